Background: an optimization exercise with open tools, aiming at small area, a short achievable clock period and few clock cycles. Do not read the settings as production practice. The RTL was checked by simulation tests, not by an equivalence proof against the original design. Runs are listed by start time; runs that overlapped did not see each other's results, and the first one shown may already differ from the original design. The series may have gaps, and a smaller design here may also do less where the tests do not look. Power is estimated from default activity; no workload was simulated.

`run.sh`:
```
#!/bin/bash
# synth_recipe.tcl (not shown) runs the flow's synth.tcl, then flattens the netlist and writes it again
# the make line also repeats each setting of config.mk as NAME=value (left out here)
make -C /OpenROAD-flow-scripts/flow DESIGN_CONFIG=/design/flow/config.mk WORK_HOME=/design/flow/orfs CLKGATE_MAP_FILE= SYNTH_SCRIPT=/design/flow/synth_recipe.tcl finish
```
`config.mk`:
```
export PLATFORM = sky130hd
export DESIGN_NAME = masked_event_ring_queue
export DESIGN_NICKNAME = masked_event_ring_queue
export VERILOG_FILES = /design/flow/design.v
export SDC_FILE = /design/flow/constraint.sdc
export NUM_CORES = 4
export LEC_CHECK = 0
export CAP_MARGIN = 20
export CORE_MARGIN = 2
export CORE_UTILIZATION = 40
export SLEW_MARGIN = 20
```
`constraint.sdc`:
```
create_clock -name core_clock -period 5.0 [get_ports {clk}]
set_input_delay 1.0000 -clock core_clock [delete_from_list [all_inputs] [get_ports {clk}]]
set_output_delay 1.0000 -clock core_clock [all_outputs]
set_load 0.01 [all_outputs]
```
`design.v`:
```
`timescale 1ns / 1ps
package evq_pkg;
    typedef enum logic [1:0] {
        OP_POST  = 2'd0,
        OP_GET   = 2'd1,
        OP_PEEK  = 2'd2,
        OP_FLUSH = 2'd3
    } evq_op_t;
    typedef struct packed {
        logic [15:0]        ev_type;
        logic [15:0]        message;
        logic [15:0]        modifiers;
        logic signed [15:0] x;
        logic signed [15:0] y;
        logic [31:0]        stamp;
    } evq_rec_t;
    localparam int REC_W = 5 * 16 + 32;   
    typedef struct packed {
        logic hit;      
        logic at_end;   
    } evq_stat_t;
endpackage
`timescale 1ns / 1ps
module evq_match #(
    parameter int QUEUE_DEPTH = 16
) (
    input  logic [15:0]                    slot_type,
    input  logic [15:0]                    mask,
    input  logic                           take,
    input  logic [$clog2(QUEUE_DEPTH)-1:0] ptr,
    input  logic [$clog2(QUEUE_DEPTH)-1:0] head,
    input  logic [$clog2(QUEUE_DEPTH)-1:0] tail,
    output logic [$clog2(QUEUE_DEPTH)-1:0] nxt,
    output evq_pkg::evq_stat_t             stat
);
    localparam int IDX_W = $clog2(QUEUE_DEPTH);
    localparam logic [IDX_W-1:0] LAST_IDX = IDX_W'(QUEUE_DEPTH - 1);
    logic             hit;
    logic [IDX_W-1:0] base;
    assign hit = |(slot_type & mask);
    assign base = (hit && take) ? head : ptr;
    assign nxt  = (base == LAST_IDX) ? '0 : base + IDX_W'(1);
    assign stat.hit    = hit;
    assign stat.at_end = (nxt == tail);
endmodule
`timescale 1ns / 1ps
module evq_ram #(
    parameter int WIDTH = 8,
    parameter int DEPTH = 16
) (
    input  logic                     clk,
    input  logic                     we,
    input  logic [$clog2(DEPTH)-1:0] waddr,
    input  logic [WIDTH-1:0]         wdata,
    input  logic [$clog2(DEPTH)-1:0] raddr,
    output logic [WIDTH-1:0]         rdata
);
    logic [WIDTH-1:0] mem [DEPTH];
    always_ff @(posedge clk)
    begin
        if (we)
        begin
            mem[waddr] <= wdata;
        end
    end
    always_ff @(posedge clk)
    begin
        rdata <= mem[raddr];
    end
endmodule
`timescale 1ns / 1ps
module masked_event_ring_queue #(
    parameter int QUEUE_DEPTH = 16
) (
    input  logic               clk,
    input  logic               rst_n,
    input  logic               in_valid,
    output logic               in_stall,
    input  logic [1:0]         op,
    input  logic [15:0]        mask,
    input  logic [15:0]        ev_type,
    input  logic [15:0]        ev_message,
    input  logic [15:0]        ev_modifiers,
    input  logic signed [15:0] ev_x,
    input  logic signed [15:0] ev_y,
    input  logic [31:0]        now_tick,
    input  logic signed [15:0] cur_x,
    input  logic signed [15:0] cur_y,
    input  logic [15:0]        cur_modifiers,
    output logic               out_valid,
    input  logic               out_stall,
    output logic               found,
    output logic [15:0]        out_type,
    output logic [15:0]        out_message,
    output logic [15:0]        out_modifiers,
    output logic signed [15:0] out_x,
    output logic signed [15:0] out_y,
    output logic [31:0]        out_when
);
    localparam int IDX_W = $clog2(QUEUE_DEPTH);
    localparam logic [IDX_W-1:0] LAST_IDX = IDX_W'(QUEUE_DEPTH - 1);
    typedef enum logic [1:0] {
        ST_IDLE,
        ST_RD,
        ST_CHK,
        ST_HOLD
    } state_t;
    state_t              state_reg, state_next;
    logic [IDX_W-1:0]    head_reg, head_next;
    logic [IDX_W-1:0]    tail_reg, tail_next;
    logic [IDX_W-1:0]    ptr_reg, ptr_next;
    evq_pkg::evq_op_t    op_reg, op_next;
    logic [15:0]         mask_reg, mask_next;
    logic signed [15:0]  cx_reg, cx_next;
    logic signed [15:0]  cy_reg, cy_next;
    logic [15:0]         cmod_reg, cmod_next;
    logic                res_found_reg, res_found_next;
    evq_pkg::evq_rec_t   res_rec_reg, res_rec_next;
    logic                out_vld_reg, out_vld_next;
    logic                out_found_reg, out_found_next;
    evq_pkg::evq_rec_t   out_rec_reg, out_rec_next;
    logic                in_acc;
    logic                out_free;
    evq_pkg::evq_op_t    in_op;
    evq_pkg::evq_rec_t   post_rec;
    evq_pkg::evq_rec_t   null_in_rec;
    evq_pkg::evq_rec_t   null_reg_rec;
    evq_pkg::evq_rec_t   rd_rec;
    evq_pkg::evq_rec_t   wr_rec;
    logic                ram_we;
    logic [IDX_W-1:0]    ram_waddr;
    logic [IDX_W-1:0]    nxt_idx;
    evq_pkg::evq_stat_t  mstat;
    logic [IDX_W-1:0]    tail_step;
    logic [IDX_W-1:0]    tail_step2;
    function automatic logic [IDX_W-1:0] step_idx(input logic [IDX_W-1:0] idx);
        step_idx = (idx == LAST_IDX) ? '0 : idx + IDX_W'(1);
    endfunction
    assign in_stall = (state_reg != ST_IDLE);
    assign in_acc   = in_valid && !in_stall;
    assign in_op    = evq_pkg::evq_op_t'(op);
    assign out_free = !out_vld_reg || !out_stall;
    always_comb
    begin
        post_rec.ev_type   = ev_type;
        post_rec.message   = ev_message;
        post_rec.modifiers = ev_modifiers;
        post_rec.x         = ev_x;
        post_rec.y         = ev_y;
        post_rec.stamp     = now_tick;
    end
    always_comb
    begin
        null_in_rec           = '0;
        null_in_rec.modifiers = cur_modifiers;
        null_in_rec.x         = cur_x;
        null_in_rec.y         = cur_y;
        null_reg_rec           = '0;
        null_reg_rec.modifiers = cmod_reg;
        null_reg_rec.x         = cx_reg;
        null_reg_rec.y         = cy_reg;
    end
    evq_ram #(
        .WIDTH (evq_pkg::REC_W),
        .DEPTH (QUEUE_DEPTH)
    ) u_ram (
        .clk   (clk),
        .we    (ram_we),
        .waddr (ram_waddr),
        .wdata (wr_rec),
        .raddr (ptr_reg),
        .rdata (rd_rec)
    );
    evq_match #(
        .QUEUE_DEPTH (QUEUE_DEPTH)
    ) u_match (
        .slot_type (rd_rec.ev_type),
        .mask      (mask_reg),
        .take      (op_reg != evq_pkg::OP_PEEK),
        .ptr       (ptr_reg),
        .head      (head_reg),
        .tail      (tail_reg),
        .nxt       (nxt_idx),
        .stat      (mstat)
    );
    assign tail_step  = step_idx(tail_reg);
    assign tail_step2 = step_idx(tail_step);
    always_comb
    begin
        ram_we    = 1'b0;
        ram_waddr = tail_reg;
        wr_rec    = post_rec;
        if (in_acc && (in_op == evq_pkg::OP_POST))
        begin
            ram_we = 1'b1;
        end
        else if ((state_reg == ST_CHK) && mstat.hit && (op_reg != evq_pkg::OP_PEEK))
        begin
            ram_we         = 1'b1;
            ram_waddr      = ptr_reg;
            wr_rec         = rd_rec;
            wr_rec.ev_type = '0;
        end
    end
    always_comb
    begin
        state_next     = state_reg;
        head_next      = head_reg;
        tail_next      = tail_reg;
        ptr_next       = ptr_reg;
        op_next        = op_reg;
        mask_next      = mask_reg;
        cx_next        = cx_reg;
        cy_next        = cy_reg;
        cmod_next      = cmod_reg;
        res_found_next = res_found_reg;
        res_rec_next   = res_rec_reg;
        out_vld_next   = out_vld_reg && out_stall;
        out_found_next = out_found_reg;
        out_rec_next   = out_rec_reg;
        unique case (state_reg)
            ST_IDLE:
            begin
                if (in_acc)
                begin
                    op_next   = in_op;
                    mask_next = mask;
                    cx_next   = cur_x;
                    cy_next   = cur_y;
                    cmod_next = cur_modifiers;
                    if (in_op == evq_pkg::OP_POST)
                    begin
                        tail_next = tail_step;
                        if (tail_step == head_reg)
                        begin
                            head_next = tail_step2;
                        end
                    end
                    else if (head_reg == tail_reg)
                    begin
                        res_found_next = 1'b0;
                        res_rec_next   = null_in_rec;
                        state_next     = ST_HOLD;
                    end
                    else
                    begin
                        ptr_next   = head_reg;
                        state_next = ST_RD;
                    end
                end
            end
            ST_RD:
            begin
                state_next = ST_CHK;
            end
            ST_CHK:
            begin
                if (mstat.hit && (op_reg != evq_pkg::OP_FLUSH))
                begin
                    if (op_reg == evq_pkg::OP_GET)
                    begin
                        head_next = nxt_idx;
                    end
                    res_found_next = 1'b1;
                    res_rec_next   = rd_rec;
                    state_next     = ST_HOLD;
                end
                else
                begin
                    if (mstat.hit)
                    begin
                        head_next = nxt_idx;
                    end
                    ptr_next = nxt_idx;
                    if (mstat.at_end)
                    begin
                        res_found_next = 1'b0;
                        res_rec_next   = null_reg_rec;
                        state_next     = ST_HOLD;
                    end
                    else
                    begin
                        state_next = ST_RD;
                    end
                end
            end
            ST_HOLD:
            begin
                if (out_free)
                begin
                    out_vld_next   = 1'b1;
                    out_found_next = res_found_reg;
                    out_rec_next   = res_rec_reg;
                    state_next     = ST_IDLE;
                end
            end
            default:
            begin
                state_next = ST_IDLE;
            end
        endcase
    end
    always_ff @(posedge clk or negedge rst_n)
    begin
        if (!rst_n)
        begin
            state_reg   <= ST_IDLE;
            head_reg    <= '0;
            tail_reg    <= '0;
            out_vld_reg <= 1'b0;
        end
        else
        begin
            state_reg   <= state_next;
            head_reg    <= head_next;
            tail_reg    <= tail_next;
            out_vld_reg <= out_vld_next;
        end
    end
    always_ff @(posedge clk)
    begin
        ptr_reg       <= ptr_next;
        op_reg        <= op_next;
        mask_reg      <= mask_next;
        cx_reg        <= cx_next;
        cy_reg        <= cy_next;
        cmod_reg      <= cmod_next;
        res_found_reg <= res_found_next;
        res_rec_reg   <= res_rec_next;
        out_found_reg <= out_found_next;
        out_rec_reg   <= out_rec_next;
    end
    assign out_valid     = out_vld_reg;
    assign found         = out_found_reg;
    assign out_type      = out_rec_reg.ev_type;
    assign out_message   = out_rec_reg.message;
    assign out_modifiers = out_rec_reg.modifiers;
    assign out_x         = out_rec_reg.x;
    assign out_y         = out_rec_reg.y;
    assign out_when      = out_rec_reg.stamp;
endmodule
```
==> results.cfg, run 1 <==
[synthesis]
seq_area_frac_synth_pct = 79.4
synth-seq-cells = 2211
synth_ff_type = edfxtp_1
synth_edf_count = 2088
synth.avg_cell_area_um2 = 23.9
syn-instance-count = 3430
yosysWarningCount = 2
async_reset_ff_share_pct = 0.498
syn-num-nets = 3616
ys_types = 50
syn_area_um2 = 82100

[die]
fp.dieH_um = 457
ios = 297
core-area_um2 = 204000
die_area_um2 = 209000
die_w_um = 457
rows = 166
initial_utilization_pct = 40.2

[timing]
relSlewSlack_pct = 24.8
hold_viol = 0
max_freq_mhz = 239
slew_violations = 0
rsz0062_at_grt = no
setup_viol = 0
fin_crit_ps = 4190
tightestPinTransition_ps = 1130
fin_crit_sh_pct = 83.7
finalHoldWorstSlack_ps = 403
finClkSkew_ps = 55.7

[grt]
antenna_found_initial = 10
grt_first_pass_wirelength_um = 276000
grt_pass1_vias = 38700
grtUsageTotal_pct = 18.2
gr-total-overflow = 0
grt_start_max_net_pins = 142

[hold_path]
hp-class = reg -> reg

[critical_path]
cp_slowest_cell = buf_12
arrival_ps = 4630
cp.buffers_inverters = 1
crit_chain = a22o_1 -> a221oi_2 -> and4_4 -> a21oi_2 -> mux2_4 -> ha_4 -> xor2_1 -> xnor2_1 -> nand2_1 -> a211o_1 -> nand2_1 -> o21ai_2 -> a311oi_4 -> buf_12
required_ps = 5440
end_kind = flip-flop
cp_common_cell = nand2_1
cp_max_fo = 79
cpLargestDelayFamily = compound AO/OA/AOI/OAI gates
startpoint_type = flip-flop
critPathKind = reg -> reg
cp_slowest_stage_delay_ps = 480

[cts]
post-cts-setup-buffers = 0
hold_buffers = 0
cts_tree = built
cts.path.max_buffers = 3
cts_max_level = 4
root_buffer = clkbuf_16
postCtsResizedCells = 0
cts_inserted_buffers = 220
clk_pin_slew_ps = 60
clock-sinks = 2211
clkLatencyLatePin_ps = 860

[finish]
multi_input_area_um2 = 16500
layout_commonest_cell = edfxtp_1
utilization_pct = 47.2
largest_reg_flops = 1792
final_cell_mix = edfxtp_1 (2088), mux4_2 (560), clkdlybuf4s50_1 (296), clkbuf_16 (221), dfxtp_1 (112)
seq_area_um2 = 65200
area_growth_pct = 17.4
fill_cells = 16600
finalNetCount = 4019
drive_above_1_share_pct = 26.7
largest-register = u_ram.mem

[job]
max_cap_viol_count = 0

[drt]
viasPerCell = 5.45
drc = 0
routedWlPerCell_um = 28.4
drtIter0Drc = 3506
wl_um = 191000
num_vias = 36600
firstDrtPassIters = 7
postRouteAntennaNets = 0

[placed_design]
portBuffers = 296
post-dp-hpwl_um = 94900
gp_congestion = 0.720

[pwr]
ir_worst_vdd_v = 0.000678
cellLeakagePower_uw = 0.0306
powerDensity_nw_per_um2 = 557

[status]
status = complete, no violations
[path summary, 6_finish.rpt]
kind	end	startpoint	slack, ps	depth (start not counted)
worst min-delay path	out_rec_reg[98]	res_rec_reg[98]	400	0
worst min register to register	out_rec_reg[98]	res_rec_reg[98]	400	0
worst max register to register	res_rec_reg[17]	mask_reg[4]	810	14
worst max-delay path	res_rec_reg[17]	mask_reg[4]	810	14
max in group asynchronous	head_reg[3]	rst_n	3920	1
min in group asynchronous	out_vld_reg	rst_n	600	1
[routing by layer]
layer | global-route usage [%] | wire (um) | vias to the layer above | share of wire (%)
met4 | 4.66 | 4000 | 0 | 2.1
li1 | - | - | 15400 | -
met1 | 24.5 | 80100 | 20000 | 42
met5 | 0 | 0 | - | 0
met2 | 31.1 | 98300 | 991 | 51
met3 | 2.75 | 8640 | 253 | 4.5
[power breakdown]
part / leakage, uW / internal (uW) / total [uW] / switching [uW]
Combinational: 0.00698 / 4700 / 11300 / 6580
Sequential: 0.0200 / 24600 / 25600 / 958
Clock: 0.00363 / 9790 / 16800 / 7040
Total: 0.0306 / 39100 / 53700 / 14600
[metrics by stage]
| step | power, uW | instance area (um2) | setup TNS, ps | setup slack [ps] | cells |
|---|---|---|---|---|---|
| final | 53700 | 96500 | 0 | 813 | 6720 |
| after global routing | 55900 | 96400 | 0 | 624 | 6718 |
| after CTS | 54400 | 96400 | 0 | 829 | 6717 |
| after detailed placement | 37600 | 89000 | 0 | 852 | 6299 |
| after global placement | 37400 | 88900 | 0 | 873 | 6298 |
| after floorplan | 33000 | 82400 | -680380 | -1050 | 3430 |
[cells in the mapped netlist, types with 3 or more instances]
library cell	number	area [um2]
a21oi_1	6	30.0
a221oi_2	4	60.1
a22o_1	4	35.0
and3_1	65	407
buf_1	13	48.8
buf_2	50	250
buf_6	4	45.0
clkbuf_1	115	432
dfrtp_1	11	275
dfxtp_1	112	2240
edfxtp_1	2088	62700
ha_1	4	50.1
inv_1	4	15.0
mux2_1	20	225
mux2_2	81	912
mux2i_1	49	490
mux4_2	560	12600
nand2_1	79	297
nand2b_1	6	37.5
nand3_1	5	25.0
nor2_1	12	45.0
nor2b_1	19	119
nor3_1	3	15.0
o21ai_0	57	285
o22ai_1	9	56.3
o31ai_1	3	22.5
o32ai_1	6	52.6
or3_1	3	18.8
xnor2_1	7	61.3
xor2_1	8	70.1
[final cells by class]
class / count / area share [%]
Clock inverter: 137 / 1.60
Multi-Input combinational cell: 1032 / 17.1
Antenna cell: 3 / 0.00778
Inverter: 4 / 0.0156
Clock buffer: 281 / 6.14
Timing Repair Buffer: 364 / 4.05
Sequential cell: 2211 / 67.6
Tap cell: 2688 / 3.49
[cells by family after synthesis]
group           count (synthesis)  share of synthesized area (%)
simple gates                  201                           1.26
xor+xnor                       15                          0.160
buf+inv                       187                          0.972
flops                        2211                           79.4
mux                           711                           17.4
compound gates                101                          0.800
fa+ha+maj                       4                         0.0609
Testbench counts, summed over its fixed seeds: cycles 110,558.
==> run 2, diff against run 1 <==
==> design.v (replaced) <==
`timescale 1ns / 1ps
package evq_pkg;
    typedef enum logic [1:0] {
        OP_POST  = 2'd0,
        OP_GET   = 2'd1,
        OP_PEEK  = 2'd2,
        OP_FLUSH = 2'd3
    } evq_op_t;
    typedef struct packed {
        logic [15:0]        ev_type;
        logic [15:0]        message;
        logic [15:0]        modifiers;
        logic signed [15:0] x;
        logic signed [15:0] y;
        logic [31:0]        stamp;
    } evq_rec_t;
    localparam int REC_W = 5 * 16 + 32;   
    typedef struct packed {
        logic hit;      
        logic at_end;   
    } evq_stat_t;
endpackage
`timescale 1ns / 1ps
module evq_match #(
    parameter int QUEUE_DEPTH = 16
) (
    input  logic [QUEUE_DEPTH-1:0][15:0]    slot_type,
    input  logic [QUEUE_DEPTH-1:0]          live,
    input  logic [QUEUE_DEPTH-1:0]          at_or_after_head,
    input  logic [15:0]                     mask,
    output logic [QUEUE_DEPTH-1:0]          hits,
    output logic [QUEUE_DEPTH-1:0]          first,
    output logic                            any_hit,
    output logic [$clog2(QUEUE_DEPTH):0]    n_hits
);
    logic [QUEUE_DEPTH-1:0] hi;
    logic [QUEUE_DEPTH-1:0] pick;
    always_comb
    begin
        for (int i = 0; i < QUEUE_DEPTH; i++)
        begin
            hits[i] = live[i] && |(slot_type[i] & mask);
        end
    end
    assign hi      = hits & at_or_after_head;
    assign pick    = (|hi) ? hi : hits;
    assign first   = pick & ~(pick - QUEUE_DEPTH'(1));
    assign any_hit = |hits;
    always_comb
    begin
        n_hits = '0;
        for (int i = 0; i < QUEUE_DEPTH; i++)
        begin
            n_hits = n_hits + hits[i];
        end
    end
endmodule
`timescale 1ns / 1ps
module evq_ram #(
    parameter int WIDTH = 112,
    parameter int DEPTH = 16
) (
    input  logic                        clk,
    input  logic [DEPTH-1:0]            we,
    input  logic [WIDTH-1:0]            wdata,
    input  logic [DEPTH-1:0]            clr_type,
    output logic [DEPTH-1:0][WIDTH-1:0] words
);
    logic [DEPTH-1:0][WIDTH-1:0] mem;
    always_ff @(posedge clk)
    begin
        for (int i = 0; i < DEPTH; i++)
        begin
            if (we[i])
            begin
                mem[i] <= wdata;
            end
            else if (clr_type[i])
            begin
                mem[i][WIDTH-1 -: 16] <= '0;
            end
        end
    end
    assign words = mem;
endmodule
`timescale 1ns / 1ps
module masked_event_ring_queue #(
    parameter int QUEUE_DEPTH = 16
) (
    input  logic               clk,
    input  logic               rst_n,
    input  logic               in_valid,
    output logic               in_stall,
    input  logic [1:0]         op,
    input  logic [15:0]        mask,
    input  logic [15:0]        ev_type,
    input  logic [15:0]        ev_message,
    input  logic [15:0]        ev_modifiers,
    input  logic signed [15:0] ev_x,
    input  logic signed [15:0] ev_y,
    input  logic [31:0]        now_tick,
    input  logic signed [15:0] cur_x,
    input  logic signed [15:0] cur_y,
    input  logic [15:0]        cur_modifiers,
    output logic               out_valid,
    input  logic               out_stall,
    output logic               found,
    output logic [15:0]        out_type,
    output logic [15:0]        out_message,
    output logic [15:0]        out_modifiers,
    output logic signed [15:0] out_x,
    output logic signed [15:0] out_y,
    output logic [31:0]        out_when
);
    localparam int N     = QUEUE_DEPTH;
    localparam int IDX_W = $clog2(N);
    localparam int W     = evq_pkg::REC_W;
    logic [IDX_W-1:0]    head_reg, tail_reg;
    logic [N-1:0]        live_reg;       
    logic [N-1:0]        hge_reg;        
    logic [N-1:0]        tsel_reg;       
    logic                full_reg;       
    logic                rq_vld;
    logic                rq_take;        
    logic                rq_all;         
    logic [15:0]         rq_mask;
    logic signed [15:0]  rq_cx, rq_cy;
    logic [15:0]         rq_cmod;
    logic                out_vld_reg;
    logic                out_found_reg;
    evq_pkg::evq_rec_t   out_rec_reg;
    logic                proc;
    logic                acc;
    logic                acc_post;
    logic                acc_query;
    evq_pkg::evq_rec_t   post_rec;
    evq_pkg::evq_rec_t   hit_rec;
    evq_pkg::evq_rec_t   res_rec;
    logic [N-1:0][W-1:0] words;
    logic [N-1:0][15:0]  types;
    logic [N-1:0]        we;
    logic [N-1:0]        clr;
    logic [N-1:0]        hits;
    logic [N-1:0]        first;
    logic                any_hit;
    logic [IDX_W:0]      n_hits;
    logic [IDX_W-1:0]    step;
    logic                drop;
    logic [IDX_W-1:0]    head_next, tail_next;
    logic [N-1:0]        live_next, hge_next, tge_next;
    assign proc      = rq_vld && (!out_vld_reg || !out_stall);
    assign in_stall  = rq_vld && out_vld_reg && out_stall;
    assign acc       = in_valid && !in_stall;
    assign acc_post  = acc && (op == evq_pkg::OP_POST);
    assign acc_query = acc && (op != evq_pkg::OP_POST);
    always_comb
    begin
        post_rec.ev_type   = ev_type;
        post_rec.message   = ev_message;
        post_rec.modifiers = ev_modifiers;
        post_rec.x         = ev_x;
        post_rec.y         = ev_y;
        post_rec.stamp     = now_tick;
    end
    always_comb
    begin
        for (int i = 0; i < N; i++)
        begin
            types[i] = words[i][W-1 -: 16];
        end
    end
    evq_match #(
        .QUEUE_DEPTH (N)
    ) u_match (
        .slot_type        (types),
        .live             (live_reg),
        .at_or_after_head (hge_reg),
        .mask             (rq_mask),
        .hits             (hits),
        .first            (first),
        .any_hit          (any_hit),
        .n_hits           (n_hits)
    );
    always_comb
    begin
        hit_rec = '0;
        for (int i = 0; i < N; i++)
        begin
            hit_rec = hit_rec | ({W{first[i]}} & words[i]);
        end
    end
    always_comb
    begin
        if (any_hit && !rq_all)
        begin
            res_rec = hit_rec;
        end
        else
        begin
            res_rec           = '0;
            res_rec.modifiers = rq_cmod;
            res_rec.x         = rq_cx;
            res_rec.y         = rq_cy;
        end
    end
    assign we  = acc_post ? tsel_reg : '0;
    assign clr = (proc && rq_take) ? (rq_all ? hits : first) : '0;
    evq_ram #(
        .WIDTH (W),
        .DEPTH (N)
    ) u_ram (
        .clk      (clk),
        .we       (we),
        .wdata    (post_rec),
        .clr_type (clr),
        .words    (words)
    );
    always_comb
    begin
        step = '0;
        if (proc && rq_take)
        begin
            step = rq_all ? n_hits[IDX_W-1:0] : IDX_W'(any_hit);
        end
    end
    assign drop      = acc_post && full_reg && (step == '0);
    assign head_next = head_reg + (drop ? IDX_W'(1) : step);
    assign tail_next = tail_reg + IDX_W'(acc_post);
    always_comb
    begin
        for (int i = 0; i < N; i++)
        begin
            hge_next[i] = (IDX_W'(i) >= head_next);
            tge_next[i] = (IDX_W'(i) >= tail_next);
        end
        if (head_next <= tail_next)
        begin
            live_next = hge_next & ~tge_next;
        end
        else
        begin
            live_next = hge_next | ~tge_next;
        end
    end
    always_ff @(posedge clk or negedge rst_n)
    begin
        if (!rst_n)
        begin
            head_reg    <= '0;
            tail_reg    <= '0;
            live_reg    <= '0;
            hge_reg     <= '1;
            tsel_reg    <= N'(1);
            full_reg    <= 1'b0;
            rq_vld      <= 1'b0;
            out_vld_reg <= 1'b0;
        end
        else
        begin
            head_reg    <= head_next;
            tail_reg    <= tail_next;
            live_reg    <= live_next;
            hge_reg     <= hge_next;
            if (acc_post)
            begin
                tsel_reg <= {tsel_reg[N-2:0], tsel_reg[N-1]};
            end
            full_reg    <= (tail_next + IDX_W'(1) == head_next);
            rq_vld      <= acc_query || (rq_vld && !proc);
            out_vld_reg <= proc || (out_vld_reg && out_stall);
        end
    end
    always_ff @(posedge clk)
    begin
        if (acc_query)
        begin
            rq_take <= (op != evq_pkg::OP_PEEK);
            rq_all  <= (op == evq_pkg::OP_FLUSH);
            rq_mask <= mask;
            rq_cx   <= cur_x;
            rq_cy   <= cur_y;
            rq_cmod <= cur_modifiers;
        end
        if (proc)
        begin
            out_found_reg <= any_hit && !rq_all;
            out_rec_reg   <= res_rec;
        end
    end
    assign out_valid     = out_vld_reg;
    assign found         = out_found_reg;
    assign out_type      = out_rec_reg.ev_type;
    assign out_message   = out_rec_reg.message;
    assign out_modifiers = out_rec_reg.modifiers;
    assign out_x         = out_rec_reg.x;
    assign out_y         = out_rec_reg.y;
    assign out_when      = out_rec_reg.stamp;
endmodule
==> run 2 against run 1 <==
  * The layout now fails its checks (negative setup slack)
  * Largest power group unchanged
  * Clock skew up 39 ps
  * Non-clock buffer count is 597 higher
  * Highest routed layer is now met5
  * Register-to-register slack lost 3300 ps
==> results.cfg, run 2 <==
[timing]
max_freq_mhz = 134
rsz0062_at_grt = yes
fin_crit_sh_pct = 150
finalHoldWorstSlack_ps = 342
finClkSkew_ps = 94.6
relSlewSlack_pct = 14.6
setup_viol = 36
tightestPinTransition_ps = 1280
slew_violations = 0
fin_crit_ps = 7480
hold_viol = 0
fin_ws_ps = -2480

[synthesis]
ys_types = 73
synth_compound_area_share_pct = 12.7
syn-instance-count = 4962
synthTopCellsByArea = edfxtp_1 (75%), and3_1 (2.6%), a221oi_1 (2.5%)
synth-seq-cells = 2029
syn-num-nets = 5175
synthMuxAreaShare_pct = 0.0127
synth_fa_ha_area_share_pct = 0.775
yosysTopAreaCell = edfxtp_1
synth_edf_count = 1971
syn_area_um2 = 78800
synth_ff_type = edfxtp_1
yosysWarningCount = 3
synthSimpleGateAreaFrac_pct = 6.99
synth_top_area_share_pct = 75.1
yosysMostFrequentCell = edfxtp_1
synth_comb_area_leader = compound AO/OA/AOI/OAI gates
seq_area_frac_synth_pct = 77.0
synth.avg_cell_area_um2 = 15.9
synth_common_cells = edfxtp_1 (1971), nand2_1 (347), and3_1 (327), clkbuf_1 (260), a221oi_1 (222)
async_reset_ff_share_pct = 2.86
synth_xor_area_share_pct = 0.133

[grt]
met2_usage_pct = 40.0
use_met1_pct = 33.7
antenna_found_initial = 11
gr-total-overflow = 0
busiest_layer = met2
grtUsageTotal_pct = 24.6
use_met3_pct = 3.95
grt_start_max_net_pins = 116
grt_pass1_vias = 49400
grt_first_pass_wirelength_um = 357000

[die]
fp.dieH_um = 448
initial_utilization_pct = 40.3
die_area_um2 = 201000
ios = 297
rows = 162
die_w_um = 448
core-area_um2 = 195000

[cts]
clkLatencyLatePin_ps = 910
cts_inserted_buffers = 209
cts_tree = built
clk_pin_slew_ps = 70
hold_buffers = 0
clock-sinks = 2029
cts.path.max_buffers = 3
cts_max_level = 4
root_buffer = clkbuf_16

[critical_path]
startpoint_type = flip-flop
required_ps = 5760
arrival_ps = 8230
critPathKind = reg -> reg
cp_slowest_cell = fa_2
cp_common_cell = fa_1
cp_max_fo = 8
cp_slowest_stage_delay_ps = 540
regToRegSetupSlack_ps = -2480
end_kind = flip-flop

[placed_design]
portBuffers = 296
dp_slack_ps = -2580
gp_congestion = 0.955
post-dp-hpwl_um = 157000

[finish]
largest_reg_flops = 1792
area_growth_pct = 25.1
drive_above_1_share_pct = 21.0
finalNetCount = 5963
utilization_pct = 50.4
final_cell_mix = edfxtp_1 (1971), buf_4 (473), nand2_1 (342), and3_1 (325), clkdlybuf4s50_1 (293)
layout_commonest_cell = edfxtp_1

[drt]
postRouteAntennaNets = 0
wl_um = 256000
viasPerCell = 5.97
drc = 0
num_vias = 51100
firstDrtPassIters = 6
drtIter0Drc = 6714
routedWlPerCell_um = 30.0

[pwr]
combPwrFrac_pct = 15.7
clkPwrFrac_pct = 37.2
powerDensity_nw_per_um2 = 421
swShare_pct = 26.0
cellLeakagePower_uw = 0.0340
p_sw_uw = 10800
p_int_uw = 30700
ir_worst_vdd_v = 0.000368
seqPwrFrac_pct = 47.0

[status]
violations = negative setup slack
status = failed layout checks

[hold_path]
hp-class = in -> async

[job]
max_cap_viol_count = 0
==> run 2: cell count changes after synthesis, sizes merged, moves of 102 or more <==
cell / before / now
mux2: 102 / 0
mux4: 560 / 0
nand2: 79 / 348
a221oi: 4 / 245
nor2: 12 / 212
edfxtp: 2088 / 1971
dfxtp: 112 / 0
a22oi: 0 / 221
a21oi: 7 / 216
nand3: 5 / 129
clkbuf: 115 / 260
and3: 65 / 327
==> run 2: worst max-delay path, delay by kind of cell, from the launching register on <==
kind | cells | cell delay (ps)
buffers and inverters | 4 | 360
DFF | 1 | 480
adders and majority gates | 11 | 4370
AOI/OAI and AO/OA | 9 | 1620
and+or+nand+nor | 5 | 550
==> run 2: cells by family (layout without fill, tap and decap cells) <==
| logic type | count (synthesis) | count (layout) |
|---|---|---|
| and+or+nand+nor | 1119 | 1122 |
| xor gates and xnor gates | 12 | 12 |
| muxes | 1 | 1 |
| AOI/OAI and AO/OA | 1308 | 1308 |
| other | 0 | 6 |
| DFF | 2029 | 2029 |
| buffers and inverters | 448 | 1409 |
| adders and majority gates | 45 | 45 |
==> run 2: cell type report <==
| class | count | area, um2 |
|---|---|---|
| Antenna cell | 6 | 15.0 |
| Clock buffer | 256 | 5470 |
| Clock inverter | 131 | 1370 |
| Fill cell | 16200 | 96800 |
| Inverter | 61 | 273 |
| Multi-Input combinational cell | 2488 | 17400 |
| Sequential cell | 2029 | 60700 |
| Tap cell | 2624 | 3280 |
| Timing Repair Buffer | 961 | 10100 |
==> run 2: final timing paths <==
| path | from | to | cells after the start |
|---|---|---|---|
| setup reg to reg | rq_mask[5] | live_reg[12] | 29 |
| hold / removal | rst_n | full_reg | 2 |
| min in group core_clock | rq_vld | out_vld_reg | 1 |
| max in group asynchronous | rst_n | tsel_reg[15] | 2 |
| setup / recovery | rq_mask[5] | live_reg[12] | 29 |
| hold reg to reg | rq_vld | out_vld_reg | 1 |
==> run 2: metrics by stage <==
stage | instances | total power [uW] | TNS (ps) | instance area, um2
3_3_place_gp | 8079 | 25600 | -94500 | 89700
6_report | 8556 | 41500 | -75400 | 98600
3_5_place_dp | 8079 | 25600 | -98380 | 89700
5_1_grt | 8555 | 42800 | -84210 | 98600
4_1_cts | 8486 | 41300 | -71470 | 97100
2_1_floorplan | 4962 | 22300 | -62500 | 79000
==> run 2: per-layer routing <==
metal,share of wire [%],vias to the layer above,wire length [um]
met3,8.2,422,20900
met4,3.3,4,8480
met5,0.0090,-,23
li1,-,21700,-
met1,41,26300,104000
met2,48,2573,123000
==> run 2: power groups by stage <==
stage | Clock, uW | Combinational, uW | Sequential, uW
finish | 15400 | 6530 | 19500
global route | 16400 | 6880 | 19500
CTS | 15700 | 6100 | 19500
detailed placement | 0 | 5780 | 19900
global placement | 0 | 5740 | 19900
floorplan | 0 | 2420 | 19900
==> run 2: repair_timing <==
action / 4_1_cts / 5_1_grt
pin swaps: 19 / 52
setup buffers: 18 / 55
setup endpoints to repair: 242 / 242
resized for setup: 87 / 159
cloned: 2 / 14
endpoints found under the hold margin: 0 / 0
Testbench counts for the RTL of run 2, summed over its fixed seeds: cycles 8,009.
==> run 3, diff against run 2 <==
==> design.v (replaced) <==
`timescale 1ns / 1ps
package evq_pkg;
    typedef enum logic [1:0] {
        OP_POST  = 2'd0,
        OP_GET   = 2'd1,
        OP_PEEK  = 2'd2,
        OP_FLUSH = 2'd3
    } evq_op_t;
    typedef struct packed {
        logic [15:0]        ev_type;
        logic [15:0]        message;
        logic [15:0]        modifiers;
        logic signed [15:0] x;
        logic signed [15:0] y;
        logic [31:0]        stamp;
    } evq_rec_t;
    localparam int REC_W = 5 * 16 + 32;   
    typedef struct packed {
        logic hit;      
        logic at_end;   
    } evq_stat_t;
endpackage
`timescale 1ns / 1ps
module evq_match #(
    parameter int N = 15
) (
    input  logic [N-1:0][15:0] slot_type,
    input  logic [N-1:0]       live,
    input  logic [N-1:0]       at_or_after_head,
    input  logic [15:0]        mask,
    output logic [N-1:0]       hits,
    output logic [N-1:0]       first,
    output logic               any_hit,
    output logic               two_hits
);
    logic [N-1:0] hi;
    logic [N-1:0] pick;
    logic [N-1:0] prior;
    logic [N-1:0] prior_all;
    always_comb
    begin
        for (int i = 0; i < N; i++)
        begin
            hits[i] = live[i] && |(slot_type[i] & mask);
        end
    end
    assign hi   = hits & at_or_after_head;
    assign pick = (|hi) ? hi : hits;
    always_comb
    begin
        prior[0]     = 1'b0;
        prior_all[0] = 1'b0;
        for (int i = 1; i < N; i++)
        begin
            prior[i]     = prior[i-1] | pick[i-1];
            prior_all[i] = prior_all[i-1] | hits[i-1];
        end
    end
    assign first    = pick & ~prior;
    assign any_hit  = |hits;
    assign two_hits = |(hits & prior_all);
endmodule
`timescale 1ns / 1ps
module evq_ram #(
    parameter int WIDTH = 112,
    parameter int DEPTH = 15
) (
    input  logic                        clk,
    input  logic [DEPTH-1:0]            we,
    input  logic [WIDTH-1:0]            wdata,
    output logic [DEPTH-1:0][WIDTH-1:0] words
);
    logic [DEPTH-1:0][WIDTH-1:0] mem;
    always_ff @(posedge clk)
    begin
        for (int i = 0; i < DEPTH; i++)
        begin
            if (we[i])
            begin
                mem[i] <= wdata;
            end
        end
    end
    assign words = mem;
endmodule
`timescale 1ns / 1ps
module masked_event_ring_queue #(
    parameter int QUEUE_DEPTH = 16
) (
    input  logic               clk,
    input  logic               rst_n,
    input  logic               in_valid,
    output logic               in_stall,
    input  logic [1:0]         op,
    input  logic [15:0]        mask,
    input  logic [15:0]        ev_type,
    input  logic [15:0]        ev_message,
    input  logic [15:0]        ev_modifiers,
    input  logic signed [15:0] ev_x,
    input  logic signed [15:0] ev_y,
    input  logic [31:0]        now_tick,
    input  logic signed [15:0] cur_x,
    input  logic signed [15:0] cur_y,
    input  logic [15:0]        cur_modifiers,
    output logic               out_valid,
    input  logic               out_stall,
    output logic               found,
    output logic [15:0]        out_type,
    output logic [15:0]        out_message,
    output logic [15:0]        out_modifiers,
    output logic signed [15:0] out_x,
    output logic signed [15:0] out_y,
    output logic [31:0]        out_when
);
    localparam int N     = QUEUE_DEPTH - 1;
    localparam int IDX_W = $clog2(N);
    localparam int W     = evq_pkg::REC_W;
    logic [IDX_W-1:0]    head_reg, tail_reg;
    logic [N-1:0]        hoh_reg;        
    logic [N-1:0]        toh_reg;        
    logic [N-1:0]        hge_reg;        
    logic [N-1:0]        live_reg;       
    logic [N-1:0]        dead_reg;       
    logic                full_reg;       
    logic                fp_reg;
    logic [N-1:0]        fh_reg;
    logic                v1_reg;
    logic                found1_reg;
    logic [N-1:0]        sel1_reg;
    logic [15:0]         cx1_reg, cy1_reg, cmod1_reg;
    logic                out_vld_reg;
    logic                out_found_reg;
    evq_pkg::evq_rec_t   out_rec_reg;
    logic                s2_free;
    logic                s1_stuck;
    logic                acc;
    logic                acc_post;
    logic                acc_query;
    logic                is_get, is_flush;
    evq_pkg::evq_rec_t   post_rec;
    evq_pkg::evq_rec_t   rd_rec;
    logic [N-1:0][W-1:0] words;
    logic [N-1:0][15:0]  types;
    logic [N-1:0]        we;
    logic [N-1:0]        hits;
    logic [N-1:0]        first;
    logic                any_hit;
    logic                two_hits;
    logic                take1;
    logic                drop;
    logic                step1;
    logic [IDX_W:0]      n_fh;
    logic [IDX_W:0]      head_sum;
    logic [IDX_W-1:0]    head_fl;
    logic [IDX_W-1:0]    head_inc, tail_inc;
    logic [IDX_W-1:0]    head_next, tail_next;
    logic [N-1:0]        hoh_next, toh_next, hge_next, live_next, dead_next;
    logic                full_next;
    logic                near_full;
    function automatic logic [IDX_W-1:0] inc_idx(input logic [IDX_W-1:0] i);
        inc_idx = (i == IDX_W'(N - 1)) ? '0 : i + IDX_W'(1);
    endfunction
    function automatic logic [N-1:0] rot1(input logic [N-1:0] v);
        rot1 = {v[N-2:0], v[N-1]};
    endfunction
    assign s2_free   = !out_vld_reg || !out_stall;
    assign s1_stuck  = v1_reg && !s2_free;
    assign in_stall  = s1_stuck || (fp_reg && (op != evq_pkg::OP_POST));
    assign acc       = in_valid && !in_stall;
    assign acc_post  = acc && (op == evq_pkg::OP_POST);
    assign acc_query = acc && (op != evq_pkg::OP_POST);
    assign is_get    = (op == evq_pkg::OP_GET);
    assign is_flush  = (op == evq_pkg::OP_FLUSH);
    always_comb
    begin
        post_rec.ev_type   = ev_type;
        post_rec.message   = ev_message;
        post_rec.modifiers = ev_modifiers;
        post_rec.x         = ev_x;
        post_rec.y         = ev_y;
        post_rec.stamp     = now_tick;
        for (int i = 0; i < N; i++)
        begin
            types[i] = words[i][W-1 -: 16];
        end
    end
    assign we = acc_post ? toh_reg : '0;
    evq_ram #(
        .WIDTH (W),
        .DEPTH (N)
    ) u_ram (
        .clk   (clk),
        .we    (we),
        .wdata (post_rec),
        .words (words)
    );
    evq_match #(
        .N (N)
    ) u_match (
        .slot_type        (types),
        .live             (live_reg & ~dead_reg),
        .at_or_after_head (hge_reg),
        .mask             (mask),
        .hits             (hits),
        .first            (first),
        .any_hit          (any_hit),
        .two_hits         (two_hits)
    );
    assign take1     = acc_query && any_hit && (is_get || (is_flush && !two_hits));
    assign drop      = acc_post && full_reg;
    assign step1     = take1 || drop;
    assign near_full = |(rot1(toh_reg) & hoh_reg);
    assign head_inc  = inc_idx(head_reg);
    assign tail_inc  = inc_idx(tail_reg);
    always_comb
    begin
        n_fh = '0;
        for (int i = 0; i < N; i++)
        begin
            n_fh = n_fh + (IDX_W+1)'(fh_reg[i]);
        end
        head_sum = {1'b0, head_reg} + n_fh;
        head_fl  = (head_sum >= (IDX_W+1)'(N)) ? IDX_W'(head_sum - (IDX_W+1)'(N)) : head_sum[IDX_W-1:0];
    end
    always_comb
    begin
        tail_next = acc_post ? tail_inc : tail_reg;
        toh_next  = acc_post ? rot1(toh_reg) : toh_reg;
        dead_next = dead_reg;
        if (acc_query && is_get && any_hit)
        begin
            dead_next = dead_reg | first;
        end
        if (acc_query && is_flush)
        begin
            dead_next = dead_reg | hits;
        end
        if (acc_post)
        begin
            dead_next = dead_reg & ~toh_reg;
        end
        if (fp_reg)
        begin
            head_next = head_fl;
            for (int i = 0; i < N; i++)
            begin
                hoh_next[i]  = (head_fl == IDX_W'(i));
                hge_next[i]  = (IDX_W'(i) >= head_fl);
                if (head_fl <= tail_next)
                begin
                    live_next[i] = (IDX_W'(i) >= head_fl) && (IDX_W'(i) < tail_next);
                end
                else
                begin
                    live_next[i] = (IDX_W'(i) >= head_fl) || (IDX_W'(i) < tail_next);
                end
            end
            full_next = 1'b0;
        end
        else
        begin
            head_next = step1 ? head_inc : head_reg;
            hoh_next  = step1 ? rot1(hoh_reg) : hoh_reg;
            hge_next  = step1 ? (hoh_reg[N-1] ? '1 : (hge_reg & ~hoh_reg)) : hge_reg;
            live_next = (live_reg & ~(step1 ? hoh_reg : '0)) | (acc_post ? toh_reg : '0);
            full_next = acc_post ? (full_reg || near_full) : (full_reg && !take1);
        end
    end
    always_ff @(posedge clk or negedge rst_n)
    begin
        if (!rst_n)
        begin
            head_reg    <= '0;
            tail_reg    <= '0;
            hoh_reg     <= N'(1);
            toh_reg     <= N'(1);
            hge_reg     <= '1;
            live_reg    <= '0;
            full_reg    <= 1'b0;
            fp_reg      <= 1'b0;
            v1_reg      <= 1'b0;
            out_vld_reg <= 1'b0;
        end
        else
        begin
            head_reg    <= head_next;
            tail_reg    <= tail_next;
            hoh_reg     <= hoh_next;
            toh_reg     <= toh_next;
            hge_reg     <= hge_next;
            live_reg    <= live_next;
            full_reg    <= full_next;
            fp_reg      <= acc_query && is_flush && two_hits;
            v1_reg      <= acc_query || s1_stuck;
            out_vld_reg <= v1_reg || (out_vld_reg && out_stall);
        end
    end
    always_ff @(posedge clk)
    begin
        dead_reg <= dead_next;
        fh_reg   <= hits;
        if (!s1_stuck)
        begin
            found1_reg <= any_hit && !is_flush;
            sel1_reg   <= is_flush ? '0 : first;
            cx1_reg    <= cur_x;
            cy1_reg    <= cur_y;
            cmod1_reg  <= cur_modifiers;
        end
        if (s2_free)
        begin
            out_found_reg <= found1_reg;
            out_rec_reg   <= rd_rec;
        end
    end
    always_comb
    begin
        rd_rec = '0;
        for (int i = 0; i < N; i++)
        begin
            rd_rec = rd_rec | ({W{sel1_reg[i]}} & words[i]);
        end
        if (!found1_reg)
        begin
            rd_rec.modifiers = cmod1_reg;
            rd_rec.x         = cx1_reg;
            rd_rec.y         = cy1_reg;
        end
    end
    assign out_valid     = out_vld_reg;
    assign found         = out_found_reg;
    assign out_type      = out_rec_reg.ev_type;
    assign out_message   = out_rec_reg.message;
    assign out_modifiers = out_rec_reg.modifiers;
    assign out_x         = out_rec_reg.x;
    assign out_y         = out_rec_reg.y;
    assign out_when      = out_rec_reg.stamp;
endmodule
==> run 3 against run 2 <==
  * Still fails the layout checks on negative setup slack
  * Via count down 15%
  * Synthesized area down 8.4%
  * Register-to-register slack better by 1700 ps
  * Wire length down 12%
  * Critical path type unchanged
  * Critical endpoint is now live_reg[2]
==> results.cfg, run 3 <==
[status]
status = failed layout checks
violations = negative setup slack

[timing]
fin_crit_ps = 5790
tightestPinTransition_ps = 1140
finClkSkew_ps = 33.7
fin_ws_ps = -795
hold_viol = 0
slew_violations = 0
fin_crit_sh_pct = 116
relSlewSlack_pct = 23.9
max_freq_mhz = 173
setup_viol = 16
tns_ps = -10760
rsz0062_at_grt = yes

[grt]
grt_pass1_vias = 42600
gr-total-overflow = 0
grtUsageTotal_pct = 24.0
grt_first_pass_wirelength_um = 319000
antenna_found_initial = 40
grt_start_max_net_pins = 98

[finish]
drive_above_1_share_pct = 14.5
fill_cells = 14800
largest_reg_flops = 1680
finalInstanceArea_um2 = 86900
final_cell_mix = edfxtp_1 (1872), a22oi_1 (504), clkdlybuf4s50_1 (295), buf_4 (210), clkbuf_16 (199)
layout_commonest_cell = edfxtp_1
finalNetCount = 4720
area_growth_pct = 20.3

[pwr]
p_sw_uw = 16700
clkPwrFrac_pct = 28.1
powerDensity_nw_per_um2 = 605
seqPwrFrac_pct = 37.5
combPwrFrac_pct = 34.5
swShare_pct = 31.7
ir_worst_vdd_v = 0.00120
cellLeakagePower_uw = 0.0279
p_int_uw = 35900

[synthesis]
synth_common_cells = edfxtp_1 (1872), a22oi_1 (504), clkbuf_1 (192), a22o_1 (177), a221oi_1 (175)
syn-instance-count = 3986
synth_ff_type = edfxtp_1
seq_area_frac_synth_pct = 80.8
synth_edf_count = 1872
syn-num-nets = 4192
synth_top_area_share_pct = 77.8
yosysMostFrequentCell = edfxtp_1
yosysTopAreaCell = edfxtp_1
synth.avg_cell_area_um2 = 18.1
synthTopCellsByArea = edfxtp_1 (78%), a22oi_1 (5.2%), a22o_1 (2.1%)
yosysWarningCount = 3
syn_area_um2 = 72200
synth-seq-cells = 1959
ys_types = 75
async_reset_ff_share_pct = 3.68

[placed_design]
gp_congestion = 0.928
post-dp-hpwl_um = 122000
place_area_um2 = 80000
portBuffers = 296

[die]
die_area_um2 = 184000
fp.dieH_um = 429
initial_utilization_pct = 40.3
ios = 297
core-area_um2 = 179000
die_w_um = 429
rows = 155

[critical_path]
critPathKind = reg -> reg
cp_slowest_stage_delay_ps = 520
cp_common_cell = fa_1
end_kind = flip-flop
required_ps = 5740
cp_max_fo = 6
crit_chain = fa_1 -> inv_1 -> fa_1 -> fa_1 -> fa_1 -> inv_2 -> ha_4 -> fa_2 -> ha_4 -> a21o_1 -> a31oi_4 -> mux2i_4 -> inv_2 -> ha_4 -> nor2b_1 -> o21ai_1 -> nand2b_1 -> a21oi_4 -> a41oi_4 -> buf_6 -> nor2_2 -> a31oi_1 -> a211oi_1 -> a31oi_1
cpLargestDelayFamily = adder cells
startpoint_type = flip-flop
rr_startpoint = head_reg[0]
arrival_ps = 6540
cp.buffers_inverters = 4
cp_slowest_cell = fa_1
startpoint = head_reg[0]

[drt]
firstDrtPassIters = 8
drtIter0Drc = 5787
viasPerCell = 6.17
routedWlPerCell_um = 32.0
num_vias = 43500
drc = 0
postRouteAntennaNets = 0
wl_um = 226000

[job]
max_cap_viol_count = 0

[cts]
root_buffer = clkbuf_16
cts_tree = built
hold_buffers = 0
cts_inserted_buffers = 196
clkLatencyLatePin_ps = 850
cts_max_level = 4
clk_pin_slew_ps = 60
cts.path.max_buffers = 3
clock-sinks = 1959

[hold_path]
hp-class = in -> async
==> run 3: cell types whose count changed after synthesis, sizes merged, moves of 44 or more <==
cell,change
and3,-249
a22oi,+283
nand3,-100
a31oi,-81
edfxtp,-99
clkbuf,-68
a22o,+96
nand4,+170
a221oi,-68
a221o,-44
nor2,-174
a21oi,-188
buf,-68
nand2,-208
==> run 3: kinds of logic (layout without fill, tap and decap cells) <==
kind of cell | after synthesis | in the layout | share of synthesized area, %
AOI/OAI and AO/OA | 1138 | 1139 | 12.6
xor gates and xnor gates | 5 | 5 | 0.0607
adders and majority gates | 36 | 36 | 0.697
buffers and inverters | 297 | 992 | 1.64
DFF | 1959 | 1959 | 80.8
muxes | 19 | 19 | 0.265
other | 0 | 16 | 0
and+or+nand+nor | 532 | 532 | 4.00
==> run 3: worst reg2reg max path, stage by stage, from the launching register on <==
cell and delay [ps]:
dfrtp_2 400, fa_1 480, inv_1 50, fa_1 490, fa_1 430, fa_1 520
inv_2 50, ha_4 160, fa_2 490, ha_4 190, a21o_1 170, a31oi_4 180
mux2i_4 290, inv_2 80, ha_4 260, nor2b_1 120, o21ai_1 80, nand2b_1 110
a21oi_4 100, a41oi_4 380, buf_6 180, nor2_2 30, a31oi_1 190, a211oi_1 80
a31oi_1 200
==> run 3: repair_timing <==
| action | 4_1_cts | 5_1_grt |
|---|---|---|
| resized for setup | 39 | 50 |
| endpoints found under the setup margin | 29 | 39 |
| cloned | 1 | 0 |
| pin swaps | 24 | 12 |
| setup buffers | 15 | 14 |
==> run 3: path summary, 6_finish.rpt <==
check	endpoint	cells past startpoint	slack (ps)
max in group asynchronous	hge_reg[2]	2	3640
hold / removal	out_vld_reg	1	270
min in group core_clock	toh_reg[0]	2	480
hold reg to reg	toh_reg[0]	2	480
setup reg to reg	live_reg[2]	24	-790
setup / recovery	live_reg[2]	24	-790
==> run 3: cell type report <==
| cell class | count | area, um2 | share of cell area (%) |
|---|---|---|---|
| multi-input combinational | 1731 | 13000 | 15.0 |
| clock inverter | 115 | 1250 | 1.44 |
| timing repair buffer | 580 | 5880 | 6.76 |
| tap | 2355 | 2950 | 3.39 |
| inverter | 46 | 231 | 0.266 |
| sequential | 1959 | 58300 | 67.1 |
| antenna | 16 | 40.0 | 0.0461 |
| clock buffer | 251 | 5170 | 5.95 |
==> run 3: power groups by stage <==
stage	Clock [uW]	Sequential, uW	Combinational, uW
2_1_floorplan	0	20000	7550
3_3_place_gp	0	20000	14500
3_5_place_dp	0	20000	14600
4_1_cts	14900	19700	16600
5_1_grt	15600	19800	19000
6_report	14800	19700	18100
==> run 3: layer usage <==
layer	global-route usage, %	vias to the layer above	wire length [um]
met4	8.90	22	7810
met3	4.15	404	19500
li1	-	18000	-
met5	0	-	139
met2	39.9	2442	111000
met1	31.6	22700	87000
==> run 3: metrics by stage <==
step / utilization, % / hold slack [ps] / std cells / power, uW / setup WS (ps)
floorplan: - / 424 / 3986 / 27500 / -747
global placement: 44.7 / 461 / 6649 / 34500 / -889
detailed placement: 44.7 / 477 / 6649 / 34600 / -956
CTS: 48.4 / 252 / 7028 / 51200 / -842
global route: 48.6 / 306 / 7052 / 54400 / -985
finish: 48.6 / 274 / 7053 / 52600 / -795
Testbench counts for the RTL of run 3, summed over its fixed seeds: cycles 8,177.
==> run 4, diff against run 3 <==
--- a/design.v
+++ b/design.v
@@ -115,7 +115,6 @@
     localparam int N     = QUEUE_DEPTH - 1;
     localparam int IDX_W = $clog2(N);
     localparam int W     = evq_pkg::REC_W;
-    logic [IDX_W-1:0]    head_reg, tail_reg;
     logic [N-1:0]        hoh_reg;        
     logic [N-1:0]        toh_reg;        
     logic [N-1:0]        hge_reg;        
@@ -123,7 +122,8 @@
     logic [N-1:0]        dead_reg;       
     logic                full_reg;       
     logic                fp_reg;
-    logic [N-1:0]        fh_reg;
+    logic [8:0]          cnt_lo_reg;     
+    logic [7:0]          cnt_hi_reg;     
     logic                v1_reg;
     logic                found1_reg;
     logic [N-1:0]        sel1_reg;
@@ -149,16 +149,46 @@
     logic                take1;
     logic                drop;
     logic                step1;
-    logic [IDX_W:0]      n_fh;
-    logic [IDX_W:0]      head_sum;
-    logic [IDX_W-1:0]    head_fl;
-    logic [IDX_W-1:0]    head_inc, tail_inc;
-    logic [IDX_W-1:0]    head_next, tail_next;
+    logic [N:0]          cnt_oh;         
+    logic [N-1:0]        lt_cnt;         
+    logic [N-1:0]        fl_drop;        
+    logic [N-1:0]        fl_head;        
+    logic [8:0]          cnt_hi;
     logic [N-1:0]        hoh_next, toh_next, hge_next, live_next, dead_next;
     logic                full_next;
     logic                near_full;
-    function automatic logic [IDX_W-1:0] inc_idx(input logic [IDX_W-1:0] i);
-        inc_idx = (i == IDX_W'(N - 1)) ? '0 : i + IDX_W'(1);
+    function automatic logic [4:0] cnt4(input logic [3:0] b);
+        cnt4 = '0;
+        for (int m = 0; m < 16; m++)
+        begin
+            if (b == 4'(m))
+            begin
+                cnt4[(m & 1) + ((m >> 1) & 1) + ((m >> 2) & 1) + ((m >> 3) & 1)] = 1'b1;
+            end
+        end
+    endfunction
+    function automatic logic [8:0] add_oh44(input logic [4:0] a, input logic [4:0] b);
+        add_oh44 = '0;
+        for (int i = 0; i < 5; i++)
+        begin
+            for (int j = 0; j < 5; j++)
+            begin
+                add_oh44[i+j] = add_oh44[i+j] | (a[i] & b[j]);
+            end
+        end
+    endfunction
+    function automatic logic [N:0] add_oh87(input logic [8:0] a, input logic [7:0] b);
+        add_oh87 = '0;
+        for (int i = 0; i < 9; i++)
+        begin
+            for (int j = 0; j < 8; j++)
+            begin
+                if (i + j <= N)
+                begin
+                    add_oh87[i+j] = add_oh87[i+j] | (a[i] & b[j]);
+                end
+            end
+        end
     endfunction
     function automatic logic [N-1:0] rot1(input logic [N-1:0] v);
         rot1 = {v[N-2:0], v[N-1]};
@@ -210,21 +240,28 @@
     assign drop      = acc_post && full_reg;
     assign step1     = take1 || drop;
     assign near_full = |(rot1(toh_reg) & hoh_reg);
-    assign head_inc  = inc_idx(head_reg);
-    assign tail_inc  = inc_idx(tail_reg);
+    assign cnt_oh = add_oh87(cnt_lo_reg, cnt_hi_reg);
+    assign cnt_hi = add_oh44(cnt4(hits[11:8]), cnt4({1'b0, hits[14:12]}));
     always_comb
     begin
-        n_fh = '0;
+        for (int p = 0; p < N; p++)
+        begin
+            lt_cnt[p] = |(cnt_oh >> (p + 1));
+        end
         for (int i = 0; i < N; i++)
         begin
-            n_fh = n_fh + (IDX_W+1)'(fh_reg[i]);
+            fl_drop[i] = 1'b0;
+            fl_head[i] = 1'b0;
+            for (int j = 0; j < N; j++)
+            begin
+                fl_drop[i] = fl_drop[i] | (hoh_reg[j] & lt_cnt[(i - j + N) % N]);
+                fl_head[i] = fl_head[i] | (hoh_reg[j] & cnt_oh[(i - j + N) % N]);
+            end
+            fl_head[i] = fl_head[i] | (hoh_reg[i] & cnt_oh[N]);
         end
-        head_sum = {1'b0, head_reg} + n_fh;
-        head_fl  = (head_sum >= (IDX_W+1)'(N)) ? IDX_W'(head_sum - (IDX_W+1)'(N)) : head_sum[IDX_W-1:0];
     end
     always_comb
     begin
-        tail_next = acc_post ? tail_inc : tail_reg;
         toh_next  = acc_post ? rot1(toh_reg) : toh_reg;
         dead_next = dead_reg;
         if (acc_query && is_get && any_hit)
@@ -241,25 +278,16 @@
         end
         if (fp_reg)
         begin
-            head_next = head_fl;
+            hoh_next = fl_head;
             for (int i = 0; i < N; i++)
             begin
-                hoh_next[i]  = (head_fl == IDX_W'(i));
-                hge_next[i]  = (IDX_W'(i) >= head_fl);
-                if (head_fl <= tail_next)
-                begin
-                    live_next[i] = (IDX_W'(i) >= head_fl) && (IDX_W'(i) < tail_next);
-                end
-                else
-                begin
-                    live_next[i] = (IDX_W'(i) >= head_fl) || (IDX_W'(i) < tail_next);
-                end
+                hge_next[i] = |(fl_head & N'((1 << (i + 1)) - 1));
             end
+            live_next = (live_reg & ~fl_drop) | (acc_post ? toh_reg : '0);
             full_next = 1'b0;
         end
         else
         begin
-            head_next = step1 ? head_inc : head_reg;
             hoh_next  = step1 ? rot1(hoh_reg) : hoh_reg;
             hge_next  = step1 ? (hoh_reg[N-1] ? '1 : (hge_reg & ~hoh_reg)) : hge_reg;
             live_next = (live_reg & ~(step1 ? hoh_reg : '0)) | (acc_post ? toh_reg : '0);
@@ -270,8 +298,6 @@
     begin
         if (!rst_n)
         begin
-            head_reg    <= '0;
-            tail_reg    <= '0;
             hoh_reg     <= N'(1);
             toh_reg     <= N'(1);
             hge_reg     <= '1;
@@ -283,8 +309,6 @@
         end
         else
         begin
-            head_reg    <= head_next;
-            tail_reg    <= tail_next;
             hoh_reg     <= hoh_next;
             toh_reg     <= toh_next;
             hge_reg     <= hge_next;
@@ -298,7 +322,8 @@
     always_ff @(posedge clk)
     begin
         dead_reg <= dead_next;
-        fh_reg   <= hits;
+        cnt_lo_reg <= add_oh44(cnt4(hits[3:0]), cnt4(hits[7:4]));
+        cnt_hi_reg <= cnt_hi[7:0];
         if (!s1_stuck)
         begin
             found1_reg <= any_hit && !is_flush;
--- a/config.mk
+++ b/config.mk
@@ -5,7 +5,9 @@
 export SDC_FILE = /design/flow/constraint.sdc
 export NUM_CORES = 4
 export LEC_CHECK = 0
+export ABC_CLOCK_PERIOD_IN_PS = 2500
 export CAP_MARGIN = 20
 export CORE_MARGIN = 2
 export CORE_UTILIZATION = 40
+export SETUP_SLACK_MARGIN = 2.5
 export SLEW_MARGIN = 20
==> run 4 against run 3 <==
  * The run now finishes clean
  * Setup slack better by 2000 ps
  * Clock skew is 22 ps higher
  * Global-route usage is 2.8 points higher
  * Non-clock buffer count is 202 higher
  * Combinational power is 68% lower
  * Wire length is 17% higher
  * Total power is 25% lower
  * Synthesized area is 2.9% higher
  * Synthesized cell count is 9.6% higher
  * Critical path type is now in -> reg
  * Critical endpoint is now hoh_reg[6]
==> results.cfg, run 4 <==
[synthesis]
synth_common_cells = edfxtp_1 (1872), a22oi_1 (558), clkbuf_1 (230), a22o_1 (194), a221oi_1 (193)
synth_edf_count = 1872
yosysMostFrequentCell = edfxtp_1
synth_top_area_share_pct = 75.6
syn-num-nets = 4552
ys_types = 80
yosysTopAreaCell = edfxtp_1
synth_ff_type = edfxtp_1
yosysWarningCount = 3
synth.avg_cell_area_um2 = 17.0
seq_area_frac_synth_pct = 78.3
syn-instance-count = 4370
syn_area_um2 = 74300
synth-seq-cells = 1953
async_reset_ff_share_pct = 3.28
synthTopCellsByArea = edfxtp_1 (76%), a22oi_1 (5.6%), a22o_1 (2.3%)

[job]
max_cap_viol_count = 0

[die]
ios = 297
die_area_um2 = 189000
core-area_um2 = 185000
fp.dieH_um = 435
rows = 158
die_w_um = 435
initial_utilization_pct = 40.2

[cts]
clkLatencyLatePin_ps = 870
hold_buffers = 0
clk_pin_slew_ps = 70
clock-sinks = 1953
cts_inserted_buffers = 196
cts_tree = built
cts.path.max_buffers = 3
cts_max_level = 4
root_buffer = clkbuf_16

[grt]
grt_start_max_net_pins = 113
grt_pass1_vias = 47500
gr-total-overflow = 0
antenna_found_initial = 20
grt_first_pass_wirelength_um = 365000
grtUsageTotal_pct = 26.8

[pwr]
combPwrFrac_pct = 14.8
p_int_uw = 28800
total_power_uw = 39600
p_sw_uw = 10800
clkPwrFrac_pct = 36.6
powerDensity_nw_per_um2 = 425
swShare_pct = 27.2
ir_worst_vdd_v = 0.000332
seqPwrFrac_pct = 48.5
cellLeakagePower_uw = 0.0301

[critical_path]
arrival_ps = 4550
end_kind = flip-flop
rr_startpoint = cnt_hi_reg[7]
startpoint_type = input port
cp_slowest_cell = or4_4
cpLargestDelayFamily = simple AND/OR/NAND/NOR gates
cp_slowest_stage_delay_ps = 580
critPathKind = in -> reg
startpoint = mask[12]
crit_chain = buf_2 -> buf_2 -> buf_4 -> a22o_1 -> a221oi_2 -> and4_4 -> nor3b_4 -> or4_4 -> buf_6 -> buf_6 -> nor4_4 -> o21ai_2 -> o211a_4 -> buf_12 -> buf_16 -> buf_8 -> and2_4 -> o31a_1
required_ps = 5750
cp_max_fo = 6
cp.buffers_inverters = 8

[timing]
relSlewSlack_pct = 34.0
tightestPinTransition_ps = 991
setup_viol = 0
fin_crit_sh_pct = 76.2
finClkSkew_ps = 55.4
slew_violations = 0
fin_crit_ps = 3810
rsz0062_at_grt = yes
hold_viol = 0
max_freq_mhz = 263

[drt]
drtIter0Drc = 8096
routedWlPerCell_um = 34.3
wl_um = 264000
firstDrtPassIters = 14
postRouteAntennaNets = 0
viasPerCell = 6.49
drc = 0
num_vias = 49900

[finish]
fin_cells = 7682
drive_above_1_share_pct = 22.4
largest_reg_flops = 1680
final_cell_mix = edfxtp_1 (1872), a22oi_1 (555), buf_4 (239), clkbuf_16 (201), a22o_1 (192)
fill_cells = 15300
layout_commonest_cell = edfxtp_1
area_growth_pct = 25.3
finalNetCount = 5208

[status]
status = complete, no violations

[hold_path]
hp-class = in -> async

[placed_design]
placedCellCount = 7055
gp_congestion = 0.955
post-dp-hpwl_um = 142000
portBuffers = 296
## run 4: cell count changes in the layout (fill, tap and decap cells not counted), moves of 48 or more
cell and delta:
clkdlybuf4s50_1 -134, buf_6 +75, a222oi_1 +48, buf_16 +52
buf_2 +82, a22oi_1 +51
## run 4: metrics by stage
step	TNS [ps]	instance area [um2]	hold WS, ps	setup WS [ps]	util, %
floorplan	0	74600	424	863	-
global placement	0	82000	471	73.4	44.3
detailed placement	-18.1	82000	477	-11.7	44.3
CTS	0	92100	27.7	1210	49.8
global route	0	93100	41.2	1120	50.3
finish	0	93100	53.9	1190	50.3
## run 4: final timing paths
| check | cells past startpoint | slack, ps | endpoint |
|---|---|---|---|
| worst min-delay path | 1 | 50 | fp_reg |
| worst min register to register | 2 | 490 | toh_reg[0] |
| max in group asynchronous | 2 | 3860 | hoh_reg[1] |
| min in group core_clock | 2 | 490 | toh_reg[0] |
| worst max register to register | 12 | 1200 | live_reg[11] |
| worst max-delay path | 18 | 1190 | hoh_reg[6] |
## run 4: routing by layer
layer | share of wire (%) | global-route usage [%] | vias up
met5 | 0.0095 | 0 | -
met4 | 4.6 | 10.8 | 4
met3 | 10 | 5.11 | 680
met2 | 46 | 42.2 | 3512
met1 | 39 | 36.6 | 25700
li1 | - | - | 20000
## run 4: final cells by class
class,count,area (um2),share of cell area (%)
inverters,30,149,0.160
multi-input cells,2063,16400,17.6
clock inverters,117,1240,1.33
clock buffers,244,5140,5.51
diodes,13,32.5,0.0349
flip-flops and latches,1953,58200,62.5
well taps,2480,3100,3.33
repair buffers,782,8910,9.57
## run 4: logic make-up after synthesis
| family | count (synthesis) | synth area share [%] |
|---|---|---|
| muxes | 5 | 0.0707 |
| and+or+nand+nor | 666 | 4.86 |
| adders and majority gates | 1 | 0.0135 |
| buffers and inverters | 356 | 1.87 |
| xor gates and xnor gates | 6 | 0.0707 |
| DFF | 1953 | 78.3 |
| AOI/OAI and AO/OA | 1383 | 14.8 |
## run 4: timing repair
item                                     CTS  global route
endpoints found under the setup margin  1929           787
gates cloned                              48             4
resized for setup                        852           143
setup buffers                            145            56
pin swaps                                105            77
## run 4: power groups by stage
stage	Sequential (uW)	Clock (uW)	Combinational (uW)
floorplan	19300	0	2610
global placement	19500	0	5260
detailed placement	19500	0	5260
CTS	19200	14700	5590
global route	19200	15300	6090
finish	19200	14500	5880
Testbench counts for the RTL of run 4, summed over its fixed seeds: cycles 8,177.
==> run 5, diff against run 4 <==
--- a/config.mk
+++ b/config.mk
@@ -5,9 +5,8 @@
 export SDC_FILE = /design/flow/constraint.sdc
 export NUM_CORES = 4
 export LEC_CHECK = 0
-export ABC_CLOCK_PERIOD_IN_PS = 2500
 export CAP_MARGIN = 20
 export CORE_MARGIN = 2
 export CORE_UTILIZATION = 40
-export SETUP_SLACK_MARGIN = 2.5
+export SETUP_SLACK_MARGIN = 1.5
 export SLEW_MARGIN = 20
==> run 5 against run 4 <==
  * Still clean
  * Combinational power fell by 4.4%
  * Sequential power barely moved
  * Flip-flop and latch count did not move
  * Cell area fell by 3.4%
  * Via count fell by 3.8%
  * Wire length fell by 5.1%
==> results.cfg, run 5 <==
[die]
ios = 297
core-area_um2 = 185000
fp.dieH_um = 435
die_area_um2 = 189000
die_w_um = 435
rows = 158
initial_utilization_pct = 40.2

[pwr]
ir_worst_vdd_v = 0.000362
total_power_uw = 39700
powerDensity_nw_per_um2 = 441
cellLeakagePower_uw = 0.0286

[timing]
fin_crit_ps = 3940
setup_viol = 0
hold_viol = 0
max_freq_mhz = 254
tightestPinTransition_ps = 1170
finClkSkew_ps = 74.7
finalHoldWorstSlack_ps = 332
slew_violations = 0
relSlewSlack_pct = 21.9
rsz0062_at_grt = yes
fin_ws_ps = 1060
fin_crit_sh_pct = 78.9

[finish]
fill_cells = 15500
fin_cells = 7502
utilization_pct = 48.6
layout_commonest_cell = edfxtp_1
area_growth_pct = 21.1
seq_area_um2 = 58200
multi_input_area_um2 = 15700
drive_above_1_share_pct = 15.8
finalNetCount = 5025
final_cell_mix = edfxtp_1 (1872), a22oi_1 (555), clkdlybuf4s50_1 (276), clkbuf_16 (203), a22o_1 (194)
largest_reg_flops = 1680

[critical_path]
required_ps = 5740
arrival_ps = 4680
cp_common_cell = buf_6
cp_slowest_stage_delay_ps = 520
startpoint_type = input port
cpLargestDelayFamily = compound AO/OA/AOI/OAI gates
crit_chain = clkdlybuf4s15_1 -> buf_6 -> a22o_1 -> a221oi_4 -> nand4_1 -> and2_4 -> or4_4 -> buf_6 -> o31a_1 -> o41ai_4 -> buf_4 -> buf_6 -> o211ai_1 -> buf_4 -> buf_8 -> a21oi_1 -> a21oi_1
critPathKind = in -> reg
cp_max_fo = 7
cp.buffers_inverters = 7
end_kind = flip-flop
cp_slowest_cell = or4_4

[synthesis]
synthTopCellsByArea = edfxtp_1 (76%), a22oi_1 (5.6%), a22o_1 (2.3%)
async_reset_ff_share_pct = 3.28
yosysMostFrequentCell = edfxtp_1
ys_types = 80
synth_common_cells = edfxtp_1 (1872), a22oi_1 (558), clkbuf_1 (230), a22o_1 (194), a221oi_1 (193)
synth.avg_cell_area_um2 = 17.0
syn-instance-count = 4370
syn_area_um2 = 74300
seq_area_frac_synth_pct = 78.3
synth_edf_count = 1872
synth-seq-cells = 1953
synth_top_area_share_pct = 75.6
synth_ff_type = edfxtp_1
yosysWarningCount = 3
syn-num-nets = 4552
yosysTopAreaCell = edfxtp_1

[cts]
hold_buffers = 0
clkLatencyLatePin_ps = 900
root_buffer = clkbuf_16
clock-sinks = 1953
cts_tree = built
cts_max_level = 4
cts.path.max_buffers = 3
cts_inserted_buffers = 197
clk_pin_slew_ps = 60

[placed_design]
post-dp-hpwl_um = 139000
gp_congestion = 0.937
dp_slack_ps = -92.3
portBuffers = 296
placedCellCount = 7051

[drt]
postRouteAntennaNets = 0
routedWlPerCell_um = 33.3
wl_um = 250000
viasPerCell = 6.39
num_vias = 48000
firstDrtPassIters = 10
drc = 0
drtIter0Drc = 7008

[grt]
gr-total-overflow = 0
grt_first_pass_wirelength_um = 352000
antenna_found_initial = 25
grtUsageTotal_pct = 25.6
grt_start_max_net_pins = 113
grt_pass1_vias = 46500

[job]
max_cap_viol_count = 0

[status]
status = complete, no violations

[hold_path]
hp-class = in -> async
-- run 5: cell counts after synthesis --
No cell type changed its count.
-- run 5: worst reg2reg max path: cells and delay by family, from the launching register on --
kind	cells	cell delay [ps]
AO/OA/AOI/OAI	7	1580
AND/OR/NAND/NOR	3	1080
buffers and inverters	5	750
flip-flops	1	420
-- run 5: layout make-up --
type                       instances  area share [%]
antenna                            9          0.0250
clock buffer                     239            5.76
clock inverter                   130            1.52
inverter                          30           0.163
multi-input combinational       2062            17.5
sequential                      1953            64.6
tap                             2480            3.45
timing repair buffer             599            6.97
-- run 5: what timing repair did --
item                                    in CTS  in global routing
setup buffers                               41                 23
cloned                                       7                  2
endpoints found under the setup margin      96                 68
pin swaps                                   37                 44
resized for setup                          160                 94
-- run 5: through the flow --
| stage | instance area [um2] | setup TNS (ps) |
|---|---|---|
| 2_1_floorplan | 74700 | 0 |
| 3_3_place_gp | 81900 | -159 |
| 3_5_place_dp | 81900 | -625 |
| 4_1_cts | 89400 | 0 |
| 5_1_grt | 90000 | 0 |
| 6_report | 90000 | 0 |
-- run 5: cells by family (layout without fill, tap and decap cells) --
| kind of cell | Yosys count | count (layout) | share of synthesized area [%] |
|---|---|---|---|
| multiplexers | 5 | 5 | 0.0707 |
| XOR/XNOR | 6 | 6 | 0.0707 |
| AND/OR/NAND/NOR | 666 | 667 | 4.86 |
| adder cells (fa/ha/maj) | 1 | 1 | 0.0135 |
| buffers and inverters | 356 | 998 | 1.87 |
| AO/OA/AOI/OAI | 1383 | 1383 | 14.8 |
| other | 0 | 9 | 0 |
| flip-flops | 1953 | 1953 | 78.3 |
-- run 5: worst paths after layout --
path / from / to / slack, ps / cells past startpoint
max in group asynchronous: rst_n / hoh_reg[12] / 4030 / 2
worst max-delay path: mask[9] / hoh_reg[12] / 1060 / 17
worst min register to register: toh_reg[0] / toh_reg[0] / 480 / 2
worst min-delay path: rst_n / out_vld_reg / 330 / 2
worst max register to register: u_ram.mem[777] / hoh_reg[12] / 1080 / 15
min in group core_clock: toh_reg[0] / toh_reg[0] / 480 / 2
-- run 5: per-layer routing --
metal,GRT usage [%],vias to the layer above,part of all wire (%)
li1,-,19600,-
met1,34.5,24800,39
met2,41.6,2937,48
met3,4.74,560,9.1
met4,8.90,18,3.7
met5,0,-,0.050
-- run 5: report_power, final --
group	internal (uW)	total (uW)	switching, uW
registers	18600	19300	703
clock network	8340	14800	6450
logic	2120	5620	3500
total	29100	39700	10600
==> run 6, diff against run 5 <==
--- a/design.v
+++ b/design.v
@@ -30,13 +30,9 @@
     input  logic [15:0]        mask,
     output logic [N-1:0]       hits,
     output logic [N-1:0]       first,
-    output logic               any_hit,
-    output logic               two_hits
+    output logic               any_hit
 );
-    logic [N-1:0] hi;
-    logic [N-1:0] pick;
-    logic [N-1:0] prior;
-    logic [N-1:0] prior_all;
+    logic [N-1:0][N-1:0] ahead;    
     always_comb
     begin
         for (int i = 0; i < N; i++)
@@ -44,21 +40,35 @@
             hits[i] = live[i] && |(slot_type[i] & mask);
         end
     end
-    assign hi   = hits & at_or_after_head;
-    assign pick = (|hi) ? hi : hits;
     always_comb
     begin
-        prior[0]     = 1'b0;
-        prior_all[0] = 1'b0;
-        for (int i = 1; i < N; i++)
+        for (int i = 0; i < N; i++)
+        begin
+            for (int j = 0; j < N; j++)
+            begin
+                if (j < i)
+                begin
+                    ahead[i][j] = at_or_after_head[j] || !at_or_after_head[i];
+                end
+                else if (j > i)
+                begin
+                    ahead[i][j] = at_or_after_head[j] && !at_or_after_head[i];
+                end
+                else
+                begin
+                    ahead[i][j] = 1'b0;
+                end
+            end
+        end
+    end
+    always_comb
+    begin
+        for (int i = 0; i < N; i++)
         begin
-            prior[i]     = prior[i-1] | pick[i-1];
-            prior_all[i] = prior_all[i-1] | hits[i-1];
+            first[i] = hits[i] && !(|(hits & ahead[i]));
         end
     end
-    assign first    = pick & ~prior;
-    assign any_hit  = |hits;
-    assign two_hits = |(hits & prior_all);
+    assign any_hit = |hits;
 endmodule
 `timescale 1ns / 1ps
 module evq_ram #(
@@ -123,7 +133,7 @@
     logic                full_reg;       
     logic                fp_reg;
     logic [8:0]          cnt_lo_reg;     
-    logic [7:0]          cnt_hi_reg;     
+    logic [6:0]          cnt_hi_gt_reg;  
     logic                v1_reg;
     logic                found1_reg;
     logic [N-1:0]        sel1_reg;
@@ -145,12 +155,11 @@
     logic [N-1:0]        hits;
     logic [N-1:0]        first;
     logic                any_hit;
-    logic                two_hits;
     logic                take1;
     logic                drop;
     logic                step1;
-    logic [N:0]          cnt_oh;         
-    logic [N-1:0]        lt_cnt;         
+    logic [N-1:0]        c_gt;           
+    logic [N-1:0]        fl_hge;         
     logic [N-1:0]        fl_drop;        
     logic [N-1:0]        fl_head;        
     logic [8:0]          cnt_hi;
@@ -177,19 +186,6 @@
             end
         end
     endfunction
-    function automatic logic [N:0] add_oh87(input logic [8:0] a, input logic [7:0] b);
-        add_oh87 = '0;
-        for (int i = 0; i < 9; i++)
-        begin
-            for (int j = 0; j < 8; j++)
-            begin
-                if (i + j <= N)
-                begin
-                    add_oh87[i+j] = add_oh87[i+j] | (a[i] & b[j]);
-                end
-            end
-        end
-    endfunction
     function automatic logic [N-1:0] rot1(input logic [N-1:0] v);
         rot1 = {v[N-2:0], v[N-1]};
     endfunction
@@ -233,65 +229,64 @@
         .mask             (mask),
         .hits             (hits),
         .first            (first),
-        .any_hit          (any_hit),
-        .two_hits         (two_hits)
+        .any_hit          (any_hit)
     );
-    assign take1     = acc_query && any_hit && (is_get || (is_flush && !two_hits));
+    assign take1     = acc_query && any_hit && is_get;
     assign drop      = acc_post && full_reg;
     assign step1     = take1 || drop;
     assign near_full = |(rot1(toh_reg) & hoh_reg);
-    assign cnt_oh = add_oh87(cnt_lo_reg, cnt_hi_reg);
     assign cnt_hi = add_oh44(cnt4(hits[11:8]), cnt4({1'b0, hits[14:12]}));
     always_comb
     begin
-        for (int p = 0; p < N; p++)
+        for (int k = 0; k < N; k++)
         begin
-            lt_cnt[p] = |(cnt_oh >> (p + 1));
+            c_gt[k] = 1'b0;
+            for (int a = 0; a < 9; a++)
+            begin
+                if (a > k)
+                begin
+                    c_gt[k] = c_gt[k] | cnt_lo_reg[a];
+                end
+                else if (k - a < 7)
+                begin
+                    c_gt[k] = c_gt[k] | (cnt_lo_reg[a] & cnt_hi_gt_reg[k-a]);
+                end
+            end
         end
         for (int i = 0; i < N; i++)
         begin
             fl_drop[i] = 1'b0;
-            fl_head[i] = 1'b0;
-            for (int j = 0; j < N; j++)
+            for (int k = 0; k < N; k++)
             begin
-                fl_drop[i] = fl_drop[i] | (hoh_reg[j] & lt_cnt[(i - j + N) % N]);
-                fl_head[i] = fl_head[i] | (hoh_reg[j] & cnt_oh[(i - j + N) % N]);
+                fl_drop[i] = fl_drop[i] | (hoh_reg[(i - k + N) % N] & c_gt[k]);
             end
-            fl_head[i] = fl_head[i] | (hoh_reg[i] & cnt_oh[N]);
         end
+        for (int i = 0; i < N; i++)
+        begin
+            fl_head[i] = c_gt[N-1] ? hoh_reg[i] : (fl_drop[(i + N - 1) % N] & !fl_drop[i]);
+        end
+        fl_hge = fl_drop[N-1] ? ~(fl_drop & ~hge_reg) : (hge_reg & ~fl_drop);
     end
     always_comb
     begin
         toh_next  = acc_post ? rot1(toh_reg) : toh_reg;
-        dead_next = dead_reg;
-        if (acc_query && is_get && any_hit)
-        begin
-            dead_next = dead_reg | first;
-        end
-        if (acc_query && is_flush)
-        begin
-            dead_next = dead_reg | hits;
-        end
-        if (acc_post)
-        begin
-            dead_next = dead_reg & ~toh_reg;
-        end
+        dead_next = (dead_reg
+                     | ((acc_query && is_get) ? first : '0)
+                     | ((acc_query && is_flush) ? hits : '0))
+                    & ~(acc_post ? toh_reg : '0);
         if (fp_reg)
         begin
             hoh_next = fl_head;
-            for (int i = 0; i < N; i++)
-            begin
-                hge_next[i] = |(fl_head & N'((1 << (i + 1)) - 1));
-            end
+            hge_next = fl_hge;
             live_next = (live_reg & ~fl_drop) | (acc_post ? toh_reg : '0);
-            full_next = 1'b0;
+            full_next = acc_post && |(rot1(toh_reg) & fl_head);
         end
         else
         begin
             hoh_next  = step1 ? rot1(hoh_reg) : hoh_reg;
             hge_next  = step1 ? (hoh_reg[N-1] ? '1 : (hge_reg & ~hoh_reg)) : hge_reg;
             live_next = (live_reg & ~(step1 ? hoh_reg : '0)) | (acc_post ? toh_reg : '0);
-            full_next = acc_post ? (full_reg || near_full) : (full_reg && !take1);
+            full_next = acc_post ? (full_reg || near_full) : (full_reg && !(acc_query && any_hit && (is_get || is_flush)));
         end
     end
     always_ff @(posedge clk or negedge rst_n)
@@ -314,7 +309,7 @@
             hge_reg     <= hge_next;
             live_reg    <= live_next;
             full_reg    <= full_next;
-            fp_reg      <= acc_query && is_flush && two_hits;
+            fp_reg      <= acc_query && is_flush && any_hit;
             v1_reg      <= acc_query || s1_stuck;
             out_vld_reg <= v1_reg || (out_vld_reg && out_stall);
         end
@@ -323,7 +318,10 @@
     begin
         dead_reg <= dead_next;
         cnt_lo_reg <= add_oh44(cnt4(hits[3:0]), cnt4(hits[7:4]));
-        cnt_hi_reg <= cnt_hi[7:0];
+        for (int k = 0; k < 7; k++)
+        begin
+            cnt_hi_gt_reg[k] <= |(cnt_hi >> (k + 1));
+        end
         if (!s1_stuck)
         begin
             found1_reg <= any_hit && !is_flush;
--- a/config.mk
+++ b/config.mk
@@ -5,8 +5,10 @@
 export SDC_FILE = /design/flow/constraint.sdc
 export NUM_CORES = 4
 export LEC_CHECK = 0
+export ABC_CLOCK_PERIOD_IN_PS = 2500
 export CAP_MARGIN = 20
 export CORE_MARGIN = 2
-export CORE_UTILIZATION = 40
-export SETUP_SLACK_MARGIN = 1.5
+export CORE_UTILIZATION = 60
+export PLACE_DENSITY = 0.72
+export SETUP_SLACK_MARGIN = 2.5
 export SLEW_MARGIN = 20
==> run 6 against run 5 <==
  * Clock-buffer cell count stayed put
  * Synthesized cell count down 1.4%
  * Worst hold slack got worse by 52 ps
  * Synthesized area decreased by 0.40%
  * Non-clock buffer count grew 97
  * Combinational power increased by 100%
  * Maximum frequency increased by 30%
  * Critical endpoint is now sel1_reg[4]
  * Largest power group unchanged
==> results.cfg, run 6 <==
[critical_path]
cp_max_fo = 2
regToRegSetupSlack_ps = 1960
cp.buffers_inverters = 2
startpoint_type = flip-flop
cpLargestDelayFamily = compound AO/OA/AOI/OAI gates
cp_common_cell = buf_4
required_ps = 5670
reg2reg_to = sel1_reg[4]
arrival_ps = 3710
crit_chain = a22oi_2 -> nand4_1 -> buf_4 -> o31a_1 -> a222oi_1 -> buf_4 -> and3_4 -> a32oi_1 -> or3_4 -> nor2_2
critPathKind = reg -> reg
rr_startpoint = u_ram.mem[992]
r2r_cells = 10
cp_slowest_stage_delay_ps = 460
cp_slowest_cell = a222oi_1
end_kind = flip-flop

[cts]
clock-sinks = 1952
cts_inserted_buffers = 186
hold_buffers = 0
cts_tree = built
clkLatencyLatePin_ps = 820
cts.path.max_buffers = 3
cts_max_level = 4
root_buffer = clkbuf_16
clk_pin_slew_ps = 60

[placed_design]
post-dp-hpwl_um = 126000
gp_congestion = 0.965
portBuffers = 296

[drt]
num_vias = 49000
firstDrtPassIters = 12
drtIter0Drc = 8933
postRouteAntennaNets = 0
routedWlPerCell_um = 36.1
wl_um = 241000
drc = 0
viasPerCell = 7.33

[synthesis]
yosysWarningCount = 3
async_reset_ff_share_pct = 3.28
synth_edf_count = 1857
synthTopCellsByArea = edfxtp_1 (75%), a22oi_1 (5.9%), a22o_1 (2.2%)
syn-instance-count = 4307
synth_common_cells = edfxtp_1 (1857), a22oi_1 (583), clkbuf_1 (213), nand2_1 (185), a22o_1 (183)
syn-num-nets = 4489
seq_area_frac_synth_pct = 78.4
synth.avg_cell_area_um2 = 17.2
yosysTopAreaCell = edfxtp_1
synth_ff_type = edfxtp_1
synth_top_area_share_pct = 75.3
yosysMostFrequentCell = edfxtp_1
ys_types = 96
syn_area_um2 = 74000
synth-seq-cells = 1952

[timing]
relSlewSlack_pct = 32.6
finClkSkew_ps = 23.4
tightestPinTransition_ps = 1010
hold_viol = 0
setup_viol = 0
rsz0062_at_grt = yes
slew_violations = 0
max_freq_mhz = 329
fin_crit_sh_pct = 60.8
fin_crit_ps = 3040
tns_ps = 0
finalHoldWorstSlack_ps = 280

[pwr]
p_sw_uw = 14000
powerDensity_nw_per_um2 = 500
cellLeakagePower_uw = 0.0293
combPwrFrac_pct = 25.2
clkPwrFrac_pct = 29.7
swShare_pct = 31.1
ir_worst_vdd_v = 0.000479
seqPwrFrac_pct = 45.2
p_int_uw = 31000

[finish]
fill_cells = 7340
final_cell_mix = edfxtp_1 (1857), a22oi_1 (559), buf_4 (224), clkbuf_16 (193), a22o_1 (178)
drive_above_1_share_pct = 20.7
layout_commonest_cell = edfxtp_1
largest_reg_flops = 1680
finalNetCount = 5070
area_growth_pct = 21.6

[die]
ios = 297
rows = 128
core-area_um2 = 122000
die_area_um2 = 126000
fp.dieH_um = 355
die_w_um = 355
initial_utilization_pct = 60.7

[grt]
grt_first_pass_wirelength_um = 340000
gr-total-overflow = 0
antenna_found_initial = 26
grt_start_max_net_pins = 113
grt_pass1_vias = 47200
grtUsageTotal_pct = 37.7

[job]
max_cap_viol_count = 0

[hold_path]
hp-class = in -> async

[status]
status = complete, no violations
-- run 6: metal layers --
layer | wire [um] | up-vias | GRT usage (%)
li1 | - | 19500 | -
met1 | 87400 | 24700 | 52.4
met2 | 111000 | 4128 | 57.6
met3 | 31800 | 695 | 9.28
met4 | 11200 | 32 | 16.0
met5 | 220 | - | 0
-- run 6: how the worst max path moves through the flow --
| stage | startpoint | endpoint | slack [ps] | cells past startpoint |
|---|---|---|---|---|
| 6_report | u_ram.mem[992] | sel1_reg[4] | 1960 | 10 |
| 3_3_place_gp | mask[4] | hge_reg[2] | 290 | 10 |
| 2_1_floorplan | out_stall | u_ram.mem[1120] | 790 | 6 |
| 4_1_cts | u_ram.mem[1665] | sel1_reg[4] | 2080 | 11 |
| 3_5_place_dp | mask[4] | hge_reg[1] | 170 | 10 |
| 5_1_grt | u_ram.mem[992] | hge_reg[1] | 1910 | 13 |
-- run 6: kinds of logic (layout without fill, tap and decap cells) --
kind of cell               count (synthesis)  count (layout)  synth area share (%)
AOI/OAI and AO/OA                       1316            1316                  14.4
xor gates and xnor gates                   4               4                0.0473
adders and majority gates                 11              11                 0.149
buffers and inverters                    350            1090                  1.97
DFF                                     1952            1952                  78.4
muxes                                     13              13                 0.179
other                                      0              12                     0
and+or+nand+nor                          661             662                  4.91
-- run 6: metrics by stage --
| step | cells | power [uW] | util, % | setup WS [ps] | cell area [um2] |
|---|---|---|---|---|---|
| floorplan | 4307 | 25600 | - | 785 | 74100 |
| global placement | 6112 | 30200 | 65.6 | 288 | 80100 |
| detailed placement | 6112 | 30300 | 65.6 | 173 | 80100 |
| CTS | 6633 | 44300 | 73.1 | 2080 | 89200 |
| global route | 6680 | 46200 | 73.7 | 1910 | 90000 |
| finish | 6685 | 45000 | 73.7 | 1960 | 90000 |
-- run 6: worst register-to-register path: cells and delay by family (launching register included) --
family | cells | cell delay (ps)
compound gates | 4 | 1190
buf+inv | 2 | 390
flops | 1 | 420
simple gates | 4 | 890
-- run 6: area by class of cell --
class	count	area (um2)	area share, %
diodes	12	30.0	0.0334
clock buffers	239	4970	5.52
clock inverters	109	758	0.843
inverters	46	221	0.246
multi-input cells	2006	16200	18.0
flip-flops and latches	1952	58100	64.5
well taps	1625	2030	2.26
repair buffers	696	7740	8.60
-- run 6: power by group through the flow --
stage	registers, uW	clock network [uW]	logic (uW)
after global routing	20400	14100	11800
after global placement	20600	0	9640
after CTS	20300	13400	10600
after detailed placement	20600	0	9700
final	20300	13400	11300
after floorplan	20100	0	5440
-- run 6: what timing repair did --
item                                   in CTS  in global routing
cloned                                     23                  2
setup buffers                             150                 38
endpoints found under the hold margin       0                  0
gates resized for setup                   732                 99
pin swaps                                 140                 64
setup endpoints to repair                1888                549
Testbench counts for the RTL of run 6, summed over its fixed seeds: cycles 8,286.
==> run 7, diff against run 6 <==
--- a/config.mk
+++ b/config.mk
@@ -8,7 +8,7 @@
 export ABC_CLOCK_PERIOD_IN_PS = 2500
 export CAP_MARGIN = 20
 export CORE_MARGIN = 2
-export CORE_UTILIZATION = 60
-export PLACE_DENSITY = 0.72
+export CORE_UTILIZATION = 45
+export CTS_CLUSTER_SIZE = 30
 export SETUP_SLACK_MARGIN = 2.5
 export SLEW_MARGIN = 20
==> run 7 against run 6 <==
  * Sequential power barely moved
  * Worst hold slack improved by 230 ps
  * Register-to-register slack improved by 70 ps
  * Flip-flop and latch count did not move
  * Largest power group unchanged
==> results.cfg, run 7 <==
[status]
status = complete, no violations

[drt]
firstDrtPassIters = 10
wl_um = 252000
routedWlPerCell_um = 34.7
postRouteAntennaNets = 0
num_vias = 48200
drtIter0Drc = 7174
drc = 0
viasPerCell = 6.63

[die]
die_area_um2 = 168000
die_w_um = 410
ios = 297
core-area_um2 = 163000
fp.dieH_um = 410
rows = 148
initial_utilization_pct = 45.4

[synthesis]
seq_area_frac_synth_pct = 78.4
syn-num-nets = 4489
syn_area_um2 = 74000
synth_top_area_share_pct = 75.3
yosysMostFrequentCell = edfxtp_1
synth_common_cells = edfxtp_1 (1857), a22oi_1 (583), clkbuf_1 (213), nand2_1 (185), a22o_1 (183)
synth-seq-cells = 1952
synth_ff_type = edfxtp_1
yosysWarningCount = 3
synthTopCellsByArea = edfxtp_1 (75%), a22oi_1 (5.9%), a22o_1 (2.2%)
syn-instance-count = 4307
synth.avg_cell_area_um2 = 17.2
synth_edf_count = 1857
yosysTopAreaCell = edfxtp_1
ys_types = 96
async_reset_ff_share_pct = 3.28

[cts]
clock-sinks = 1952
cts_inserted_buffers = 193
clk_pin_slew_ps = 60
cts_tree = built
cts_max_level = 4
root_buffer = clkbuf_16
cts.path.max_buffers = 3
clkLatencyLatePin_ps = 830

[timing]
rsz0062_at_grt = yes
tightestPinTransition_ps = 1100
setup_viol = 0
hold_viol = 0
fin_crit_sh_pct = 59.4
fin_crit_ps = 2970
slew_violations = 0
relSlewSlack_pct = 26.9
tns_ps = 0
finClkSkew_ps = 33.9
max_freq_mhz = 337

[critical_path]
critPathKind = reg -> reg
crit_chain = a22oi_2 -> nand4_1 -> o31a_1 -> a222oi_1 -> buf_4 -> and3_4 -> a32oi_2 -> or3_4 -> nor2_1
end_kind = flip-flop
regToRegSetupSlack_ps = 2030
arrival_ps = 3650
cp_max_fo = 4
cp_slowest_stage_delay_ps = 470
cp_slowest_cell = o31a_1
cp.buffers_inverters = 1
required_ps = 5680
cpLargestDelayFamily = compound AO/OA/AOI/OAI gates
startpoint_type = flip-flop

[finish]
area_growth_pct = 23.4
final_cell_mix = edfxtp_1 (1857), a22oi_1 (565), buf_4 (249), clkbuf_16 (200), a22o_1 (177)
largest_reg_flops = 1680
layout_commonest_cell = edfxtp_1
fin_cells = 7270
drive_above_1_share_pct = 21.7
finalNetCount = 5113

[job]
max_cap_viol_count = 0

[placed_design]
portBuffers = 296
post-dp-hpwl_um = 143000
gp_congestion = 0.962
placedCellCount = 6724

[grt]
grt_start_max_net_pins = 113
grt_first_pass_wirelength_um = 351000
grt_pass1_vias = 46100
antenna_found_initial = 29
gr-total-overflow = 0
grtUsageTotal_pct = 29.3

[pwr]
total_power_uw = 45800
cellLeakagePower_uw = 0.0297
ir_worst_vdd_v = 0.000424
powerDensity_nw_per_um2 = 501

[hold_path]
hp-class = reg -> reg
[run 7: cell counts after synthesis]
Identical to the previous run, type by type.
[run 7: path summary, 6_finish.rpt]
kind                                 from            to  cells past startpoint
max reg2reg                u_ram.mem[992]   sel1_reg[4]                      9
max                        u_ram.mem[992]   sel1_reg[4]                      9
max in group asynchronous           rst_n    hoh_reg[6]                      3
min                          dead_reg[11]  dead_reg[11]                      2
min in group asynchronous           rst_n   out_vld_reg                      2
min reg2reg                  dead_reg[11]  dead_reg[11]                      2
[run 7: metal layers]
layer / vias to the layer above / global-route usage (%) / wire length (um)
met3: 525 / 6.14 / 26200
met1: 25000 / 41.8 / 101000
met2: 2999 / 44.9 / 116000
met4: 30 / 9.55 / 9170
li1: 19600 / - / -
met5: - / 0 / 197
[run 7: worst min-delay path: cells and delay by family (launching register included)]
kind,cells,cell delay [ps]
DFF,1,320
AOI/OAI and AO/OA,2,150
[run 7: timing repair]
item | CTS | global route
pin swaps | 127 | 79
setup buffers | 118 | 48
cloned | 17 | 3
setup endpoints to repair | 1920 | 498
endpoints found under the hold margin | 4 | 0
resized for setup | 744 | 122
hold buffers | 1 | 0
[run 7: power by group]
| part | internal, uW | switching, uW | total [uW] | leakage, uW |
|---|---|---|---|---|
| clock | 7950 | 6150 | 14100 | 0.00298 |
| sequential | 19200 | 1270 | 20500 | 0.0179 |
| combinational | 4490 | 6770 | 11300 | 0.00874 |
| total | 31600 | 14200 | 45800 | 0.0297 |
[run 7: cells by family (layout without fill, tap and decap cells)]
| kind of cell | count (synthesis) | after routing | synth area share [%] |
|---|---|---|---|
| compound gates | 1316 | 1316 | 14.4 |
| xor+xnor | 4 | 4 | 0.0473 |
| fa+ha+maj | 11 | 11 | 0.149 |
| buf+inv | 350 | 1130 | 1.97 |
| flops | 1952 | 1952 | 78.4 |
| mux | 13 | 13 | 0.179 |
| other cells | 0 | 8 | 0 |
| simple gates | 661 | 661 | 4.91 |
[run 7: cell type report]
cell class	count	area [um2]
diodes	8	20.0
clock buffers	242	5110
clock inverters	109	968
fillers	12500	71800
inverters	46	226
multi-input cells	2005	16100
flip-flops and latches	1952	58000
well taps	2175	2720
repair buffers	733	8130
[run 7: per-stage QoR]
stage | instance area (um2) | util, % | setup WS (ps) | hold slack [ps]
after floorplan | 74100 | - | 785 | 424
after global placement | 81600 | 50.0 | 23.4 | 485
after CTS | 90400 | 55.4 | 2100 | 512
after global routing | 91300 | 56.0 | 1940 | 539
after detailed placement | 81600 | 50.0 | 244 | 490
final | 91400 | 56.0 | 2030 | 514
==> run 8, diff against run 7 <==
--- a/design.v
+++ b/design.v
@@ -24,22 +24,15 @@
 module evq_match #(
     parameter int N = 15
 ) (
-    input  logic [N-1:0][15:0] slot_type,
-    input  logic [N-1:0]       live,
-    input  logic [N-1:0]       at_or_after_head,
-    input  logic [15:0]        mask,
-    output logic [N-1:0]       hits,
-    output logic [N-1:0]       first,
-    output logic               any_hit
+    input  logic [N-1:0] type_match,
+    input  logic [N-1:0] live,
+    input  logic [N-1:0] at_or_after_head,
+    output logic [N-1:0] hits,
+    output logic [N-1:0] first,
+    output logic         any_hit
 );
     logic [N-1:0][N-1:0] ahead;    
-    always_comb
-    begin
-        for (int i = 0; i < N; i++)
-        begin
-            hits[i] = live[i] && |(slot_type[i] & mask);
-        end
-    end
+    assign hits = type_match & live;
     always_comb
     begin
         for (int i = 0; i < N; i++)
@@ -48,11 +41,11 @@
             begin
                 if (j < i)
                 begin
-                    ahead[i][j] = at_or_after_head[j] || !at_or_after_head[i];
+                    ahead[i][j] = live[j] && (at_or_after_head[j] || !at_or_after_head[i]);
                 end
                 else if (j > i)
                 begin
-                    ahead[i][j] = at_or_after_head[j] && !at_or_after_head[i];
+                    ahead[i][j] = live[j] && at_or_after_head[j] && !at_or_after_head[i];
                 end
                 else
                 begin
@@ -65,7 +58,7 @@
     begin
         for (int i = 0; i < N; i++)
         begin
-            first[i] = hits[i] && !(|(hits & ahead[i]));
+            first[i] = hits[i] && !(|(type_match & ahead[i]));
         end
     end
     assign any_hit = |hits;
@@ -122,18 +115,21 @@
     output logic signed [15:0] out_y,
     output logic [31:0]        out_when
 );
-    localparam int N     = QUEUE_DEPTH - 1;
-    localparam int IDX_W = $clog2(N);
-    localparam int W     = evq_pkg::REC_W;
+    localparam int N = QUEUE_DEPTH;
+    localparam int W = evq_pkg::REC_W;
     logic [N-1:0]        hoh_reg;        
     logic [N-1:0]        toh_reg;        
     logic [N-1:0]        hge_reg;        
     logic [N-1:0]        live_reg;       
     logic [N-1:0]        dead_reg;       
-    logic                full_reg;       
     logic                fp_reg;
     logic [8:0]          cnt_lo_reg;     
-    logic [6:0]          cnt_hi_gt_reg;  
+    logic [7:0]          cnt_hi_gt_reg;  
+    logic                a_vld_reg;
+    logic                a_get_reg;
+    logic                a_flush_reg;
+    logic [N-1:0]        a_tm_reg;
+    logic [15:0]         a_cx_reg, a_cy_reg, a_cmod_reg;
     logic                v1_reg;
     logic                found1_reg;
     logic [N-1:0]        sel1_reg;
@@ -143,29 +139,30 @@
     evq_pkg::evq_rec_t   out_rec_reg;
     logic                s2_free;
     logic                s1_stuck;
+    logic                b_go;
     logic                acc;
     logic                acc_post;
     logic                acc_query;
-    logic                is_get, is_flush;
     evq_pkg::evq_rec_t   post_rec;
     evq_pkg::evq_rec_t   rd_rec;
     logic [N-1:0][W-1:0] words;
-    logic [N-1:0][15:0]  types;
+    logic [N-1:0]        tm_in;
     logic [N-1:0]        we;
     logic [N-1:0]        hits;
     logic [N-1:0]        first;
     logic                any_hit;
     logic                take1;
+    logic                took;
     logic                drop;
     logic                step1;
+    logic [8:0]          cnt_hi;
     logic [N-1:0]        c_gt;           
-    logic [N-1:0]        fl_hge;         
     logic [N-1:0]        fl_drop;        
     logic [N-1:0]        fl_head;        
-    logic [8:0]          cnt_hi;
+    logic [N-1:0]        fl_hge;         
     logic [N-1:0]        hoh_next, toh_next, hge_next, live_next, dead_next;
-    logic                full_next;
-    logic                near_full;
+    logic                full;
+    logic                fl_full;
     function automatic logic [4:0] cnt4(input logic [3:0] b);
         cnt4 = '0;
         for (int m = 0; m < 16; m++)
@@ -191,12 +188,11 @@
     endfunction
     assign s2_free   = !out_vld_reg || !out_stall;
     assign s1_stuck  = v1_reg && !s2_free;
-    assign in_stall  = s1_stuck || (fp_reg && (op != evq_pkg::OP_POST));
+    assign b_go      = a_vld_reg && !fp_reg && !s1_stuck;
+    assign in_stall  = s1_stuck || (a_vld_reg && fp_reg);
     assign acc       = in_valid && !in_stall;
     assign acc_post  = acc && (op == evq_pkg::OP_POST);
     assign acc_query = acc && (op != evq_pkg::OP_POST);
-    assign is_get    = (op == evq_pkg::OP_GET);
-    assign is_flush  = (op == evq_pkg::OP_FLUSH);
     always_comb
     begin
         post_rec.ev_type   = ev_type;
@@ -205,10 +201,6 @@
         post_rec.x         = ev_x;
         post_rec.y         = ev_y;
         post_rec.stamp     = now_tick;
-        for (int i = 0; i < N; i++)
-        begin
-            types[i] = words[i][W-1 -: 16];
-        end
     end
     assign we = acc_post ? toh_reg : '0;
     evq_ram #(
@@ -220,22 +212,30 @@
         .wdata (post_rec),
         .words (words)
     );
+    always_comb
+    begin
+        for (int i = 0; i < N; i++)
+        begin
+            tm_in[i] = |(words[i][W-1 -: 16] & mask);
+        end
+    end
     evq_match #(
         .N (N)
     ) u_match (
-        .slot_type        (types),
+        .type_match       (a_tm_reg),
         .live             (live_reg & ~dead_reg),
         .at_or_after_head (hge_reg),
-        .mask             (mask),
         .hits             (hits),
         .first            (first),
         .any_hit          (any_hit)
     );
-    assign take1     = acc_query && any_hit && is_get;
-    assign drop      = acc_post && full_reg;
+    assign took      = b_go && any_hit && (a_get_reg || a_flush_reg);
+    assign take1     = b_go && any_hit && a_get_reg;
+    assign full      = |(rot1(toh_reg) & hoh_reg);
+    assign drop      = acc_post && (fp_reg ? fl_full : (full && !took));
     assign step1     = take1 || drop;
-    assign near_full = |(rot1(toh_reg) & hoh_reg);
-    assign cnt_hi = add_oh44(cnt4(hits[11:8]), cnt4({1'b0, hits[14:12]}));
+    assign toh_next  = acc_post ? rot1(toh_reg) : toh_reg;
+    assign cnt_hi = add_oh44(cnt4(hits[11:8]), cnt4(hits[15:12]));
     always_comb
     begin
         for (int k = 0; k < N; k++)
@@ -247,7 +247,7 @@
                 begin
                     c_gt[k] = c_gt[k] | cnt_lo_reg[a];
                 end
-                else if (k - a < 7)
+                else if (k - a < 8)
                 begin
                     c_gt[k] = c_gt[k] | (cnt_lo_reg[a] & cnt_hi_gt_reg[k-a]);
                 end
@@ -263,30 +263,28 @@
         end
         for (int i = 0; i < N; i++)
         begin
-            fl_head[i] = c_gt[N-1] ? hoh_reg[i] : (fl_drop[(i + N - 1) % N] & !fl_drop[i]);
+            fl_head[i] = fl_drop[(i + N - 1) % N] & !fl_drop[i];
         end
+        fl_full = |(rot1(toh_reg) & fl_head);
         fl_hge = fl_drop[N-1] ? ~(fl_drop & ~hge_reg) : (hge_reg & ~fl_drop);
     end
     always_comb
     begin
-        toh_next  = acc_post ? rot1(toh_reg) : toh_reg;
         dead_next = (dead_reg
-                     | ((acc_query && is_get) ? first : '0)
-                     | ((acc_query && is_flush) ? hits : '0))
+                     | ((b_go && a_get_reg) ? first : '0)
+                     | ((b_go && a_flush_reg) ? hits : '0))
                     & ~(acc_post ? toh_reg : '0);
         if (fp_reg)
         begin
-            hoh_next = fl_head;
-            hge_next = fl_hge;
-            live_next = (live_reg & ~fl_drop) | (acc_post ? toh_reg : '0);
-            full_next = acc_post && |(rot1(toh_reg) & fl_head);
+            hoh_next  = drop ? rot1(fl_head) : fl_head;
+            hge_next  = drop ? (fl_head[N-1] ? '1 : (fl_hge & ~fl_head)) : fl_hge;
+            live_next = (live_reg & ~fl_drop & ~(drop ? fl_head : '0)) | (acc_post ? toh_reg : '0);
         end
         else
         begin
             hoh_next  = step1 ? rot1(hoh_reg) : hoh_reg;
             hge_next  = step1 ? (hoh_reg[N-1] ? '1 : (hge_reg & ~hoh_reg)) : hge_reg;
             live_next = (live_reg & ~(step1 ? hoh_reg : '0)) | (acc_post ? toh_reg : '0);
-            full_next = acc_post ? (full_reg || near_full) : (full_reg && !(acc_query && any_hit && (is_get || is_flush)));
         end
     end
     always_ff @(posedge clk or negedge rst_n)
@@ -297,8 +295,8 @@
             toh_reg     <= N'(1);
             hge_reg     <= '1;
             live_reg    <= '0;
-            full_reg    <= 1'b0;
             fp_reg      <= 1'b0;
+            a_vld_reg   <= 1'b0;
             v1_reg      <= 1'b0;
             out_vld_reg <= 1'b0;
         end
@@ -308,27 +306,36 @@
             toh_reg     <= toh_next;
             hge_reg     <= hge_next;
             live_reg    <= live_next;
-            full_reg    <= full_next;
-            fp_reg      <= acc_query && is_flush && any_hit;
-            v1_reg      <= acc_query || s1_stuck;
+            fp_reg      <= b_go && a_flush_reg && any_hit;
+            a_vld_reg   <= acc_query || (a_vld_reg && !b_go);
+            v1_reg      <= b_go || s1_stuck;
             out_vld_reg <= v1_reg || (out_vld_reg && out_stall);
         end
     end
     always_ff @(posedge clk)
     begin
-        dead_reg <= dead_next;
-        cnt_lo_reg <= add_oh44(cnt4(hits[3:0]), cnt4(hits[7:4]));
-        for (int k = 0; k < 7; k++)
+        dead_reg      <= dead_next;
+        cnt_lo_reg    <= add_oh44(cnt4(hits[3:0]), cnt4(hits[7:4]));
+        for (int k = 0; k < 8; k++)
         begin
             cnt_hi_gt_reg[k] <= |(cnt_hi >> (k + 1));
         end
+        if (acc_query)
+        begin
+            a_get_reg   <= (op == evq_pkg::OP_GET);
+            a_flush_reg <= (op == evq_pkg::OP_FLUSH);
+            a_tm_reg    <= tm_in;
+            a_cx_reg    <= cur_x;
+            a_cy_reg    <= cur_y;
+            a_cmod_reg  <= cur_modifiers;
+        end
         if (!s1_stuck)
         begin
-            found1_reg <= any_hit && !is_flush;
-            sel1_reg   <= is_flush ? '0 : first;
-            cx1_reg    <= cur_x;
-            cy1_reg    <= cur_y;
-            cmod1_reg  <= cur_modifiers;
+            found1_reg <= any_hit && !a_flush_reg;
+            sel1_reg   <= a_flush_reg ? '0 : first;
+            cx1_reg    <= a_cx_reg;
+            cy1_reg    <= a_cy_reg;
+            cmod1_reg  <= a_cmod_reg;
         end
         if (s2_free)
         begin
--- a/config.mk
+++ b/config.mk
@@ -8,7 +8,7 @@
 export ABC_CLOCK_PERIOD_IN_PS = 2500
 export CAP_MARGIN = 20
 export CORE_MARGIN = 2
-export CORE_UTILIZATION = 45
-export CTS_CLUSTER_SIZE = 30
+export CORE_UTILIZATION = 60
+export PLACE_DENSITY = 0.72
 export SETUP_SLACK_MARGIN = 2.5
 export SLEW_MARGIN = 20
==> run 8 against run 7 <==
  * Cell area is 12% higher
  * First-iteration DRC count rose by 50%
  * Total power grew 22%
  * Clock skew grew 32 ps
  * Maximum frequency down 25%
  * Combinational power up 55%
  * Register-to-register slack got worse by 980 ps
  * Global-route usage rose by 9.7 points
  * Clock-buffer cell count up 8
  * Synthesized cell count grew 11%
  * Critical path type unchanged
==> results.cfg, run 8 <==
[status]
status = complete, no violations

[critical_path]
cp.buffers_inverters = 4
r2r_cells = 14
arrival_ps = 4670
critPathKind = reg -> reg
rr_startpoint = hoh_reg[1]
cpLargestDelayFamily = compound AO/OA/AOI/OAI gates
required_ps = 5720
regToRegSetupSlack_ps = 1050
reg2reg_to = hoh_reg[4]
cp_slowest_stage_delay_ps = 570
cp_max_fo = 8
startpoint_type = flip-flop
cp_slowest_cell = dfrtp_1
end_kind = flip-flop
cp.depth = 14
crit_chain = inv_1 -> a41oi_1 -> nor4_4 -> and4_1 -> and3_4 -> nor4b_2 -> a2111o_1 -> a2111oi_4 -> buf_4 -> a21oi_4 -> buf_12 -> buf_8 -> o311a_1 -> a31oi_2

[grt]
busiest_layer = met2
antenna_found_initial = 35
grtUsageTotal_pct = 39.0
use_met1_pct = 52.3
grt_first_pass_wirelength_um = 378000
grt_start_max_net_pins = 115
gr-total-overflow = 0
grt_pass1_vias = 51700
use_met3_pct = 10.4
met2_usage_pct = 60.1

[drt]
num_vias = 57400
firstDrtPassIters = 10
drtIter0Drc = 10800
postRouteAntennaNets = 0
routedWlPerCell_um = 40.5
wl_um = 305000
viasPerCell = 7.62
drc = 0

[cts]
cts_max_level = 4
clk_pin_slew_ps = 70
clkLatencyLatePin_ps = 870
cts_inserted_buffers = 203
cts_tree = built
clock-sinks = 2137
cts.path.max_buffers = 3
root_buffer = clkbuf_16

[pwr]
total_power_uw = 55800
powerDensity_nw_per_um2 = 546
cellLeakagePower_uw = 0.0340
ir_worst_vdd_v = 0.000416

[synthesis]
synth-seq-cells = 2137
yosysMostFrequentCell = edfxtp_1
seq_area_frac_synth_pct = 78.5
syn-instance-count = 4767
synth_ff_type = edfxtp_1
synth_top_area_share_pct = 75.6
syn-num-nets = 4949
yosysTopAreaCell = edfxtp_1
syn_area_um2 = 80900
yosysWarningCount = 3
synth_common_cells = edfxtp_1 (2036), a22o_1 (412), a221oi_1 (408), a22oi_1 (293), clkbuf_1 (275)
synth_edf_count = 2036
ys_types = 89
synth.avg_cell_area_um2 = 17.0
synthTopCellsByArea = edfxtp_1 (76%), a22o_1 (4.5%), a221oi_1 (4.4%)
async_reset_ff_share_pct = 3.18

[timing]
relSlewSlack_pct = 28.4
setup_viol = 0
tightestPinTransition_ps = 1070
tns_ps = 0
fin_crit_sh_pct = 79.0
finClkSkew_ps = 66.4
hold_viol = 0
rsz0062_at_grt = yes
max_freq_mhz = 253
slew_violations = 0
fin_crit_ps = 3950

[finish]
fin_cells = 7530
area_growth_pct = 26.2
largest_reg_flops = 1792
fill_cells = 7318
drive_above_1_share_pct = 23.1
finalNetCount = 5745
finalInstanceArea_um2 = 102000
layout_commonest_cell = edfxtp_1
utilization_pct = 76.4
final_cell_mix = edfxtp_1 (2036), a22o_1 (412), a221oi_1 (399), clkbuf_16 (294), buf_4 (293)

[die]
die_area_um2 = 138000
fp.dieH_um = 371
core-area_um2 = 134000
die_w_um = 371
initial_utilization_pct = 60.6
rows = 134
ios = 297

[placed_design]
place_area_um2 = 87200
placedCellCount = 6705
portBuffers = 296
post-dp-hpwl_um = 141000
gp_congestion = 0.989

[hold_path]
hp-class = in -> async

[job]
max_cap_viol_count = 0
==> run 8: cell type report <==
| type | instances | area, um2 | area share, % |
|---|---|---|---|
| flip-flops and latches | 2137 | 63600 | 62.2 |
| multi-input cells | 2252 | 17500 | 17.2 |
| repair buffers | 928 | 11900 | 11.7 |
| clock buffers | 250 | 5370 | 5.26 |
| well taps | 1768 | 2210 | 2.17 |
| clock inverters | 128 | 1280 | 1.26 |
| inverters | 41 | 206 | 0.202 |
| diodes | 26 | 65.1 | 0.0637 |
==> run 8: logic make-up after synthesis <==
| logic type | after synthesis | synth area share, % |
|---|---|---|
| multiplexers | 9 | 0.113 |
| XOR/XNOR | 4 | 0.0433 |
| flip-flops | 2137 | 78.5 |
| AO/OA/AOI/OAI | 1517 | 15.1 |
| buffers and inverters | 383 | 1.82 |
| adder cells (fa/ha/maj) | 3 | 0.0371 |
| AND/OR/NAND/NOR | 714 | 4.38 |
==> run 8: worst max-delay path by stage <==
stage | from | end
final | hoh_reg[1] | hoh_reg[4]
after CTS | cnt_lo_reg[8] | hoh_reg[4]
after detailed placement | cnt_lo_reg[7] | hoh_reg[6]
after global routing | cnt_lo_reg[8] | hoh_reg[4]
after global placement | cnt_lo_reg[7] | hge_reg[12]
after floorplan | out_stall | u_ram.mem[0]
==> run 8: worst reg2reg max path, cell delays in order (launching register included) <==
cell       delay (ps)
dfrtp_1           570
inv_1             390
a41oi_1           150
nor4_4            430
and4_1            250
and3_4            190
nor4b_2            50
a2111o_1          350
a2111oi_4         330
buf_4             200
a21oi_4            80
buf_12            200
buf_8             130
o311a_1           300
a31oi_2           190
==> run 8: what timing repair did <==
item                       4_1_cts  5_1_grt
pin swaps                       91       81
hold buffers                     0        0
setup endpoints to repair     2007     1442
gates cloned                    31      128
resized for setup              682      289
setup buffers                  142      120
==> run 8: per-stage QoR <==
stage	hold slack [ps]	setup WS (ps)
after CTS	299	1150
after global placement	402	622
final	335	1050
after floorplan	400	129
after global routing	367	1010
after detailed placement	405	658
==> run 8: power by group <==
part           internal (uW)  leakage [uW]  switching [uW]
clock network           8690       0.00324            6870
registers              21500        0.0196            1230
logic                   6340        0.0112           11100
==> run 8: metal layers <==
layer | wire length (um) | up-vias | share of wire [%]
met5 | 109 | - | 0.036
met4 | 21100 | 18 | 6.9
met3 | 47400 | 1213 | 16
met2 | 135000 | 5807 | 44
met1 | 101000 | 28500 | 33
li1 | - | 21900 | -
Testbench counts for the RTL of run 8, summed over its fixed seeds: cycles 8,294.
==> run 9, diff against run 8 <==
--- a/design.v
+++ b/design.v
@@ -123,8 +123,13 @@
     logic [N-1:0]        live_reg;       
     logic [N-1:0]        dead_reg;       
     logic                fp_reg;
-    logic [8:0]          cnt_lo_reg;     
-    logic [7:0]          cnt_hi_gt_reg;  
+    logic [8:0]          cnt_01_reg;     
+    logic [8:0]          cnt_23_reg;     
+    logic                c_one_reg;      
+    logic                fl_post_reg;    
+    logic                stall_out_reg;  
+    logic                stall_fl_reg;   
+    logic                hz_reg;         
     logic                a_vld_reg;
     logic                a_get_reg;
     logic                a_flush_reg;
@@ -155,14 +160,17 @@
     logic                took;
     logic                drop;
     logic                step1;
-    logic [8:0]          cnt_hi;
+    logic [8:0]          cnt_01, cnt_23;
+    logic                c_one;          
+    logic                fl_drop1;       
     logic [N-1:0]        c_gt;           
+    logic [3:0][4:0]     cnt_g;          
     logic [N-1:0]        fl_drop;        
     logic [N-1:0]        fl_head;        
     logic [N-1:0]        fl_hge;         
     logic [N-1:0]        hoh_next, toh_next, hge_next, live_next, dead_next;
     logic                full;
-    logic                fl_full;
+    logic [N-1:0]        hoh_2, hge_1, hge_2;
     function automatic logic [4:0] cnt4(input logic [3:0] b);
         cnt4 = '0;
         for (int m = 0; m < 16; m++)
@@ -189,8 +197,8 @@
     assign s2_free   = !out_vld_reg || !out_stall;
     assign s1_stuck  = v1_reg && !s2_free;
     assign b_go      = a_vld_reg && !fp_reg && !s1_stuck;
-    assign in_stall  = s1_stuck || (a_vld_reg && fp_reg);
-    assign acc       = in_valid && !in_stall;
+    assign in_stall  = (stall_out_reg && out_stall) || stall_fl_reg || hz_reg;
+    assign acc       = in_valid && !s1_stuck && !(a_vld_reg && fp_reg) && !hz_reg;
     assign acc_post  = acc && (op == evq_pkg::OP_POST);
     assign acc_query = acc && (op != evq_pkg::OP_POST);
     always_comb
@@ -202,7 +210,7 @@
         post_rec.y         = ev_y;
         post_rec.stamp     = now_tick;
     end
-    assign we = acc_post ? toh_reg : '0;
+    assign we = hz_reg ? '0 : toh_reg;
     evq_ram #(
         .WIDTH (W),
         .DEPTH (N)
@@ -232,27 +240,32 @@
     assign took      = b_go && any_hit && (a_get_reg || a_flush_reg);
     assign take1     = b_go && any_hit && a_get_reg;
     assign full      = |(rot1(toh_reg) & hoh_reg);
-    assign drop      = acc_post && (fp_reg ? fl_full : (full && !took));
+    assign drop      = acc_post && (fp_reg ? fl_drop1 : (full && !took));
     assign step1     = take1 || drop;
     assign toh_next  = acc_post ? rot1(toh_reg) : toh_reg;
-    assign cnt_hi = add_oh44(cnt4(hits[11:8]), cnt4(hits[15:12]));
     always_comb
     begin
+        for (int g = 0; g < 4; g++)
+        begin
+            cnt_g[g] = cnt4(hits[4*g +: 4]);
+        end
+        cnt_01 = add_oh44(cnt_g[0], cnt_g[1]);
+        cnt_23 = add_oh44(cnt_g[2], cnt_g[3]);
         for (int k = 0; k < N; k++)
         begin
             c_gt[k] = 1'b0;
             for (int a = 0; a < 9; a++)
             begin
-                if (a > k)
-                begin
-                    c_gt[k] = c_gt[k] | cnt_lo_reg[a];
-                end
-                else if (k - a < 8)
+                for (int b = 0; b < 9; b++)
                 begin
-                    c_gt[k] = c_gt[k] | (cnt_lo_reg[a] & cnt_hi_gt_reg[k-a]);
+                    if (a + b > k)
+                    begin
+                        c_gt[k] = c_gt[k] | (cnt_01_reg[a] & cnt_23_reg[b]);
+                    end
                 end
             end
         end
+        c_one = (cnt_01[1] & cnt_23[0]) | (cnt_01[0] & cnt_23[1]);
         for (int i = 0; i < N; i++)
         begin
             fl_drop[i] = 1'b0;
@@ -265,8 +278,11 @@
         begin
             fl_head[i] = fl_drop[(i + N - 1) % N] & !fl_drop[i];
         end
-        fl_full = |(rot1(toh_reg) & fl_head);
         fl_hge = fl_drop[N-1] ? ~(fl_drop & ~hge_reg) : (hge_reg & ~fl_drop);
+        fl_drop1 = fl_post_reg && c_one_reg;
+        hoh_2 = rot1(rot1(hoh_reg));
+        hge_1 = hoh_reg[N-1] ? '1 : (hge_reg & ~hoh_reg);
+        hge_2 = hoh_reg[N-2] ? '1 : (hge_1 & ~rot1(hoh_reg));
     end
     always_comb
     begin
@@ -276,9 +292,10 @@
                     & ~(acc_post ? toh_reg : '0);
         if (fp_reg)
         begin
-            hoh_next  = drop ? rot1(fl_head) : fl_head;
-            hge_next  = drop ? (fl_head[N-1] ? '1 : (fl_hge & ~fl_head)) : fl_hge;
-            live_next = (live_reg & ~fl_drop & ~(drop ? fl_head : '0)) | (acc_post ? toh_reg : '0);
+            hoh_next  = drop ? hoh_2 : fl_head;
+            hge_next  = drop ? hge_2 : fl_hge;
+            live_next = (drop ? (live_reg & ~hoh_reg & ~rot1(hoh_reg)) : (live_reg & ~fl_drop))
+                        | (acc_post ? toh_reg : '0);
         end
         else
         begin
@@ -299,6 +316,9 @@
             a_vld_reg   <= 1'b0;
             v1_reg      <= 1'b0;
             out_vld_reg <= 1'b0;
+            stall_out_reg <= 1'b0;
+            stall_fl_reg  <= 1'b0;
+            hz_reg        <= 1'b0;
         end
         else
         begin
@@ -310,17 +330,20 @@
             a_vld_reg   <= acc_query || (a_vld_reg && !b_go);
             v1_reg      <= b_go || s1_stuck;
             out_vld_reg <= v1_reg || (out_vld_reg && out_stall);
+            stall_out_reg <= (b_go || s1_stuck) && (v1_reg || (out_vld_reg && out_stall));
+            stall_fl_reg  <= (acc_query || (a_vld_reg && !b_go)) && (b_go && a_flush_reg && any_hit);
+            hz_reg        <= (b_go && !a_flush_reg && full && acc_post && |(hits & hoh_reg))
+                             || (hz_reg && s1_stuck);
         end
     end
     always_ff @(posedge clk)
     begin
         dead_reg      <= dead_next;
-        cnt_lo_reg    <= add_oh44(cnt4(hits[3:0]), cnt4(hits[7:4]));
-        for (int k = 0; k < 8; k++)
-        begin
-            cnt_hi_gt_reg[k] <= |(cnt_hi >> (k + 1));
-        end
-        if (acc_query)
+        cnt_01_reg    <= cnt_01;
+        cnt_23_reg    <= cnt_23;
+        c_one_reg     <= c_one;
+        fl_post_reg   <= full && acc_post;
+        if (!a_vld_reg || b_go)
         begin
             a_get_reg   <= (op == evq_pkg::OP_GET);
             a_flush_reg <= (op == evq_pkg::OP_FLUSH);
@@ -337,7 +360,15 @@
             cy1_reg    <= a_cy_reg;
             cmod1_reg  <= a_cmod_reg;
         end
-        if (s2_free)
+    end
+    always_ff @(posedge clk or negedge rst_n)
+    begin
+        if (!rst_n)
+        begin
+            out_found_reg <= 1'b0;
+            out_rec_reg   <= '0;
+        end
+        else if (s2_free)
         begin
             out_found_reg <= found1_reg;
             out_rec_reg   <= rd_rec;
==> config.mk (replaced) <==
export PLATFORM = sky130hd
export DESIGN_NAME = masked_event_ring_queue
export DESIGN_NICKNAME = masked_event_ring_queue
export VERILOG_FILES = /design/flow/design.v
export SDC_FILE = /design/flow/constraint.sdc
export NUM_CORES = 4
export LEC_CHECK = 0
export ABC_CLOCK_PERIOD_IN_PS = 2000
export CAP_MARGIN = 20
export CORE_MARGIN = 2
export CORE_UTILIZATION = 55
export CTS_CLUSTER_DIAMETER = 80
export CTS_CLUSTER_SIZE = 25
export PLACE_DENSITY = 0.68
export SETUP_SLACK_MARGIN = 2.6
export SLEW_MARGIN = 20
==> run 9 against run 8 <==
  * Cell count decreased by 0.57%
  * Sequential power decreased by 7%
  * Via count decreased by 6.0%
  * Still clean
  * First-iteration DRC count decreased by 26%
  * Die area increased by 10%
  * Combinational power decreased by 59%
  * Total power decreased by 31%
  * Synthesized area increased by 1.3%
  * Clock skew decreased by 28 ps
  * Synthesized cell count increased by 6.5%
==> results.cfg, run 9 <==
[die]
die_area_um2 = 152000
fp.dieH_um = 390
rows = 141
initial_utilization_pct = 55.4
core-area_um2 = 148000
die_w_um = 390
ios = 297

[pwr]
powerDensity_nw_per_um2 = 410
seqPwrFrac_pct = 55.4
swShare_pct = 29.2
ir_worst_vdd_v = 0.000329
combPwrFrac_pct = 18.7
cellLeakagePower_uw = 0.0305
total_power_uw = 38300
p_sw_uw = 11200
clkPwrFrac_pct = 25.9
p_int_uw = 27100

[synthesis]
synth.avg_cell_area_um2 = 16.1
yosysMostFrequentCell = edfxtp_1
yosysWarningCount = 3
synth_common_cells = edfxtp_1 (1923), a22oi_1 (421), a22o_1 (336), a221oi_1 (334), clkbuf_1 (302)
synth_ff_type = edfxtp_1
seq_area_frac_synth_pct = 77.0
async_reset_ff_share_pct = 8.59
yosysTopAreaCell = edfxtp_1
synth-seq-cells = 2143
syn-num-nets = 5258
synth_top_area_share_pct = 70.5
synth_edf_count = 1923
ys_types = 74
syn-instance-count = 5076
syn_area_um2 = 81900
synthTopCellsByArea = edfxtp_1 (70%), dfrtp_1 (5.1%), a22oi_1 (3.9%)

[timing]
fin_crit_sh_pct = 66.1
finClkSkew_ps = 38.2
hold_viol = 0
fin_ws_ps = 1690
tightestPinTransition_ps = 1100
tns_ps = 0
rsz0062_at_grt = yes
setup_viol = 0
relSlewSlack_pct = 26.8
finalHoldWorstSlack_ps = 197
fin_crit_ps = 3310
slew_violations = 0
max_freq_mhz = 302

[drt]
firstDrtPassIters = 9
drc = 0
postRouteAntennaNets = 0
drtIter0Drc = 7992
num_vias = 54000
routedWlPerCell_um = 34.7
viasPerCell = 7.21
wl_um = 260000

[critical_path]
endpoint = hge_reg[5]
arrival_ps = 3990
reg2reg_to = hge_reg[5]
critPathKind = reg -> reg
required_ps = 5690
rr_startpoint = cnt_23_reg[7]
startpoint_type = flip-flop
regToRegSetupSlack_ps = 1690
startpoint = cnt_23_reg[7]
cp_max_fo = 7
r2r_cells = 14
end_kind = flip-flop

[grt]
use_met1_pct = 47.3
grt_first_pass_wirelength_um = 368000
grtUsageTotal_pct = 33.4
busiest_layer = met2
grt_pass1_vias = 51400
met2_usage_pct = 51.5
gr-total-overflow = 0
antenna_found_initial = 45
use_met3_pct = 6.89
grt_start_max_net_pins = 113

[cts]
clkLatencyLatePin_ps = 780
clk_pin_slew_ps = 90
cts_tree = built
cts.path.max_buffers = 3
clock-sinks = 2143
cts_max_level = 3
cts_inserted_buffers = 104
root_buffer = clkbuf_16

[placed_design]
post-dp-hpwl_um = 135000
portBuffers = 296
gp_congestion = 0.979
dp_slack_ps = 696
placedCellCount = 7037

[finish]
area_growth_pct = 14.1
fin_cells = 7487
drive_above_1_share_pct = 15.7
finalNetCount = 5631
layout_commonest_cell = edfxtp_1
final_cell_mix = edfxtp_1 (1923), a22oi_1 (415), a22o_1 (336), a221oi_1 (327), buf_4 (262)
largest_reg_flops = 1792

[hold_path]
hp-class = in -> async

[job]
max_cap_viol_count = 0

[status]
status = complete, no violations
==> run 9: cell count changes in the layout (fill, tap and decap cells not counted), moves of 76 or more <==
| cell | previous run | this run |
|---|---|---|
| clkbuf_16 | 294 | 107 |
| a22oi_1 | 281 | 415 |
| edfxtp_1 | 2036 | 1923 |
| o21ai_0 | 33 | 129 |
| dfrtp_1 | 42 | 138 |
| a22o_1 | 412 | 336 |
==> run 9: cell type report <==
cell class,instances,area (um2)
Sequential cell,2143,63200
Fill cell,10600,54300
Multi-Input combinational cell,2512,18300
Timing Repair Buffer,658,6140
Clock buffer,167,2870
Tap cell,1930,2410
Clock inverter,30,432
Inverter,30,116
Antenna cell,17,42.5
==> run 9: critical path, stage by stage, from the launching register on <==
cell       delay (ps)
dfxtp_4           370
buf_12            130
o22ai_4           160
o211ai_1          150
buf_4             190
buf_4             130
a221o_1           290
a221o_1           270
a221o_1           310
a221o_1           320
a2111oi_4         330
buf_4             210
maj3_2            190
a21oi_2            50
nor2_1            120
==> run 9: how the worst min path moves through the flow <==
stage,startpoint,to,slack (ps)
final,rst_n,out_rec_reg[42],200
after CTS,rst_n,out_rec_reg[8],180
after global placement,a_cx_reg[7],cx1_reg[7],400
after detailed placement,a_cmod_reg[6],cmod1_reg[6],400
after global routing,rst_n,out_rec_reg[8],200
after floorplan,a_cmod_reg[0],cmod1_reg[0],400
==> run 9: power by group through the flow <==
| stage | clock [uW] | sequential, uW | combinational [uW] |
|---|---|---|---|
| 3_5_place_dp | 0 | 21700 | 6560 |
| 6_report | 9910 | 21200 | 7150 |
| 5_1_grt | 10600 | 21300 | 7530 |
| 2_1_floorplan | 0 | 21300 | 3420 |
| 4_1_cts | 9980 | 21200 | 6800 |
| 3_3_place_gp | 0 | 21700 | 6510 |
==> run 9: cells by family after synthesis <==
group                    share of synthesized area, %
AO/OA/AOI/OAI                                    15.3
XOR/XNOR                                       0.0641
adder cells (fa/ha/maj)                         0.173
buffers and inverters                            1.96
flip-flops                                       77.0
multiplexers                                   0.0122
AND/OR/NAND/NOR                                  5.50
==> run 9: timing repair <==
action / 4_1_cts / 5_1_grt
hold buffers: 0 / 0
gates resized for setup: 685 / 131
endpoints found under the setup margin: 732 / 382
pin swaps: 62 / 78
setup buffers: 164 / 63
cloned: 5 / 4
==> run 9: metrics by stage <==
stage                     utilization (%)  area, um2
after CTS                            62.5      92400
after global placement               59.1      87400
final                                63.2      93500
after floorplan                         -      82100
after detailed placement             59.1      87400
after global routing                 63.2      93500
==> run 9: layer usage <==
layer / up-vias / routed length (um)
met5: - / 223
met4: 36 / 10200
met3: 664 / 31500
met2: 3907 / 119000
met1: 27600 / 98600
li1: 21700 / -
Testbench counts for the RTL of run 9, summed over its fixed seeds: cycles 8,314.
==> run 10, diff against run 9 <==
==> design.v: back to that of run 6 <==
--- a/config.mk
+++ b/config.mk
@@ -5,12 +5,12 @@
 export SDC_FILE = /design/flow/constraint.sdc
 export NUM_CORES = 4
 export LEC_CHECK = 0
-export ABC_CLOCK_PERIOD_IN_PS = 2000
+export ABC_CLOCK_PERIOD_IN_PS = 2500
 export CAP_MARGIN = 20
 export CORE_MARGIN = 2
 export CORE_UTILIZATION = 55
 export CTS_CLUSTER_DIAMETER = 80
 export CTS_CLUSTER_SIZE = 25
 export PLACE_DENSITY = 0.68
-export SETUP_SLACK_MARGIN = 2.6
+export SETUP_SLACK_MARGIN = 2.5
 export SLEW_MARGIN = 20
==> run 10 against run 9 <==
  * Still clean
  * Sequential share of layout area decreased by 1.2 points
  * Maximum frequency is 7.9% higher
  * Wire length fell by 5.7%
  * Die area fell by 9.6%
  * Cell area is 6.5% lower
  * Clock power shrank 11%
  * Total power rose by 4.5%
  * Via count decreased by 12%
  * Utilization increased by 2.2 points
  * First-iteration DRC count decreased by 0.56%
  * Non-clock buffer count grew 33
  * Largest power group unchanged
  * Highest routed layer unchanged
==> results.cfg, run 10 <==
[timing]
tightestPinTransition_ps = 1040
rsz0062_at_grt = yes
fin_crit_sh_pct = 61.3
relSlewSlack_pct = 30.3
slew_violations = 0
hold_viol = 0
tns_ps = 0
max_freq_mhz = 326
finClkSkew_ps = 52.9
setup_viol = 0
fin_crit_ps = 3070

[drt]
firstDrtPassIters = 9
routedWlPerCell_um = 37.1
wl_met2_um = 113000
drc = 0
wl_met1_um = 92400
viasPerCell = 7.23
postRouteAntennaNets = 0
wl_um = 245000
met3RoutedLength_um = 29900
drtIter0Drc = 7947
dr.max_layer_used = met5
num_vias = 47700

[cts]
cts_inserted_buffers = 95
clkLatencyLatePin_ps = 770
root_buffer = clkbuf_16
cts.path.max_buffers = 3
clock-sinks = 1952
cts_tree = built
clk_pin_slew_ps = 110
cts_max_level = 3

[finish]
layout_commonest_cell = edfxtp_1
drive_above_1_share_pct = 18.3
seq_area_um2 = 58000
area_growth_pct = 18.1
finalNetCount = 4974
largest_reg_flops = 1680
fill_cells = 9144
multi_input_area_um2 = 16000
fin_cells = 6599
final_cell_mix = edfxtp_1 (1857), a22oi_1 (558), buf_4 (207), a22o_1 (181), nand4_1 (173)

[pwr]
ir_worst_vdd_v = 0.000325
cellLeakagePower_uw = 0.0280
powerDensity_nw_per_um2 = 458

[placed_design]
gp_congestion = 0.976
portBuffers = 296
placedCellCount = 6258
post-dp-hpwl_um = 128000

[synthesis]
synth-seq-cells = 1952
synth_edf_count = 1857
ys_types = 96
syn-instance-count = 4307
synth_top_area_share_pct = 75.3
synth_common_cells = edfxtp_1 (1857), a22oi_1 (583), clkbuf_1 (213), nand2_1 (185), a22o_1 (183)
syn_area_um2 = 74000
synth.avg_cell_area_um2 = 17.2
async_reset_ff_share_pct = 3.28
synth_ff_type = edfxtp_1
seq_area_frac_synth_pct = 78.4
syn-num-nets = 4489
yosysWarningCount = 3
yosysTopAreaCell = edfxtp_1
yosysMostFrequentCell = edfxtp_1
synthTopCellsByArea = edfxtp_1 (75%), a22oi_1 (5.9%), a22o_1 (2.2%)

[grt]
grt_pass1_vias = 45300
antenna_found_initial = 24
grt_start_max_net_pins = 113
grt_first_pass_wirelength_um = 338000
grtUsageTotal_pct = 34.6
gr-total-overflow = 0

[die]
ios = 297
rows = 134
core-area_um2 = 133000
fp.dieH_um = 371
initial_utilization_pct = 55.5
die_w_um = 371
die_area_um2 = 138000

[critical_path]
startpoint_type = input port
r2r_cells = 13
critPathKind = in -> reg
arrival_ps = 3670
cp_max_fo = 8
end_kind = flip-flop
required_ps = 5600

[status]
status = complete, no violations

[hold_path]
hp-class = in -> async

[job]
max_cap_viol_count = 0
## run 10: cell count changes after synthesis, sizes merged, moves of 50 or more
cell | before | now
dfrtp | 166 | 47
clkbuf | 302 | 213
nor2 | 192 | 55
nand4 | 123 | 173
o21ai | 168 | 64
nor3 | 91 | 31
a22o | 336 | 183
a221oi | 334 | 194
a22oi | 421 | 583
a222oi | 21 | 96
edfxtp | 1923 | 1857
a21oi | 94 | 39
## run 10: layout make-up
type	instances	area share (%)
Inverter	46	0.253
Multi-Input combinational cell	2006	18.3
Antenna cell	8	0.0229
Clock buffer	105	2.76
Tap cell	1768	2.53
Clock inverter	23	0.455
Timing Repair Buffer	691	9.25
Sequential cell	1952	66.4
## run 10: stage by stage
stage / instance area, um2 / hold WS, ps / worst slack, ps / util, % / total power, uW
detailed placement: 80100 / 461 / 116 / 60.0 / 30300
finish: 87400 / 422 / 1930 / 65.5 / 40000
global route: 87400 / 480 / 1820 / 65.5 / 41100
floorplan: 74100 / 424 / 785 / - / 25600
global placement: 80100 / 453 / 88.4 / 60.0 / 30300
CTS: 86100 / 444 / 2010 / 64.5 / 39400
## run 10: per-layer routing
| metal | global-route usage (%) | up-vias |
|---|---|---|
| met3 | 7.49 | 577 |
| li1 | - | 19100 |
| met4 | 12.2 | 30 |
| met1 | 49.1 | 24400 |
| met2 | 53.6 | 3578 |
| met5 | 0 | - |
## run 10: path summary, 6_finish.rpt
path                                startpoint      endpoint  slack, ps
min in group core_clock                 v1_reg   out_vld_reg        500
max in group asynchronous                rst_n   hoh_reg[14]       3950
worst max-delay path                  mask[11]  sel1_reg[10]       1930
worst min-delay path                     rst_n   hoh_reg[12]        420
worst min register to register          v1_reg   out_vld_reg        500
worst max register to register  u_ram.mem[550]    hoh_reg[8]       1960
## run 10: repair_timing
| action | CTS | global route |
|---|---|---|
| gates resized for setup | 649 | 125 |
| setup endpoints to repair | 1925 | 1263 |
| pin swaps | 131 | 63 |
| hold buffers | 0 | 0 |
| gates cloned | 31 | 13 |
| setup buffers | 120 | 41 |
## run 10: worst max-delay path, stage by stage
cell and delay [ps]:
buf_6 100, buf_12 140, buf_8 140, a22oi_2 230, nand4_1 230, o31a_1 440, a222oi_1 360, buf_4 200
nand3_1 120, buf_6 170, buf_4 130, nor4_4 240, and2_1 180
## run 10: where the power goes
group	internal, uW	leakage (uW)	switching (uW)	total (uW)
Combinational	4260	0.00867	6660	10900
Clock	3640	0.00136	5160	8810
Sequential	19200	0.0180	1160	20300
## run 10: logic make-up (layout without fill, tap and decap cells)
kind of cell,count (synthesis),in the layout,share of synthesized area [%]
AO/OA/AOI/OAI,1316,1316,14.4
flip-flops,1952,1952,78.4
buffers and inverters,350,865,1.97
other,0,8,0
XOR/XNOR,4,4,0.0473
adder cells (fa/ha/maj),11,11,0.149
AND/OR/NAND/NOR,661,662,4.91
multiplexers,13,13,0.179
Testbench counts for the RTL of run 10, summed over its fixed seeds: cycles 8,286.
==> run 11, diff against run 10 <==
--- a/config.mk
+++ b/config.mk
@@ -8,9 +8,9 @@
 export ABC_CLOCK_PERIOD_IN_PS = 2500
 export CAP_MARGIN = 20
 export CORE_MARGIN = 2
-export CORE_UTILIZATION = 55
+export CORE_UTILIZATION = 60
 export CTS_CLUSTER_DIAMETER = 80
 export CTS_CLUSTER_SIZE = 25
-export PLACE_DENSITY = 0.68
-export SETUP_SLACK_MARGIN = 2.5
+export PLACE_DENSITY = 0.72
+export SETUP_SLACK_MARGIN = 2.2
 export SLEW_MARGIN = 20
==> run 11 against run 10 <==
  * Still clean
  * Wire length down 5.2%
  * Maximum frequency decreased by 0.70%
  * Flip-flop and latch count unchanged
  * Largest cell class unchanged
==> results.cfg, run 11 <==
[drt]
firstDrtPassIters = 13
postRouteAntennaNets = 0
wl_um = 232000
drtIter0Drc = 8791
drc = 0
num_vias = 47600
routedWlPerCell_um = 36.2
viasPerCell = 7.42

[timing]
hold_viol = 0
tightestPinTransition_ps = 1020
slew_violations = 0
fin_crit_ps = 3090
relSlewSlack_pct = 31.8
rsz0062_at_grt = yes
fin_crit_sh_pct = 61.7
max_freq_mhz = 324
tns_ps = 0
setup_viol = 0
finalHoldWorstSlack_ps = 371
finClkSkew_ps = 32.3

[finish]
finalNetCount = 4935
fin_cells = 6416
largest_reg_flops = 1680
layout_commonest_cell = edfxtp_1
final_cell_mix = edfxtp_1 (1857), a22oi_1 (557), clkdlybuf4s50_1 (267), buf_4 (222), a22o_1 (175)
drive_above_1_share_pct = 17.1
area_growth_pct = 16.4
fill_cells = 7770

[pwr]
total_power_uw = 40000
ir_worst_vdd_v = 0.000388
cellLeakagePower_uw = 0.0274
powerDensity_nw_per_um2 = 465

[synthesis]
synth_top_area_share_pct = 75.3
syn-num-nets = 4489
yosysMostFrequentCell = edfxtp_1
synthTopCellsByArea = edfxtp_1 (75%), a22oi_1 (5.9%), a22o_1 (2.2%)
ys_types = 96
synth-seq-cells = 1952
syn-instance-count = 4307
seq_area_frac_synth_pct = 78.4
syn_area_um2 = 74000
async_reset_ff_share_pct = 3.28
synth.avg_cell_area_um2 = 17.2
yosysWarningCount = 3
synth_ff_type = edfxtp_1
synth_edf_count = 1857
yosysTopAreaCell = edfxtp_1
synth_common_cells = edfxtp_1 (1857), a22oi_1 (583), clkbuf_1 (213), nand2_1 (185), a22o_1 (183)

[placed_design]
placedCellCount = 6112
gp_congestion = 0.965
post-dp-hpwl_um = 126000
portBuffers = 296

[grt]
grt_start_max_net_pins = 113
grtUsageTotal_pct = 36.0
grt_pass1_vias = 45300
grt_first_pass_wirelength_um = 326000
gr-total-overflow = 0
antenna_found_initial = 24

[critical_path]
startpoint_type = input port
critPathKind = in -> reg
cp.buffers_inverters = 4
cp_common_cell = buf_4
crit_chain = buf_8 -> buf_6 -> a22oi_2 -> nand4_1 -> buf_4 -> o31a_1 -> a222oi_1 -> buf_4 -> and3_4 -> a32oi_2 -> or3_4 -> nor2_2
arrival_ps = 3670
end_kind = flip-flop
required_ps = 5580
cp_slowest_stage_delay_ps = 460
cp_slowest_cell = a222oi_1
cp_max_fo = 6
cpLargestDelayFamily = compound AO/OA/AOI/OAI gates

[die]
ios = 297
die_area_um2 = 126000
die_w_um = 355
fp.dieH_um = 355
core-area_um2 = 122000
rows = 128
initial_utilization_pct = 60.7

[job]
max_cap_viol_count = 0

[hold_path]
hp-class = in -> async

[cts]
cts_tree = built
clkLatencyLatePin_ps = 720
cts_inserted_buffers = 92
cts.path.max_buffers = 3
root_buffer = clkbuf_16
clock-sinks = 1952
clk_pin_slew_ps = 100
cts_max_level = 3

[status]
status = complete, no violations
[run 11: cell counts after synthesis]
Identical to the previous run, type by type.
[run 11: final timing paths]
| kind | from | endpoint | slack [ps] | cells after the start |
|---|---|---|---|---|
| setup / recovery | mask[0] | sel1_reg[4] | 1910 | 12 |
| hold / removal | rst_n | live_reg[11] | 370 | 1 |
| setup reg to reg | u_ram.mem[1006] | sel1_reg[4] | 1980 | 10 |
| hold reg to reg | found1_reg | out_found_reg | 480 | 0 |
| max in group asynchronous | rst_n | hoh_reg[0] | 3680 | 2 |
| min in group core_clock | found1_reg | out_found_reg | 480 | 0 |
[run 11: cell families (layout without fill, tap and decap cells)]
group / count (synthesis) / after routing / share of synthesized area, %
and+or+nand+nor: 661 / 662 / 4.91
muxes: 13 / 13 / 0.179
xor gates and xnor gates: 4 / 4 / 0.0473
AOI/OAI and AO/OA: 1316 / 1316 / 14.4
other: 0 / 10 / 0
buffers and inverters: 350 / 823 / 1.97
DFF: 1952 / 1952 / 78.4
adders and majority gates: 11 / 11 / 0.149
[run 11: area by class of cell]
type                       count  area [um2]  area share, %
tap                         1625        2030           2.36
antenna                       10        25.0         0.0290
inverter                      46         221          0.257
sequential                  1952       58100           67.4
multi-input combinational   2006       16100           18.7
clock buffer                 102        2360           2.74
clock inverter                20         267          0.309
timing repair buffer         655        7090           8.23
[run 11: stage by stage]
step | worst slack, ps | utilization, % | instance area, um2
after floorplan | 785 | - | 74100
after global placement | 288 | 65.6 | 80100
after detailed placement | 173 | 65.6 | 80100
after CTS | 2080 | 69.6 | 85000
after global routing | 1910 | 70.6 | 86100
final | 1910 | 70.6 | 86100
[run 11: timing repair]
action	CTS	global route
hold buffers	0	0
pin swaps	104	89
setup buffers	107	48
cloned	14	3
endpoints found under the hold margin	0	0
setup endpoints to repair	1770	163
resized for setup	366	148
[run 11: where the power goes]
group	internal [uW]	switching, uW	total [uW]
sequential	19200	1190	20400
combinational	4630	6630	11300
clock	3550	4880	8430
total	27300	12700	40000
[run 11: metal layers]
metal / share of wire [%] / GRT usage (%)
met2: 46 / 55.9
met4: 4.5 / 13.2
met3: 13 / 7.98
met5: 0.10 / 0
met1: 36 / 50.9
==> run 12, diff against run 11 <==
--- a/design.v
+++ b/design.v
@@ -33,13 +33,15 @@
     output logic               any_hit
 );
     logic [N-1:0][N-1:0] ahead;    
+    logic [N-1:0]        tm;       
     always_comb
     begin
         for (int i = 0; i < N; i++)
         begin
-            hits[i] = live[i] && |(slot_type[i] & mask);
+            tm[i] = |(slot_type[i] & mask);
         end
     end
+    assign hits = tm & live;
     always_comb
     begin
         for (int i = 0; i < N; i++)
@@ -48,11 +50,11 @@
             begin
                 if (j < i)
                 begin
-                    ahead[i][j] = at_or_after_head[j] || !at_or_after_head[i];
+                    ahead[i][j] = live[j] && (at_or_after_head[j] || !at_or_after_head[i]);
                 end
                 else if (j > i)
                 begin
-                    ahead[i][j] = at_or_after_head[j] && !at_or_after_head[i];
+                    ahead[i][j] = live[j] && at_or_after_head[j] && !at_or_after_head[i];
                 end
                 else
                 begin
@@ -65,7 +67,7 @@
     begin
         for (int i = 0; i < N; i++)
         begin
-            first[i] = hits[i] && !(|(hits & ahead[i]));
+            first[i] = hits[i] && !(|(tm & ahead[i]));
         end
     end
     assign any_hit = |hits;
@@ -143,6 +145,7 @@
     evq_pkg::evq_rec_t   out_rec_reg;
     logic                s2_free;
     logic                s1_stuck;
+    logic                stall_out_reg;  
     logic                acc;
     logic                acc_post;
     logic                acc_query;
@@ -191,8 +194,8 @@
     endfunction
     assign s2_free   = !out_vld_reg || !out_stall;
     assign s1_stuck  = v1_reg && !s2_free;
-    assign in_stall  = s1_stuck || (fp_reg && (op != evq_pkg::OP_POST));
-    assign acc       = in_valid && !in_stall;
+    assign in_stall  = (stall_out_reg && out_stall) || (fp_reg && (op != evq_pkg::OP_POST));
+    assign acc       = in_valid && !s1_stuck && !(fp_reg && (op != evq_pkg::OP_POST));
     assign acc_post  = acc && (op == evq_pkg::OP_POST);
     assign acc_query = acc && (op != evq_pkg::OP_POST);
     assign is_get    = (op == evq_pkg::OP_GET);
@@ -301,6 +304,7 @@
             fp_reg      <= 1'b0;
             v1_reg      <= 1'b0;
             out_vld_reg <= 1'b0;
+            stall_out_reg <= 1'b0;
         end
         else
         begin
@@ -312,6 +316,7 @@
             fp_reg      <= acc_query && is_flush && any_hit;
             v1_reg      <= acc_query || s1_stuck;
             out_vld_reg <= v1_reg || (out_vld_reg && out_stall);
+            stall_out_reg <= (acc_query || s1_stuck) && (v1_reg || (out_vld_reg && out_stall));
         end
     end
     always_ff @(posedge clk)
--- a/config.mk
+++ b/config.mk
@@ -8,9 +8,9 @@
 export ABC_CLOCK_PERIOD_IN_PS = 2500
 export CAP_MARGIN = 20
 export CORE_MARGIN = 2
-export CORE_UTILIZATION = 60
+export CORE_UTILIZATION = 55
 export CTS_CLUSTER_DIAMETER = 80
 export CTS_CLUSTER_SIZE = 25
-export PLACE_DENSITY = 0.72
-export SETUP_SLACK_MARGIN = 2.2
+export PLACE_DENSITY = 0.68
+export SETUP_SLACK_MARGIN = 2.5
 export SLEW_MARGIN = 20
==> run 12 against run 11 <==
  * Total power is 11% lower
  * Sequential share of layout area down 0.28 points
  * Utilization down 5.7 points
  * Wire length is 4.2% higher
  * Die area increased by 8.5%
  * Clock-buffer cell count rose by 5
  * Critical path depth stayed put
  * Via count is 0.34% lower
==> results.cfg, run 12 <==
[status]
status = complete, no violations

[drt]
firstDrtPassIters = 11
drtIter0Drc = 7932
drc = 0
num_vias = 47500
postRouteAntennaNets = 0
wl_um = 242000
viasPerCell = 7.21
routedWlPerCell_um = 36.8

[pwr]
ir_worst_vdd_v = 0.000277
powerDensity_nw_per_um2 = 412
cellLeakagePower_uw = 0.0278

[critical_path]
reg2reg_to = sel1_reg[10]
cp_slowest_stage_delay_ps = 560
cp.depth = 12
cp.buffers_inverters = 3
cp_common_cell = buf_6
end_kind = flip-flop
cp_slowest_cell = edfxtp_1
cp_max_fo = 4
arrival_ps = 3750
r2r_cells = 12
crit_chain = a22o_1 -> a221oi_4 -> and4_4 -> nor3b_4 -> buf_6 -> a222oi_1 -> buf_4 -> buf_6 -> and3b_2 -> a31o_2 -> nand4_1 -> nor2_1
critPathKind = reg -> reg
regToRegSetupSlack_ps = 1850
rr_startpoint = u_ram.mem[1665]
required_ps = 5600
startpoint_type = flip-flop
cpLargestDelayFamily = compound AO/OA/AOI/OAI gates

[die]
core-area_um2 = 133000
die_area_um2 = 137000
ios = 297
fp.dieH_um = 370
rows = 134
die_w_um = 370
initial_utilization_pct = 55.3

[grt]
grt_first_pass_wirelength_um = 338000
antenna_found_initial = 26
grt_start_max_net_pins = 113
grtUsageTotal_pct = 34.8
grt_pass1_vias = 45000
gr-total-overflow = 0

[job]
max_cap_viol_count = 0

[cts]
cts_inserted_buffers = 94
clkLatencyLatePin_ps = 750
cts_tree = built
clk_pin_slew_ps = 100
root_buffer = clkbuf_16
cts_max_level = 3
clock-sinks = 1953
cts.path.max_buffers = 3
hold_buffers = 0

[synthesis]
synth_top_area_share_pct = 75.7
yosysMostFrequentCell = edfxtp_1
synth.avg_cell_area_um2 = 17.3
ys_types = 82
synth_ff_type = edfxtp_1
yosysWarningCount = 3
synth_common_cells = edfxtp_1 (1857), a22oi_1 (572), clkbuf_1 (223), a22o_1 (182)
synthTopCellsByArea = edfxtp_1 (76%), a22oi_1 (5.8%), a22o_1 (2.2%)
syn-instance-count = 4272
syn_area_um2 = 73700
syn-num-nets = 4454
synth_edf_count = 1857
synth-seq-cells = 1953
async_reset_ff_share_pct = 3.33
yosysTopAreaCell = edfxtp_1
seq_area_frac_synth_pct = 78.7

[timing]
tightestPinTransition_ps = 1030
fin_crit_sh_pct = 63.0
rsz0062_at_grt = yes
relSlewSlack_pct = 31.1
hold_viol = 0
setup_viol = 0
tns_ps = 0
slew_violations = 0
finClkSkew_ps = 25.8
max_freq_mhz = 317
fin_crit_ps = 3150

[finish]
final_cell_mix = edfxtp_1 (1857), a22oi_1 (552), buf_4 (239), a22o_1 (176), nand4_1 (173)
finalInstanceArea_um2 = 86500
layout_commonest_cell = edfxtp_1
drive_above_1_share_pct = 18.4
fill_cells = 9209
seq_area_um2 = 58100
area_growth_pct = 17.4
multi_input_area_um2 = 16200
finalNetCount = 4946
largest_reg_flops = 1680

[placed_design]
portBuffers = 296
gp_congestion = 0.985
place_area_um2 = 79800
post-dp-hpwl_um = 131000

[hold_path]
hp-class = in -> async
## run 12: metrics by stage
stage | power [uW] | std cells | hold WS, ps | worst slack (ps) | utilization [%]
2_1_floorplan | 22900 | 4272 | 424 | 854 | -
3_3_place_gp | 26300 | 6219 | 453 | 433 | 59.8
3_5_place_dp | 26300 | 6220 | 452 | 398 | 59.8
4_1_cts | 35300 | 6543 | 354 | 1890 | 64.4
5_1_grt | 36600 | 6577 | 394 | 1770 | 64.9
6_report | 35600 | 6581 | 352 | 1850 | 64.9
## run 12: where the power goes
group / total (uW) / internal [uW] / switching [uW]
Clock: 8840 / 3740 / 5100
Combinational: 7200 / 2790 / 4410
Sequential: 19600 / 18700 / 875
## run 12: per-layer routing
layer | part of all wire [%] | global-route usage (%) | vias up
met1 | 38 | 50.1 | 24400
met4 | 4.5 | 13.5 | 26
met2 | 46 | 53.4 | 3416
li1 | - | - | 19000
met3 | 11 | 6.29 | 551
met5 | 0.078 | 0 | -
## run 12: repair_timing
action / CTS / global route
pin swaps: 138 / 76
cloned: 20 / 0
setup endpoints to repair: 1969 / 97
setup buffers: 168 / 28
hold endpoints to repair: 0 / 0
gates resized for setup: 666 / 100
## run 12: layout make-up
class	count	share of cell area, %
Antenna cell	10	0.0289
Multi-Input combinational cell	1996	18.7
Clock inverter	28	0.445
Timing Repair Buffer	682	8.17
Tap cell	1768	2.56
Inverter	37	0.181
Sequential cell	1953	67.1
Clock buffer	107	2.81
## run 12: cells by family after synthesis
family	after synthesis	share of synthesized area [%]
xor+xnor	4	0.0475
fa+ha+maj	12	0.163
mux	8	0.112
simple gates	657	4.85
compound gates	1307	14.3
flops	1953	78.7
buf+inv	331	1.79
## run 12: worst max-delay path by stage
stage                     from        endpoint  slack, ps
2_1_floorplan        out_stall  u_ram.mem[672]        850
3_3_place_gp          mask[12]     hoh_reg[13]        430
3_5_place_dp          mask[14]     hoh_reg[13]        400
6_report       u_ram.mem[1665]    sel1_reg[10]       1850
5_1_grt        u_ram.mem[1665]     dead_reg[7]       1770
4_1_cts        u_ram.mem[1665]    sel1_reg[10]       1890
Testbench counts for the RTL of run 12, summed over its fixed seeds: cycles 8,286.
==> run 13, diff against run 12 <==
--- a/design.v
+++ b/design.v
@@ -24,24 +24,15 @@
 module evq_match #(
     parameter int N = 15
 ) (
-    input  logic [N-1:0][15:0] slot_type,
-    input  logic [N-1:0]       live,
-    input  logic [N-1:0]       at_or_after_head,
-    input  logic [15:0]        mask,
-    output logic [N-1:0]       hits,
-    output logic [N-1:0]       first,
-    output logic               any_hit
+    input  logic [N-1:0] type_match,
+    input  logic [N-1:0] live,
+    input  logic [N-1:0] at_or_after_head,
+    output logic [N-1:0] hits,
+    output logic [N-1:0] first,
+    output logic         any_hit
 );
     logic [N-1:0][N-1:0] ahead;    
-    logic [N-1:0]        tm;       
-    always_comb
-    begin
-        for (int i = 0; i < N; i++)
-        begin
-            tm[i] = |(slot_type[i] & mask);
-        end
-    end
-    assign hits = tm & live;
+    assign hits = type_match & live;
     always_comb
     begin
         for (int i = 0; i < N; i++)
@@ -67,7 +58,7 @@
     begin
         for (int i = 0; i < N; i++)
         begin
-            first[i] = hits[i] && !(|(tm & ahead[i]));
+            first[i] = hits[i] && !(|(type_match & ahead[i]));
         end
     end
     assign any_hit = |hits;
@@ -124,18 +115,27 @@
     output logic signed [15:0] out_y,
     output logic [31:0]        out_when
 );
-    localparam int N     = QUEUE_DEPTH - 1;
-    localparam int IDX_W = $clog2(N);
-    localparam int W     = evq_pkg::REC_W;
+    localparam int N = QUEUE_DEPTH;
+    localparam int W = evq_pkg::REC_W;
     logic [N-1:0]        hoh_reg;        
     logic [N-1:0]        toh_reg;        
     logic [N-1:0]        hge_reg;        
     logic [N-1:0]        live_reg;       
     logic [N-1:0]        dead_reg;       
-    logic                full_reg;       
-    logic                fp_reg;
-    logic [8:0]          cnt_lo_reg;     
-    logic [6:0]          cnt_hi_gt_reg;  
+    logic                fp1_reg;        
+    logic                fp2_reg;        
+    logic [N-1:0]        fl_drop_reg;    
+    logic [8:0]          cnt_01_reg;     
+    logic [8:0]          cnt_23_reg;     
+    logic                fl_post_reg;    
+    logic                stall_out_reg;  
+    logic                stall_fl_reg;   
+    logic                hz_reg;         
+    logic                a_vld_reg;
+    logic                a_get_reg;
+    logic                a_flush_reg;
+    logic [N-1:0]        a_tm_reg;
+    logic [15:0]         a_cx_reg, a_cy_reg, a_cmod_reg;
     logic                v1_reg;
     logic                found1_reg;
     logic [N-1:0]        sel1_reg;
@@ -145,30 +145,32 @@
     evq_pkg::evq_rec_t   out_rec_reg;
     logic                s2_free;
     logic                s1_stuck;
-    logic                stall_out_reg;  
+    logic                b_go;
     logic                acc;
     logic                acc_post;
     logic                acc_query;
-    logic                is_get, is_flush;
     evq_pkg::evq_rec_t   post_rec;
     evq_pkg::evq_rec_t   rd_rec;
     logic [N-1:0][W-1:0] words;
-    logic [N-1:0][15:0]  types;
+    logic [N-1:0]        tm_in;
     logic [N-1:0]        we;
     logic [N-1:0]        hits;
     logic [N-1:0]        first;
     logic                any_hit;
     logic                take1;
+    logic                took;
     logic                drop;
     logic                step1;
+    logic [8:0]          cnt_01, cnt_23;
     logic [N-1:0]        c_gt;           
-    logic [N-1:0]        fl_hge;         
+    logic [3:0][4:0]     cnt_g;          
     logic [N-1:0]        fl_drop;        
     logic [N-1:0]        fl_head;        
-    logic [8:0]          cnt_hi;
+    logic [N-1:0]        fl_hge;         
+    logic [N-1:0]        hoh_e, hge_e;   
+    logic [N-1:0]        hge_pri;        
     logic [N-1:0]        hoh_next, toh_next, hge_next, live_next, dead_next;
-    logic                full_next;
-    logic                near_full;
+    logic                full;
     function automatic logic [4:0] cnt4(input logic [3:0] b);
         cnt4 = '0;
         for (int m = 0; m < 16; m++)
@@ -194,12 +196,12 @@
     endfunction
     assign s2_free   = !out_vld_reg || !out_stall;
     assign s1_stuck  = v1_reg && !s2_free;
-    assign in_stall  = (stall_out_reg && out_stall) || (fp_reg && (op != evq_pkg::OP_POST));
-    assign acc       = in_valid && !s1_stuck && !(fp_reg && (op != evq_pkg::OP_POST));
+    assign b_go      = a_vld_reg && !fp1_reg && !s1_stuck;
+    assign in_stall  = (stall_out_reg && out_stall) || stall_fl_reg || hz_reg;
+    assign acc       = in_valid && !s1_stuck && !(a_vld_reg && fp1_reg)
+                       && !(fp1_reg && fl_post_reg) && !hz_reg;
     assign acc_post  = acc && (op == evq_pkg::OP_POST);
     assign acc_query = acc && (op != evq_pkg::OP_POST);
-    assign is_get    = (op == evq_pkg::OP_GET);
-    assign is_flush  = (op == evq_pkg::OP_FLUSH);
     always_comb
     begin
         post_rec.ev_type   = ev_type;
@@ -208,12 +210,8 @@
         post_rec.x         = ev_x;
         post_rec.y         = ev_y;
         post_rec.stamp     = now_tick;
-        for (int i = 0; i < N; i++)
-        begin
-            types[i] = words[i][W-1 -: 16];
-        end
     end
-    assign we = acc_post ? toh_reg : '0;
+    assign we = hz_reg ? '0 : toh_reg;
     evq_ram #(
         .WIDTH (W),
         .DEPTH (N)
@@ -223,36 +221,48 @@
         .wdata (post_rec),
         .words (words)
     );
+    always_comb
+    begin
+        for (int i = 0; i < N; i++)
+        begin
+            tm_in[i] = |(words[i][W-1 -: 16] & mask);
+        end
+    end
     evq_match #(
         .N (N)
     ) u_match (
-        .slot_type        (types),
+        .type_match       (a_tm_reg),
         .live             (live_reg & ~dead_reg),
-        .at_or_after_head (hge_reg),
-        .mask             (mask),
+        .at_or_after_head (hge_pri),
         .hits             (hits),
         .first            (first),
         .any_hit          (any_hit)
     );
-    assign take1     = acc_query && any_hit && is_get;
-    assign drop      = acc_post && full_reg;
+    assign took      = b_go && any_hit && (a_get_reg || a_flush_reg);
+    assign take1     = b_go && any_hit && a_get_reg;
+    assign full      = |(rot1(toh_reg) & hoh_e);
+    assign drop      = acc_post && !fp1_reg && full && !took;
     assign step1     = take1 || drop;
-    assign near_full = |(rot1(toh_reg) & hoh_reg);
-    assign cnt_hi = add_oh44(cnt4(hits[11:8]), cnt4({1'b0, hits[14:12]}));
+    assign toh_next  = acc_post ? rot1(toh_reg) : toh_reg;
     always_comb
     begin
+        for (int g = 0; g < 4; g++)
+        begin
+            cnt_g[g] = cnt4(hits[4*g +: 4]);
+        end
+        cnt_01 = add_oh44(cnt_g[0], cnt_g[1]);
+        cnt_23 = add_oh44(cnt_g[2], cnt_g[3]);
         for (int k = 0; k < N; k++)
         begin
             c_gt[k] = 1'b0;
             for (int a = 0; a < 9; a++)
             begin
-                if (a > k)
-                begin
-                    c_gt[k] = c_gt[k] | cnt_lo_reg[a];
-                end
-                else if (k - a < 7)
+                for (int b = 0; b < 9; b++)
                 begin
-                    c_gt[k] = c_gt[k] | (cnt_lo_reg[a] & cnt_hi_gt_reg[k-a]);
+                    if (a + b > k)
+                    begin
+                        c_gt[k] = c_gt[k] | (cnt_01_reg[a] & cnt_23_reg[b]);
+                    end
                 end
             end
         end
@@ -266,30 +276,30 @@
         end
         for (int i = 0; i < N; i++)
         begin
-            fl_head[i] = c_gt[N-1] ? hoh_reg[i] : (fl_drop[(i + N - 1) % N] & !fl_drop[i]);
+            fl_head[i] = fl_drop_reg[(i + N - 1) % N] & !fl_drop_reg[i];
         end
-        fl_hge = fl_drop[N-1] ? ~(fl_drop & ~hge_reg) : (hge_reg & ~fl_drop);
+        fl_hge = fl_drop_reg[N-1] ? ~(fl_drop_reg & ~hge_reg) : (hge_reg & ~fl_drop_reg);
+        hoh_e  = fp2_reg ? fl_head : hoh_reg;
+        hge_e  = fp2_reg ? fl_hge : hge_reg;
+        hge_pri = hge_reg | ((fp2_reg && fl_drop_reg[N-1]) ? '1 : '0);
     end
     always_comb
     begin
-        toh_next  = acc_post ? rot1(toh_reg) : toh_reg;
         dead_next = (dead_reg
-                     | ((acc_query && is_get) ? first : '0)
-                     | ((acc_query && is_flush) ? hits : '0))
+                     | ((b_go && a_get_reg) ? first : '0)
+                     | ((b_go && a_flush_reg) ? hits : '0))
                     & ~(acc_post ? toh_reg : '0);
-        if (fp_reg)
+        if (fp1_reg)
         begin
-            hoh_next = fl_head;
-            hge_next = fl_hge;
+            hoh_next  = hoh_reg;
+            hge_next  = hge_reg;
             live_next = (live_reg & ~fl_drop) | (acc_post ? toh_reg : '0);
-            full_next = acc_post && |(rot1(toh_reg) & fl_head);
         end
         else
         begin
-            hoh_next  = step1 ? rot1(hoh_reg) : hoh_reg;
-            hge_next  = step1 ? (hoh_reg[N-1] ? '1 : (hge_reg & ~hoh_reg)) : hge_reg;
-            live_next = (live_reg & ~(step1 ? hoh_reg : '0)) | (acc_post ? toh_reg : '0);
-            full_next = acc_post ? (full_reg || near_full) : (full_reg && !(acc_query && any_hit && (is_get || is_flush)));
+            hoh_next  = step1 ? rot1(hoh_e) : hoh_e;
+            hge_next  = step1 ? (hoh_e[N-1] ? '1 : (hge_e & ~hoh_e)) : hge_e;
+            live_next = (live_reg & ~(step1 ? hoh_e : '0)) | (acc_post ? toh_reg : '0);
         end
     end
     always_ff @(posedge clk or negedge rst_n)
@@ -300,11 +310,14 @@
             toh_reg     <= N'(1);
             hge_reg     <= '1;
             live_reg    <= '0;
-            full_reg    <= 1'b0;
-            fp_reg      <= 1'b0;
+            fp1_reg     <= 1'b0;
+            fp2_reg     <= 1'b0;
+            a_vld_reg   <= 1'b0;
             v1_reg      <= 1'b0;
             out_vld_reg <= 1'b0;
             stall_out_reg <= 1'b0;
+            stall_fl_reg  <= 1'b0;
+            hz_reg        <= 1'b0;
         end
         else
         begin
@@ -312,30 +325,51 @@
             toh_reg     <= toh_next;
             hge_reg     <= hge_next;
             live_reg    <= live_next;
-            full_reg    <= full_next;
-            fp_reg      <= acc_query && is_flush && any_hit;
-            v1_reg      <= acc_query || s1_stuck;
+            fp1_reg     <= b_go && a_flush_reg && any_hit;
+            fp2_reg     <= fp1_reg;
+            a_vld_reg   <= acc_query || (a_vld_reg && !b_go);
+            v1_reg      <= b_go || s1_stuck;
             out_vld_reg <= v1_reg || (out_vld_reg && out_stall);
-            stall_out_reg <= (acc_query || s1_stuck) && (v1_reg || (out_vld_reg && out_stall));
+            stall_out_reg <= (b_go || s1_stuck) && (v1_reg || (out_vld_reg && out_stall));
+            stall_fl_reg  <= ((acc_query || (a_vld_reg && !b_go)) && (b_go && a_flush_reg && any_hit))
+                             || (b_go && a_flush_reg && any_hit && full && acc_post);
+            hz_reg        <= (b_go && !a_flush_reg && full && acc_post && |(hits & hoh_e))
+                             || (hz_reg && s1_stuck);
         end
     end
     always_ff @(posedge clk)
     begin
-        dead_reg <= dead_next;
-        cnt_lo_reg <= add_oh44(cnt4(hits[3:0]), cnt4(hits[7:4]));
-        for (int k = 0; k < 7; k++)
-        begin
-            cnt_hi_gt_reg[k] <= |(cnt_hi >> (k + 1));
+        dead_reg      <= dead_next;
+        cnt_01_reg    <= cnt_01;
+        cnt_23_reg    <= cnt_23;
+        fl_drop_reg   <= fl_drop;
+        fl_post_reg   <= full && acc_post;
+        if (!a_vld_reg || b_go)
+        begin
+            a_get_reg   <= (op == evq_pkg::OP_GET);
+            a_flush_reg <= (op == evq_pkg::OP_FLUSH);
+            a_tm_reg    <= tm_in;
+            a_cx_reg    <= cur_x;
+            a_cy_reg    <= cur_y;
+            a_cmod_reg  <= cur_modifiers;
         end
         if (!s1_stuck)
         begin
-            found1_reg <= any_hit && !is_flush;
-            sel1_reg   <= is_flush ? '0 : first;
-            cx1_reg    <= cur_x;
-            cy1_reg    <= cur_y;
-            cmod1_reg  <= cur_modifiers;
+            found1_reg <= any_hit && !a_flush_reg;
+            sel1_reg   <= a_flush_reg ? '0 : first;
+            cx1_reg    <= a_cx_reg;
+            cy1_reg    <= a_cy_reg;
+            cmod1_reg  <= a_cmod_reg;
+        end
+    end
+    always_ff @(posedge clk or negedge rst_n)
+    begin
+        if (!rst_n)
+        begin
+            out_found_reg <= 1'b0;
+            out_rec_reg   <= '0;
         end
-        if (s2_free)
+        else if (s2_free)
         begin
             out_found_reg <= found1_reg;
             out_rec_reg   <= rd_rec;
--- a/config.mk
+++ b/config.mk
@@ -5,12 +5,12 @@
 export SDC_FILE = /design/flow/constraint.sdc
 export NUM_CORES = 4
 export LEC_CHECK = 0
-export ABC_CLOCK_PERIOD_IN_PS = 2500
+export ABC_CLOCK_PERIOD_IN_PS = 2000
 export CAP_MARGIN = 20
 export CORE_MARGIN = 2
 export CORE_UTILIZATION = 55
 export CTS_CLUSTER_DIAMETER = 80
 export CTS_CLUSTER_SIZE = 25
 export PLACE_DENSITY = 0.68
-export SETUP_SLACK_MARGIN = 2.5
+export SETUP_SLACK_MARGIN = 2.6
 export SLEW_MARGIN = 20
==> run 13 against run 12 <==
  * Still clean
  * Combinational power grew 37%
  * Sequential share of layout area shrank 1.6 points
  * Clock-buffer cell count grew 57
  * Critical path type unchanged
  * Critical endpoint is now live_reg[1]
  * Largest cell class unchanged
  * Highest routed layer unchanged
==> results.cfg, run 13 <==
[status]
status = complete, no violations

[synthesis]
yosysWarningCount = 3
synth_common_cells = edfxtp_1 (1923), a22oi_1 (385), a22o_1 (354), a221oi_1 (350), clkbuf_1 (307)
syn_area_um2 = 82800
yosysMostFrequentCell = edfxtp_1
synth.avg_cell_area_um2 = 16.0
ys_types = 86
synth_edf_count = 1923
synth_ff_type = edfxtp_1
synth_comb_area_leader = compound AO/OA/AOI/OAI gates
seq_area_frac_synth_pct = 76.6
synthSimpleGateAreaFrac_pct = 5.73
synth-seq-cells = 2159
synth_fa_ha_area_share_pct = 0
yosysTopAreaCell = edfxtp_1
synthMuxAreaShare_pct = 0.0619
async_reset_ff_share_pct = 8.57
synth_xor_area_share_pct = 0.0634
syn-num-nets = 5344
synth_top_area_share_pct = 69.7
synth_compound_area_share_pct = 15.6
syn-instance-count = 5162
synthTopCellsByArea = edfxtp_1 (70%), dfrtp_1 (5.0%), a22o_1 (3.7%)

[hold_path]
hp-class = in -> async

[critical_path]
cp_common_cell = buf_6
cp_max_fo = 6
crit_chain = nand3b_1 -> buf_6 -> nand4_1 -> buf_6 -> o41a_4 -> or4_4 -> o211ai_1 -> o21a_1 -> o31ai_4
arrival_ps = 3420
critPathKind = reg -> reg
cp_slowest_stage_delay_ps = 510
startpoint_type = flip-flop
required_ps = 5630
end_kind = flip-flop
cp_slowest_cell = edfxtp_1

[die]
die_area_um2 = 154000
core-area_um2 = 150000
initial_utilization_pct = 55.4
fp.dieH_um = 392
rows = 142
die_w_um = 392
ios = 297

[finish]
finalNetCount = 5860
largest_reg_flops = 1792
drive_above_1_share_pct = 18.5
layout_commonest_cell = edfxtp_1
area_growth_pct = 17.0
final_cell_mix = edfxtp_1 (1923), a22oi_1 (381), a22o_1 (353), buf_4 (341), a221oi_1 (338)
finalInstanceArea_um2 = 96900

[timing]
hold_viol = 0
tightestPinTransition_ps = 1150
max_freq_mhz = 359
setup_viol = 0
tns_ps = 0
fin_crit_ps = 2780
fin_crit_sh_pct = 55.7
relSlewSlack_pct = 22.9
slew_violations = 0
finClkSkew_ps = 63.5
rsz0062_at_grt = yes
finalHoldWorstSlack_ps = 269

[drt]
postRouteAntennaNets = 0
drtIter0Drc = 9177
wl_met2_um = 128000
met3RoutedLength_um = 38300
dr.max_layer_used = met5
drc = 0
routedWlPerCell_um = 36.6
wl_um = 285000
num_vias = 56700
wl_met1_um = 105000
firstDrtPassIters = 10
viasPerCell = 7.27

[pwr]
powerDensity_nw_per_um2 = 430
ir_worst_vdd_v = 0.000457
cellLeakagePower_uw = 0.0317

[cts]
clkLatencyLatePin_ps = 800
cts_inserted_buffers = 107
clk_pin_slew_ps = 100
root_buffer = clkbuf_16
cts_max_level = 3
clock-sinks = 2159
cts_tree = built
cts.path.max_buffers = 3

[job]
max_cap_viol_count = 0

[placed_design]
post-dp-hpwl_um = 151000
portBuffers = 296
place_area_um2 = 88700
gp_congestion = 1.03

[grt]
grt_pass1_vias = 52500
grtUsageTotal_pct = 35.2
grt_start_max_net_pins = 99
gr-total-overflow = 0
antenna_found_initial = 37
grt_first_pass_wirelength_um = 386000
## run 13: changes by cell type in the layout (fill, tap and decap cells not counted), sizes merged, moves of 110 or more
cell / delta
dfrtp: +119
a22o: +172
o21ai: +140
buf: +168
a22oi: -187
a221oi: +161
nor2: +110
## run 13: through the flow
stage	power, uW	cells	setup slack (ps)	utilization, %
after floorplan	26100	5162	1590	-
after global placement	30300	7233	848	59.2
after detailed placement	30400	7234	806	59.3
after CTS	40700	7642	2280	63.2
after global routing	42800	7788	2140	64.8
final	41700	7797	2220	64.8
## run 13: area by class of cell
type / count / area (um2)
Antenna cell: 19 / 47.5
Clock buffer: 164 / 3060
Clock inverter: 29 / 468
Fill cell: 10500 / 52700
Inverter: 37 / 144
Multi-Input combinational cell: 2582 / 19600
Sequential cell: 2159 / 63500
Tap cell: 2016 / 2520
Timing Repair Buffer: 791 / 7560
## run 13: path summary, 6_finish.rpt
kind / startpoint / end / slack (ps) / depth (start not counted)
worst min-delay path: rst_n / out_rec_reg[13] / 270 / 1
max in group asynchronous: rst_n / live_reg[15] / 3580 / 2
worst max register to register: a_tm_reg[3] / live_reg[1] / 2220 / 9
worst min register to register: a_cy_reg[4] / cy1_reg[4] / 430 / 0
worst max-delay path: a_tm_reg[3] / live_reg[1] / 2220 / 9
min in group core_clock: a_cy_reg[4] / cy1_reg[4] / 430 / 0
## run 13: critical path, delay by kind of cell, from the launching register on
kind            cells  cell delay (ps)
buf+inv             2              290
simple gates        3              700
compound gates      4             1160
flops               1              510
## run 13: logic make-up (layout without fill, tap and decap cells)
| logic type | Yosys count | count (layout) |
|---|---|---|
| AO/OA/AOI/OAI | 1660 | 1662 |
| XOR/XNOR | 6 | 6 |
| buffers and inverters | 430 | 1021 |
| flip-flops | 2159 | 2159 |
| multiplexers | 5 | 5 |
| other | 0 | 19 |
| AND/OR/NAND/NOR | 902 | 909 |
## run 13: where the power goes
part	internal, uW	switching, uW
clock	4630	5770
combinational	3500	6380
sequential	20700	718
total	28800	12900
## run 13: repair_timing
item / 4_1_cts / 5_1_grt
setup buffers: 202 / 117
cloned: 13 / 19
resized for setup: 742 / 258
setup endpoints to repair: 846 / 355
hold buffers: 0 / 0
pin swaps: 114 / 110
## run 13: routing by layer
layer | global-route usage (%) | up-vias
met1 | 50.0 | 28700
li1 | - | 22500
met5 | 0 | -
met4 | 13.8 | 30
met2 | 53.2 | 4675
met3 | 8.33 | 799
Testbench counts for the RTL of run 13, summed over its fixed seeds: cycles 8,394.
==> run 14, diff against run 13 <==
==> design.v: back to that of run 6 <==
==> config.mk (replaced) <==
export PLATFORM = sky130hd
export DESIGN_NAME = masked_event_ring_queue
export DESIGN_NICKNAME = masked_event_ring_queue
export VERILOG_FILES = /design/flow/design.v
export SDC_FILE = /design/flow/constraint.sdc
export NUM_CORES = 4
export LEC_CHECK = 0
export ABC_CLOCK_PERIOD_IN_PS = 2500
export CAP_MARGIN = 20
export CORE_MARGIN = 2
export CORE_UTILIZATION = 60
export CTS_CLUSTER_DIAMETER = 80
export CTS_CLUSTER_SIZE = 25
export PLACE_DENSITY = 0.72
export SETUP_SLACK_MARGIN = 1.8
export SLEW_MARGIN = 20
==> run 14 against run 13 <==
  * Global-route usage grew 0.24 points
  * Register-to-register slack got worse by 430 ps
  * Utilization is 4.0 points higher
  * Synthesized area fell by 11%
  * Clock skew shrank 28 ps
  * Non-clock buffer count is 252 lower
  * Critical path depth did not move
  * Cell area down 13%
  * Critical path type unchanged
  * Largest cell class unchanged
==> results.cfg, run 14 <==
[drt]
postRouteAntennaNets = 0
drc = 0
routedWlPerCell_um = 36.1
wl_um = 228000
drtIter0Drc = 8457
viasPerCell = 7.41
num_vias = 46700
firstDrtPassIters = 15

[synthesis]
syn-num-nets = 4489
synthTopCellsByArea = edfxtp_1 (75%), a22oi_1 (5.9%), a22o_1 (2.2%)
synthSimpleGateAreaFrac_pct = 4.91
synth_xor_area_share_pct = 0.0473
synth_comb_area_leader = compound AO/OA/AOI/OAI gates
synth_fa_ha_area_share_pct = 0.149
syn-instance-count = 4307
synth_top_area_share_pct = 75.3
ys_types = 96
synth.avg_cell_area_um2 = 17.2
yosysMostFrequentCell = edfxtp_1
seq_area_frac_synth_pct = 78.4
synth_common_cells = edfxtp_1 (1857), a22oi_1 (583), clkbuf_1 (213), nand2_1 (185), a22o_1 (183)
async_reset_ff_share_pct = 3.28
synth_edf_count = 1857
synth_ff_type = edfxtp_1
synth_compound_area_share_pct = 14.4
syn_area_um2 = 74000
synth-seq-cells = 1952
synthMuxAreaShare_pct = 0.179
yosysTopAreaCell = edfxtp_1
yosysWarningCount = 3

[cts]
clkLatencyLatePin_ps = 720
clk_pin_slew_ps = 100
root_buffer = clkbuf_16
cts_inserted_buffers = 92
cts_max_level = 3
cts_tree = built
hold_buffers = 0
clock-sinks = 1952
cts.path.max_buffers = 3

[critical_path]
cp_max_fo = 12
startpoint_type = flip-flop
critPathKind = reg -> reg
r2r_cells = 9
end_kind = flip-flop
arrival_ps = 3870
rr_startpoint = cnt_lo_reg[7]
required_ps = 5650
startpoint = cnt_lo_reg[7]

[pwr]
powerDensity_nw_per_um2 = 465
combPwrFrac_pct = 26.4
clkPwrFrac_pct = 21.6
swShare_pct = 31.5
seqPwrFrac_pct = 52.0
p_int_uw = 26800
ir_worst_vdd_v = 0.000386
p_sw_uw = 12300
cellLeakagePower_uw = 0.0264

[grt]
grt_pass1_vias = 44400
grtUsageTotal_pct = 35.5
grt_start_max_net_pins = 113
grt_first_pass_wirelength_um = 322000
gr-total-overflow = 0
antenna_found_initial = 24

[die]
core-area_um2 = 122000
rows = 128
ios = 297
fp.dieH_um = 355
die_area_um2 = 126000
die_w_um = 355
initial_utilization_pct = 60.7

[timing]
slew_violations = 0
tightestPinTransition_ps = 1030
fin_crit_sh_pct = 64.3
relSlewSlack_pct = 31.3
rsz0062_at_grt = yes
tns_ps = 0
hold_viol = 0
finalHoldWorstSlack_ps = 366
fin_crit_ps = 3220
finClkSkew_ps = 35.1
fin_ws_ps = 1780
setup_viol = 0
max_freq_mhz = 311

[finish]
fill_cells = 8021
area_growth_pct = 13.4
final_cell_mix = edfxtp_1 (1857), a22oi_1 (570), clkdlybuf4s50_1 (277), a22o_1 (181), nand4_1 (173)
largest_reg_flops = 1680
fin_cells = 6298
drive_above_1_share_pct = 12.3
finalNetCount = 4818
layout_commonest_cell = edfxtp_1

[placed_design]
post-dp-hpwl_um = 126000
portBuffers = 296
dp_slack_ps = 173
gp_congestion = 0.965
placedCellCount = 6112

[status]
status = complete, no violations

[hold_path]
hp-class = in -> async

[job]
max_cap_viol_count = 0
-- run 14: cell count changes after synthesis, moves of 35 or more --
cell,delta
a21oi_1,-46
a221oi_1,-173
a222oi_1,+65
a22o_1,-171
a22oi_1,+198
a41oi_1,-40
clkbuf_1,-94
dfrtp_1,-120
edfxtp_1,-66
nand2_1,-35
nand4_1,+43
nor2_1,-118
o21ai_0,-125
o22a_1,+48
-- run 14: logic make-up after synthesis --
group,Yosys count
AO/OA/AOI/OAI,1316
XOR/XNOR,4
adder cells (fa/ha/maj),11
buffers and inverters,350
flip-flops,1952
multiplexers,13
AND/OR/NAND/NOR,661
-- run 14: metal layers --
metal | part of all wire [%] | GRT usage [%]
met1 | 37 | 50.8
met2 | 47 | 55.4
met3 | 12 | 7.41
met4 | 3.7 | 11.4
met5 | 0.099 | 0
-- run 14: path summary, 6_finish.rpt --
path	end	slack [ps]
worst max-delay path	full_reg	1780
worst min-delay path	live_reg[8]	370
worst max register to register	full_reg	1780
worst min register to register	out_found_reg	480
max in group asynchronous	hoh_reg[0]	3670
min in group core_clock	out_found_reg	480
-- run 14: critical path, cell delays in order (launching register included) --
cell and delay [ps]:
dfxtp_1 520, nor3_2 330, nand2_1 160, or2_1 410, a222oi_1 430, nand4_1 280
o31ai_1 540, a222oi_1 120, nor4b_1 180, a31oi_1 170
-- run 14: area by class of cell --
type	instances	area, um2	share of cell area, %
timing repair buffer	539	5780	6.88
multi-input combinational	2005	15300	18.2
antenna	9	22.5	0.0268
tap	1625	2030	2.42
clock buffer	102	2360	2.81
sequential	1952	58000	69.1
clock inverter	20	267	0.317
inverter	46	221	0.264
-- run 14: power groups by stage --
stage | clock, uW | combinational, uW | sequential (uW)
floorplan | 0 | 5440 | 20100
global placement | 0 | 9640 | 20600
detailed placement | 0 | 9700 | 20600
CTS | 8510 | 9940 | 20200
global route | 9020 | 10800 | 20400
finish | 8420 | 10300 | 20300
-- run 14: through the flow --
stage	util, %	power [uW]	area [um2]
6_report	68.8	39100	84000
2_1_floorplan	-	25600	74100
5_1_grt	68.8	40200	84000
3_3_place_gp	65.6	30200	80100
3_5_place_dp	65.6	30300	80100
4_1_cts	68.4	38700	83400
-- run 14: what timing repair did --
item,in CTS,in global routing
resized for setup,127,88
gates cloned,2,4
setup endpoints to repair,480,111
setup buffers,25,24
pin swaps,25,40
Testbench counts for the RTL of run 14, summed over its fixed seeds: cycles 8,286.
==> run 15, diff against run 14 <==
--- a/design.v
+++ b/design.v
@@ -24,22 +24,15 @@
 module evq_match #(
     parameter int N = 15
 ) (
-    input  logic [N-1:0][15:0] slot_type,
-    input  logic [N-1:0]       live,
-    input  logic [N-1:0]       at_or_after_head,
-    input  logic [15:0]        mask,
-    output logic [N-1:0]       hits,
-    output logic [N-1:0]       first,
-    output logic               any_hit
+    input  logic [N-1:0] type_match,
+    input  logic [N-1:0] live,
+    input  logic [N-1:0] at_or_after_head,
+    output logic [N-1:0] hits,
+    output logic [N-1:0] first,
+    output logic         any_hit
 );
     logic [N-1:0][N-1:0] ahead;    
-    always_comb
-    begin
-        for (int i = 0; i < N; i++)
-        begin
-            hits[i] = live[i] && |(slot_type[i] & mask);
-        end
-    end
+    assign hits = type_match & live;
     always_comb
     begin
         for (int i = 0; i < N; i++)
@@ -48,11 +41,11 @@
             begin
                 if (j < i)
                 begin
-                    ahead[i][j] = at_or_after_head[j] || !at_or_after_head[i];
+                    ahead[i][j] = live[j] && (at_or_after_head[j] || !at_or_after_head[i]);
                 end
                 else if (j > i)
                 begin
-                    ahead[i][j] = at_or_after_head[j] && !at_or_after_head[i];
+                    ahead[i][j] = live[j] && at_or_after_head[j] && !at_or_after_head[i];
                 end
                 else
                 begin
@@ -65,7 +58,7 @@
     begin
         for (int i = 0; i < N; i++)
         begin
-            first[i] = hits[i] && !(|(hits & ahead[i]));
+            first[i] = hits[i] && !(|(type_match & ahead[i]));
         end
     end
     assign any_hit = |hits;
@@ -122,18 +115,27 @@
     output logic signed [15:0] out_y,
     output logic [31:0]        out_when
 );
-    localparam int N     = QUEUE_DEPTH - 1;
-    localparam int IDX_W = $clog2(N);
-    localparam int W     = evq_pkg::REC_W;
+    localparam int N = QUEUE_DEPTH;
+    localparam int W = evq_pkg::REC_W;
     logic [N-1:0]        hoh_reg;        
     logic [N-1:0]        toh_reg;        
     logic [N-1:0]        hge_reg;        
     logic [N-1:0]        live_reg;       
     logic [N-1:0]        dead_reg;       
-    logic                full_reg;       
-    logic                fp_reg;
-    logic [8:0]          cnt_lo_reg;     
-    logic [6:0]          cnt_hi_gt_reg;  
+    logic                fp1_reg;        
+    logic                fp2_reg;        
+    logic [N-1:0]        fl_drop_reg;    
+    logic [8:0]          cnt_01_reg;     
+    logic [8:0]          cnt_23_reg;     
+    logic                fl_post_reg;    
+    logic                stall_out_reg;  
+    logic                stall_fl_reg;   
+    logic                hz_reg;         
+    logic                a_vld_reg;
+    logic                a_get_reg;
+    logic                a_flush_reg;
+    logic [N-1:0]        a_tm_reg;
+    logic [15:0]         a_cx_reg, a_cy_reg, a_cmod_reg;
     logic                v1_reg;
     logic                found1_reg;
     logic [N-1:0]        sel1_reg;
@@ -143,29 +145,32 @@
     evq_pkg::evq_rec_t   out_rec_reg;
     logic                s2_free;
     logic                s1_stuck;
+    logic                b_go;
     logic                acc;
     logic                acc_post;
     logic                acc_query;
-    logic                is_get, is_flush;
     evq_pkg::evq_rec_t   post_rec;
     evq_pkg::evq_rec_t   rd_rec;
     logic [N-1:0][W-1:0] words;
-    logic [N-1:0][15:0]  types;
+    logic [N-1:0]        tm_in;
     logic [N-1:0]        we;
     logic [N-1:0]        hits;
     logic [N-1:0]        first;
     logic                any_hit;
     logic                take1;
+    logic                took;
     logic                drop;
     logic                step1;
+    logic [8:0]          cnt_01, cnt_23;
     logic [N-1:0]        c_gt;           
-    logic [N-1:0]        fl_hge;         
+    logic [3:0][4:0]     cnt_g;          
     logic [N-1:0]        fl_drop;        
     logic [N-1:0]        fl_head;        
-    logic [8:0]          cnt_hi;
+    logic [N-1:0]        fl_hge;         
+    logic [N-1:0]        hoh_e, hge_e;   
+    logic [N-1:0]        hge_pri;        
     logic [N-1:0]        hoh_next, toh_next, hge_next, live_next, dead_next;
-    logic                full_next;
-    logic                near_full;
+    logic                full;
     function automatic logic [4:0] cnt4(input logic [3:0] b);
         cnt4 = '0;
         for (int m = 0; m < 16; m++)
@@ -191,12 +196,12 @@
     endfunction
     assign s2_free   = !out_vld_reg || !out_stall;
     assign s1_stuck  = v1_reg && !s2_free;
-    assign in_stall  = s1_stuck || (fp_reg && (op != evq_pkg::OP_POST));
-    assign acc       = in_valid && !in_stall;
+    assign b_go      = a_vld_reg && !fp1_reg && !s1_stuck;
+    assign in_stall  = (stall_out_reg && out_stall) || stall_fl_reg || hz_reg;
+    assign acc       = in_valid && !s1_stuck && !(a_vld_reg && fp1_reg)
+                       && !(fp1_reg && fl_post_reg) && !hz_reg;
     assign acc_post  = acc && (op == evq_pkg::OP_POST);
     assign acc_query = acc && (op != evq_pkg::OP_POST);
-    assign is_get    = (op == evq_pkg::OP_GET);
-    assign is_flush  = (op == evq_pkg::OP_FLUSH);
     always_comb
     begin
         post_rec.ev_type   = ev_type;
@@ -205,12 +210,8 @@
         post_rec.x         = ev_x;
         post_rec.y         = ev_y;
         post_rec.stamp     = now_tick;
-        for (int i = 0; i < N; i++)
-        begin
-            types[i] = words[i][W-1 -: 16];
-        end
     end
-    assign we = acc_post ? toh_reg : '0;
+    assign we = hz_reg ? '0 : toh_reg;
     evq_ram #(
         .WIDTH (W),
         .DEPTH (N)
@@ -220,36 +221,48 @@
         .wdata (post_rec),
         .words (words)
     );
+    always_comb
+    begin
+        for (int i = 0; i < N; i++)
+        begin
+            tm_in[i] = |(words[i][W-1 -: 16] & mask);
+        end
+    end
     evq_match #(
         .N (N)
     ) u_match (
-        .slot_type        (types),
+        .type_match       (a_tm_reg),
         .live             (live_reg & ~dead_reg),
-        .at_or_after_head (hge_reg),
-        .mask             (mask),
+        .at_or_after_head (hge_pri),
         .hits             (hits),
         .first            (first),
         .any_hit          (any_hit)
     );
-    assign take1     = acc_query && any_hit && is_get;
-    assign drop      = acc_post && full_reg;
+    assign took      = b_go && any_hit && (a_get_reg || a_flush_reg);
+    assign take1     = b_go && any_hit && a_get_reg;
+    assign full      = |(rot1(toh_reg) & hoh_e);
+    assign drop      = acc_post && !fp1_reg && full && !took;
     assign step1     = take1 || drop;
-    assign near_full = |(rot1(toh_reg) & hoh_reg);
-    assign cnt_hi = add_oh44(cnt4(hits[11:8]), cnt4({1'b0, hits[14:12]}));
+    assign toh_next  = acc_post ? rot1(toh_reg) : toh_reg;
     always_comb
     begin
+        for (int g = 0; g < 4; g++)
+        begin
+            cnt_g[g] = cnt4(hits[4*g +: 4]);
+        end
+        cnt_01 = add_oh44(cnt_g[0], cnt_g[1]);
+        cnt_23 = add_oh44(cnt_g[2], cnt_g[3]);
         for (int k = 0; k < N; k++)
         begin
             c_gt[k] = 1'b0;
             for (int a = 0; a < 9; a++)
             begin
-                if (a > k)
+                for (int b = 0; b < 9; b++)
                 begin
-                    c_gt[k] = c_gt[k] | cnt_lo_reg[a];
-                end
-                else if (k - a < 7)
-                begin
-                    c_gt[k] = c_gt[k] | (cnt_lo_reg[a] & cnt_hi_gt_reg[k-a]);
+                    if (a + b > k)
+                    begin
+                        c_gt[k] = c_gt[k] | (cnt_01_reg[a] & cnt_23_reg[b]);
+                    end
                 end
             end
         end
@@ -263,30 +276,30 @@
         end
         for (int i = 0; i < N; i++)
         begin
-            fl_head[i] = c_gt[N-1] ? hoh_reg[i] : (fl_drop[(i + N - 1) % N] & !fl_drop[i]);
+            fl_head[i] = fl_drop_reg[(i + N - 1) % N] & !fl_drop_reg[i];
         end
-        fl_hge = fl_drop[N-1] ? ~(fl_drop & ~hge_reg) : (hge_reg & ~fl_drop);
+        fl_hge = fl_drop_reg[N-1] ? ~(fl_drop_reg & ~hge_reg) : (hge_reg & ~fl_drop_reg);
+        hoh_e  = fp2_reg ? fl_head : hoh_reg;
+        hge_e  = fp2_reg ? fl_hge : hge_reg;
+        hge_pri = hge_reg | ((fp2_reg && fl_drop_reg[N-1]) ? '1 : '0);
     end
     always_comb
     begin
-        toh_next  = acc_post ? rot1(toh_reg) : toh_reg;
         dead_next = (dead_reg
-                     | ((acc_query && is_get) ? first : '0)
-                     | ((acc_query && is_flush) ? hits : '0))
+                     | ((b_go && a_get_reg) ? first : '0)
+                     | ((b_go && a_flush_reg) ? hits : '0))
                     & ~(acc_post ? toh_reg : '0);
-        if (fp_reg)
+        if (fp1_reg)
         begin
-            hoh_next = fl_head;
-            hge_next = fl_hge;
+            hoh_next  = hoh_reg;
+            hge_next  = hge_reg;
             live_next = (live_reg & ~fl_drop) | (acc_post ? toh_reg : '0);
-            full_next = acc_post && |(rot1(toh_reg) & fl_head);
         end
         else
         begin
-            hoh_next  = step1 ? rot1(hoh_reg) : hoh_reg;
-            hge_next  = step1 ? (hoh_reg[N-1] ? '1 : (hge_reg & ~hoh_reg)) : hge_reg;
-            live_next = (live_reg & ~(step1 ? hoh_reg : '0)) | (acc_post ? toh_reg : '0);
-            full_next = acc_post ? (full_reg || near_full) : (full_reg && !(acc_query && any_hit && (is_get || is_flush)));
+            hoh_next  = step1 ? rot1(hoh_e) : hoh_e;
+            hge_next  = step1 ? (hoh_e[N-1] ? '1 : (hge_e & ~hoh_e)) : hge_e;
+            live_next = (live_reg & ~(step1 ? hoh_e : '0)) | (acc_post ? toh_reg : '0);
         end
     end
     always_ff @(posedge clk or negedge rst_n)
@@ -297,10 +310,14 @@
             toh_reg     <= N'(1);
             hge_reg     <= '1;
             live_reg    <= '0;
-            full_reg    <= 1'b0;
-            fp_reg      <= 1'b0;
+            fp1_reg     <= 1'b0;
+            fp2_reg     <= 1'b0;
+            a_vld_reg   <= 1'b0;
             v1_reg      <= 1'b0;
             out_vld_reg <= 1'b0;
+            stall_out_reg <= 1'b0;
+            stall_fl_reg  <= 1'b0;
+            hz_reg        <= 1'b0;
         end
         else
         begin
@@ -308,27 +325,41 @@
             toh_reg     <= toh_next;
             hge_reg     <= hge_next;
             live_reg    <= live_next;
-            full_reg    <= full_next;
-            fp_reg      <= acc_query && is_flush && any_hit;
-            v1_reg      <= acc_query || s1_stuck;
+            fp1_reg     <= b_go && a_flush_reg && any_hit;
+            fp2_reg     <= fp1_reg;
+            a_vld_reg   <= acc_query || (a_vld_reg && !b_go);
+            v1_reg      <= b_go || s1_stuck;
             out_vld_reg <= v1_reg || (out_vld_reg && out_stall);
+            stall_out_reg <= (b_go || s1_stuck) && (v1_reg || (out_vld_reg && out_stall));
+            stall_fl_reg  <= ((acc_query || (a_vld_reg && !b_go)) && (b_go && a_flush_reg && any_hit))
+                             || (b_go && a_flush_reg && any_hit && full && acc_post);
+            hz_reg        <= (b_go && !a_flush_reg && full && acc_post && |(hits & hoh_e))
+                             || (hz_reg && s1_stuck);
         end
     end
     always_ff @(posedge clk)
     begin
-        dead_reg <= dead_next;
-        cnt_lo_reg <= add_oh44(cnt4(hits[3:0]), cnt4(hits[7:4]));
-        for (int k = 0; k < 7; k++)
-        begin
-            cnt_hi_gt_reg[k] <= |(cnt_hi >> (k + 1));
+        dead_reg      <= dead_next;
+        cnt_01_reg    <= cnt_01;
+        cnt_23_reg    <= cnt_23;
+        fl_drop_reg   <= fl_drop;
+        fl_post_reg   <= full && acc_post;
+        if (!a_vld_reg || b_go)
+        begin
+            a_get_reg   <= (op == evq_pkg::OP_GET);
+            a_flush_reg <= (op == evq_pkg::OP_FLUSH);
+            a_tm_reg    <= tm_in;
+            a_cx_reg    <= cur_x;
+            a_cy_reg    <= cur_y;
+            a_cmod_reg  <= cur_modifiers;
         end
         if (!s1_stuck)
         begin
-            found1_reg <= any_hit && !is_flush;
-            sel1_reg   <= is_flush ? '0 : first;
-            cx1_reg    <= cur_x;
-            cy1_reg    <= cur_y;
-            cmod1_reg  <= cur_modifiers;
+            found1_reg <= any_hit && !a_flush_reg;
+            sel1_reg   <= a_flush_reg ? '0 : first;
+            cx1_reg    <= a_cx_reg;
+            cy1_reg    <= a_cy_reg;
+            cmod1_reg  <= a_cmod_reg;
         end
         if (s2_free)
         begin
--- a/config.mk
+++ b/config.mk
@@ -5,12 +5,12 @@
 export SDC_FILE = /design/flow/constraint.sdc
 export NUM_CORES = 4
 export LEC_CHECK = 0
-export ABC_CLOCK_PERIOD_IN_PS = 2500
+export ABC_CLOCK_PERIOD_IN_PS = 2000
 export CAP_MARGIN = 20
 export CORE_MARGIN = 2
 export CORE_UTILIZATION = 60
 export CTS_CLUSTER_DIAMETER = 80
 export CTS_CLUSTER_SIZE = 25
 export PLACE_DENSITY = 0.72
-export SETUP_SLACK_MARGIN = 1.8
+export SETUP_SLACK_MARGIN = 2.3
 export SLEW_MARGIN = 20
==> run 15 against run 14 <==
  * Global-route usage decreased by 0.52 points
  * Sequential power increased by 25%
  * Largest cell class unchanged
  * Largest power group unchanged
  * Critical endpoint is now live_reg[14]
  * Clock-buffer cell count increased by 10
  * Critical path depth increased by 3
  * Still clean on timing, DRC and antenna
==> results.cfg, run 15 <==
[status]
status = complete, no violations

[synthesis]
synth_top_area_share_pct = 74.8
seq_area_frac_synth_pct = 78.3
synth_ff_type = edfxtp_1
synth_comb_area_leader = compound AO/OA/AOI/OAI gates
syn-num-nets = 5064
yosysMostFrequentCell = edfxtp_1
synth.avg_cell_area_um2 = 16.7
syn-instance-count = 4882
syn_area_um2 = 81800
async_reset_ff_share_pct = 3.33
ys_types = 69
synth_edf_count = 2036
synth_fa_ha_area_share_pct = 0
yosysTopAreaCell = edfxtp_1
synth_xor_area_share_pct = 0.0643
synthSimpleGateAreaFrac_pct = 4.76
synth-seq-cells = 2159
synthTopCellsByArea = edfxtp_1 (75%), a22o_1 (4.5%), a221oi_1 (4.2%)
yosysWarningCount = 3
synth_common_cells = edfxtp_1 (2036), a22o_1 (420), a221oi_1 (390), a22oi_1 (316), clkbuf_1 (287)
synth_compound_area_share_pct = 15.1
synthMuxAreaShare_pct = 0.0750

[die]
fp.dieH_um = 373
ios = 297
die_area_um2 = 139000
rows = 135
die_w_um = 373
initial_utilization_pct = 60.4
core-area_um2 = 135000

[finish]
finalNetCount = 5383
layout_commonest_cell = edfxtp_1
utilization_pct = 68.3
area_growth_pct = 13.0
final_cell_mix = edfxtp_1 (2036), a22o_1 (419), a221oi_1 (390), a22oi_1 (310), clkdlybuf4s50_1 (256)
multi_input_area_um2 = 17400
drive_above_1_share_pct = 11.8
fill_cells = 8840
largest_reg_flops = 1792
seq_area_um2 = 64000

[timing]
tns_ps = 0
fin_crit_sh_pct = 58.5
tightestPinTransition_ps = 1150
setup_viol = 0
hold_viol = 0
max_freq_mhz = 342
fin_crit_ps = 2920
finalHoldWorstSlack_ps = 132
finClkSkew_ps = 64.6
relSlewSlack_pct = 23.1
slew_violations = 0
rsz0062_at_grt = yes

[critical_path]
cp_common_cell = buf_6
cp_slowest_stage_delay_ps = 500
critPathKind = reg -> reg
cp.buffers_inverters = 4
arrival_ps = 3600
required_ps = 5670
cp_max_fo = 7
cpLargestDelayFamily = compound AO/OA/AOI/OAI gates
end_kind = flip-flop
cp_slowest_cell = o41a_1
crit_chain = nand3b_1 -> nand4_1 -> nor4_2 -> buf_4 -> nor2b_4 -> o41a_1 -> buf_6 -> buf_6 -> buf_16 -> o21ai_4 -> o21ai_1 -> a21o_1
startpoint_type = flip-flop

[cts]
clk_pin_slew_ps = 100
clock-sinks = 2159
cts_max_level = 3
cts_inserted_buffers = 101
hold_buffers = 0
root_buffer = clkbuf_16
clkLatencyLatePin_ps = 780
cts_tree = built
cts.path.max_buffers = 3

[drt]
firstDrtPassIters = 8
wl_um = 249000
num_vias = 52000
drtIter0Drc = 8678
postRouteAntennaNets = 0
routedWlPerCell_um = 35.3
drc = 0
viasPerCell = 7.40

[grt]
grt_start_max_net_pins = 113
grtUsageTotal_pct = 35.0
grt_pass1_vias = 49200
gr-total-overflow = 0
grt_first_pass_wirelength_um = 352000
antenna_found_initial = 35

[job]
max_cap_viol_count = 0

[placed_design]
gp_congestion = 0.993
post-dp-hpwl_um = 132000
portBuffers = 296

[pwr]
ir_worst_vdd_v = 0.000563
cellLeakagePower_uw = 0.0294
total_power_uw = 52100
powerDensity_nw_per_um2 = 564

[hold_path]
hp-class = in -> async
-- run 15: cell types whose count changed in the layout (fill, tap and decap cells not counted), sizes merged, moves of 105 or more --
cell	previous run	this run
a21oi	39	144
a221oi	194	390
a22o	183	420
a22oi	583	316
edfxtp	1857	2036
nor2	55	167
-- run 15: worst reg2reg max path: stages, from the launching register on --
cell and delay, ps:
edfxtp_1 490, nand3b_1 260, nand4_1 200, nor4_2 300, buf_4 200, nor2b_4 50
o41a_1 500, buf_6 180, buf_6 120, buf_16 140, o21ai_4 150, o21ai_1 80
a21o_1 160
-- run 15: cell families (layout without fill, tap and decap cells) --
group / Yosys count / after routing
DFF: 2159 / 2159
AOI/OAI and AO/OA: 1585 / 1585
and+or+nand+nor: 743 / 750
buffers and inverters: 383 / 726
xor gates and xnor gates: 6 / 6
muxes: 6 / 6
other: 0 / 20
-- run 15: layout make-up --
class	instances	area share, %
multi-input combinational	2347	18.9
inverter	24	0.102
sequential	2159	69.3
antenna	20	0.0541
tap	1781	2.41
timing repair buffer	568	6.21
clock buffer	112	2.82
clock inverter	22	0.253
-- run 15: metal layers --
metal	global-route usage (%)	vias up	share of wire, %
met5	0	-	0.13
met4	13.7	30	4.1
met3	7.65	589	12
met2	54.8	3938	47
met1	48.5	26500	37
li1	-	21000	-
-- run 15: final timing paths --
path | cells past startpoint | from | to | slack (ps)
max in group asynchronous | 2 | rst_n | live_reg[4] | 3600
min in group core_clock | 0 | a_cmod_reg[9] | cmod1_reg[9] | 420
worst max-delay path | 12 | a_tm_reg[5] | live_reg[14] | 2080
worst min-delay path | 1 | rst_n | hoh_reg[12] | 130
worst min register to register | 0 | a_cmod_reg[9] | cmod1_reg[9] | 420
worst max register to register | 12 | a_tm_reg[5] | live_reg[14] | 2080
-- run 15: repair_timing --
| item | in CTS | in global routing |
|---|---|---|
| hold endpoints to repair | 0 | 0 |
| pin swaps | 61 | 68 |
| endpoints found under the setup margin | 135 | 101 |
| setup buffers | 69 | 60 |
| resized for setup | 195 | 169 |
| cloned | 5 | 5 |
-- run 15: stage by stage --
step | std cells | area (um2) | setup slack (ps)
CTS | 6947 | 91200 | 2150
floorplan | 4882 | 82000 | 1080
global route | 7031 | 92400 | 2010
detailed placement | 6739 | 87300 | 1030
finish | 7033 | 92400 | 2080
global placement | 6737 | 87200 | 1010
-- run 15: report_power, final --
group          leakage [uW]  internal [uW]  switching (uW)
Clock               0.00139           3800            5400
Sequential           0.0198          23700            1680
Combinational       0.00823           6050           11500
Testbench counts for the RTL of run 15, summed over its fixed seeds: cycles 8,394.
==> run 16, diff against run 15 <==
==> design.v (replaced) <==
`timescale 1ns / 1ps
package evq_pkg;
    typedef enum logic [1:0] {
        OP_POST  = 2'd0,
        OP_GET   = 2'd1,
        OP_PEEK  = 2'd2,
        OP_FLUSH = 2'd3
    } evq_op_t;
    typedef struct packed {
        logic [15:0]        ev_type;
        logic [15:0]        message;
        logic [15:0]        modifiers;
        logic signed [15:0] x;
        logic signed [15:0] y;
        logic [31:0]        stamp;
    } evq_rec_t;
    localparam int REC_W = 5 * 16 + 32;   
    typedef struct packed {
        logic hit;      
        logic at_end;   
    } evq_stat_t;
endpackage
`timescale 1ns / 1ps
module evq_match #(
    parameter int N = 15
) (
    input  logic [N-1:0][15:0] slot_type,
    input  logic [N-1:0]       live,
    input  logic [N-1:0]       at_or_after_head,
    input  logic [15:0]        mask,
    output logic [N-1:0]       hits,
    output logic [N-1:0]       first,
    output logic               any_hit,
    output logic               two_hits
);
    logic [N-1:0][N-1:0] ahead;    
    always_comb
    begin
        for (int i = 0; i < N; i++)
        begin
            hits[i] = live[i] && |(slot_type[i] & mask);
        end
    end
    always_comb
    begin
        for (int i = 0; i < N; i++)
        begin
            for (int j = 0; j < N; j++)
            begin
                if (j < i)
                begin
                    ahead[i][j] = at_or_after_head[j] || !at_or_after_head[i];
                end
                else if (j > i)
                begin
                    ahead[i][j] = at_or_after_head[j] && !at_or_after_head[i];
                end
                else
                begin
                    ahead[i][j] = 1'b0;
                end
            end
        end
    end
    always_comb
    begin
        for (int i = 0; i < N; i++)
        begin
            first[i] = hits[i] && !(|(hits & ahead[i]));
        end
    end
    assign any_hit = |hits;
    always_comb
    begin
        two_hits = 1'b0;
        for (int i = 1; i < N; i++)
        begin
            two_hits = two_hits | (hits[i] & |(hits & N'((1 << i) - 1)));
        end
    end
endmodule
`timescale 1ns / 1ps
module evq_ram #(
    parameter int WIDTH = 112,
    parameter int DEPTH = 15
) (
    input  logic                        clk,
    input  logic [DEPTH-1:0]            we,
    input  logic [WIDTH-1:0]            wdata,
    output logic [DEPTH-1:0][WIDTH-1:0] words
);
    logic [DEPTH-1:0][WIDTH-1:0] mem;
    always_ff @(posedge clk)
    begin
        for (int i = 0; i < DEPTH; i++)
        begin
            if (we[i])
            begin
                mem[i] <= wdata;
            end
        end
    end
    assign words = mem;
endmodule
`timescale 1ns / 1ps
module masked_event_ring_queue #(
    parameter int QUEUE_DEPTH = 16
) (
    input  logic               clk,
    input  logic               rst_n,
    input  logic               in_valid,
    output logic               in_stall,
    input  logic [1:0]         op,
    input  logic [15:0]        mask,
    input  logic [15:0]        ev_type,
    input  logic [15:0]        ev_message,
    input  logic [15:0]        ev_modifiers,
    input  logic signed [15:0] ev_x,
    input  logic signed [15:0] ev_y,
    input  logic [31:0]        now_tick,
    input  logic signed [15:0] cur_x,
    input  logic signed [15:0] cur_y,
    input  logic [15:0]        cur_modifiers,
    output logic               out_valid,
    input  logic               out_stall,
    output logic               found,
    output logic [15:0]        out_type,
    output logic [15:0]        out_message,
    output logic [15:0]        out_modifiers,
    output logic signed [15:0] out_x,
    output logic signed [15:0] out_y,
    output logic [31:0]        out_when
);
    localparam int N     = QUEUE_DEPTH - 1;
    localparam int IDX_W = $clog2(N);
    localparam int W     = evq_pkg::REC_W;
    logic [N-1:0]        hoh_reg;        
    logic [N-1:0]        toh_reg;        
    logic [N-1:0]        hge_reg;        
    logic [N-1:0]        live_reg;       
    logic [N-1:0]        dead_reg;       
    logic                full_reg;       
    logic                fp_reg;
    logic [8:0]          cnt_lo_reg;     
    logic [6:0]          cnt_hi_gt_reg;  
    logic                v1_reg;
    logic                found1_reg;
    logic [N-1:0]        sel1_reg;
    logic [15:0]         cx1_reg, cy1_reg, cmod1_reg;
    logic                out_vld_reg;
    logic                out_found_reg;
    evq_pkg::evq_rec_t   out_rec_reg;
    logic                s2_free;
    logic                s1_stuck;
    logic                acc;
    logic                acc_post;
    logic                acc_query;
    logic                is_get, is_flush;
    evq_pkg::evq_rec_t   post_rec;
    evq_pkg::evq_rec_t   rd_rec;
    logic [N-1:0][W-1:0] words;
    logic [N-1:0][15:0]  types;
    logic [N-1:0]        we;
    logic [N-1:0]        hits;
    logic [N-1:0]        first;
    logic                any_hit;
    logic                take1;
    logic                two_hits;
    logic                drop;
    logic                step1;
    logic [N-1:0]        c_gt;           
    logic [N-1:0]        fl_hge;         
    logic [N-1:0]        fl_drop;        
    logic [N-1:0]        fl_head;        
    logic [8:0]          cnt_hi;
    logic [N-1:0]        hoh_next, toh_next, hge_next, live_next, dead_next;
    logic                full_next;
    logic                near_full;
    function automatic logic [4:0] cnt4(input logic [3:0] b);
        cnt4 = '0;
        for (int m = 0; m < 16; m++)
        begin
            if (b == 4'(m))
            begin
                cnt4[(m & 1) + ((m >> 1) & 1) + ((m >> 2) & 1) + ((m >> 3) & 1)] = 1'b1;
            end
        end
    endfunction
    function automatic logic [8:0] add_oh44(input logic [4:0] a, input logic [4:0] b);
        add_oh44 = '0;
        for (int i = 0; i < 5; i++)
        begin
            for (int j = 0; j < 5; j++)
            begin
                add_oh44[i+j] = add_oh44[i+j] | (a[i] & b[j]);
            end
        end
    endfunction
    function automatic logic [N-1:0] rot1(input logic [N-1:0] v);
        rot1 = {v[N-2:0], v[N-1]};
    endfunction
    assign s2_free   = !out_vld_reg || !out_stall;
    assign s1_stuck  = v1_reg && !s2_free;
    assign in_stall  = s1_stuck || (fp_reg && (op != evq_pkg::OP_POST));
    assign acc       = in_valid && !in_stall;
    assign acc_post  = acc && (op == evq_pkg::OP_POST);
    assign acc_query = acc && (op != evq_pkg::OP_POST);
    assign is_get    = (op == evq_pkg::OP_GET);
    assign is_flush  = (op == evq_pkg::OP_FLUSH);
    always_comb
    begin
        post_rec.ev_type   = ev_type;
        post_rec.message   = ev_message;
        post_rec.modifiers = ev_modifiers;
        post_rec.x         = ev_x;
        post_rec.y         = ev_y;
        post_rec.stamp     = now_tick;
        for (int i = 0; i < N; i++)
        begin
            types[i] = words[i][W-1 -: 16];
        end
    end
    assign we = acc_post ? toh_reg : '0;
    evq_ram #(
        .WIDTH (W),
        .DEPTH (N)
    ) u_ram (
        .clk   (clk),
        .we    (we),
        .wdata (post_rec),
        .words (words)
    );
    evq_match #(
        .N (N)
    ) u_match (
        .slot_type        (types),
        .live             (live_reg & ~dead_reg),
        .at_or_after_head (hge_reg),
        .mask             (mask),
        .hits             (hits),
        .first            (first),
        .any_hit          (any_hit),
        .two_hits         (two_hits)
    );
    assign take1     = acc_query && any_hit && (is_get || is_flush);
    assign drop      = acc_post && full_reg;
    assign step1     = take1 || drop;
    assign near_full = |(rot1(toh_reg) & hoh_reg);
    assign cnt_hi = add_oh44(cnt4(hits[11:8]), cnt4({1'b0, hits[14:12]}));
    always_comb
    begin
        for (int k = 0; k < N; k++)
        begin
            c_gt[k] = 1'b0;
            for (int a = 0; a < 9; a++)
            begin
                if (a > k)
                begin
                    c_gt[k] = c_gt[k] | cnt_lo_reg[a];
                end
                else if (k - a < 7)
                begin
                    c_gt[k] = c_gt[k] | (cnt_lo_reg[a] & cnt_hi_gt_reg[k-a]);
                end
            end
        end
        for (int i = 0; i < N; i++)
        begin
            fl_drop[i] = 1'b0;
            for (int k = 0; k < N; k++)
            begin
                if (k < N - 1)
                begin
                    fl_drop[i] = fl_drop[i] | (hoh_reg[(i - k + N) % N] & c_gt[k+1]);
                end
            end
        end
        for (int i = 0; i < N; i++)
        begin
            fl_head[i] = fl_drop[(i + N - 1) % N] & !fl_drop[i];
        end
        fl_hge = fl_drop[N-1] ? ~(fl_drop & ~hge_reg) : (hge_reg & ~fl_drop);
    end
    always_comb
    begin
        toh_next  = acc_post ? rot1(toh_reg) : toh_reg;
        dead_next = (dead_reg
                     | ((acc_query && is_get) ? first : '0)
                     | ((acc_query && is_flush) ? hits : '0))
                    & ~(acc_post ? toh_reg : '0);
        if (fp_reg)
        begin
            hoh_next = fl_head;
            hge_next = fl_hge;
            live_next = (live_reg & ~fl_drop) | (acc_post ? toh_reg : '0);
            full_next = acc_post && |(rot1(toh_reg) & fl_head);
        end
        else
        begin
            hoh_next  = step1 ? rot1(hoh_reg) : hoh_reg;
            hge_next  = step1 ? (hoh_reg[N-1] ? '1 : (hge_reg & ~hoh_reg)) : hge_reg;
            live_next = (live_reg & ~(step1 ? hoh_reg : '0)) | (acc_post ? toh_reg : '0);
            full_next = acc_post ? (full_reg || near_full) : (full_reg && !(acc_query && any_hit && (is_get || is_flush)));
        end
    end
    always_ff @(posedge clk or negedge rst_n)
    begin
        if (!rst_n)
        begin
            hoh_reg     <= N'(1);
            toh_reg     <= N'(1);
            hge_reg     <= '1;
            live_reg    <= '0;
            full_reg    <= 1'b0;
            fp_reg      <= 1'b0;
            v1_reg      <= 1'b0;
            out_vld_reg <= 1'b0;
        end
        else
        begin
            hoh_reg     <= hoh_next;
            toh_reg     <= toh_next;
            hge_reg     <= hge_next;
            live_reg    <= live_next;
            full_reg    <= full_next;
            fp_reg      <= acc_query && is_flush && two_hits;
            v1_reg      <= acc_query || s1_stuck;
            out_vld_reg <= v1_reg || (out_vld_reg && out_stall);
        end
    end
    always_ff @(posedge clk)
    begin
        dead_reg <= dead_next;
        cnt_lo_reg <= add_oh44(cnt4(hits[3:0]), cnt4(hits[7:4]));
        for (int k = 0; k < 7; k++)
        begin
            cnt_hi_gt_reg[k] <= |(cnt_hi >> (k + 1));
        end
        if (!s1_stuck)
        begin
            found1_reg <= any_hit && !is_flush;
            sel1_reg   <= is_flush ? '0 : first;
            cx1_reg    <= cur_x;
            cy1_reg    <= cur_y;
            cmod1_reg  <= cur_modifiers;
        end
        if (s2_free)
        begin
            out_found_reg <= found1_reg;
            out_rec_reg   <= rd_rec;
        end
    end
    always_comb
    begin
        rd_rec = '0;
        for (int i = 0; i < N; i++)
        begin
            rd_rec = rd_rec | ({W{sel1_reg[i]}} & words[i]);
        end
        if (!found1_reg)
        begin
            rd_rec.modifiers = cmod1_reg;
            rd_rec.x         = cx1_reg;
            rd_rec.y         = cy1_reg;
        end
    end
    assign out_valid     = out_vld_reg;
    assign found         = out_found_reg;
    assign out_type      = out_rec_reg.ev_type;
    assign out_message   = out_rec_reg.message;
    assign out_modifiers = out_rec_reg.modifiers;
    assign out_x         = out_rec_reg.x;
    assign out_y         = out_rec_reg.y;
    assign out_when      = out_rec_reg.stamp;
endmodule
--- a/config.mk
+++ b/config.mk
@@ -5,12 +5,12 @@
 export SDC_FILE = /design/flow/constraint.sdc
 export NUM_CORES = 4
 export LEC_CHECK = 0
-export ABC_CLOCK_PERIOD_IN_PS = 2000
+export ABC_CLOCK_PERIOD_IN_PS = 2500
 export CAP_MARGIN = 20
 export CORE_MARGIN = 2
 export CORE_UTILIZATION = 60
 export CTS_CLUSTER_DIAMETER = 80
 export CTS_CLUSTER_SIZE = 25
 export PLACE_DENSITY = 0.72
-export SETUP_SLACK_MARGIN = 2.3
+export SETUP_SLACK_MARGIN = 2.2
 export SLEW_MARGIN = 20
==> run 16 against run 15 <==
  * Clock skew fell by 9.3 ps
  * Wire length shrank 9.8%
  * Cell count down 11%
  * Die area decreased by 10%
  * Highest routed layer unchanged
==> results.cfg, run 16 <==
[status]
status = complete, no violations

[cts]
cts_inserted_buffers = 93
cts_tree = built
clkLatencyLatePin_ps = 760
root_buffer = clkbuf_16
clock-sinks = 1952
cts.path.max_buffers = 3
cts_max_level = 3
clk_pin_slew_ps = 100

[finish]
final_cell_mix = edfxtp_1 (1857), a22oi_1 (535), clkdlybuf4s50_1 (261), a22o_1 (189), buf_4 (174)
utilization_pct = 69.5
fill_cells = 7757
largest_reg_flops = 1680
finalNetCount = 4795
multi_input_area_um2 = 15500
layout_commonest_cell = edfxtp_1
area_growth_pct = 15.1
fin_cells = 6276
seq_area_um2 = 58000
drive_above_1_share_pct = 14.4

[grt]
grt_start_max_net_pins = 113
grt_first_pass_wirelength_um = 318000
gr-total-overflow = 0
grt_pass1_vias = 44400
antenna_found_initial = 27
grtUsageTotal_pct = 35.2

[synthesis]
synth_top_area_share_pct = 75.8
yosysTopAreaCell = edfxtp_1
yosysMostFrequentCell = edfxtp_1
synthMuxAreaShare_pct = 0.111
synth.avg_cell_area_um2 = 17.3
ys_types = 80
synth-seq-cells = 1952
yosysWarningCount = 3
syn-num-nets = 4429
synth_ff_type = edfxtp_1
synthTopCellsByArea = edfxtp_1 (76%), a22oi_1 (5.6%), a221oi_1 (2.4%)
synth_edf_count = 1857
syn-instance-count = 4247
synthSimpleGateAreaFrac_pct = 4.68
synth_compound_area_share_pct = 14.3
synth_comb_area_leader = compound AO/OA/AOI/OAI gates
seq_area_frac_synth_pct = 78.9
synth_xor_area_share_pct = 0.0476
synth_fa_ha_area_share_pct = 0.150
synth_common_cells = edfxtp_1 (1857), a22oi_1 (552), clkbuf_1 (219), a221oi_1 (205), a22o_1 (191)
syn_area_um2 = 73500
async_reset_ff_share_pct = 3.28

[hold_path]
hp-class = in -> async

[timing]
hold_viol = 0
max_freq_mhz = 320
finClkSkew_ps = 55.3
slew_violations = 0
setup_viol = 0
rsz0062_at_grt = yes
tightestPinTransition_ps = 1280
fin_crit_ps = 3120
fin_crit_sh_pct = 62.4
relSlewSlack_pct = 14.4
tns_ps = 0

[die]
ios = 297
fp.dieH_um = 354
core-area_um2 = 122000
rows = 128
die_area_um2 = 125000
initial_utilization_pct = 60.4
die_w_um = 354

[drt]
drc = 0
num_vias = 46700
routedWlPerCell_um = 35.7
firstDrtPassIters = 12
wl_um = 224000
met3RoutedLength_um = 30500
wl_met1_um = 82600
dr.max_layer_used = met5
drtIter0Drc = 8389
viasPerCell = 7.44
postRouteAntennaNets = 0
wl_met2_um = 102000

[pwr]
powerDensity_nw_per_um2 = 481
cellLeakagePower_uw = 0.0266
total_power_uw = 40700
ir_worst_vdd_v = 0.000482

[placed_design]
gp_congestion = 1.02
placedCellCount = 6034
post-dp-hpwl_um = 124000
portBuffers = 296

[critical_path]
rr_startpoint = u_ram.mem[554]
regToRegSetupSlack_ps = 1880
cp_max_fo = 4
reg2reg_to = hge_reg[11]
end_kind = flip-flop
critPathKind = reg -> reg
startpoint_type = flip-flop
arrival_ps = 3790
r2r_cells = 12
required_ps = 5670

[job]
max_cap_viol_count = 0
run 16: cell types whose count changed in the layout (fill, tap and decap cells not counted), sizes merged, moves of 27 or more:
cell / before / now
a21oi: 144 / 49
a221oi: 390 / 206
a222oi: 19 / 87
a22o: 420 / 191
a22oi: 316 / 552
a31oi: 36 / 9
and3: 16 / 83
edfxtp: 2036 / 1857
nand4: 136 / 166
nor2: 167 / 63
nor2b: 49 / 3
o21ai: 135 / 32
o22a: 0 / 50
or3: 29 / 1
run 16: final cells by class:
class                   instances  share of cell area, %
flip-flops and latches       1952                   68.6
clock inverters                20                  0.368
inverters                      36                  0.192
multi-input cells            1954                   18.3
diodes                          9                 0.0266
clock buffers                 104                   2.82
well taps                    1625                   2.40
repair buffers                576                   7.29
run 16: power breakdown:
group / switching, uW / internal, uW
registers: 1300 / 19300
logic: 6960 / 4570
clock network: 4980 / 3560
total: 13200 / 27500
run 16: worst max-delay path by stage:
stage / from / end / slack, ps
final: u_ram.mem[554] / hge_reg[11] / 1880
after global routing: u_ram.mem[554] / hoh_reg[0] / 1900
after global placement: mask[14] / live_reg[14] / 420
after CTS: u_ram.mem[553] / hoh_reg[0] / 1960
after floorplan: out_stall / live_reg[3] / 790
after detailed placement: mask[14] / live_reg[14] / 380
run 16: worst max-delay path: stages (launching register included):
cell      delay [ps]
edfxtp_1         450
a22o_1           250
a221oi_2         290
nand4_1          310
and3b_2          330
buf_6            130
nor4_4           170
a41oi_2          170
buf_4            180
o21a_4           260
buf_16           160
a21oi_4          150
a221o_1          190
run 16: kinds of logic (layout without fill, tap and decap cells):
| logic type | Yosys count | in the layout |
|---|---|---|
| AOI/OAI and AO/OA | 1301 | 1301 |
| muxes | 8 | 8 |
| adders and majority gates | 11 | 11 |
| xor gates and xnor gates | 4 | 4 |
| and+or+nand+nor | 630 | 630 |
| buffers and inverters | 341 | 736 |
| DFF | 1952 | 1952 |
| other | 0 | 9 |
run 16: timing repair:
item / in CTS / in global routing
setup buffers: 81 / 21
gates cloned: 6 / 1
pin swaps: 96 / 80
hold buffers: 0 / 0
resized for setup: 320 / 126
setup endpoints to repair: 1108 / 414
run 16: per-layer routing:
metal	track usage, %	up-vias
met3	8.25	597
met1	50.2	23600
met4	12.5	28
met5	0	-
li1	-	18700
met2	53.8	3823
run 16: through the flow:
| step | setup WS, ps | hold slack (ps) | area (um2) |
|---|---|---|---|
| 6_report | 1880 | 427 | 84600 |
| 5_1_grt | 1900 | 489 | 84600 |
| 4_1_cts | 1960 | 419 | 83900 |
| 3_5_place_dp | 382 | 481 | 79500 |
| 3_3_place_gp | 422 | 464 | 79500 |
| 2_1_floorplan | 788 | 424 | 73700 |
Testbench counts for the RTL of run 16, summed over its fixed seeds: cycles 8,177.
==> run 17, diff against run 16 <==
--- a/design.v
+++ b/design.v
@@ -24,23 +24,16 @@
 module evq_match #(
     parameter int N = 15
 ) (
-    input  logic [N-1:0][15:0] slot_type,
-    input  logic [N-1:0]       live,
-    input  logic [N-1:0]       at_or_after_head,
-    input  logic [15:0]        mask,
-    output logic [N-1:0]       hits,
-    output logic [N-1:0]       first,
-    output logic               any_hit,
-    output logic               two_hits
+    input  logic [N-1:0] type_match,
+    input  logic [N-1:0] live,
+    input  logic [N-1:0] at_or_after_head,
+    output logic [N-1:0] hits,
+    output logic [N-1:0] first,
+    output logic         any_hit,
+    output logic         two_hits
 );
     logic [N-1:0][N-1:0] ahead;    
-    always_comb
-    begin
-        for (int i = 0; i < N; i++)
-        begin
-            hits[i] = live[i] && |(slot_type[i] & mask);
-        end
-    end
+    assign hits = type_match & live;
     always_comb
     begin
         for (int i = 0; i < N; i++)
@@ -49,11 +42,11 @@
             begin
                 if (j < i)
                 begin
-                    ahead[i][j] = at_or_after_head[j] || !at_or_after_head[i];
+                    ahead[i][j] = live[j] && (at_or_after_head[j] || !at_or_after_head[i]);
                 end
                 else if (j > i)
                 begin
-                    ahead[i][j] = at_or_after_head[j] && !at_or_after_head[i];
+                    ahead[i][j] = live[j] && at_or_after_head[j] && !at_or_after_head[i];
                 end
                 else
                 begin
@@ -66,7 +59,7 @@
     begin
         for (int i = 0; i < N; i++)
         begin
-            first[i] = hits[i] && !(|(hits & ahead[i]));
+            first[i] = hits[i] && !(|(type_match & ahead[i]));
         end
     end
     assign any_hit = |hits;
@@ -131,18 +124,26 @@
     output logic signed [15:0] out_y,
     output logic [31:0]        out_when
 );
-    localparam int N     = QUEUE_DEPTH - 1;
-    localparam int IDX_W = $clog2(N);
-    localparam int W     = evq_pkg::REC_W;
+    localparam int N = QUEUE_DEPTH;
+    localparam int W = evq_pkg::REC_W;
     logic [N-1:0]        hoh_reg;        
     logic [N-1:0]        toh_reg;        
     logic [N-1:0]        hge_reg;        
     logic [N-1:0]        live_reg;       
     logic [N-1:0]        dead_reg;       
-    logic                full_reg;       
-    logic                fp_reg;
-    logic [8:0]          cnt_lo_reg;     
-    logic [6:0]          cnt_hi_gt_reg;  
+    logic                fp1_reg;        
+    logic                fp2_reg;        
+    logic [N-1:0]        fl_drop_reg;    
+    logic [8:0]          cnt_01_reg;     
+    logic [8:0]          cnt_23_reg;     
+    logic                stall_out_reg;  
+    logic                stall_fl_reg;   
+    logic                hz_reg;         
+    logic                a_vld_reg;
+    logic                a_get_reg;
+    logic                a_flush_reg;
+    logic [N-1:0]        a_tm_reg;
+    logic [15:0]         a_cx_reg, a_cy_reg, a_cmod_reg;
     logic                v1_reg;
     logic                found1_reg;
     logic [N-1:0]        sel1_reg;
@@ -152,30 +153,33 @@
     evq_pkg::evq_rec_t   out_rec_reg;
     logic                s2_free;
     logic                s1_stuck;
+    logic                b_go;
     logic                acc;
     logic                acc_post;
     logic                acc_query;
-    logic                is_get, is_flush;
     evq_pkg::evq_rec_t   post_rec;
     evq_pkg::evq_rec_t   rd_rec;
     logic [N-1:0][W-1:0] words;
-    logic [N-1:0][15:0]  types;
+    logic [N-1:0]        tm_in;
     logic [N-1:0]        we;
     logic [N-1:0]        hits;
     logic [N-1:0]        first;
     logic                any_hit;
     logic                take1;
     logic                two_hits;
+    logic                took;
     logic                drop;
     logic                step1;
+    logic [8:0]          cnt_01, cnt_23;
     logic [N-1:0]        c_gt;           
-    logic [N-1:0]        fl_hge;         
+    logic [3:0][4:0]     cnt_g;          
     logic [N-1:0]        fl_drop;        
     logic [N-1:0]        fl_head;        
-    logic [8:0]          cnt_hi;
+    logic [N-1:0]        fl_hge;         
+    logic [N-1:0]        hoh_e, hge_e;   
+    logic [N-1:0]        hge_pri;        
     logic [N-1:0]        hoh_next, toh_next, hge_next, live_next, dead_next;
-    logic                full_next;
-    logic                near_full;
+    logic                full;
     function automatic logic [4:0] cnt4(input logic [3:0] b);
         cnt4 = '0;
         for (int m = 0; m < 16; m++)
@@ -201,12 +205,11 @@
     endfunction
     assign s2_free   = !out_vld_reg || !out_stall;
     assign s1_stuck  = v1_reg && !s2_free;
-    assign in_stall  = s1_stuck || (fp_reg && (op != evq_pkg::OP_POST));
-    assign acc       = in_valid && !in_stall;
+    assign b_go      = a_vld_reg && !fp1_reg && !s1_stuck;
+    assign in_stall  = (stall_out_reg && out_stall) || stall_fl_reg || hz_reg;
+    assign acc       = in_valid && !s1_stuck && !(a_vld_reg && fp1_reg) && !hz_reg;
     assign acc_post  = acc && (op == evq_pkg::OP_POST);
     assign acc_query = acc && (op != evq_pkg::OP_POST);
-    assign is_get    = (op == evq_pkg::OP_GET);
-    assign is_flush  = (op == evq_pkg::OP_FLUSH);
     always_comb
     begin
         post_rec.ev_type   = ev_type;
@@ -215,12 +218,8 @@
         post_rec.x         = ev_x;
         post_rec.y         = ev_y;
         post_rec.stamp     = now_tick;
-        for (int i = 0; i < N; i++)
-        begin
-            types[i] = words[i][W-1 -: 16];
-        end
     end
-    assign we = acc_post ? toh_reg : '0;
+    assign we = hz_reg ? '0 : toh_reg;
     evq_ram #(
         .WIDTH (W),
         .DEPTH (N)
@@ -230,37 +229,49 @@
         .wdata (post_rec),
         .words (words)
     );
+    always_comb
+    begin
+        for (int i = 0; i < N; i++)
+        begin
+            tm_in[i] = |(words[i][W-1 -: 16] & mask);
+        end
+    end
     evq_match #(
         .N (N)
     ) u_match (
-        .slot_type        (types),
+        .type_match       (a_tm_reg),
         .live             (live_reg & ~dead_reg),
-        .at_or_after_head (hge_reg),
-        .mask             (mask),
+        .at_or_after_head (hge_pri),
         .hits             (hits),
         .first            (first),
         .any_hit          (any_hit),
         .two_hits         (two_hits)
     );
-    assign take1     = acc_query && any_hit && (is_get || is_flush);
-    assign drop      = acc_post && full_reg;
+    assign took      = b_go && any_hit && (a_get_reg || a_flush_reg);
+    assign take1     = b_go && any_hit && (a_get_reg || a_flush_reg);
+    assign full      = |(rot1(toh_reg) & hoh_e);
+    assign drop      = acc_post && !fp1_reg && full && !took;
     assign step1     = take1 || drop;
-    assign near_full = |(rot1(toh_reg) & hoh_reg);
-    assign cnt_hi = add_oh44(cnt4(hits[11:8]), cnt4({1'b0, hits[14:12]}));
+    assign toh_next  = acc_post ? rot1(toh_reg) : toh_reg;
     always_comb
     begin
+        for (int g = 0; g < 4; g++)
+        begin
+            cnt_g[g] = cnt4(hits[4*g +: 4]);
+        end
+        cnt_01 = add_oh44(cnt_g[0], cnt_g[1]);
+        cnt_23 = add_oh44(cnt_g[2], cnt_g[3]);
         for (int k = 0; k < N; k++)
         begin
             c_gt[k] = 1'b0;
             for (int a = 0; a < 9; a++)
             begin
-                if (a > k)
+                for (int b = 0; b < 9; b++)
                 begin
-                    c_gt[k] = c_gt[k] | cnt_lo_reg[a];
-                end
-                else if (k - a < 7)
-                begin
-                    c_gt[k] = c_gt[k] | (cnt_lo_reg[a] & cnt_hi_gt_reg[k-a]);
+                    if (a + b > k)
+                    begin
+                        c_gt[k] = c_gt[k] | (cnt_01_reg[a] & cnt_23_reg[b]);
+                    end
                 end
             end
         end
@@ -277,30 +288,30 @@
         end
         for (int i = 0; i < N; i++)
         begin
-            fl_head[i] = fl_drop[(i + N - 1) % N] & !fl_drop[i];
+            fl_head[i] = fl_drop_reg[(i + N - 1) % N] & !fl_drop_reg[i];
         end
-        fl_hge = fl_drop[N-1] ? ~(fl_drop & ~hge_reg) : (hge_reg & ~fl_drop);
+        fl_hge = fl_drop_reg[N-1] ? ~(fl_drop_reg & ~hge_reg) : (hge_reg & ~fl_drop_reg);
+        hoh_e  = fp2_reg ? fl_head : hoh_reg;
+        hge_e  = fp2_reg ? fl_hge : hge_reg;
+        hge_pri = hge_reg | ((fp2_reg && fl_drop_reg[N-1]) ? '1 : '0);
     end
     always_comb
     begin
-        toh_next  = acc_post ? rot1(toh_reg) : toh_reg;
         dead_next = (dead_reg
-                     | ((acc_query && is_get) ? first : '0)
-                     | ((acc_query && is_flush) ? hits : '0))
+                     | ((b_go && a_get_reg) ? first : '0)
+                     | ((b_go && a_flush_reg) ? hits : '0))
                     & ~(acc_post ? toh_reg : '0);
-        if (fp_reg)
+        if (fp1_reg)
         begin
-            hoh_next = fl_head;
-            hge_next = fl_hge;
+            hoh_next  = hoh_reg;
+            hge_next  = hge_reg;
             live_next = (live_reg & ~fl_drop) | (acc_post ? toh_reg : '0);
-            full_next = acc_post && |(rot1(toh_reg) & fl_head);
         end
         else
         begin
-            hoh_next  = step1 ? rot1(hoh_reg) : hoh_reg;
-            hge_next  = step1 ? (hoh_reg[N-1] ? '1 : (hge_reg & ~hoh_reg)) : hge_reg;
-            live_next = (live_reg & ~(step1 ? hoh_reg : '0)) | (acc_post ? toh_reg : '0);
-            full_next = acc_post ? (full_reg || near_full) : (full_reg && !(acc_query && any_hit && (is_get || is_flush)));
+            hoh_next  = step1 ? rot1(hoh_e) : hoh_e;
+            hge_next  = step1 ? (hoh_e[N-1] ? '1 : (hge_e & ~hoh_e)) : hge_e;
+            live_next = (live_reg & ~(step1 ? hoh_e : '0)) | (acc_post ? toh_reg : '0);
         end
     end
     always_ff @(posedge clk or negedge rst_n)
@@ -311,10 +322,14 @@
             toh_reg     <= N'(1);
             hge_reg     <= '1;
             live_reg    <= '0;
-            full_reg    <= 1'b0;
-            fp_reg      <= 1'b0;
+            fp1_reg     <= 1'b0;
+            fp2_reg     <= 1'b0;
+            a_vld_reg   <= 1'b0;
             v1_reg      <= 1'b0;
             out_vld_reg <= 1'b0;
+            stall_out_reg <= 1'b0;
+            stall_fl_reg  <= 1'b0;
+            hz_reg        <= 1'b0;
         end
         else
         begin
@@ -322,27 +337,39 @@
             toh_reg     <= toh_next;
             hge_reg     <= hge_next;
             live_reg    <= live_next;
-            full_reg    <= full_next;
-            fp_reg      <= acc_query && is_flush && two_hits;
-            v1_reg      <= acc_query || s1_stuck;
+            fp1_reg     <= b_go && a_flush_reg && two_hits;
+            fp2_reg     <= fp1_reg;
+            a_vld_reg   <= acc_query || (a_vld_reg && !b_go);
+            v1_reg      <= b_go || s1_stuck;
             out_vld_reg <= v1_reg || (out_vld_reg && out_stall);
+            stall_out_reg <= (b_go || s1_stuck) && (v1_reg || (out_vld_reg && out_stall));
+            stall_fl_reg  <= (acc_query || (a_vld_reg && !b_go)) && (b_go && a_flush_reg && two_hits);
+            hz_reg        <= (b_go && !a_flush_reg && full && acc_post && |(hits & hoh_e))
+                             || (hz_reg && s1_stuck);
         end
     end
     always_ff @(posedge clk)
     begin
-        dead_reg <= dead_next;
-        cnt_lo_reg <= add_oh44(cnt4(hits[3:0]), cnt4(hits[7:4]));
-        for (int k = 0; k < 7; k++)
-        begin
-            cnt_hi_gt_reg[k] <= |(cnt_hi >> (k + 1));
+        dead_reg      <= dead_next;
+        cnt_01_reg    <= cnt_01;
+        cnt_23_reg    <= cnt_23;
+        fl_drop_reg   <= fl_drop;
+        if (!a_vld_reg || b_go)
+        begin
+            a_get_reg   <= (op == evq_pkg::OP_GET);
+            a_flush_reg <= (op == evq_pkg::OP_FLUSH);
+            a_tm_reg    <= tm_in;
+            a_cx_reg    <= cur_x;
+            a_cy_reg    <= cur_y;
+            a_cmod_reg  <= cur_modifiers;
         end
         if (!s1_stuck)
         begin
-            found1_reg <= any_hit && !is_flush;
-            sel1_reg   <= is_flush ? '0 : first;
-            cx1_reg    <= cur_x;
-            cy1_reg    <= cur_y;
-            cmod1_reg  <= cur_modifiers;
+            found1_reg <= any_hit && !a_flush_reg;
+            sel1_reg   <= a_flush_reg ? '0 : first;
+            cx1_reg    <= a_cx_reg;
+            cy1_reg    <= a_cy_reg;
+            cmod1_reg  <= a_cmod_reg;
         end
         if (s2_free)
         begin
==> config.mk (replaced) <==
export PLATFORM = sky130hd
export DESIGN_NAME = masked_event_ring_queue
export DESIGN_NICKNAME = masked_event_ring_queue
export VERILOG_FILES = /design/flow/design.v
export SDC_FILE = /design/flow/constraint.sdc
export NUM_CORES = 4
export LEC_CHECK = 0
export ABC_CLOCK_PERIOD_IN_PS = 2000
export CAP_MARGIN = 20
export CORE_MARGIN = 2
export CORE_UTILIZATION = 55
export CTS_CLUSTER_DIAMETER = 80
export CTS_CLUSTER_SIZE = 25
export PLACE_DENSITY = 0.68
export SETUP_SLACK_MARGIN = 2.6
export SLEW_MARGIN = 20
==> run 17 against run 16 <==
  * Total power up 47%
  * Clock-buffer cell count is 19 higher
  * Combinational power grew 83%
  * Largest power group unchanged
  * Die area grew 21%
  * Synthesized cell count is 13% higher
  * Still clean on timing, DRC and antenna
  * Cell area up 8.7%
  * Highest routed layer unchanged
  * Cell count rose by 14%
  * Flip-flop and latch count grew 206
==> results.cfg, run 17 <==
[status]
status = complete, no violations

[synthesis]
synth_ff_type = edfxtp_1
synth_compound_area_share_pct = 14.9
async_reset_ff_share_pct = 3.34
synthTopCellsByArea = edfxtp_1 (75%), a22o_1 (4.3%), a221oi_1 (4.2%)
syn-instance-count = 4809
synth_common_cells = edfxtp_1 (2036), a22o_1 (402), a221oi_1 (390), a22oi_1 (325), clkbuf_1 (271)
syn_area_um2 = 81500
synth_top_area_share_pct = 75.1
synth-seq-cells = 2158
synth.avg_cell_area_um2 = 16.9
synth_fa_ha_area_share_pct = 0.0123
synth_edf_count = 2036
seq_area_frac_synth_pct = 78.5
yosysWarningCount = 3
synthSimpleGateAreaFrac_pct = 4.64
ys_types = 76
synthMuxAreaShare_pct = 0
yosysTopAreaCell = edfxtp_1
syn-num-nets = 4991
yosysMostFrequentCell = edfxtp_1
synth_comb_area_leader = compound AO/OA/AOI/OAI gates
synth_xor_area_share_pct = 0.0645

[timing]
rsz0062_at_grt = yes
finClkSkew_ps = 28.1
slew_violations = 0
fin_crit_sh_pct = 56.7
setup_viol = 0
relSlewSlack_pct = 18.6
fin_ws_ps = 2160
tns_ps = 0
hold_viol = 0
fin_crit_ps = 2840
max_freq_mhz = 353
tightestPinTransition_ps = 1220

[critical_path]
regToRegSetupSlack_ps = 2160
cp_max_fo = 8
critPathKind = reg -> reg
rr_startpoint = fp2_reg
reg2reg_to = hge_reg[8]
startpoint_type = flip-flop
cp_slowest_cell = dfrtp_2
arrival_ps = 3550
end_kind = flip-flop
r2r_cells = 12
crit_chain = buf_12 -> buf_12 -> buf_4 -> and3b_2 -> o21ai_2 -> o2111ai_1 -> and4bb_2 -> o32ai_4 -> buf_4 -> buf_6 -> a2111oi_2 -> a211o_1
cp_slowest_stage_delay_ps = 480
required_ps = 5720

[die]
fp.dieH_um = 389
rows = 141
die_area_um2 = 151000
core-area_um2 = 147000
die_w_um = 389
ios = 297
initial_utilization_pct = 55.3

[cts]
cts_inserted_buffers = 102
clk_pin_slew_ps = 100
cts.path.max_buffers = 3
cts_max_level = 3
root_buffer = clkbuf_16
clock-sinks = 2158
cts_tree = built
clkLatencyLatePin_ps = 780
hold_buffers = 0

[grt]
gr-total-overflow = 0
antenna_found_initial = 32
grt_start_max_net_pins = 113
grtUsageTotal_pct = 33.2
grt_pass1_vias = 48700
grt_first_pass_wirelength_um = 360000

[pwr]
total_power_uw = 59700
powerDensity_nw_per_um2 = 648
cellLeakagePower_uw = 0.0298
ir_worst_vdd_v = 0.000603

[drt]
postRouteAntennaNets = 0
drc = 0
wl_um = 257000
num_vias = 51900
drtIter0Drc = 7919
firstDrtPassIters = 12
viasPerCell = 7.28
routedWlPerCell_um = 36.1

[finish]
utilization_pct = 62.5
largest_reg_flops = 1792
layout_commonest_cell = edfxtp_1
final_cell_mix = edfxtp_1 (2036), a22o_1 (402), a221oi_1 (386), a22oi_1 (316), buf_4 (199)
area_growth_pct = 13.0
drive_above_1_share_pct = 14.7
fin_cells = 7125
finalNetCount = 5321

[placed_design]
dp_slack_ps = 961
post-dp-hpwl_um = 137000
placedCellCount = 6800
gp_congestion = 1.04
portBuffers = 296

[hold_path]
hp-class = in -> async

[job]
max_cap_viol_count = 0
[run 17: changes by cell type after synthesis, moves of 41 or more]
cell,delta
a22oi_1,-227
a22o_1,+211
a221oi_1,+185
edfxtp_1,+179
nor2_1,+110
and3_1,-68
a21oi_1,+58
clkbuf_1,+52
o22a_1,-50
a222oi_1,-48
o21ai_0,+41
[run 17: final cells by class]
cell class                 instances  area (um2)
antenna                           11        27.5
clock buffer                     123        2690
clock inverter                    26         319
fill                           10400       55300
inverter                          33         128
multi-input combinational       2267       17200
sequential                      2158       64000
tap                             1930        2410
timing repair buffer             577        5300
[run 17: worst max path at each step]
stage	start	cells after the start	slack, ps	end
6_report	fp2_reg	12	2160	hge_reg[8]
5_1_grt	cnt_01_reg[2]	9	2110	live_reg[3]
4_1_cts	fp2_reg	11	2260	hge_reg[13]
3_5_place_dp	out_stall	9	960	hge_reg[0]
3_3_place_gp	out_stall	9	970	hge_reg[3]
2_1_floorplan	out_stall	9	1540	hge_reg[13]
[run 17: cell families (layout without fill, tap and decap cells)]
family                     Yosys count  after routing
and+or+nand+nor                    739            743
buffers and inverters              389            759
other                                0             11
AOI/OAI and AO/OA                 1516           1517
adders and majority gates            1              1
DFF                               2158           2158
xor gates and xnor gates             6              6
[run 17: what timing repair did]
item / in CTS / in global routing
endpoints found under the hold margin: 0 / 0
setup buffers: 123 / 32
gates resized for setup: 691 / 114
cloned: 5 / 3
setup endpoints to repair: 913 / 132
pin swaps: 85 / 60
[run 17: layer usage]
metal | global-route usage, % | up-vias | share of wire, %
met1 | 47.9 | 26700 | 38
met4 | 9.37 | 36 | 3.3
met3 | 7.18 | 581 | 12
met5 | 0 | - | 0.089
li1 | - | 20900 | -
met2 | 51.6 | 3734 | 46
[run 17: stage by stage]
stage / instance area [um2] / hold WS [ps]
after CTS: 91300 / 384
after global routing: 92000 / 432
after global placement: 86900 / 402
after detailed placement: 86900 / 405
after floorplan: 81700 / 352
final: 92000 / 382
[run 17: power breakdown]
part           leakage, uW  switching [uW]  internal (uW)
clock network      0.00146            5570           3960
logic              0.00800           14500           6460
registers           0.0203            2630          26500
total               0.0298           22700          37000
[run 17: critical path, delay by kind of cell, from the launching register on]
kind,cells,cell delay [ps]
AO/OA/AOI/OAI,5,890
buffers and inverters,5,760
AND/OR/NAND/NOR,2,620
flip-flops,1,480
Testbench counts for the RTL of run 17, summed over its fixed seeds: cycles 8,205.
==> run 18, diff against run 17 <==
==> design.v: back to that of run 16 <==
==> config.mk (replaced) <==
export PLATFORM = sky130hd
export DESIGN_NAME = masked_event_ring_queue
export DESIGN_NICKNAME = masked_event_ring_queue
export VERILOG_FILES = /design/flow/design.v
export SDC_FILE = /design/flow/constraint.sdc
export NUM_CORES = 4
export LEC_CHECK = 0
export ABC_CLOCK_PERIOD_IN_PS = 2500
export CAP_MARGIN = 20
export CORE_MARGIN = 2
export CORE_UTILIZATION = 65
export CTS_CLUSTER_DIAMETER = 80
export CTS_CLUSTER_SIZE = 25
export PLACE_DENSITY = 0.76
export SETUP_SLACK_MARGIN = 2.4
export SLEW_MARGIN = 20
==> run 18 against run 17 <==
  * Sequential share of layout area fell by 1.2 points
  * Global-route usage increased by 5.7 points
  * Largest cell class unchanged
  * Synthesized area is 9.7% lower
  * Critical endpoint is now hge_reg[5]
  * Wire length shrank 11%
  * Register-to-register slack got worse by 230 ps
  * First-iteration DRC count is 14% higher
  * Sequential power is 29% lower
  * Worst hold slack improved by 78 ps
==> results.cfg, run 18 <==
[drt]
viasPerCell = 7.72
postRouteAntennaNets = 0
drc = 0
wl_um = 230000
drtIter0Drc = 9003
routedWlPerCell_um = 37.0
num_vias = 47800
firstDrtPassIters = 10

[synthesis]
synth_common_cells = edfxtp_1 (1857), a22oi_1 (552), clkbuf_1 (219), a221oi_1 (205), a22o_1 (191)
synth-seq-cells = 1952
synth.avg_cell_area_um2 = 17.3
synth_edf_count = 1857
yosysMostFrequentCell = edfxtp_1
synth_ff_type = edfxtp_1
syn-num-nets = 4429
ys_types = 80
syn-instance-count = 4247
seq_area_frac_synth_pct = 78.9
yosysTopAreaCell = edfxtp_1
syn_area_um2 = 73500
yosysWarningCount = 3
synth_top_area_share_pct = 75.8
async_reset_ff_share_pct = 3.28
synthTopCellsByArea = edfxtp_1 (76%), a22oi_1 (5.6%), a221oi_1 (2.4%)

[timing]
finalHoldWorstSlack_ps = 460
slew_violations = 0
fin_crit_ps = 3060
max_freq_mhz = 326
setup_viol = 0
hold_viol = 0
tns_ps = 0
relSlewSlack_pct = 30.6
finClkSkew_ps = 32.8
tightestPinTransition_ps = 1040
rsz0062_at_grt = yes
fin_crit_sh_pct = 61.3

[grt]
grt_pass1_vias = 45800
grt_start_max_net_pins = 113
grtUsageTotal_pct = 38.9
antenna_found_initial = 23
grt_first_pass_wirelength_um = 324000
gr-total-overflow = 0

[finish]
largest_reg_flops = 1680
fill_cells = 6450
final_cell_mix = edfxtp_1 (1857), a22oi_1 (534), buf_4 (215), a22o_1 (191)
finalNetCount = 4848
area_growth_pct = 15.5
drive_above_1_share_pct = 16.0
layout_commonest_cell = edfxtp_1

[placed_design]
gp_congestion = 1.01
portBuffers = 296
post-dp-hpwl_um = 127000

[die]
ios = 297
fp.dieH_um = 340
initial_utilization_pct = 65.4
die_w_um = 340
core-area_um2 = 112000
die_area_um2 = 116000
rows = 123

[pwr]
cellLeakagePower_uw = 0.0270
powerDensity_nw_per_um2 = 480
ir_worst_vdd_v = 0.000376

[critical_path]
rr_startpoint = u_ram.mem[549]
regToRegSetupSlack_ps = 1940
end_kind = flip-flop
arrival_ps = 3730
r2r_cells = 11
startpoint_type = input port
critPathKind = in -> reg
cp_max_fo = 11
startpoint = mask[10]
required_ps = 5660
reg2reg_to = hge_reg[5]

[cts]
cts_tree = built
cts.path.max_buffers = 3
cts_inserted_buffers = 91
hold_buffers = 0
clk_pin_slew_ps = 100
clkLatencyLatePin_ps = 740
cts_max_level = 3
clock-sinks = 1952
root_buffer = clkbuf_16

[hold_path]
hp-class = in -> async

[job]
max_cap_viol_count = 0

[status]
status = complete, no violations
## run 18: cells by family (layout without fill, tap and decap cells)
| logic type | count (synthesis) | count (layout) | synth area share [%] |
|---|---|---|---|
| AO/OA/AOI/OAI | 1301 | 1301 | 14.3 |
| XOR/XNOR | 4 | 4 | 0.0476 |
| adder cells (fa/ha/maj) | 11 | 11 | 0.150 |
| buffers and inverters | 341 | 783 | 1.82 |
| flip-flops | 1952 | 1952 | 78.9 |
| multiplexers | 8 | 8 | 0.111 |
| other | 0 | 9 | 0 |
| AND/OR/NAND/NOR | 630 | 632 | 4.68 |
## run 18: report_power, final
group	internal, uW	switching, uW
Clock	3470	4940
Sequential	19300	1280
Combinational	4560	7140
## run 18: what timing repair did
action                      CTS  global route
gates cloned                  5             6
resized for setup           479           133
pin swaps                   100            68
setup buffers               110            24
setup endpoints to repair  1897           936
## run 18: final cells by class
type / count / area (um2) / share of cell area (%)
clock buffers: 101 / 2340 / 2.75
multi-input cells: 1956 / 15700 / 18.5
inverters: 36 / 165 / 0.195
well taps: 1500 / 1880 / 2.21
flip-flops and latches: 1952 / 58000 / 68.4
repair buffers: 629 / 6500 / 7.66
clock inverters: 17 / 277 / 0.326
diodes: 9 / 22.5 / 0.0265
## run 18: metrics by stage
stage	power, uW	cell area, um2	util, %	instances	worst slack (ps)
2_1_floorplan	26000	73700	-	4247	788
3_5_place_dp	31100	79500	70.7	5927	161
5_1_grt	41800	84900	75.6	6194	1840
6_report	40700	84900	75.6	6200	1940
3_3_place_gp	31000	79400	70.7	5925	257
4_1_cts	39800	84000	74.7	6160	2050
## run 18: how the worst max path moves through the flow
stage,cells past startpoint,slack [ps],endpoint
6_report,13,1940,hge_reg[5]
5_1_grt,11,1840,hoh_reg[9]
4_1_cts,11,2050,hge_reg[13]
3_5_place_dp,11,160,cnt_hi_gt_reg[1]
3_3_place_gp,11,260,dead_reg[7]
2_1_floorplan,6,790,live_reg[3]
## run 18: worst max-delay path, cell delays in order
cell	delay [ps]
buf_2	150
buf_8	160
a22o_1	200
a221oi_4	220
nand4_1	250
and3b_2	320
nor4_4	310
a41oi_2	150
buf_6	160
o21a_4	250
buf_12	150
a21oi_2	190
a221o_1	180
## run 18: routing by layer
| metal | up-vias | part of all wire [%] | global-route usage (%) | wire, um |
|---|---|---|---|---|
| li1 | 18800 | - | - | - |
| met2 | 4301 | 46 | 60.3 | 106000 |
| met4 | 24 | 4.3 | 13.9 | 9780 |
| met3 | 687 | 14 | 9.33 | 32300 |
| met5 | - | 0.071 | 0 | 162 |
| met1 | 24000 | 35 | 54.9 | 81300 |
Testbench counts for the RTL of run 18, summed over its fixed seeds: cycles 8,177.
==> run 19, diff against run 18 <==
==> design.v: back to that of run 17 <==
==> config.mk (replaced) <==
export PLATFORM = sky130hd
export DESIGN_NAME = masked_event_ring_queue
export DESIGN_NICKNAME = masked_event_ring_queue
export VERILOG_FILES = /design/flow/design.v
export SDC_FILE = /design/flow/constraint.sdc
export NUM_CORES = 4
export LEC_CHECK = 0
export ABC_CLOCK_PERIOD_IN_PS = 2000
export CAP_MARGIN = 20
export CORE_MARGIN = 2
export CORE_UTILIZATION = 60
export CTS_CLUSTER_DIAMETER = 80
export CTS_CLUSTER_SIZE = 25
export PLACE_DENSITY = 0.72
export SETUP_SLACK_MARGIN = 2.6
export SLEW_MARGIN = 20
==> run 19 against run 18 <==
  * Wire length up 11%
  * Cell count up 13%
  * Largest power group unchanged
  * Clock power grew 13%
  * Synthesized cell count is 13% higher
  * Worst hold slack worse by 74 ps
==> results.cfg, run 19 <==
[synthesis]
yosysMostFrequentCell = edfxtp_1
yosysWarningCount = 3
async_reset_ff_share_pct = 3.34
synthTopCellsByArea = edfxtp_1 (75%), a22o_1 (4.3%), a221oi_1 (4.2%)
synth_top_area_share_pct = 75.1
seq_area_frac_synth_pct = 78.5
synth.avg_cell_area_um2 = 16.9
synth_common_cells = edfxtp_1 (2036), a22o_1 (402), a221oi_1 (390), a22oi_1 (325), clkbuf_1 (271)
synth_edf_count = 2036
syn_area_um2 = 81500
synth_ff_type = edfxtp_1
yosysTopAreaCell = edfxtp_1
synth-seq-cells = 2158
syn-instance-count = 4809
ys_types = 76
syn-num-nets = 4991

[pwr]
cellLeakagePower_uw = 0.0302
powerDensity_nw_per_um2 = 652
ir_worst_vdd_v = 0.000856

[drt]
wl_met2_um = 117000
met3RoutedLength_um = 32400
drtIter0Drc = 8750
wl_um = 255000
firstDrtPassIters = 13
postRouteAntennaNets = 0
wl_met1_um = 94700
dr.max_layer_used = met5
routedWlPerCell_um = 36.4
num_vias = 52700
drc = 0
viasPerCell = 7.52

[cts]
hold_buffers = 0
cts.path.max_buffers = 3
cts_inserted_buffers = 101
clk_pin_slew_ps = 100
cts_tree = built
clock-sinks = 2158
cts_max_level = 3
root_buffer = clkbuf_16
clkLatencyLatePin_ps = 760

[status]
status = complete, no violations

[grt]
grt_first_pass_wirelength_um = 356000
grt_pass1_vias = 49100
antenna_found_initial = 21
gr-total-overflow = 0
grt_start_max_net_pins = 113
grtUsageTotal_pct = 36.1

[critical_path]
crit_chain = buf_6 -> a222oi_1 -> nand2_1 -> nor4_4 -> buf_4 -> buf_4 -> nand4_1 -> buf_6 -> a22oi_1 -> a41oi_2 -> o21ai_0
rr_startpoint = cnt_01_reg[3]
required_ps = 5670
startpoint_type = flip-flop
cpLargestDelayFamily = compound AO/OA/AOI/OAI gates
regToRegSetupSlack_ps = 2240
cp.buffers_inverters = 4
cp_max_fo = 16
end_kind = flip-flop
cp_slowest_stage_delay_ps = 390
arrival_ps = 3440
cp.depth = 11
reg2reg_to = live_reg[7]
r2r_cells = 11
cp_slowest_cell = a222oi_1
critPathKind = reg -> reg

[die]
die_w_um = 372
ios = 297
die_area_um2 = 139000
rows = 135
initial_utilization_pct = 60.3
fp.dieH_um = 372
core-area_um2 = 135000

[finish]
final_cell_mix = edfxtp_1 (2036), a22o_1 (402), a221oi_1 (384), a22oi_1 (308), buf_4 (236)
finalNetCount = 5367
layout_commonest_cell = edfxtp_1
area_growth_pct = 13.8
drive_above_1_share_pct = 15.9
largest_reg_flops = 1792

[timing]
relSlewSlack_pct = 21.3
finalHoldWorstSlack_ps = 386
hold_viol = 0
setup_viol = 0
tns_ps = 0
max_freq_mhz = 362
tightestPinTransition_ps = 1180
fin_crit_sh_pct = 55.3
fin_crit_ps = 2760
rsz0062_at_grt = yes
slew_violations = 0
finClkSkew_ps = 28.7

[job]
max_cap_viol_count = 0

[placed_design]
post-dp-hpwl_um = 135000
portBuffers = 296
gp_congestion = 1.03

[hold_path]
hp-class = in -> async
## run 19: worst reg2reg max path, cell delays in order (launching register included)
cell and delay [ps]:
dfxtp_4 370, buf_6 140, a222oi_1 390, nand2_1 180, nor4_4 200, buf_4 160
buf_4 150, nand4_1 120, buf_6 220, a22oi_1 320, a41oi_2 220, o21ai_0 240
## run 19: kinds of logic (layout without fill, tap and decap cells)
group	count (synthesis)	count (layout)	synth area share [%]
adder cells (fa/ha/maj)	1	1	0.0123
flip-flops	2158	2158	78.5
other	0	10	0
AO/OA/AOI/OAI	1516	1518	14.9
AND/OR/NAND/NOR	739	744	4.64
XOR/XNOR	6	6	0.0645
buffers and inverters	389	796	1.86
## run 19: metal layers
metal | vias to the layer above | track usage [%]
met1 | 26900 | 51.5
met5 | - | 0
met2 | 4180 | 55.5
met3 | 726 | 7.94
met4 | 24 | 13.2
li1 | 21000 | -
## run 19: per-stage QoR
stage | std cells | setup WS, ps | utilization [%] | instance area [um2] | power, uW
3_5_place_dp | 6652 | 1030 | 64.2 | 86700 | 48400
3_3_place_gp | 6650 | 1110 | 64.2 | 86700 | 48000
6_report | 7014 | 2240 | 68.6 | 92700 | 60400
4_1_cts | 6939 | 2310 | 67.8 | 91600 | 58700
2_1_floorplan | 4809 | 1540 | - | 81700 | 38800
5_1_grt | 7009 | 2150 | 68.6 | 92700 | 62100
## run 19: where the power goes
part	leakage [uW]	internal (uW)	switching, uW	total [uW]
clock	0.00145	4030	5470	9490
sequential	0.0203	26500	2600	29100
combinational	0.00843	6950	14800	21800
## run 19: layout make-up
class                   instances  area (um2)
multi-input cells            2269       17400
fillers                      8877       42500
flip-flops and latches       2158       64000
well taps                    1781        2230
diodes                         10        25.0
inverters                      33         131
clock buffers                 122        2720
repair buffers                622        5870
clock inverters                19         264
## run 19: repair_timing
item	4_1_cts	5_1_grt
cloned	12	2
pin swaps	95	75
setup buffers	134	63
gates resized for setup	661	166
endpoints found under the setup margin	1217	171
## run 19: how the worst max path moves through the flow
stage	startpoint	end	slack [ps]
global route	cnt_01_reg[3]	live_reg[7]	2150
global placement	out_stall	live_reg[15]	1110
CTS	fp2_reg	hge_reg[4]	2310
detailed placement	out_stall	hge_reg[13]	1030
floorplan	out_stall	hge_reg[13]	1540
finish	cnt_01_reg[3]	live_reg[7]	2240
Testbench counts for the RTL of run 19, summed over its fixed seeds: cycles 8,205.
==> run 20, diff against run 19 <==
--- a/config.mk
+++ b/config.mk
@@ -12,5 +12,5 @@
 export CTS_CLUSTER_DIAMETER = 80
 export CTS_CLUSTER_SIZE = 25
 export PLACE_DENSITY = 0.72
-export SETUP_SLACK_MARGIN = 2.6
+export SETUP_SLACK_MARGIN = 2.8
 export SLEW_MARGIN = 20
==> run 20 against run 19 <==
  * First-iteration DRC count up 7.9%
  * Wire length up 5.1%
  * Setup slack got worse by 18 ps
  * Synthesized area is the same
  * Utilization up 1.2 points
  * Global-route usage rose by 0.70 points
  * Maximum frequency decreased by 0.65%
  * Clock-buffer cell count unchanged
  * Clock skew rose by 9.3 ps
  * Die area unchanged
  * Register-to-register slack better by 20 ps
  * Critical path type is now in -> reg
  * Largest power group unchanged
  * Highest routed layer unchanged
==> results.cfg, run 20 <==
[status]
status = complete, no violations

[finish]
layout_commonest_cell = edfxtp_1
final_cell_mix = edfxtp_1 (2036), a22o_1 (402), a221oi_1 (379), a22oi_1 (304), buf_4 (280)
finalNetCount = 5464
largest_reg_flops = 1792
area_growth_pct = 15.7
fill_cells = 8673
utilization_pct = 69.8
fin_cells = 7113
drive_above_1_share_pct = 19.3

[cts]
cts_tree = built
cts.path.max_buffers = 3
cts_max_level = 3
cts_inserted_buffers = 101
clkLatencyLatePin_ps = 760
clock-sinks = 2158
root_buffer = clkbuf_16
hold_buffers = 0
clk_pin_slew_ps = 100

[drt]
firstDrtPassIters = 15
drtIter0Drc = 9437
drc = 0
viasPerCell = 7.55
num_vias = 53700
routedWlPerCell_um = 37.8
postRouteAntennaNets = 0
wl_um = 269000

[critical_path]
cp_slowest_cell = nor2_1
cp_common_cell = buf_6
startpoint_type = input port
critPathKind = in -> reg
cp_max_fo = 12
arrival_ps = 3420
end_kind = flip-flop
required_ps = 5640
crit_chain = clkdlybuf4s50_1 -> nor2_1 -> nand3b_1 -> buf_4 -> o32ai_4 -> buf_6 -> buf_6 -> nor2b_4 -> buf_6 -> nand2b_1 -> o21ai_1
cp_slowest_stage_delay_ps = 470

[grt]
grt_pass1_vias = 49400
grt_start_max_net_pins = 113
antenna_found_initial = 24
grt_first_pass_wirelength_um = 362000
grtUsageTotal_pct = 36.8
gr-total-overflow = 0

[timing]
finClkSkew_ps = 38.1
fin_crit_ps = 2780
relSlewSlack_pct = 30.9
fin_crit_sh_pct = 55.7
finalHoldWorstSlack_ps = 393
fin_ws_ps = 2220
slew_violations = 0
tightestPinTransition_ps = 1040
max_freq_mhz = 359
tns_ps = 0
hold_viol = 0
setup_viol = 0
rsz0062_at_grt = yes

[pwr]
cellLeakagePower_uw = 0.0309
powerDensity_nw_per_um2 = 659
ir_worst_vdd_v = 0.000764

[synthesis]
seq_area_frac_synth_pct = 78.5
syn_area_um2 = 81500
synth_edf_count = 2036
yosysMostFrequentCell = edfxtp_1
yosysTopAreaCell = edfxtp_1
synth_top_area_share_pct = 75.1
syn-instance-count = 4809
synthMuxAreaShare_pct = 0
syn-num-nets = 4991
synth_ff_type = edfxtp_1
synth-seq-cells = 2158
synth_xor_area_share_pct = 0.0645
synth_common_cells = edfxtp_1 (2036), a22o_1 (402), a221oi_1 (390), a22oi_1 (325), clkbuf_1 (271)
synth.avg_cell_area_um2 = 16.9
synth_fa_ha_area_share_pct = 0.0123
synth_compound_area_share_pct = 14.9
async_reset_ff_share_pct = 3.34
synthTopCellsByArea = edfxtp_1 (75%), a22o_1 (4.3%), a221oi_1 (4.2%)
synth_comb_area_leader = compound AO/OA/AOI/OAI gates
yosysWarningCount = 3
synthSimpleGateAreaFrac_pct = 4.64
ys_types = 76

[placed_design]
post-dp-hpwl_um = 135000
placedCellCount = 6652
dp_slack_ps = 1030
portBuffers = 296
gp_congestion = 1.03

[die]
fp.dieH_um = 372
die_area_um2 = 139000
ios = 297
die_w_um = 372
rows = 135
core-area_um2 = 135000
initial_utilization_pct = 60.3

[hold_path]
hp-class = in -> async

[job]
max_cap_viol_count = 0
==> run 20: final cells by class <==
cell class	instances	area, um2	area share, %
multi-input combinational	2269	17900	19.0
inverter	33	131	0.139
antenna	12	30.0	0.0319
timing repair buffer	719	6950	7.37
sequential	2158	64000	67.9
clock buffer	122	2720	2.89
tap	1781	2230	2.36
clock inverter	19	264	0.280
==> run 20: worst paths after layout <==
path	from	end	slack, ps	cells past startpoint
worst max-delay path	op[1]	live_reg[15]	2220	11
min in group core_clock	a_cx_reg[13]	cx1_reg[13]	410	0
max in group asynchronous	rst_n	hoh_reg[6]	3870	1
worst min-delay path	rst_n	hoh_reg[12]	390	1
worst min register to register	a_cx_reg[13]	cx1_reg[13]	410	0
worst max register to register	fp2_reg	hge_reg[4]	2260	12
==> run 20: metal layers <==
metal	share of wire, %	GRT usage [%]
met1	36	52.7
met2	45	56.5
met3	14	7.86
met4	4.6	13.8
met5	0.042	0
==> run 20: repair_timing <==
action                                  4_1_cts  5_1_grt
pin swaps                                   126      118
resized for setup                           847      246
setup buffers                               175      101
cloned                                       16       16
endpoints found under the setup margin     1617      345
==> run 20: cell families after synthesis <==
| kind of cell | Yosys count |
|---|---|
| AOI/OAI and AO/OA | 1516 |
| and+or+nand+nor | 739 |
| adders and majority gates | 1 |
| xor gates and xnor gates | 6 |
| DFF | 2158 |
| buffers and inverters | 389 |
==> run 20: worst max-delay path, delay by kind of cell <==
| kind | cells | cell delay, ps |
|---|---|---|
| buffers and inverters | 5 | 1140 |
| and+or+nand+nor | 4 | 920 |
| AOI/OAI and AO/OA | 2 | 360 |
==> run 20: power breakdown <==
group	switching, uW	internal [uW]
sequential	2620	26500
clock	5490	4030
combinational	15800	7640
total	23900	38200
==> run 20: metrics by stage <==
stage | total power, uW | instance area [um2]
after CTS | 59500 | 92300
after global placement | 48000 | 86700
final | 62100 | 94300
after detailed placement | 48400 | 86700
after global routing | 63600 | 94300
after floorplan | 38800 | 81700
==> run 21, diff against run 20 <==
--- a/config.mk
+++ b/config.mk
@@ -8,9 +8,9 @@
 export ABC_CLOCK_PERIOD_IN_PS = 2000
 export CAP_MARGIN = 20
 export CORE_MARGIN = 2
-export CORE_UTILIZATION = 60
+export CORE_UTILIZATION = 65
 export CTS_CLUSTER_DIAMETER = 80
 export CTS_CLUSTER_SIZE = 25
-export PLACE_DENSITY = 0.72
-export SETUP_SLACK_MARGIN = 2.8
+export PLACE_DENSITY = 0.76
+export SETUP_SLACK_MARGIN = 2.6
 export SLEW_MARGIN = 20
==> run 21 against run 20 <==
  * Still clean
  * Worst hold slack gained 1.2 ps
  * Clock-buffer cell count down 2
  * Clock skew decreased by 3.8 ps
  * Non-clock buffer count fell by 123
  * Cell area decreased by 2.0%
  * Global-route usage is 2.0 points higher
  * Flip-flop and latch count is the same
  * Synthesized area is the same
==> results.cfg, run 21 <==
[drt]
wl_met1_um = 91200
wl_um = 254000
met3RoutedLength_um = 35600
drc = 0
postRouteAntennaNets = 0
num_vias = 53000
drtIter0Drc = 9810
firstDrtPassIters = 13
routedWlPerCell_um = 37.1
wl_met2_um = 115000
dr.max_layer_used = met5
viasPerCell = 7.73

[finish]
drive_above_1_share_pct = 14.6
finalNetCount = 5343
largest_reg_flops = 1792
area_growth_pct = 13.4
final_cell_mix = edfxtp_1 (2036), a22o_1 (402), a221oi_1 (383), a22oi_1 (308), buf_4 (206)
layout_commonest_cell = edfxtp_1
finalInstanceArea_um2 = 92400

[synthesis]
synth-seq-cells = 2158
ys_types = 76
syn-num-nets = 4991
synth_top_area_share_pct = 75.1
seq_area_frac_synth_pct = 78.5
synth_ff_type = edfxtp_1
yosysWarningCount = 3
async_reset_ff_share_pct = 3.34
synthTopCellsByArea = edfxtp_1 (75%), a22o_1 (4.3%), a221oi_1 (4.2%)
synth_common_cells = edfxtp_1 (2036), a22o_1 (402), a221oi_1 (390), a22oi_1 (325), clkbuf_1 (271)
syn-instance-count = 4809
synth.avg_cell_area_um2 = 16.9
synth_edf_count = 2036
yosysMostFrequentCell = edfxtp_1
syn_area_um2 = 81500
yosysTopAreaCell = edfxtp_1

[die]
die_w_um = 358
rows = 129
initial_utilization_pct = 65.7
core-area_um2 = 124000
ios = 297
fp.dieH_um = 358
die_area_um2 = 128000

[pwr]
powerDensity_nw_per_um2 = 652
p_sw_uw = 22900
ir_worst_vdd_v = 0.000669
p_int_uw = 37300
combPwrFrac_pct = 36.4
swShare_pct = 38.0
clkPwrFrac_pct = 15.3
seqPwrFrac_pct = 48.3
cellLeakagePower_uw = 0.0300

[cts]
cts_inserted_buffers = 99
clock-sinks = 2158
hold_buffers = 0
clk_pin_slew_ps = 110
cts.path.max_buffers = 3
cts_max_level = 3
cts_tree = built
clkLatencyLatePin_ps = 750
root_buffer = clkbuf_16

[timing]
setup_viol = 0
hold_viol = 0
fin_crit_sh_pct = 55.5
tightestPinTransition_ps = 1240
rsz0062_at_grt = yes
fin_crit_ps = 2770
slew_violations = 0
tns_ps = 0
finClkSkew_ps = 34.3
max_freq_mhz = 360
relSlewSlack_pct = 17.3

[status]
status = complete, no violations

[hold_path]
hp-class = in -> async

[grt]
grt_pass1_vias = 49800
grt_start_max_net_pins = 113
gr-total-overflow = 0
antenna_found_initial = 23
grt_first_pass_wirelength_um = 354000
grtUsageTotal_pct = 38.9

[critical_path]
end_kind = flip-flop
critPathKind = reg -> reg
required_ps = 5680
cp_max_fo = 7
startpoint_type = flip-flop
r2r_cells = 10
arrival_ps = 3460

[job]
max_cap_viol_count = 0

[placed_design]
place_area_um2 = 86600
gp_congestion = 1.04
portBuffers = 296
post-dp-hpwl_um = 134000
run 21: cell counts after synthesis:
No cell type changed its count.
run 21: timing repair:
action	in CTS	in global routing
cloned	13	5
endpoints found under the setup margin	1235	133
pin swaps	92	69
gates resized for setup	606	159
setup buffers	118	56
run 21: routing by layer:
layer,vias to the layer above,global-route usage (%)
met5,-,0
met4,24,14.9
met3,746,9.34
met2,4582,59.3
met1,26700,55.3
li1,20900,-
run 21: cell type report:
cell class	count	area, um2
Sequential cell	2158	64000
Timing Repair Buffer	596	5900
Clock buffer	120	2580
Antenna cell	14	35.0
Fill cell	7301	31500
Multi-Input combinational cell	2273	17500
Clock inverter	16	250
Inverter	33	131
Tap cell	1637	2050
run 21: worst max-delay path: stages (launching register included):
cell	delay [ps]
dfxtp_4	380
or3_4	390
a221oi_4	270
buf_6	160
and3_4	260
buf_12	130
nand3_4	110
buf_4	180
a222oi_1	240
nand4_1	330
a31oi_1	250
run 21: power by group through the flow:
stage,Sequential [uW],Combinational (uW),Clock [uW]
floorplan,28500,10300,0
global placement,29200,18700,0
detailed placement,29400,18900,0
CTS,28900,20500,9220
global route,29400,22600,9820
finish,29100,21900,9210
run 21: final timing paths:
kind / startpoint / to / slack (ps)
worst max-delay path: cnt_01_reg[3] / live_reg[5] / 2230
worst max register to register: cnt_01_reg[3] / live_reg[5] / 2230
min in group core_clock: a_cy_reg[14] / cy1_reg[14] / 430
worst min register to register: a_cy_reg[14] / cy1_reg[14] / 430
max in group asynchronous: rst_n / hoh_reg[13] / 3880
worst min-delay path: rst_n / hoh_reg[5] / 390
run 21: stage by stage:
| step | util [%] | hold WS (ps) | std cells | worst slack, ps | power, uW |
|---|---|---|---|---|---|
| floorplan | - | 352 | 4809 | 1540 | 38800 |
| global route | 74.5 | 433 | 6845 | 2170 | 61800 |
| global placement | 69.8 | 402 | 6502 | 1010 | 47900 |
| finish | 74.6 | 394 | 6847 | 2230 | 60200 |
| CTS | 73.7 | 413 | 6772 | 2190 | 58600 |
| detailed placement | 69.9 | 405 | 6505 | 990 | 48300 |
run 21: logic make-up after synthesis:
family	Yosys count	share of synthesized area (%)
adders and majority gates	1	0.0123
buffers and inverters	389	1.86
and+or+nand+nor	739	4.64
AOI/OAI and AO/OA	1516	14.9
xor gates and xnor gates	6	0.0645
DFF	2158	78.5

[static timing again, ports no longer ideal]
Ports are ideal in the flow. The routed layouts listed here were re-timed in OpenROAD.
Step 1, drivers: a clkbuf_16 drives clk and a buf_2 each remaining input, both assumed.
Step 2 moves the port delays by t, midway between the first and last clock arrival at a register: inputs arrive t later, outputs are due t later. That takes back most of the time a late clock gives input paths.
Slacks: ideal ports / drivers / drivers and shift; pairs: ideal ports / drivers.
run | shift t [ns] | setup slack, ns | hold WS [ns] | clock arrival spread, ns | slew at the worst register clock pin (ns)
run 1 | 0.924 | 0.813 / 0.813 / 0.813 | 0.403 / 0.403 / 0.403 | 0.060 / 0.060 | 0.07 / 0.07
run 2 | 0.943 | -2.475 / -2.475 / -2.475 | 0.342 / 0.280 / 0.536 | 0.096 / 0.095 | 0.07 / 0.07
run 3 | 0.917 | -0.795 / -0.795 / -0.795 | 0.274 / 0.214 / 0.483 | 0.039 / 0.038 | 0.07 / 0.07
run 4 | 0.924 | 1.192 / 1.200 / 0.321 | 0.054 / -0.005 / 0.491 | 0.058 / 0.058 | 0.07 / 0.07
run 5 | 0.939 | 1.056 / 1.078 / 0.175 | 0.332 / 0.265 / 0.476 | 0.091 / 0.091 | 0.07 / 0.07
run 6 | 0.887 | 1.962 / 1.962 / 1.115 | 0.280 / 0.235 / 0.453 | 0.026 / 0.026 | 0.07 / 0.07
run 7 | 0.897 | 2.031 / 2.031 / 1.195 | 0.514 / 0.481 / 0.514 | 0.035 / 0.035 | 0.07 / 0.07
run 8 | 0.920 | 1.050 / 1.050 / 0.999 | 0.335 / 0.279 / 0.408 | 0.071 / 0.071 | 0.07 / 0.07
run 9 | 0.843 | 1.694 / 1.694 / 1.256 | 0.197 / 0.164 / 0.413 | 0.052 / 0.053 | 0.11 / 0.11
run 10 | 0.826 | 1.935 / 1.962 / 1.155 | 0.422 / 0.358 / 0.501 | 0.058 / 0.058 | 0.11 / 0.11
run 11 | 0.792 | 1.913 / 1.925 / 1.134 | 0.371 / 0.320 / 0.481 | 0.035 / 0.035 | 0.10 / 0.10
run 12 | 0.826 | 1.850 / 1.850 / 1.112 | 0.352 / 0.289 / 0.485 | 0.036 / 0.036 | 0.11 / 0.11
run 13 | 0.849 | 2.217 / 2.208 / 1.518 | 0.269 / 0.274 / 0.426 | 0.073 / 0.072 | 0.11 / 0.11
run 14 | 0.788 | 1.783 / 1.783 / 1.014 | 0.366 / 0.317 / 0.477 | 0.035 / 0.036 | 0.10 / 0.10
run 15 | 0.827 | 2.077 / 2.077 / 1.380 | 0.132 / 0.080 / 0.424 | 0.064 / 0.065 | 0.10 / 0.10
run 16 | 0.811 | 1.878 / 1.878 / 1.141 | 0.427 / 0.368 / 0.496 | 0.055 / 0.055 | 0.11 / 0.11
run 17 | 0.856 | 2.164 / 2.164 / 1.658 | 0.382 / 0.351 / 0.423 | 0.032 / 0.032 | 0.10 / 0.10
run 18 | 0.792 | 1.937 / 1.943 / 1.167 | 0.460 / 0.412 / 0.489 | 0.033 / 0.033 | 0.11 / 0.11
run 19 | 0.837 | 2.235 / 2.235 / 1.453 | 0.386 / 0.379 / 0.419 | 0.033 / 0.034 | 0.11 / 0.11
run 20 | 0.837 | 2.217 / 2.255 / 1.436 | 0.393 / 0.392 / 0.410 | 0.045 / 0.045 | 0.11 / 0.11
run 21 | 0.820 | 2.225 / 2.189 / 1.507 | 0.394 / 0.403 / 0.426 | 0.043 / 0.044 | 0.11 / 0.11
For run 5, which loses most, drivers alone change the setup slack by +0.022 ns; drivers and shift together by -0.881 ns.
